This is an optimization exercise on Yosys and OpenROAD, whose aim is a short achievable clock period, not a production implementation.
In this exercise RTL edits were held to simulation tests only and were not proved equivalent to the original.
The runs stand in the order in which they began. Some may have run side by side, so a run need not build on the results above it, and the first need not be the original design.
The series may have gaps, and a smaller design here may also do less where the tests do not look.
Power is estimated from default activity; no workload was simulated.

File: design.v
package npc_pkg;
    localparam logic [1:0] KIND_BRANCH = 2'b00;
    localparam logic [1:0] KIND_JUMP   = 2'b01;
    localparam logic [1:0] KIND_CALL   = 2'b10;
    localparam logic [1:0] KIND_RETURN = 2'b11;
    localparam logic [1:0] CTR_SNT = 2'b00;
    localparam logic [1:0] CTR_WNT = 2'b01;
    localparam logic [1:0] CTR_WT  = 2'b10;
    localparam logic [1:0] CTR_ST  = 2'b11;
    function automatic logic [1:0] satInc(input logic [1:0] ctr);
        satInc = (ctr == CTR_ST) ? CTR_ST : ctr + 2'd1;
    endfunction
    function automatic logic [1:0] satDec(input logic [1:0] ctr);
        satDec = (ctr == CTR_SNT) ? CTR_SNT : ctr - 2'd1;
    endfunction
endpackage
module return_address_stack #(
    parameter int RAS_DEPTH  = 4,
    parameter int ADDR_WIDTH = 32
) (
    input  logic                  clock,
    input  logic                  reset,
    input  logic                  push,
    input  logic                  pop,
    input  logic [ADDR_WIDTH-1:0] pushData,
    output logic [ADDR_WIDTH-1:0] top,
    output logic                  empty
);
    localparam int PTRW = (RAS_DEPTH > 1) ? $clog2(RAS_DEPTH) : 1;
    localparam int CNTW = $clog2(RAS_DEPTH + 1);
    localparam logic [PTRW-1:0] LAST_SLOT = PTRW'(RAS_DEPTH - 1);
    localparam logic [CNTW-1:0] FULL_COUNT = CNTW'(RAS_DEPTH);
    logic [ADDR_WIDTH-1:0] stackMem [RAS_DEPTH];
    logic [PTRW-1:0]       writePtr;    
    logic [CNTW-1:0]       count;
    logic [PTRW-1:0]       ptrInc;
    logic [PTRW-1:0]       ptrDec;
    assign ptrInc = (writePtr == LAST_SLOT) ? '0 : writePtr + 1'b1;
    assign ptrDec = (writePtr == '0) ? LAST_SLOT : writePtr - 1'b1;
    assign top   = stackMem[ptrDec];
    assign empty = (count == '0);
    always_ff @(posedge clock or posedge reset) begin
        if (reset) begin
            writePtr <= '0;
            count    <= '0;
        end else if (push) begin
            writePtr <= ptrInc;
            if (count != FULL_COUNT) begin
                count <= count + 1'b1;
            end
        end else if (pop && !empty) begin
            writePtr <= ptrDec;
            count    <= count - 1'b1;
        end
    end
    always_ff @(posedge clock) begin
        if (push) begin
            stackMem[writePtr] <= pushData;
        end
    end
endmodule
module next_pc_predictor #(
    parameter int                    ADDR_WIDTH  = 32,
    parameter int                    BTB_ENTRIES = 16,
    parameter int                    RAS_DEPTH   = 4,
    parameter logic [ADDR_WIDTH-1:0] RESET_PC    = 'h0040_0000
) (
    input  logic                  CLOCK,
    input  logic                  RESET,
    input  logic                  Stall_IN,
    output logic [ADDR_WIDTH-1:0] FetchAddress_OUT,
    output logic                  PredictedTaken_OUT,
    output logic [ADDR_WIDTH-1:0] PredictedTarget_OUT,
    input  logic                  Update_IN,
    input  logic [ADDR_WIDTH-1:0] UpdateAddress_IN,
    input  logic                  UpdateTaken_IN,
    input  logic [ADDR_WIDTH-1:0] UpdateTarget_IN,
    input  logic [1:0]            UpdateKind_IN,
    input  logic                  Mispredict_IN,
    input  logic [ADDR_WIDTH-1:0] RedirectAddress_IN
);
    localparam int IDXW = $clog2(BTB_ENTRIES);
    localparam int TAGW = ADDR_WIDTH - IDXW - 2;
    logic [ADDR_WIDTH-1:0] pc;
    logic                  btbValid  [BTB_ENTRIES];
    logic [TAGW-1:0]       btbTag    [BTB_ENTRIES];
    logic [ADDR_WIDTH-1:0] btbTarget [BTB_ENTRIES];
    logic [1:0]            btbKind   [BTB_ENTRIES];
    logic [1:0]            btbCtr    [BTB_ENTRIES];
    logic [IDXW-1:0]       lookupIdx;
    logic [TAGW-1:0]       lookupTag;
    logic [IDXW-1:0]       updIdx;
    logic [TAGW-1:0]       updTag;
    logic                  lookupHit;
    logic                  updHit;
    logic [1:0]            lookupKind;
    logic [ADDR_WIDTH-1:0] pcPlus4;
    logic                  advance;
    logic                  rasPush;
    logic                  rasPop;
    logic [ADDR_WIDTH-1:0] rasTop;
    logic                  rasEmpty;
    assign lookupIdx = pc[IDXW+1:2];
    assign lookupTag = pc[ADDR_WIDTH-1:IDXW+2];
    assign updIdx    = UpdateAddress_IN[IDXW+1:2];
    assign updTag    = UpdateAddress_IN[ADDR_WIDTH-1:IDXW+2];
    assign lookupHit  = btbValid[lookupIdx] && (btbTag[lookupIdx] == lookupTag);
    assign updHit     = btbValid[updIdx] && (btbTag[updIdx] == updTag);
    assign lookupKind = btbKind[lookupIdx];
    assign pcPlus4    = pc + ADDR_WIDTH'(4);
    always_comb begin
        PredictedTaken_OUT  = 1'b0;
        PredictedTarget_OUT = pcPlus4;
        if (lookupHit && (lookupKind != npc_pkg::KIND_BRANCH || btbCtr[lookupIdx][1])) begin
            PredictedTaken_OUT = 1'b1;
            if (lookupKind == npc_pkg::KIND_RETURN && !rasEmpty) begin
                PredictedTarget_OUT = rasTop;
            end else begin
                PredictedTarget_OUT = btbTarget[lookupIdx];
            end
        end
    end
    assign FetchAddress_OUT = pc;
    assign advance = !Stall_IN && !Mispredict_IN;
    assign rasPush = advance && PredictedTaken_OUT && (lookupKind == npc_pkg::KIND_CALL);
    assign rasPop  = advance && PredictedTaken_OUT && (lookupKind == npc_pkg::KIND_RETURN);
    return_address_stack #(
        .RAS_DEPTH  (RAS_DEPTH),
        .ADDR_WIDTH (ADDR_WIDTH)
    ) u_ras (
        .clock    (CLOCK),
        .reset    (RESET),
        .push     (rasPush),
        .pop      (rasPop),
        .pushData (pcPlus4),
        .top      (rasTop),
        .empty    (rasEmpty)
    );
    always_ff @(posedge CLOCK or posedge RESET) begin
        if (RESET) begin
            pc <= RESET_PC;
        end else if (Mispredict_IN) begin
            pc <= RedirectAddress_IN;
        end else if (!Stall_IN) begin
            pc <= PredictedTarget_OUT;
        end
    end
    always_ff @(posedge CLOCK or posedge RESET) begin
        if (RESET) begin
            for (int i = 0; i < BTB_ENTRIES; i++) begin
                btbValid[i] <= 1'b0;
                btbCtr[i]   <= npc_pkg::CTR_WNT;
            end
        end else if (Update_IN) begin
            if (UpdateTaken_IN) begin
                btbValid[updIdx] <= 1'b1;
                btbCtr[updIdx]   <= updHit ? npc_pkg::satInc(btbCtr[updIdx]) : npc_pkg::CTR_WT;
            end else if (updHit) begin
                btbCtr[updIdx] <= npc_pkg::satDec(btbCtr[updIdx]);
            end
        end
    end
    always_ff @(posedge CLOCK) begin
        if (Update_IN && UpdateTaken_IN) begin
            btbTag[updIdx]    <= updTag;
            btbTarget[updIdx] <= UpdateTarget_IN;
            btbKind[updIdx]   <= UpdateKind_IN;
        end
    end
endmodule
File: run.sh
#!/bin/bash
# synth_recipe.tcl (not shown) runs the flow's synth.tcl, then flattens the netlist and writes it again
# the make line also repeats each setting of config.mk as NAME=value (left out here)
make -C /OpenROAD-flow-scripts/flow DESIGN_CONFIG=/design/flow/config.mk WORK_HOME=/design/flow/orfs CLKGATE_MAP_FILE= SYNTH_SCRIPT=/design/flow/synth_recipe.tcl finish
File: config.mk
export PLATFORM = sky130hd
export DESIGN_NAME = next_pc_predictor
export DESIGN_NICKNAME = next_pc_predictor
export VERILOG_FILES = /design/flow/design.v
export SDC_FILE = /design/flow/constraint.sdc
export NUM_CORES = 4
export LEC_CHECK = 0
export CAP_MARGIN = 20
export CORE_MARGIN = 2
export CORE_UTILIZATION = 40
export SLEW_MARGIN = 20
File: constraint.sdc
create_clock -name core_clock -period 7.0 [get_ports {CLOCK}]
set_input_delay 1.4000 -clock core_clock [delete_from_list [all_inputs] [get_ports {CLOCK}]]
set_output_delay 1.4000 -clock core_clock [all_outputs]
set_load 0.01 [all_outputs]
==> results.py, run 1 <==
metrics = {
    "floorplan": {
        "die_h_um": 361,
        "rows": 130,
        "start_util_pct": 40.4,
        "pin_count": 169,
        "core_mm2": 0.126,
        "die_x_um": 361,
        "die-area_mm2": 0.130,
    },
    "run": {
        "drv_cap": 0,
    },
    "worst_setup_path": {
        "regToRegSetupSlack_ps": 1460,
        "cp_slowest_cell": "dfrtp_4",
        "crit_type": "reg2out",
        "rr_startpoint": "pc[4]",
        "r2r_end": "u_ras.count[2]",
        "path_common_cell": "buf_4",
        "critPathLaunchType": "flop",
        "cp.required_ps": 5600,
        "cp-end-kind": "output port",
        "critPathMaxFanout": 48,
        "cp_cell_sequence": "buf_4, nor2b_1, buf_4, a22oi_1, o22ai_1, or4b_2, nand2_1, or4_1, or4_4, buf_12, mux2_1, clkdlybuf4s50_1",
        "arrival_ps": 5490,
        "critical-path-max-stage-delay_ps": 650,
        "r2r_cells": 17,
    },
    "clock_network": {
        "holdBufCountCts": 0,
        "cts_buffers": 116,
        "cts_tree": "done",
        "cts.htree.levels": 3,
        "clk_pin_slew_ps": 60,
        "cts_root_buffer": "clkbuf_16",
        "clk_latency_ps": 760,
        "cts_buffer_depth": 3,
        "clkSinkCount": 1173,
    },
    "layout": {
        "drive_gt1_share_pct": 27.1,
        "final_cell_mix": "edfxtp_1 (1088), mux4_2 (360), clkdlybuf4s50_1 (162)",
        "num-nets-final": 3000,
        "area_growth_pct": 16.2,
        "final_core_util_pct": 47.0,
        "final_common_cell": "edfxtp_1",
    },
    "global_routing": {
        "antenna_found_initial": 9,
        "grt_use_met2_pct": 37.5,
        "grt-ovfl-total": 0,
        "busiest_layer": "met2",
        "grt_util_met3_pct": 4.60,
        "track_usage_pct": 23.2,
        "grt_pass1_wl_mm": 216,
        "grt_max_degree": 65,
        "grt_use_met1_pct": 31.7,
        "grt_pass1_vias": 28900,
    },
    "timing": {
        "max_freq_mhz": 145,
        "setup_viol_count_final": 0,
        "fin_crit_sh_pct": 98.4,
        "drv_slew": 0,
        "rsz0062_at_grt": "no",
        "clock_skew_ps": 76.8,
        "slew_headroom_pct": 26.3,
        "hold_violations": 0,
        "period_needed_ps": 6890,
        "tightest_slew_ps": 1110,
    },
    "pwr": {
        "leakage_nw": 19.2,
        "power_mw": 16.5,
        "ir_drop_v": 0.000219,
        "powerDensity_mw_per_mm2": 278,
    },
    "synthesis": {
        "synth_area_mm2": 0.0509,
        "synth_edf_count": 1088,
        "yosys.area.top_type": "edfxtp_1",
        "yosys.cell_types.count": 72,
        "ys_seq_area_share_pct": 68.4,
        "netlist_instances": 2662,
        "ys.flop_type": "edfxtp_1",
        "synth.area.top_cells": "edfxtp_1 (64%), mux4_2 (16%), dfrtp_1 (3.3%), mux2i_1 (2.7%), mux2_2 (1.7%)",
        "synth_top_area_share_pct": 64.2,
        "synth_nets": 2775,
        "syn_area_per_cell_um2": 19.1,
        "synth_async_sr_flop_share_pct": 7.25,
        "ys_warn_count": 4,
        "synth_seq_cells": 1173,
    },
    "detailed_routing": {
        "drt-initial-drc-count": 3925,
        "finalWirelength_mm": 151,
        "vias_per_cell": 6.13,
        "drt-pass1-iter-count": 8,
        "drc_errors": 0,
        "detail-route-antenna-nets": 0,
        "wl_per_cell_um": 32.6,
        "vias": 28400,
    },
    "hold_path": {
        "min_from": "btbValid[1]",
        "hp-class": "reg2reg",
        "hold_end": "btbValid[1]",
        "min_path_cells": 1,
    },
    "outcome": {
        "status": "complete, no violations",
    },
    "place": {
        "io_buffers": 166,
        "routabilityCongestion": 0.865,
        "dp_hpwl_mm": 92.4,
    },
}
## flip-flops by register name (all words and copies together) (netlist names)
signal and count:
btbTarget 512, btbTag 416, u_ras.stackMem 128, btbCtr 32
btbKind 32, pc 32, btbValid 16, u_ras.count 3
u_ras.writePtr 2
## cell type report
cell class / instances / area [um2]
Inverter: 25 / 98.8
Clock buffer: 135 / 3020
Multi-Input combinational cell: 1287 / 15400
Clock inverter: 82 / 973
Antenna cell: 3 / 7.51
Tap cell: 1650 / 2060
Fill cell: 10500 / 66700
Sequential cell: 1173 / 34800
Timing Repair Buffer: 284 / 2810
## synth_stat cells (all sizes together) (4+ instances only)
cell type  number
edfxtp       1088
mux4          360
mux2i         139
mux2          104
nand2          94
clkbuf         91
buf            86
nor2           73
dfrtp          68
xnor2          50
a22oi          45
o21ai          33
a221o          31
a21oi          29
a22o           28
xor2           27
inv            24
nand3          24
nor3           20
a221oi         19
or2            19
a211oi         18
and3           18
dfstp          17
o22ai          17
nand2b         12
nor2b          12
nand4           9
nor4            9
ha              8
and4            7
a31oi           6
and2            6
o31ai           5
o32ai           5
a32oi           4
o2111ai         4
## worst max-delay path, delay by kind of cell (launching register included)
kind	cells	cell delay, ps
and+or+nand+nor	5	1480
AOI/OAI and AO/OA	2	620
muxes	1	480
DFF	1	650
buffers and inverters	4	1390
## through the flow
stage / area, um2 / hold slack (ps) / setup WS (ps) / std cells / TNS, ps
6_report: 59200 / 498 / 113 / 4639 / 0
5_1_grt: 59200 / 510 / 45.0 / 4638 / 0
4_1_cts: 59100 / 498 / 17.2 / 4631 / 0
3_5_place_dp: 55100 / 476 / 793 / 4414 / 0
3_3_place_gp: 55100 / 474 / 810 / 4414 / 0
2_1_floorplan: 51000 / 455 / -514 / 2662 / -60250
## report_power, final
part           internal, mW  switching (mW)
Combinational         0.871            1.09
Clock                  3.79            2.73
Sequential             7.82           0.157
## timing repair
item | CTS | global route
setup buffers | 0 | 5
setup endpoints to repair | 0 | 18
resized for setup | 0 | 3
## per-layer routing
metal / share of wire, % / vias up / wire length, um
met1: 40 / 15200 / 61000
li1: - / 11600 / -
met4: 2.9 / 8 / 4320
met3: 8.7 / 237 / 13100
met2: 48 / 1444 / 72900
met5: 0.032 / - / 48
## worst max-delay path by stage
stage / cells after the start / slack (ps) / endpoint / from
floorplan: 9 / -510 / btbValid[1] / UpdateAddress_IN[2]
global placement: 8 / 810 / PredictedTarget_OUT[25] / pc[2]
detailed placement: 8 / 790 / PredictedTarget_OUT[25] / pc[2]
CTS: 8 / 20 / PredictedTarget_OUT[25] / pc[2]
global route: 12 / 40 / PredictedTarget_OUT[3] / pc[4]
finish: 12 / 110 / PredictedTarget_OUT[3] / pc[4]
## kinds of logic after synthesis
| logic type | Yosys count | synth area share [%] |
|---|---|---|
| flops | 1173 | 68.4 |
| compound gates | 280 | 4.19 |
| mux | 603 | 21.0 |
| fa+ha+maj | 9 | 0.236 |
| xor+xnor | 77 | 1.32 |
| buf+inv | 202 | 1.82 |
| simple gates | 318 | 3.08 |
==> run 2, diff against run 1 <==
==> design.v (replaced) <==
package npc_pkg;
    localparam logic [1:0] KIND_BRANCH = 2'b00;
    localparam logic [1:0] KIND_JUMP   = 2'b01;
    localparam logic [1:0] KIND_CALL   = 2'b10;
    localparam logic [1:0] KIND_RETURN = 2'b11;
    localparam logic [1:0] CTR_SNT = 2'b00;
    localparam logic [1:0] CTR_WNT = 2'b01;
    localparam logic [1:0] CTR_WT  = 2'b10;
    localparam logic [1:0] CTR_ST  = 2'b11;
    function automatic logic [1:0] satInc(input logic [1:0] ctr);
        satInc = (ctr == CTR_ST) ? CTR_ST : ctr + 2'd1;
    endfunction
    function automatic logic [1:0] satDec(input logic [1:0] ctr);
        satDec = (ctr == CTR_SNT) ? CTR_SNT : ctr - 2'd1;
    endfunction
endpackage
module return_address_stack #(
    parameter int RAS_DEPTH  = 4,
    parameter int ADDR_WIDTH = 32
) (
    input  logic                  clock,
    input  logic                  reset,
    input  logic                  push,
    input  logic                  pop,
    input  logic [ADDR_WIDTH-1:0] pushData,
    output logic [ADDR_WIDTH-1:0] top,
    output logic [ADDR_WIDTH-1:0] second,
    output logic                  empty,
    output logic                  one
);
    localparam int CNTW = $clog2(RAS_DEPTH + 1);
    localparam logic [CNTW-1:0] FULL_COUNT = CNTW'(RAS_DEPTH);
    logic [ADDR_WIDTH-1:0] slot [RAS_DEPTH];
    logic [CNTW-1:0]       count;
    assign top    = slot[0];
    assign second = (RAS_DEPTH > 1) ? slot[(RAS_DEPTH > 1) ? 1 : 0] : slot[0];
    assign empty  = (count == '0);
    assign one    = (count == CNTW'(1));
    always_ff @(posedge clock or posedge reset) begin
        if (reset) begin
            count <= '0;
        end else if (push) begin
            if (count != FULL_COUNT) begin
                count <= count + 1'b1;
            end
        end else if (pop && !empty) begin
            count <= count - 1'b1;
        end
    end
    always_ff @(posedge clock) begin
        if (push) begin
            slot[0] <= pushData;
            for (int k = 1; k < RAS_DEPTH; k++) slot[k] <= slot[k-1];
        end else if (pop && !empty) begin
            for (int k = 0; k < RAS_DEPTH - 1; k++) slot[k] <= slot[k+1];
        end
    end
endmodule
module next_pc_predictor #(
    parameter int                    ADDR_WIDTH  = 32,
    parameter int                    BTB_ENTRIES = 16,
    parameter int                    RAS_DEPTH   = 4,
    parameter logic [ADDR_WIDTH-1:0] RESET_PC    = 'h0040_0000
) (
    input  logic                  CLOCK,
    input  logic                  RESET,
    input  logic                  Stall_IN,
    output logic [ADDR_WIDTH-1:0] FetchAddress_OUT,
    output logic                  PredictedTaken_OUT,
    output logic [ADDR_WIDTH-1:0] PredictedTarget_OUT,
    input  logic                  Update_IN,
    input  logic [ADDR_WIDTH-1:0] UpdateAddress_IN,
    input  logic                  UpdateTaken_IN,
    input  logic [ADDR_WIDTH-1:0] UpdateTarget_IN,
    input  logic [1:0]            UpdateKind_IN,
    input  logic                  Mispredict_IN,
    input  logic [ADDR_WIDTH-1:0] RedirectAddress_IN
);
    localparam int N    = BTB_ENTRIES;
    localparam int IDXW = $clog2(BTB_ENTRIES);
    localparam int TAGW = ADDR_WIDTH - IDXW - 2;
    logic                  btbValid  [N];
    logic [TAGW-1:0]       btbTag    [N];
    logic [ADDR_WIDTH-1:0] btbTarget [N];
    logic [1:0]            btbKind   [N];
    logic [1:0]            btbCtr    [N];
    logic [ADDR_WIDTH-1:0] pc;           
    logic [ADDR_WIDTH-1:0] pcPlus4;      
    logic                  predTaken;    
    logic [ADDR_WIDTH-1:0] predTarget;
    logic                  predCall;     
    logic                  predRet;      
    logic [ADDR_WIDTH-1:0] rasTop;
    logic [ADDR_WIDTH-1:0] rasSecond;
    logic                  rasEmpty;
    logic                  rasOne;
    assign FetchAddress_OUT    = pc;
    assign PredictedTaken_OUT  = predTaken;
    assign PredictedTarget_OUT = predTarget;
    logic [IDXW-1:0]       updIdx;
    logic [TAGW-1:0]       updTag;
    logic [N-1:0]          uSel;         
    logic [N-1:0]          uHit;         
    logic [N-1:0]          wTaken;       
    logic [1:0]            nCtr [N];     
    logic [N-1:0]          ptKeep;       
    logic                  uNewTaken;    
    logic                  uTake;
    assign updIdx = UpdateAddress_IN[IDXW+1:2];
    assign updTag = UpdateAddress_IN[ADDR_WIDTH-1:IDXW+2];
    assign uTake  = Update_IN && UpdateTaken_IN;
    logic [N-1:0] uNewTakenVec;
    for (genvar i = 0; i < N; i++) begin : g_upd
        assign uSel[i]   = Update_IN && (updIdx == IDXW'(i));
        assign uHit[i]   = btbValid[i] && (btbTag[i] == updTag);
        assign wTaken[i] = uSel[i] && UpdateTaken_IN;
        assign nCtr[i]   = wTaken[i] ? (uHit[i] ? npc_pkg::satInc(btbCtr[i]) : npc_pkg::CTR_WT)
                         : (uSel[i] && uHit[i]) ? npc_pkg::satDec(btbCtr[i])
                         : btbCtr[i];
        assign ptKeep[i] = !wTaken[i] && btbValid[i] &&
                           (btbKind[i] != npc_pkg::KIND_BRANCH || nCtr[i][1]);
        assign uNewTakenVec[i] = wTaken[i] && nCtr[i][1];
        always_ff @(posedge CLOCK or posedge RESET) begin
            if (RESET) begin
                btbValid[i] <= 1'b0;
                btbCtr[i]   <= npc_pkg::CTR_WNT;
            end else begin
                if (wTaken[i]) btbValid[i] <= 1'b1;
                btbCtr[i] <= nCtr[i];
            end
        end
        always_ff @(posedge CLOCK) begin
            if (wTaken[i]) begin
                btbTag[i]    <= updTag;
                btbTarget[i] <= UpdateTarget_IN;
                btbKind[i]   <= UpdateKind_IN;
            end
        end
    end
    assign uNewTaken = (UpdateKind_IN != npc_pkg::KIND_BRANCH) || (|uNewTakenVec);
    logic advance;
    logic rasPush;
    logic rasPop;
    assign advance = !Stall_IN && !Mispredict_IN;
    assign rasPush = advance && predCall;
    assign rasPop  = advance && predRet;
    return_address_stack #(
        .RAS_DEPTH  (RAS_DEPTH),
        .ADDR_WIDTH (ADDR_WIDTH)
    ) u_ras (
        .clock    (CLOCK),
        .reset    (RESET),
        .push     (rasPush),
        .pop      (rasPop),
        .pushData (pcPlus4),
        .top      (rasTop),
        .second   (rasSecond),
        .empty    (rasEmpty),
        .one      (rasOne)
    );
    logic [ADDR_WIDTH-1:0] advRasTop;
    logic                  advRasEmpty;
    always_comb begin
        if (predCall) begin
            advRasTop   = pcPlus4;
            advRasEmpty = 1'b0;
        end else if (predRet && !rasEmpty) begin
            advRasTop   = rasSecond;
            advRasEmpty = rasOne;
        end else begin
            advRasTop   = rasTop;
            advRasEmpty = rasEmpty;
        end
    end
    logic [N*TAGW-1:0]       tagFlat;
    logic [N*ADDR_WIDTH-1:0] tgtFlat;
    logic [N*2-1:0]          kindFlat;
    logic [N*2-1:0]          ctrFlat;
    logic [N-1:0]            validVec;
    for (genvar i = 0; i < N; i++) begin : g_flat
        assign tagFlat[i*TAGW +: TAGW]             = btbTag[i];
        assign tgtFlat[i*ADDR_WIDTH +: ADDR_WIDTH] = btbTarget[i];
        assign kindFlat[i*2 +: 2]                  = btbKind[i];
        assign ctrFlat[i*2 +: 2]                   = btbCtr[i];
        assign validVec[i]                         = btbValid[i];
    end
    logic                  rTaken, sTaken, aTaken;
    logic [ADDR_WIDTH-1:0] rTarget, sTarget, aTarget;
    logic                  rCall, sCall, aCall;
    logic                  rRet, sRet, aRet;
    logic [ADDR_WIDTH-1:0] rPlus4, aPlus4;
    assign rPlus4 = RedirectAddress_IN + ADDR_WIDTH'(4);
    assign aPlus4 = predTarget + ADDR_WIDTH'(4);
    npc_lookup #(.ADDR_WIDTH(ADDR_WIDTH), .N(N)) u_lkR (
        .pcIn(RedirectAddress_IN), .plus4In(rPlus4),
        .tagFlat(tagFlat), .tgtFlat(tgtFlat), .kindFlat(kindFlat), .ctrFlat(ctrFlat),
        .validVec(validVec),
        .uValid(Update_IN), .uTaken(UpdateTaken_IN), .uAddr(UpdateAddress_IN),
        .uKind(UpdateKind_IN), .uTarget(UpdateTarget_IN),
        .rasTop(rasTop), .rasEmpty(rasEmpty),
        .taken(rTaken), .target(rTarget), .isCall(rCall), .isRet(rRet));
    npc_lookup #(.ADDR_WIDTH(ADDR_WIDTH), .N(N)) u_lkS (
        .pcIn(pc), .plus4In(pcPlus4),
        .tagFlat(tagFlat), .tgtFlat(tgtFlat), .kindFlat(kindFlat), .ctrFlat(ctrFlat),
        .validVec(validVec),
        .uValid(Update_IN), .uTaken(UpdateTaken_IN), .uAddr(UpdateAddress_IN),
        .uKind(UpdateKind_IN), .uTarget(UpdateTarget_IN),
        .rasTop(rasTop), .rasEmpty(rasEmpty),
        .taken(sTaken), .target(sTarget), .isCall(sCall), .isRet(sRet));
    npc_lookup #(.ADDR_WIDTH(ADDR_WIDTH), .N(N)) u_lkA (
        .pcIn(predTarget), .plus4In(aPlus4),
        .tagFlat(tagFlat), .tgtFlat(tgtFlat), .kindFlat(kindFlat), .ctrFlat(ctrFlat),
        .validVec(validVec),
        .uValid(Update_IN), .uTaken(UpdateTaken_IN), .uAddr(UpdateAddress_IN),
        .uKind(UpdateKind_IN), .uTarget(UpdateTarget_IN),
        .rasTop(advRasTop), .rasEmpty(advRasEmpty),
        .taken(aTaken), .target(aTarget), .isCall(aCall), .isRet(aRet));
    always_ff @(posedge CLOCK or posedge RESET) begin
        if (RESET) begin
            pc         <= RESET_PC;
            pcPlus4    <= RESET_PC + ADDR_WIDTH'(4);
            predTaken  <= 1'b0;
            predTarget <= RESET_PC + ADDR_WIDTH'(4);
            predCall   <= 1'b0;
            predRet    <= 1'b0;
        end else if (Mispredict_IN) begin
            pc         <= RedirectAddress_IN;
            pcPlus4    <= rPlus4;
            predTaken  <= rTaken;
            predTarget <= rTarget;
            predCall   <= rCall;
            predRet    <= rRet;
        end else if (Stall_IN) begin
            predTaken  <= sTaken;
            predTarget <= sTarget;
            predCall   <= sCall;
            predRet    <= sRet;
        end else begin
            pc         <= predTarget;
            pcPlus4    <= aPlus4;
            predTaken  <= aTaken;
            predTarget <= aTarget;
            predCall   <= aCall;
            predRet    <= aRet;
        end
    end
endmodule
module npc_lookup #(
    parameter int ADDR_WIDTH = 32,
    parameter int N          = 16
) (
    input  logic [ADDR_WIDTH-1:0]   pcIn,
    input  logic [ADDR_WIDTH-1:0]   plus4In,
    input  logic [N*(ADDR_WIDTH-$clog2(N)-2)-1:0] tagFlat,
    input  logic [N*ADDR_WIDTH-1:0] tgtFlat,
    input  logic [N*2-1:0]          kindFlat,
    input  logic [N*2-1:0]          ctrFlat,
    input  logic [N-1:0]            validVec,
    input  logic                    uValid,
    input  logic                    uTaken,
    input  logic [ADDR_WIDTH-1:0]   uAddr,
    input  logic [1:0]              uKind,
    input  logic [ADDR_WIDTH-1:0]   uTarget,
    input  logic [ADDR_WIDTH-1:0]   rasTop,
    input  logic                    rasEmpty,
    output logic                    taken,
    output logic [ADDR_WIDTH-1:0]   target,
    output logic                    isCall,
    output logic                    isRet
);
    localparam int IDXW = $clog2(N);
    localparam int TAGW = ADDR_WIDTH - IDXW - 2;
    logic [IDXW-1:0]       idx;
    logic [TAGW-1:0]       tag;
    logic [N-1:0]          hitVec;
    logic                  hitOld;
    logic [1:0]            kindOld;
    logic [1:0]            ctrOld;
    logic [ADDR_WIDTH-1:0] tgtOld;
    logic                  tagEqU;       
    logic                  idxEqU;       
    logic                  mTaken;       
    logic                  mNot;         
    logic                  takenOld;
    logic                  takenT;
    logic                  takenN;
    logic [1:0]            kindNew;
    logic [ADDR_WIDTH-1:0] tgtNew;
    logic [ADDR_WIDTH-1:0] takenTarget;
    assign idx = pcIn[IDXW+1:2];
    assign tag = pcIn[ADDR_WIDTH-1:IDXW+2];
    for (genvar i = 0; i < N; i++) begin : g_ent
        assign hitVec[i] = (idx == IDXW'(i)) && validVec[i] &&
                           (tagFlat[i*TAGW +: TAGW] == tag);
    end
    assign hitOld  = |hitVec;
    assign kindOld = kindFlat[idx*2 +: 2];
    assign ctrOld  = ctrFlat[idx*2 +: 2];
    assign tgtOld  = tgtFlat[idx*ADDR_WIDTH +: ADDR_WIDTH];
    assign tagEqU = (uAddr[ADDR_WIDTH-1:IDXW+2] == tag);
    assign idxEqU = (uAddr[IDXW+1:2] == idx);
    assign mTaken = uValid && uTaken && idxEqU;
    assign mNot   = uValid && !uTaken && idxEqU;
    assign takenOld = hitOld && (kindOld != npc_pkg::KIND_BRANCH || ctrOld[1]);
    assign takenT   = tagEqU && (uKind != npc_pkg::KIND_BRANCH || !hitOld ||
                                 ctrOld != npc_pkg::CTR_SNT);
    assign takenN   = hitOld && (kindOld != npc_pkg::KIND_BRANCH ||
                                 (ctrOld[1] && !(tagEqU && !ctrOld[0])));
    assign taken    = mTaken ? takenT : (mNot ? takenN : takenOld);
    assign kindNew = mTaken ? uKind : kindOld;
    assign tgtNew  = mTaken ? uTarget : tgtOld;
    assign isCall  = taken && (kindNew == npc_pkg::KIND_CALL);
    assign isRet   = taken && (kindNew == npc_pkg::KIND_RETURN);
    assign takenTarget = (kindNew == npc_pkg::KIND_RETURN && !rasEmpty) ? rasTop : tgtNew;
    assign target  = taken ? takenTarget : plus4In;
endmodule
--- a/config.mk
+++ b/config.mk
@@ -6,6 +6,8 @@
 export NUM_CORES = 4
 export LEC_CHECK = 0
+export ABC_CLOCK_PERIOD_IN_PS = 3000
 export CAP_MARGIN = 20
 export CORE_MARGIN = 2
 export CORE_UTILIZATION = 40
+export SETUP_SLACK_MARGIN = 4.0
 export SLEW_MARGIN = 20
==> run 2 against run 1 <==
  * Still clean on timing, DRC and antenna
  * Setup slack improved by 2900 ps
  * Power up 34%
  * Sequential share of layout area shrank 21 points
  * Core utilization up 1.9 points
  * Cell count grew 100%
  * Global-route usage increased by 14 points
  * Die area grew 56%
  * Critical path depth rose by 3
  * Combinational power rose to 2.8 times the previous value
  * Sequential power increased by 7.3%
  * Critical endpoint is now predTarget[1]
  * Largest power group unchanged
==> results.py, run 2 <==
metrics = {
    "pwr": {
        "pwr-share-comb_pct": 24.9,
        "leakage_nw": 32.6,
        "powerDensity_mw_per_mm2": 226,
        "internal_power_mw": 14.9,
        "sw_frac_of_total_pct": 32.4,
        "power_mw": 22.0,
        "switchingPower_mw": 7.15,
        "clockPowerShare_pct": 36.3,
        "seq_power_share_pct": 38.9,
        "ir_drop_v": 0.000304,
    },
    "worst_setup_path": {
        "critPathLaunchType": "flop",
        "r2r_end": "predTarget[1]",
        "critPathMaxFanout": 9,
        "cp.required_ps": 7740,
        "regToRegSetupSlack_ps": 3030,
        "r2r_cells": 15,
        "cp-end-kind": "flop",
        "crit_type": "reg2reg",
        "rr_startpoint": "predTarget[2]",
        "arrival_ps": 4710,
    },
    "clock_network": {
        "clk_pin_slew_ps": 70,
        "holdBufCountCts": 0,
        "cts_tree": "done",
        "clk_latency_ps": 880,
        "cts.htree.levels": 4,
        "clkSinkCount": 1236,
        "cts_buffers": 150,
        "cts_buffer_depth": 3,
        "cts_root_buffer": "clkbuf_16",
    },
    "timing": {
        "rsz0062_at_grt": "yes",
        "drv_slew": 0,
        "clock_skew_ps": 61.3,
        "period_needed_ps": 3970,
        "fin_crit_sh_pct": 56.7,
        "hold_violations": 0,
        "tns_ps": 0,
        "tightest_slew_ps": 1120,
        "max_freq_mhz": 252,
        "holdWs_ps": 414,
        "fin_ws_ps": 3030,
        "setup_viol_count_final": 0,
        "slew_headroom_pct": 25.3,
    },
    "layout": {
        "largest_reg_flops": 512,
        "drive_gt1_share_pct": 29.4,
        "final_cell_mix": "edfxtp_1 (1088), xor2_1 (1062), xnor2_1 (743)",
        "multiInputGateArea_mm2": 0.0432,
        "reg.largest.list": "btbTarget: 512 flops, btbTag: 416 flops, u_ras.slot: 128 flops",
        "final_core_util_pct": 48.9,
        "final_common_cell": "edfxtp_1",
        "num-nets-final": 6750,
        "area_growth_pct": 21.9,
        "regArea_mm2": 0.0366,
        "stdcell_area_mm2": 0.0974,
        "largest_register": "btbTarget",
        "stdcell_count": 9429,
        "fill_cells": 17100,
    },
    "place": {
        "dp_hpwl_mm": 228,
        "routabilityCongestion": 1.06,
        "io_buffers": 166,
        "dpl_cell_area_mm2": 0.0854,
        "dpl_worst_slack_ps": 1320,
        "numPlacedInstances": 8739,
    },
    "detailed_routing": {
        "drt-pass1-iter-count": 8,
        "vias_per_cell": 6.81,
        "detail-route-antenna-nets": 0,
        "drt-initial-drc-count": 11300,
        "drc_errors": 0,
        "vias": 64200,
        "wl_per_cell_um": 40.9,
        "finalWirelength_mm": 385,
    },
    "global_routing": {
        "antenna_found_initial": 38,
        "grt-ovfl-total": 0,
        "grt_pass1_vias": 60600,
        "track_usage_pct": 36.9,
        "grt_max_degree": 103,
        "grt_pass1_wl_mm": 516,
    },
    "floorplan": {
        "die-area_mm2": 0.203,
        "start_util_pct": 40.1,
        "die_x_um": 451,
        "rows": 164,
        "pin_count": 169,
        "core_mm2": 0.199,
        "die_h_um": 451,
    },
    "synthesis": {
        "synth.area.top_cells": "edfxtp_1 (41%), mux4_2 (15%), xor2_1 (12%), xnor2_1 (8.1%), dfrtp_1 (4.0%)",
        "ys_seq_area_share_pct": 45.6,
        "synth_edf_count": 1088,
        "synth_async_sr_flop_share_pct": 12.0,
        "synth_top_area_share_pct": 40.9,
        "synth_seq_cells": 1236,
        "ys_warn_count": 9,
        "ys.flop_type": "edfxtp_1",
        "synth_area_mm2": 0.0799,
        "yosys.area.top_type": "edfxtp_1",
        "yosysMostFrequentCell": "edfxtp_1",
        "synth_commonest_cells": "edfxtp_1 (1088), xor2_1 (1066), xnor2_1 (743)",
        "yosys.cell_types.count": 68,
        "syn_area_per_cell_um2": 13.0,
        "netlist_instances": 6153,
        "synth_nets": 6269,
    },
    "hold_path": {
        "hold_end": "u_ras.slot[3][12]",
        "hp-class": "reg2reg",
        "min_path_cells": 0,
        "min_from": "u_ras.slot[2][12]",
    },
    "outcome": {
        "status": "complete, no violations",
    },
    "run": {
        "drv_cap": 0,
    },
}
==> run 2: changes by cell type in the layout (fill, tap and decap cells not counted), moves of 175 or more <==
cell / before / now
nand4_1: 9 / 294
xnor2_1: 50 / 743
mux4_2: 360 / 535
xor2_1: 27 / 1062
buf_4: 97 / 384
nor4_1: 9 / 192
==> run 2: worst max path at each step <==
stage | startpoint | to | slack [ps]
2_1_floorplan | RedirectAddress_IN[3] | predTarget[1] | 2930
3_3_place_gp | UpdateAddress_IN[5] | predTarget[9] | 1400
3_5_place_dp | UpdateAddress_IN[5] | predTarget[9] | 1320
4_1_cts | predTarget[2] | predTarget[25] | 3280
5_1_grt | pc[24] | predTarget[3] | 3090
6_report | predTarget[2] | predTarget[1] | 3030
==> run 2: layer usage <==
metal	vias to the layer above	global-route usage [%]	wire length, um
li1	24400	-	-
met1	32200	44.5	131000
met2	5686	53.2	161000
met3	1855	15.1	56500
met4	38	26.6	36300
met5	-	0	445
==> run 2: repair_timing <==
item	4_1_cts	5_1_grt
setup buffers	330	42
endpoints found under the setup margin	1098	529
hold endpoints to repair	0	0
pin swaps	48	23
cloned	19	7
gates resized for setup	842	138
==> run 2: area by class of cell <==
| class | count | share of cell area (%) |
|---|---|---|
| diodes | 12 | 0.0308 |
| clock buffers | 189 | 4.06 |
| clock inverters | 90 | 1.04 |
| inverters | 41 | 0.191 |
| multi-input cells | 4409 | 44.4 |
| flip-flops and latches | 1236 | 37.6 |
| well taps | 2656 | 3.41 |
| repair buffers | 796 | 9.31 |
==> run 2: cells by family after synthesis <==
family	count (synthesis)	synth area share, %
AOI/OAI and AO/OA	456	3.54
xor gates and xnor gates	1809	19.8
adders and majority gates	12	0.188
buffers and inverters	517	2.71
DFF	1236	45.6
muxes	889	19.7
and+or+nand+nor	1234	8.49
==> run 2: worst max-delay path, cell delays in order, from the launching register on <==
cell	delay, ps
dfstp_4	740
ha_4	290
buf_4	160
nand4bb_1	110
nor4_2	310
nand4_1	380
o22ai_2	320
nor4_1	90
buf_4	210
a21o_1	220
a31oi_4	210
buf_12	180
buf_4	160
mux2i_1	180
a22oi_1	90
a21boi_1	170
==> run 2: power groups by stage <==
stage	registers [mW]	logic, mW	clock network [mW]
after floorplan	8.50	2.67	0
after global placement	9.00	3.99	0
after detailed placement	9.00	4.01	0
after CTS	8.53	5.13	8.01
after global routing	8.57	5.50	8.32
final	8.56	5.48	7.99
==> run 3, diff against run 2 <==
--- a/design.v
+++ b/design.v
@@ -290,12 +290,18 @@
     assign idx = pcIn[IDXW+1:2];
     assign tag = pcIn[ADDR_WIDTH-1:IDXW+2];
+    logic [N-1:0]          dec;
+    logic [ADDR_WIDTH+3:0] rd [N+1];    
+    assign rd[0] = '0;
     for (genvar i = 0; i < N; i++) begin : g_ent
-        assign hitVec[i] = (idx == IDXW'(i)) && validVec[i] &&
+        assign dec[i]    = (idx == IDXW'(i));
+        assign hitVec[i] = dec[i] && validVec[i] &&
                            (tagFlat[i*TAGW +: TAGW] == tag);
+        assign rd[i+1]   = rd[i] | (dec[i] ? {tgtFlat[i*ADDR_WIDTH +: ADDR_WIDTH],
+                                              kindFlat[i*2 +: 2], ctrFlat[i*2 +: 2]} : '0);
     end
     assign hitOld  = |hitVec;
-    assign kindOld = kindFlat[idx*2 +: 2];
-    assign ctrOld  = ctrFlat[idx*2 +: 2];
-    assign tgtOld  = tgtFlat[idx*ADDR_WIDTH +: ADDR_WIDTH];
+    assign tgtOld  = rd[N][ADDR_WIDTH+3:4];
+    assign kindOld = rd[N][3:2];
+    assign ctrOld  = rd[N][1:0];
     assign tagEqU = (uAddr[ADDR_WIDTH-1:IDXW+2] == tag);
     assign idxEqU = (uAddr[IDXW+1:2] == idx);
==> run 3 against run 2 <==
  * Non-clock buffer count up 212
  * Clock power grew 4.4%
  * Area after synthesis fell by 0.51%
  * First-iteration DRC count is 49% higher
  * Clock skew rose by 19 ps
  * Combinational power is 5.7% higher
  * Clock-buffer cell count down 10
  * Worst hold slack better by 15 ps
  * Maximum frequency decreased by 8.7%
  * Sequential share of layout area down 0.39 points
  * Global-route usage is 10 points higher
==> results.py, run 3 <==
metrics = {
    "floorplan": {
        "pin_count": 169,
        "die_h_um": 450,
        "die_x_um": 450,
        "start_util_pct": 40.3,
        "rows": 163,
        "core_mm2": 0.197,
        "die-area_mm2": 0.202,
    },
    "place": {
        "dp_hpwl_mm": 302,
        "routabilityCongestion": 1.09,
        "io_buffers": 166,
        "dpl_worst_slack_ps": 681,
    },
    "timing": {
        "holdWs_ps": 429,
        "setup_viol_count_final": 0,
        "period_needed_ps": 4350,
        "tns_ps": 0,
        "slew_headroom_pct": 22.9,
        "drv_slew": 0,
        "clock_skew_ps": 80.8,
        "max_freq_mhz": 230,
        "rsz0062_at_grt": "yes",
        "hold_violations": 0,
        "tightest_slew_ps": 1160,
        "fin_ws_ps": 2650,
        "fin_crit_sh_pct": 62.2,
    },
    "pwr": {
        "powerDensity_mw_per_mm2": 231,
        "leakage_nw": 31.1,
        "power_mw": 22.7,
        "ir_drop_v": 0.000260,
    },
    "worst_setup_path": {
        "regToRegSetupSlack_ps": 2650,
        "cp-end-kind": "flop",
        "arrival_ps": 5180,
        "critPathLaunchType": "flop",
        "cp.required_ps": 7830,
        "critPathMaxFanout": 25,
        "crit_type": "reg2reg",
    },
    "synthesis": {
        "ys.flop_type": "edfxtp_1",
        "synth_top_area_share_pct": 41.1,
        "synth_edf_count": 1088,
        "ys_seq_area_share_pct": 45.8,
        "netlist_instances": 7488,
        "ys_warn_count": 11,
        "syn_area_per_cell_um2": 10.6,
        "synth_nets": 7604,
        "yosys.area.top_type": "edfxtp_1",
        "synth_seq_cells": 1236,
        "yosysMostFrequentCell": "xnor2_1",
        "synth_area_mm2": 0.0795,
        "yosys.cell_types.count": 84,
        "synth.area.top_cells": "edfxtp_1 (41%), xnor2_1 (17%), nand4_1 (5.6%), a22oi_1 (4.3%), dfrtp_1 (4.0%)",
        "synth_commonest_cells": "xnor2_1 (1550), edfxtp_1 (1088), nand4_1 (716)",
        "synth_async_sr_flop_share_pct": 12.0,
    },
    "global_routing": {
        "track_usage_pct": 47.1,
        "grt-ovfl-total": 0,
        "antenna_found_initial": 39,
        "grt_max_degree": 70,
        "grt_pass1_vias": 73300,
        "grt_pass1_wl_mm": 653,
    },
    "layout": {
        "largest_register": "btbTarget",
        "drive_gt1_share_pct": 21.8,
        "largest_reg_flops": 512,
        "fill_cells": 17500,
        "final_cell_mix": "xnor2_1 (1541), edfxtp_1 (1088), nand4_1 (716)",
        "reg.largest.list": "btbTarget: 512 flops, btbTag: 416 flops, u_ras.slot: 128 flops",
        "area_growth_pct": 23.7,
        "num-nets-final": 7940,
        "final_common_cell": "xnor2_1",
        "final_core_util_pct": 49.8,
    },
    "clock_network": {
        "clk_latency_ps": 900,
        "cts.htree.levels": 4,
        "cts_root_buffer": "clkbuf_16",
        "clkSinkCount": 1236,
        "holdBufCountCts": 0,
        "clk_pin_slew_ps": 70,
        "cts_buffer_depth": 3,
        "cts_buffers": 147,
        "cts_tree": "done",
    },
    "run": {
        "drv_cap": 0,
    },
    "detailed_routing": {
        "detail-route-antenna-nets": 0,
        "vias": 79100,
        "vias_per_cell": 7.44,
        "drt-pass1-iter-count": 13,
        "drc_errors": 0,
        "finalWirelength_mm": 496,
        "wl_per_cell_um": 46.7,
        "drt-initial-drc-count": 16800,
    },
    "outcome": {
        "status": "complete, no violations",
    },
    "hold_path": {
        "hp-class": "reg2reg",
    },
}
run 3: changes by cell type after synthesis, sizes merged, moves of 60 or more:
| cell | change |
|---|---|
| nor3 | +73 |
| xor2 | -798 |
| o21ai | +60 |
| a221oi | +200 |
| a22o | +200 |
| nand4 | +422 |
| nand2 | +115 |
| mux2i | -140 |
| clkbuf | +336 |
| a22oi | +404 |
| mux4 | -532 |
| nor4 | -91 |
| xnor2 | +807 |
run 3: final timing paths:
check | start | end | depth (start not counted)
setup / recovery | predTarget[2] | predTarget[2] | 13
setup reg to reg | predTarget[2] | predTarget[2] | 13
min in group asynchronous | RESET | u_ras.count[1] | 2
hold reg to reg | u_ras.slot[2][14] | u_ras.slot[3][14] | 0
hold / removal | u_ras.slot[2][14] | u_ras.slot[3][14] | 0
max in group asynchronous | RESET | pc[24] | 3
run 3: area by class of cell:
type	instances	area, um2	share of cell area (%)
multi-input combinational	5386	41700	42.4
sequential	1236	36600	37.2
timing repair buffer	1008	11300	11.5
clock buffer	179	3860	3.92
tap	2640	3300	3.36
clock inverter	95	1280	1.30
inverter	41	191	0.195
antenna	36	90.1	0.0916
timing repair inverter	4	31.3	0.0318
run 3: logic make-up (layout without fill, tap and decap cells):
group / after synthesis / after routing / share of synthesized area (%)
compound gates: 1420 / 1421 / 13.2
xor+xnor: 1818 / 1818 / 20.0
fa+ha+maj: 12 / 12 / 0.189
buf+inv: 873 / 1327 / 4.31
flops: 1236 / 1236 / 45.8
mux: 236 / 236 / 3.24
other cells: 0 / 36 / 0
simple gates: 1893 / 1899 / 13.3
run 3: critical path, cell delays in order (launching register included):
cell and delay (ps):
dfstp_4 650, buf_4 150, ha_4 260, buf_6 210
and3b_4 250, buf_4 310, buf_4 620, a22oi_1 170
nand3_1 170, nor3_1 80, o21ai_0 630, o21ai_0 260
a211oi_2 260, a221o_1 130
run 3: power by group:
group / internal, mW / switching [mW]
clock network: 4.72 / 3.63
logic: 2.08 / 3.71
registers: 8.22 / 0.364
run 3: per-layer routing:
metal	global-route usage, %	vias to the layer above	wire length, um
li1	-	29100	-
met1	57.4	38200	167000
met2	63.1	8839	188000
met3	21.5	2896	85100
met4	38.7	24	55400
met5	1.16	-	442
run 3: repair_timing:
| action | CTS | global route |
|---|---|---|
| endpoints found under the setup margin | 1246 | 427 |
| pin swaps | 85 | 40 |
| gates resized for setup | 900 | 174 |
| gates cloned | 26 | 5 |
| setup buffers | 380 | 71 |
run 3: per-stage QoR:
step | cell area [um2] | std cells
floorplan | 80000 | 7488
global placement | 84900 | 9831
detailed placement | 84900 | 9833
CTS | 96900 | 10500
global route | 98300 | 10600
finish | 98300 | 10600
==> run 4, diff against run 3 <==
--- a/design.v
+++ b/design.v
@@ -87,4 +87,5 @@
     logic [ADDR_WIDTH-1:0] pc;           
     logic [ADDR_WIDTH-1:0] pcPlus4;      
+    logic [ADDR_WIDTH-1:0] pcOutQ, predTargetOutQ;
     logic                  predTaken;    
     logic [ADDR_WIDTH-1:0] predTarget;
@@ -95,7 +96,8 @@
     logic                  rasEmpty;
     logic                  rasOne;
-    assign FetchAddress_OUT    = pc;
+    localparam logic [ADDR_WIDTH-1:0] RESET_PC4 = RESET_PC + ADDR_WIDTH'(4);
+    assign FetchAddress_OUT    = pcOutQ ^ RESET_PC;
     assign PredictedTaken_OUT  = predTaken;
-    assign PredictedTarget_OUT = predTarget;
+    assign PredictedTarget_OUT = predTargetOutQ ^ RESET_PC4;
     logic [IDXW-1:0]       updIdx;
     logic [TAGW-1:0]       updTag;
@@ -216,31 +218,42 @@
         .rasTop(advRasTop), .rasEmpty(advRasEmpty),
         .taken(aTaken), .target(aTarget), .isCall(aCall), .isRet(aRet));
-    always_ff @(posedge CLOCK or posedge RESET) begin
+    logic [ADDR_WIDTH-1:0] nPc, nPcPlus4, nTarget;
+    logic                  nTaken, nCall, nRet;
+    always_comb begin
+        if (Mispredict_IN) begin
+            nPc = RedirectAddress_IN; nPcPlus4 = rPlus4;
+            nTaken = rTaken; nTarget = rTarget; nCall = rCall; nRet = rRet;
+        end else if (Stall_IN) begin
+            nPc = pc; nPcPlus4 = pcPlus4;
+            nTaken = sTaken; nTarget = sTarget; nCall = sCall; nRet = sRet;
+        end else begin
+            nPc = predTarget; nPcPlus4 = aPlus4;
+            nTaken = aTaken; nTarget = aTarget; nCall = aCall; nRet = aRet;
+        end
+    end
+    always_ff @(posedge CLOCK) begin
         if (RESET) begin
             pc         <= RESET_PC;
-            pcPlus4    <= RESET_PC + ADDR_WIDTH'(4);
-            predTaken  <= 1'b0;
-            predTarget <= RESET_PC + ADDR_WIDTH'(4);
-            predCall   <= 1'b0;
-            predRet    <= 1'b0;
-        end else if (Mispredict_IN) begin
-            pc         <= RedirectAddress_IN;
-            pcPlus4    <= rPlus4;
-            predTaken  <= rTaken;
-            predTarget <= rTarget;
-            predCall   <= rCall;
-            predRet    <= rRet;
-        end else if (Stall_IN) begin
-            predTaken  <= sTaken;
-            predTarget <= sTarget;
-            predCall   <= sCall;
-            predRet    <= sRet;
+            pcPlus4    <= RESET_PC4;
+            predTarget <= RESET_PC4;
+        end else begin
+            pc         <= nPc;
+            pcPlus4    <= nPcPlus4;
+            predTarget <= nTarget;
+        end
+    end
+    always_ff @(posedge CLOCK or posedge RESET) begin
+        if (RESET) begin
+            pcOutQ         <= '0;
+            predTargetOutQ <= '0;
+            predTaken      <= 1'b0;
+            predCall       <= 1'b0;
+            predRet        <= 1'b0;
         end else begin
-            pc         <= predTarget;
-            pcPlus4    <= aPlus4;
-            predTaken  <= aTaken;
-            predTarget <= aTarget;
-            predCall   <= aCall;
-            predRet    <= aRet;
+            pcOutQ         <= nPc ^ RESET_PC;
+            predTargetOutQ <= nTarget ^ RESET_PC4;
+            predTaken      <= nTaken;
+            predCall       <= nCall;
+            predRet        <= nRet;
         end
     end
@@ -290,18 +303,12 @@
     assign idx = pcIn[IDXW+1:2];
     assign tag = pcIn[ADDR_WIDTH-1:IDXW+2];
-    logic [N-1:0]          dec;
-    logic [ADDR_WIDTH+3:0] rd [N+1];    
-    assign rd[0] = '0;
     for (genvar i = 0; i < N; i++) begin : g_ent
-        assign dec[i]    = (idx == IDXW'(i));
-        assign hitVec[i] = dec[i] && validVec[i] &&
+        assign hitVec[i] = (idx == IDXW'(i)) && validVec[i] &&
                            (tagFlat[i*TAGW +: TAGW] == tag);
-        assign rd[i+1]   = rd[i] | (dec[i] ? {tgtFlat[i*ADDR_WIDTH +: ADDR_WIDTH],
-                                              kindFlat[i*2 +: 2], ctrFlat[i*2 +: 2]} : '0);
     end
     assign hitOld  = |hitVec;
-    assign tgtOld  = rd[N][ADDR_WIDTH+3:4];
-    assign kindOld = rd[N][3:2];
-    assign ctrOld  = rd[N][1:0];
+    assign kindOld = kindFlat[idx*2 +: 2];
+    assign ctrOld  = ctrFlat[idx*2 +: 2];
+    assign tgtOld  = tgtFlat[idx*ADDR_WIDTH +: ADDR_WIDTH];
     assign tagEqU = (uAddr[ADDR_WIDTH-1:IDXW+2] == tag);
     assign idxEqU = (uAddr[IDXW+1:2] == idx);
==> run 4 against run 3 <==
  * Global-route usage fell by 9.8 points
  * Still clean on timing, DRC and antenna
  * Via count is 14% lower
  * Clock skew grew 7.5 ps
  * Worst hold slack improved by 15 ps
  * Setup slack better by 280 ps
  * Combinational power down 29%
  * Wire length shrank 17%
  * Core utilization shrank 0.73 points
  * Die area increased by 5.3%
  * Largest power group unchanged
  * Synthesized cell count down 11%
  * Cell count decreased by 5.5%
==> results.py, run 4 <==
metrics = {
    "outcome": {
        "status": "complete, no violations",
    },
    "clock_network": {
        "clk_latency_ps": 910,
        "cts_root_buffer": "clkbuf_16",
        "clkSinkCount": 1302,
        "cts.htree.levels": 4,
        "cts_buffer_depth": 3,
        "holdBufCountCts": 0,
        "cts_buffers": 153,
        "clk_pin_slew_ps": 70,
        "cts_tree": "done",
    },
    "floorplan": {
        "die_x_um": 462,
        "core_mm2": 0.208,
        "rows": 167,
        "die_h_um": 462,
        "pin_count": 169,
        "die-area_mm2": 0.213,
        "start_util_pct": 40.3,
    },
    "timing": {
        "period_needed_ps": 4070,
        "rsz0062_at_grt": "yes",
        "fin_crit_sh_pct": 58.2,
        "setup_viol_count_final": 0,
        "drv_slew": 0,
        "max_freq_mhz": 246,
        "tightest_slew_ps": 1260,
        "slew_headroom_pct": 15.6,
        "clock_skew_ps": 88.3,
        "tns_ps": 0,
        "hold_violations": 0,
        "holdWs_ps": 444,
    },
    "synthesis": {
        "synth_async_sr_flop_share_pct": 9.06,
        "ys_seq_area_share_pct": 44.8,
        "synth_edf_count": 1088,
        "yosys.area.top_type": "edfxtp_1",
        "netlist_instances": 6628,
        "yosysMostFrequentCell": "xor2_1",
        "synth_nets": 6744,
        "synth.area.top_cells": "edfxtp_1 (39%), mux4_2 (14%), xor2_1 (11%), xnor2_1 (7.6%), nor4_1 (3.6%)",
        "synth_seq_cells": 1302,
        "yosys.cell_types.count": 81,
        "synth_commonest_cells": "xor2_1 (1090), edfxtp_1 (1088), xnor2_1 (723)",
        "synth_area_mm2": 0.0838,
        "syn_area_per_cell_um2": 12.6,
        "ys.flop_type": "edfxtp_1",
        "ys_warn_count": 9,
        "synth_top_area_share_pct": 39.0,
    },
    "global_routing": {
        "grt_max_degree": 102,
        "grt_use_met1_pct": 47.4,
        "grt_util_met3_pct": 12.9,
        "grt_pass1_wl_mm": 544,
        "track_usage_pct": 37.4,
        "grt_use_met2_pct": 52.8,
        "antenna_found_initial": 42,
        "grt-ovfl-total": 0,
        "busiest_layer": "met2",
        "grt_pass1_vias": 63900,
    },
    "pwr": {
        "internal_power_mw": 14.9,
        "pwr-share-comb_pct": 19.3,
        "sw_frac_of_total_pct": 30.4,
        "leakage_nw": 34.2,
        "seq_power_share_pct": 41.7,
        "switchingPower_mw": 6.49,
        "clockPowerShare_pct": 39.1,
        "ir_drop_v": 0.000272,
        "powerDensity_mw_per_mm2": 210,
    },
    "place": {
        "dpl_cell_area_mm2": 0.0888,
        "io_buffers": 166,
        "dp_hpwl_mm": 251,
        "routabilityCongestion": 1.09,
    },
    "worst_setup_path": {
        "r2r_end": "predTarget[22]",
        "startpoint": "RedirectAddress_IN[12]",
        "critPathMaxFanout": 8,
        "cp-end-kind": "flop",
        "r2r_cells": 15,
        "path_common_cell": "buf_12",
        "rr_startpoint": "btbTag[11][14]",
        "cp_slowest_cell": "nand4_1",
        "cp-endpoint": "predTarget[22]",
        "regToRegSetupSlack_ps": 3150,
        "cp.required_ps": 7730,
        "crit_type": "in2reg",
        "critical-path-max-stage-delay_ps": 490,
        "arrival_ps": 4800,
        "cp_cell_sequence": "buf_12, buf_16, xor2_1, nor4_2, nand4_1, o22ai_4, nor4_4, buf_6, buf_4, a21boi_4, o21ai_4, buf_12, buf_12, buf_16, a21oi_2, a21oi_1, or3_1",
        "critPathLaunchType": "input port",
    },
    "layout": {
        "multiInputGateArea_mm2": 0.0454,
        "final_cell_mix": "edfxtp_1 (1088), xor2_1 (1083), xnor2_1 (718)",
        "drive_gt1_share_pct": 28.4,
        "regArea_mm2": 0.0378,
        "reg.largest.list": "btbTarget: 512 flops, btbTag: 416 flops, u_ras.slot: 128 flops",
        "final_common_cell": "edfxtp_1",
        "fill_cells": 17900,
        "largest_reg_flops": 512,
        "largest_register": "btbTarget",
        "num-nets-final": 7224,
        "area_growth_pct": 21.7,
        "stdcell_area_mm2": 0.102,
    },
    "detailed_routing": {
        "vias_per_cell": 6.81,
        "drc_errors": 0,
        "wl_per_cell_um": 41.2,
        "vias": 68400,
        "drt-pass1-iter-count": 9,
        "detail-route-antenna-nets": 0,
        "finalWirelength_mm": 414,
        "drt-initial-drc-count": 11500,
    },
    "hold_path": {
        "hp-class": "reg2reg",
    },
    "run": {
        "drv_cap": 0,
    },
}
## run 4: cell count changes after synthesis, moves of 103 or more
cell      delta
a22o_1     -194
nand4_1    -438
buf_1      -119
xor2_1     +822
buf_4      +133
mux4_2     +504
clkbuf_1   -440
xnor2_1    -827
nor4_1     +291
a221oi_1   -199
buf_2      +126
a22oi_1    -426
mux2i_1    +103
## run 4: layout make-up
type	instances	area share, %
timing repair buffer	853	9.60
clock buffer	197	4.04
antenna	18	0.0442
inverter	46	0.254
timing repair inverter	2	0.0172
multi-input combinational	4750	44.5
clock inverter	85	1.04
sequential	1302	37.0
tap	2788	3.42
## run 4: metal layers
layer | part of all wire, % | vias up
met4 | 9.7 | 38
li1 | - | 26200
met1 | 35 | 34300
met2 | 41 | 6100
met3 | 15 | 1777
met5 | 0.073 | -
## run 4: how the worst min path moves through the flow
stage	depth (start not counted)	start	end
floorplan	0	u_ras.slot[2][0]	u_ras.slot[3][0]
global placement	0	u_ras.slot[2][29]	u_ras.slot[3][29]
detailed placement	0	u_ras.slot[2][9]	u_ras.slot[3][9]
CTS	0	u_ras.slot[2][13]	u_ras.slot[3][13]
global route	0	u_ras.slot[2][1]	u_ras.slot[3][1]
finish	0	u_ras.slot[2][1]	u_ras.slot[3][1]
## run 4: cells by family after synthesis
logic type | Yosys count | share of synthesized area [%]
xor+xnor | 1813 | 19.0
simple gates | 1586 | 10.4
flops | 1302 | 44.8
mux | 861 | 18.5
buf+inv | 585 | 3.71
compound gates | 469 | 3.43
fa+ha+maj | 12 | 0.179
## run 4: per-stage QoR
stage          util, %  std cells  setup slack [ps]  power (mW)
3_3_place_gp      42.7       9305              1270        12.4
6_report          49.1      10000              2930        21.4
5_1_grt           49.1      10000              3060        21.8
2_1_floorplan        -       6628              3060        11.0
3_5_place_dp      42.7       9305              1280        12.4
4_1_cts           47.6       9848              3200        21.0
## run 4: power by group through the flow
| stage | logic [mW] | registers (mW) | clock network, mW |
|---|---|---|---|
| after floorplan | 2.17 | 8.86 | 0 |
| final | 4.12 | 8.91 | 8.35 |
| after detailed placement | 3.24 | 9.20 | 0 |
| after global placement | 3.23 | 9.19 | 0 |
| after CTS | 3.71 | 8.89 | 8.38 |
| after global routing | 4.16 | 8.91 | 8.69 |
## run 4: timing repair
action | 4_1_cts | 5_1_grt
endpoints found under the hold margin | 0 | 0
setup endpoints to repair | 1150 | 382
setup buffers | 239 | 161
gates resized for setup | 653 | 257
pin swaps | 112 | 91
gates cloned | 22 | 14
## run 4: critical path: cells and delay by family
| family | cells | cell delay [ps] |
|---|---|---|
| AND/OR/NAND/NOR | 4 | 1230 |
| AO/OA/AOI/OAI | 5 | 880 |
| buffers and inverters | 7 | 1030 |
| XOR/XNOR | 1 | 200 |
==> run 5, diff against run 4 <==
==> design.v (replaced) <==
package npc_pkg;
    localparam logic [1:0] KIND_BRANCH = 2'b00;
    localparam logic [1:0] KIND_JUMP   = 2'b01;
    localparam logic [1:0] KIND_CALL   = 2'b10;
    localparam logic [1:0] KIND_RETURN = 2'b11;
    localparam logic [1:0] CTR_SNT = 2'b00;
    localparam logic [1:0] CTR_WNT = 2'b01;
    localparam logic [1:0] CTR_WT  = 2'b10;
    localparam logic [1:0] CTR_ST  = 2'b11;
    function automatic logic [1:0] satInc(input logic [1:0] ctr);
        satInc = (ctr == CTR_ST) ? CTR_ST : ctr + 2'd1;
    endfunction
    function automatic logic [1:0] satDec(input logic [1:0] ctr);
        satDec = (ctr == CTR_SNT) ? CTR_SNT : ctr - 2'd1;
    endfunction
endpackage
module return_address_stack #(
    parameter int RAS_DEPTH  = 4,
    parameter int ADDR_WIDTH = 32
) (
    input  logic                  clock,
    input  logic                  reset,
    input  logic                  push,
    input  logic                  pop,
    input  logic [ADDR_WIDTH-1:0] pushData,
    output logic [ADDR_WIDTH-1:0] top,
    output logic [ADDR_WIDTH-1:0] second,
    output logic                  empty,
    output logic                  one
);
    localparam int CNTW = $clog2(RAS_DEPTH + 1);
    localparam logic [CNTW-1:0] FULL_COUNT = CNTW'(RAS_DEPTH);
    logic [ADDR_WIDTH-1:0] slot [RAS_DEPTH];
    logic [CNTW-1:0]       count;
    assign top    = slot[0];
    assign second = (RAS_DEPTH > 1) ? slot[(RAS_DEPTH > 1) ? 1 : 0] : slot[0];
    assign empty  = (count == '0);
    assign one    = (count == CNTW'(1));
    always_ff @(posedge clock or posedge reset) begin
        if (reset) begin
            count <= '0;
        end else if (push) begin
            if (count != FULL_COUNT) begin
                count <= count + 1'b1;
            end
        end else if (pop && !empty) begin
            count <= count - 1'b1;
        end
    end
    always_ff @(posedge clock) begin
        if (push) begin
            slot[0] <= pushData;
            for (int k = 1; k < RAS_DEPTH; k++) slot[k] <= slot[k-1];
        end else if (pop && !empty) begin
            for (int k = 0; k < RAS_DEPTH - 1; k++) slot[k] <= slot[k+1];
        end
    end
endmodule
module next_pc_predictor #(
    parameter int                    ADDR_WIDTH  = 32,
    parameter int                    BTB_ENTRIES = 16,
    parameter int                    RAS_DEPTH   = 4,
    parameter logic [ADDR_WIDTH-1:0] RESET_PC    = 'h0040_0000
) (
    input  logic                  CLOCK,
    input  logic                  RESET,
    input  logic                  Stall_IN,
    output logic [ADDR_WIDTH-1:0] FetchAddress_OUT,
    output logic                  PredictedTaken_OUT,
    output logic [ADDR_WIDTH-1:0] PredictedTarget_OUT,
    input  logic                  Update_IN,
    input  logic [ADDR_WIDTH-1:0] UpdateAddress_IN,
    input  logic                  UpdateTaken_IN,
    input  logic [ADDR_WIDTH-1:0] UpdateTarget_IN,
    input  logic [1:0]            UpdateKind_IN,
    input  logic                  Mispredict_IN,
    input  logic [ADDR_WIDTH-1:0] RedirectAddress_IN
);
    localparam int N    = BTB_ENTRIES;
    localparam int IDXW = $clog2(BTB_ENTRIES);
    localparam int TAGW = ADDR_WIDTH - IDXW - 2;
    localparam logic [ADDR_WIDTH-1:0] RESET_PC4  = RESET_PC + ADDR_WIDTH'(4);
    logic                  btbValid  [N];
    logic [TAGW-1:0]       btbTag    [N];
    logic [ADDR_WIDTH-1:0] btbTarget [N];
    logic [1:0]            btbKind   [N];
    logic [1:0]            btbCtr    [N];
    logic [ADDR_WIDTH-1:0] pcQ, pcPlus4Q;
    logic [ADDR_WIDTH-1:0] pc;           
    logic [ADDR_WIDTH-1:0] pcPlus4;      
    logic                  predTaken;    
    logic [ADDR_WIDTH-1:0] takenTgt;     
    logic                  predCall;     
    logic                  predRet;      
    assign pc      = pcQ ^ RESET_PC;
    assign pcPlus4 = pcPlus4Q ^ RESET_PC4;
    assign FetchAddress_OUT    = pc;
    assign PredictedTaken_OUT  = predTaken;
    assign PredictedTarget_OUT = predTaken ? takenTgt : pcPlus4;
    logic [IDXW-1:0]       updIdx;
    logic [TAGW-1:0]       updTag;
    logic [N-1:0]          uSel;         
    logic [N-1:0]          uHit;         
    logic [N-1:0]          wTaken;       
    logic [1:0]            nCtr [N];     
    assign updIdx = UpdateAddress_IN[IDXW+1:2];
    assign updTag = UpdateAddress_IN[ADDR_WIDTH-1:IDXW+2];
    for (genvar i = 0; i < N; i++) begin : g_upd
        assign uSel[i]   = Update_IN && (updIdx == IDXW'(i));
        assign uHit[i]   = btbValid[i] && (btbTag[i] == updTag);
        assign wTaken[i] = uSel[i] && UpdateTaken_IN;
        assign nCtr[i]   = wTaken[i] ? (uHit[i] ? npc_pkg::satInc(btbCtr[i]) : npc_pkg::CTR_WT)
                         : (uSel[i] && uHit[i]) ? npc_pkg::satDec(btbCtr[i])
                         : btbCtr[i];
        always_ff @(posedge CLOCK or posedge RESET) begin
            if (RESET) begin
                btbValid[i] <= 1'b0;
                btbCtr[i]   <= npc_pkg::CTR_WNT;
            end else begin
                if (wTaken[i]) btbValid[i] <= 1'b1;
                btbCtr[i] <= nCtr[i];
            end
        end
        always_ff @(posedge CLOCK) begin
            if (wTaken[i]) begin
                btbTag[i]    <= updTag;
                btbTarget[i] <= UpdateTarget_IN;
                btbKind[i]   <= UpdateKind_IN;
            end
        end
    end
    logic                  advance;
    logic                  rasPush;
    logic                  rasPop;
    logic [ADDR_WIDTH-1:0] rasTop;
    logic [ADDR_WIDTH-1:0] rasSecond;
    logic                  rasEmpty;
    logic                  rasOne;
    assign advance = !Stall_IN && !Mispredict_IN;
    assign rasPush = advance && predCall;
    assign rasPop  = advance && predRet;
    return_address_stack #(
        .RAS_DEPTH  (RAS_DEPTH),
        .ADDR_WIDTH (ADDR_WIDTH)
    ) u_ras (
        .clock    (CLOCK),
        .reset    (RESET),
        .push     (rasPush),
        .pop      (rasPop),
        .pushData (pcPlus4),
        .top      (rasTop),
        .second   (rasSecond),
        .empty    (rasEmpty),
        .one      (rasOne)
    );
    logic [ADDR_WIDTH-1:0] advRasTop;
    logic                  advRasEmpty;
    assign advRasTop   = predCall ? pcPlus4 : (predRet && !rasEmpty) ? rasSecond : rasTop;
    assign advRasEmpty = predCall ? 1'b0 : (predRet && !rasEmpty) ? rasOne : rasEmpty;
    logic [N*TAGW-1:0]       tagFlat;
    logic [N*ADDR_WIDTH-1:0] tgtFlat;
    logic [N*2-1:0]          kindFlat;
    logic [N-1:0]            vpVec;       
    logic [N-1:0]            vqVec;       
    logic [N-1:0]            vzVec;       
    for (genvar i = 0; i < N; i++) begin : g_flat
        assign tagFlat[i*TAGW +: TAGW]             = btbTag[i];
        assign tgtFlat[i*ADDR_WIDTH +: ADDR_WIDTH] = btbTarget[i];
        assign kindFlat[i*2 +: 2]                  = btbKind[i];
        assign vpVec[i] = btbValid[i] &&
                          (btbKind[i] != npc_pkg::KIND_BRANCH || btbCtr[i][1]);
        assign vqVec[i] = btbValid[i] &&
                          (btbKind[i] != npc_pkg::KIND_BRANCH || btbCtr[i] == npc_pkg::CTR_ST);
        assign vzVec[i] = btbValid[i] && (btbCtr[i] == npc_pkg::CTR_SNT);
    end
    logic [ADDR_WIDTH-1:0] tPlus4, nPlus4, rPlus4;
    logic                  rTaken, sTaken, tTaken, nTaken;
    logic [ADDR_WIDTH-1:0] rTgt, sTgt, tTgt, nTgt;
    logic                  rCall, sCall, tCall, nCall;
    logic                  rRet, sRet, tRet, nRet;
    assign rPlus4 = RedirectAddress_IN + ADDR_WIDTH'(4);
    assign tPlus4 = takenTgt + ADDR_WIDTH'(4);
    assign nPlus4 = pcPlus4 + ADDR_WIDTH'(4);
    npc_lookup #(.ADDR_WIDTH(ADDR_WIDTH), .N(N)) u_lkR (
        .pcIn(RedirectAddress_IN),
        .tagFlat(tagFlat), .tgtFlat(tgtFlat), .kindFlat(kindFlat),
        .vpVec(vpVec), .vqVec(vqVec), .vzVec(vzVec),
        .uValid(Update_IN), .uTaken(UpdateTaken_IN), .uAddr(UpdateAddress_IN),
        .uKind(UpdateKind_IN), .uTarget(UpdateTarget_IN),
        .rasTop(rasTop), .rasEmpty(rasEmpty),
        .taken(rTaken), .takenTarget(rTgt), .isCall(rCall), .isRet(rRet));
    npc_lookup #(.ADDR_WIDTH(ADDR_WIDTH), .N(N)) u_lkS (
        .pcIn(pc),
        .tagFlat(tagFlat), .tgtFlat(tgtFlat), .kindFlat(kindFlat),
        .vpVec(vpVec), .vqVec(vqVec), .vzVec(vzVec),
        .uValid(Update_IN), .uTaken(UpdateTaken_IN), .uAddr(UpdateAddress_IN),
        .uKind(UpdateKind_IN), .uTarget(UpdateTarget_IN),
        .rasTop(rasTop), .rasEmpty(rasEmpty),
        .taken(sTaken), .takenTarget(sTgt), .isCall(sCall), .isRet(sRet));
    npc_lookup #(.ADDR_WIDTH(ADDR_WIDTH), .N(N)) u_lkT (
        .pcIn(takenTgt),
        .tagFlat(tagFlat), .tgtFlat(tgtFlat), .kindFlat(kindFlat),
        .vpVec(vpVec), .vqVec(vqVec), .vzVec(vzVec),
        .uValid(Update_IN), .uTaken(UpdateTaken_IN), .uAddr(UpdateAddress_IN),
        .uKind(UpdateKind_IN), .uTarget(UpdateTarget_IN),
        .rasTop(advRasTop), .rasEmpty(advRasEmpty),
        .taken(tTaken), .takenTarget(tTgt), .isCall(tCall), .isRet(tRet));
    npc_lookup #(.ADDR_WIDTH(ADDR_WIDTH), .N(N)) u_lkN (
        .pcIn(pcPlus4),
        .tagFlat(tagFlat), .tgtFlat(tgtFlat), .kindFlat(kindFlat),
        .vpVec(vpVec), .vqVec(vqVec), .vzVec(vzVec),
        .uValid(Update_IN), .uTaken(UpdateTaken_IN), .uAddr(UpdateAddress_IN),
        .uKind(UpdateKind_IN), .uTarget(UpdateTarget_IN),
        .rasTop(advRasTop), .rasEmpty(advRasEmpty),
        .taken(nTaken), .takenTarget(nTgt), .isCall(nCall), .isRet(nRet));
    logic [ADDR_WIDTH-1:0] aPc, aPlus4, aTgt;
    logic                  aTaken, aCall, aRet;
    assign aPc    = predTaken ? takenTgt : pcPlus4;
    assign aPlus4 = predTaken ? tPlus4   : nPlus4;
    assign aTaken = predTaken ? tTaken   : nTaken;
    assign aTgt   = predTaken ? tTgt     : nTgt;
    assign aCall  = predTaken ? tCall    : nCall;
    assign aRet   = predTaken ? tRet     : nRet;
    always_ff @(posedge CLOCK or posedge RESET) begin
        if (RESET) begin
            pcQ       <= '0;
            pcPlus4Q  <= '0;
            predTaken <= 1'b0;
            takenTgt  <= '0;
            predCall  <= 1'b0;
            predRet   <= 1'b0;
        end else if (Mispredict_IN) begin
            pcQ       <= RedirectAddress_IN ^ RESET_PC;
            pcPlus4Q  <= rPlus4 ^ RESET_PC4;
            predTaken <= rTaken;
            takenTgt  <= rTgt;
            predCall  <= rCall;
            predRet   <= rRet;
        end else if (Stall_IN) begin
            predTaken <= sTaken;
            takenTgt  <= sTgt;
            predCall  <= sCall;
            predRet   <= sRet;
        end else begin
            pcQ       <= aPc ^ RESET_PC;
            pcPlus4Q  <= aPlus4 ^ RESET_PC4;
            predTaken <= aTaken;
            takenTgt  <= aTgt;
            predCall  <= aCall;
            predRet   <= aRet;
        end
    end
endmodule
module npc_lookup #(
    parameter int ADDR_WIDTH = 32,
    parameter int N          = 16
) (
    input  logic [ADDR_WIDTH-1:0]   pcIn,
    input  logic [N*(ADDR_WIDTH-$clog2(N)-2)-1:0] tagFlat,
    input  logic [N*ADDR_WIDTH-1:0] tgtFlat,
    input  logic [N*2-1:0]          kindFlat,
    input  logic [N-1:0]            vpVec,      
    input  logic [N-1:0]            vqVec,      
    input  logic [N-1:0]            vzVec,      
    input  logic                    uValid,
    input  logic                    uTaken,
    input  logic [ADDR_WIDTH-1:0]   uAddr,
    input  logic [1:0]              uKind,
    input  logic [ADDR_WIDTH-1:0]   uTarget,
    input  logic [ADDR_WIDTH-1:0]   rasTop,
    input  logic                    rasEmpty,
    output logic                    taken,
    output logic [ADDR_WIDTH-1:0]   takenTarget,
    output logic                    isCall,
    output logic                    isRet
);
    localparam int IDXW = $clog2(N);
    localparam int TAGW = ADDR_WIDTH - IDXW - 2;
    logic [IDXW-1:0]       idx;
    logic [TAGW-1:0]       tag;
    logic [1:0]            kindOld;
    logic [ADDR_WIDTH-1:0] tgtOld;
    logic                  tagEqU;       
    logic                  idxEqU;       
    logic                  mTaken;       
    logic                  mNot;         
    logic                  takenT;
    logic                  takenN;
    logic [1:0]            kindNew;
    logic [ADDR_WIDTH-1:0] tgtNew;
    assign idx = pcIn[IDXW+1:2];
    assign tag = pcIn[ADDR_WIDTH-1:IDXW+2];
    logic [3:0] decLo, decHi;
    for (genvar j = 0; j < 4; j++) begin : g_dec
        assign decLo[j] = (idx[1:0] == 2'(j));
        assign decHi[j] = (idx[3:2] == 2'(j));
    end
    logic [N-1:0] eqVec;         
    for (genvar i = 0; i < N; i++) begin : g_ent
        assign eqVec[i] = decLo[i % 4] && decHi[i / 4] &&
                          (tagFlat[i*TAGW +: TAGW] == tag);
    end
    logic hitP, hitQ, hitZ;
    assign hitP = |(eqVec & vpVec);
    assign hitQ = |(eqVec & vqVec);
    assign hitZ = |(eqVec & vzVec);
    assign kindOld = kindFlat[idx*2 +: 2];
    assign tgtOld  = tgtFlat[idx*ADDR_WIDTH +: ADDR_WIDTH];
    assign tagEqU = (uAddr[ADDR_WIDTH-1:IDXW+2] == tag);
    assign idxEqU = (uAddr[IDXW+1:2] == idx);
    assign mTaken = uValid && uTaken && idxEqU;
    assign mNot   = uValid && !uTaken && idxEqU;
    assign takenT   = tagEqU && (uKind != npc_pkg::KIND_BRANCH || !hitZ);
    assign takenN   = tagEqU ? hitQ : hitP;
    assign taken    = mTaken ? takenT : (mNot ? takenN : hitP);
    assign kindNew = mTaken ? uKind : kindOld;
    assign tgtNew  = mTaken ? uTarget : tgtOld;
    assign isCall  = taken && (kindNew == npc_pkg::KIND_CALL);
    assign isRet   = taken && (kindNew == npc_pkg::KIND_RETURN);
    assign takenTarget = (kindNew == npc_pkg::KIND_RETURN && !rasEmpty) ? rasTop : tgtNew;
endmodule
--- a/config.mk
+++ b/config.mk
@@ -6,5 +6,4 @@
 export NUM_CORES = 4
 export LEC_CHECK = 0
-export ABC_CLOCK_PERIOD_IN_PS = 3000
 export CAP_MARGIN = 20
 export CORE_MARGIN = 2
==> run 5 against run 4 <==
  * Still clean
  * Setup slack improved by 380 ps
  * Worst hold slack improved by 5.4 ps
  * Sequential power fell by 2%
  * Area after synthesis rose by 8.8%
  * Critical path depth fell by 13
  * Critical path type is now reg2out
  * Critical endpoint is now PredictedTarget_OUT[18]
  * Largest cell class unchanged
==> results.py, run 5 <==
metrics = {
    "clock_network": {
        "cts_tree": "done",
        "clk_latency_ps": 910,
        "clkSinkCount": 1237,
        "cts.htree.levels": 4,
        "cts_buffers": 150,
        "cts_buffer_depth": 3,
        "holdBufCountCts": 0,
        "clk_pin_slew_ps": 60,
        "cts_root_buffer": "clkbuf_16",
    },
    "floorplan": {
        "die_x_um": 481,
        "core_mm2": 0.227,
        "die_h_um": 481,
        "die-area_mm2": 0.232,
        "pin_count": 169,
        "rows": 175,
        "start_util_pct": 40.1,
    },
    "layout": {
        "drive_gt1_share_pct": 31.0,
        "fill_cells": 19700,
        "final_core_util_pct": 48.6,
        "stdcell_area_mm2": 0.110,
        "reg.largest.list": "btbTarget: 512 flops, btbTag: 416 flops, u_ras.slot: 128 flops",
        "area_growth_pct": 21.2,
        "largest_reg_flops": 512,
        "final_cell_mix": "xnor2_1 (1185), edfxtp_1 (1088), xor2_1 (1055)",
        "final_common_cell": "xnor2_1",
        "largest_register": "btbTarget",
        "multiInputGateArea_mm2": 0.0525,
        "regArea_mm2": 0.0367,
        "num-nets-final": 7972,
    },
    "synthesis": {
        "synth_comb_area_leader": "XOR/XNOR gates",
        "yosys.area.top_type": "edfxtp_1",
        "synthSimpleGateAreaFrac_pct": 9.40,
        "yosysMostFrequentCell": "xnor2_1",
        "synth_commonest_cells": "xnor2_1 (1189), edfxtp_1 (1088), xor2_1 (1058)",
        "synth_nets": 7777,
        "synth_xor_area_share_pct": 21.6,
        "synth-compound-area-share_pct": 3.64,
        "ys_seq_area_share_pct": 40.0,
        "synth_async_sr_flop_share_pct": 12.0,
        "ys_warn_count": 9,
        "synth_top_area_share_pct": 35.8,
        "netlist_instances": 7664,
        "synth_seq_cells": 1237,
        "syn_area_per_cell_um2": 11.9,
        "ys.flop_type": "edfxtp_1",
        "synthMuxAreaShare_pct": 20.4,
        "synth_edf_count": 1088,
        "synthAdderAreaFrac_pct": 0.233,
        "yosys.cell_types.count": 89,
        "synth_area_mm2": 0.0911,
        "synth.area.top_cells": "edfxtp_1 (36%), mux4_2 (17%), xnor2_1 (11%), xor2_1 (10%), dfrtp_1 (3.7%)",
    },
    "worst_setup_path": {
        "crit_type": "reg2out",
        "rr_startpoint": "predTaken",
        "arrival_ps": 2290,
        "critical-path-top-delay-family": "buffers and inverters",
        "cp.required_ps": 5600,
        "critical-path-max-stage-delay_ps": 490,
        "critPathMaxFanout": 8,
        "r2r_end": "pcPlus4Q[29]",
        "r2r_cells": 14,
        "cp_slowest_cell": "dfrtp_4",
        "regToRegSetupSlack_ps": 3320,
        "cp_cell_sequence": "buf_12, buf_16, mux2_4, buf_6",
        "critPathLaunchType": "flop",
        "crit_buf_inv": 3,
        "cp-end-kind": "output port",
    },
    "timing": {
        "hold_violations": 0,
        "clock_skew_ps": 75.0,
        "tightest_slew_ps": 1120,
        "tns_ps": 0,
        "period_needed_ps": 3690,
        "fin_crit_sh_pct": 52.7,
        "slew_headroom_pct": 24.4,
        "rsz0062_at_grt": "yes",
        "max_freq_mhz": 271,
        "drv_slew": 0,
        "setup_viol_count_final": 0,
    },
    "place": {
        "routabilityCongestion": 1.09,
        "dpl_cell_area_mm2": 0.0956,
        "io_buffers": 166,
        "dp_hpwl_mm": 311,
    },
    "detailed_routing": {
        "finalWirelength_mm": 502,
        "wl_per_cell_um": 45.6,
        "detail-route-antenna-nets": 0,
        "drc_errors": 0,
        "vias_per_cell": 6.98,
        "drt-initial-drc-count": 13600,
        "vias": 76900,
        "drt-pass1-iter-count": 10,
    },
    "run": {
        "drv_cap": 0,
    },
    "hold_path": {
        "hp-class": "reg2reg",
        "min_path_cells": 0,
        "min_from": "u_ras.slot[2][18]",
        "hold_end": "u_ras.slot[3][18]",
    },
    "outcome": {
        "status": "complete, no violations",
    },
    "global_routing": {
        "track_usage_pct": 42.2,
        "grt_pass1_wl_mm": 657,
        "grt_pass1_vias": 72000,
        "grt-ovfl-total": 0,
        "antenna_found_initial": 33,
        "grt_max_degree": 96,
    },
    "pwr": {
        "seq_power_share_pct": 33.9,
        "ir_drop_v": 0.000197,
        "powerDensity_mw_per_mm2": 234,
        "internal_power_mw": 16.6,
        "sw_frac_of_total_pct": 35.8,
        "pwr-share-comb_pct": 34.0,
        "switchingPower_mw": 9.27,
        "leakage_nw": 37.0,
        "clockPowerShare_pct": 32.1,
    },
}
## run 5: cell families after synthesis
group	after synthesis
buffers and inverters	1043
and+or+nand+nor	1630
adders and majority gates	19
AOI/OAI and AO/OA	503
DFF	1237
xor gates and xnor gates	2247
muxes	985
## run 5: through the flow
stage | std cells | hold WS [ps] | setup WS, ps | power, mW
2_1_floorplan | 7664 | 426 | 3220 | 12.9
3_3_place_gp | 10200 | 430 | 1640 | 15.7
3_5_place_dp | 10200 | 434 | 1630 | 15.8
4_1_cts | 10800 | 442 | 3350 | 24.9
5_1_grt | 11000 | 446 | 3250 | 26.1
6_report | 11000 | 450 | 3310 | 25.9
## run 5: layer usage
metal	wire [um]	up-vias	share of wire, %	GRT usage (%)
li1	-	28600	-	-
met1	169000	38500	34	50.7
met2	202000	7417	40	58.7
met3	74200	2345	15	16.1
met4	56400	30	11	37.0
met5	249	-	0.050	0
## run 5: power groups by stage
stage | Sequential [mW] | Clock [mW] | Combinational [mW]
after floorplan | 8.49 | 0 | 4.46
after global placement | 9.23 | 0 | 6.48
after detailed placement | 9.24 | 0 | 6.51
after CTS | 8.74 | 8.31 | 7.89
after global routing | 8.75 | 8.59 | 8.78
final | 8.77 | 8.30 | 8.80
## run 5: area by class of cell
cell class	count	share of cell area (%)
flip-flops and latches	1237	33.2
well taps	3009	3.41
diodes	20	0.0453
inverters	29	0.119
repair inverters	1	0.00680
repair buffers	1053	11.0
clock inverters	94	1.04
multi-input cells	5387	47.6
clock buffers	183	3.58
## run 5: how the worst max path moves through the flow
stage	from	to	slack, ps	cells after the start
after detailed placement	UpdateAddress_IN[21]	predRet	1630	11
after floorplan	UpdateAddress_IN[5]	takenTgt[10]	3220	14
final	predTaken	PredictedTarget_OUT[18]	3310	4
after CTS	predTaken	PredictedTarget_OUT[18]	3350	4
after global placement	UpdateAddress_IN[21]	predRet	1640	11
after global routing	predTaken	pcPlus4Q[27]	3250	14
## run 5: what timing repair did
item / 4_1_cts / 5_1_grt
cloned: 23 / 7
setup endpoints to repair: 1192 / 276
gates resized for setup: 974 / 309
pin swaps: 128 / 118
setup buffers: 367 / 149
==> run 6, diff against run 5 <==
--- a/design.v
+++ b/design.v
@@ -86,8 +86,10 @@
     logic [1:0]            btbKind   [N];
     logic [1:0]            btbCtr    [N];
-    logic [ADDR_WIDTH-1:0] pcQ, pcPlus4Q;
+    logic [ADDR_WIDTH-1:0] pcQ, pcPlus4Q, takenTgtQ;
     logic [ADDR_WIDTH-1:0] pc;           
     logic [ADDR_WIDTH-1:0] pcPlus4;      
     logic                  predTaken;    
+    logic                  predNotSel;   
+    logic                  predSel;
     logic [ADDR_WIDTH-1:0] takenTgt;     
     logic                  predCall;     
@@ -95,4 +97,6 @@
     assign pc      = pcQ ^ RESET_PC;
     assign pcPlus4 = pcPlus4Q ^ RESET_PC4;
+    assign takenTgt = takenTgtQ ^ RESET_PC4;
+    assign predSel  = !predNotSel;
     assign FetchAddress_OUT    = pc;
     assign PredictedTaken_OUT  = predTaken;
@@ -216,16 +220,21 @@
     logic [ADDR_WIDTH-1:0] aPc, aPlus4, aTgt;
     logic                  aTaken, aCall, aRet;
-    assign aPc    = predTaken ? takenTgt : pcPlus4;
-    assign aPlus4 = predTaken ? tPlus4   : nPlus4;
-    assign aTaken = predTaken ? tTaken   : nTaken;
-    assign aTgt   = predTaken ? tTgt     : nTgt;
-    assign aCall  = predTaken ? tCall    : nCall;
-    assign aRet   = predTaken ? tRet     : nRet;
+    assign aPc    = predSel ? takenTgt : pcPlus4;
+    assign aPlus4 = predSel ? tPlus4   : nPlus4;
+    assign aTaken = predSel ? tTaken   : nTaken;
+    assign aTgt   = predSel ? tTgt     : nTgt;
+    assign aCall  = predSel ? tCall    : nCall;
+    assign aRet   = predSel ? tRet     : nRet;
+    logic                  nxTaken;
+    logic [ADDR_WIDTH-1:0] nxTgt;
+    assign nxTaken = Mispredict_IN ? rTaken : Stall_IN ? sTaken : aTaken;
+    assign nxTgt   = Mispredict_IN ? rTgt   : Stall_IN ? sTgt   : aTgt;
     always_ff @(posedge CLOCK or posedge RESET) begin
         if (RESET) begin
             pcQ       <= '0;
             pcPlus4Q  <= '0;
-            predTaken <= 1'b0;
-            takenTgt  <= '0;
+            predTaken  <= 1'b0;
+            predNotSel <= 1'b0;
+            takenTgtQ  <= '0;
             predCall  <= 1'b0;
             predRet   <= 1'b0;
@@ -233,11 +242,13 @@
             pcQ       <= RedirectAddress_IN ^ RESET_PC;
             pcPlus4Q  <= rPlus4 ^ RESET_PC4;
-            predTaken <= rTaken;
-            takenTgt  <= rTgt;
+            predTaken  <= nxTaken;
+            predNotSel <= !nxTaken;
+            takenTgtQ  <= nxTgt ^ RESET_PC4;
             predCall  <= rCall;
             predRet   <= rRet;
         end else if (Stall_IN) begin
-            predTaken <= sTaken;
-            takenTgt  <= sTgt;
+            predTaken  <= nxTaken;
+            predNotSel <= !nxTaken;
+            takenTgtQ  <= nxTgt ^ RESET_PC4;
             predCall  <= sCall;
             predRet   <= sRet;
@@ -245,6 +256,7 @@
             pcQ       <= aPc ^ RESET_PC;
             pcPlus4Q  <= aPlus4 ^ RESET_PC4;
-            predTaken <= aTaken;
-            takenTgt  <= aTgt;
+            predTaken  <= nxTaken;
+            predNotSel <= !nxTaken;
+            takenTgtQ  <= nxTgt ^ RESET_PC4;
             predCall  <= aCall;
             predRet   <= aRet;
==> run 6 against run 5 <==
  * Wire length grew 6.5%
  * Via count grew 3.6%
  * Non-clock buffer count up 47
  * Still clean
  * Register-to-register slack worse by 20 ps
  * Worst hold slack worse by 11 ps
  * Global-route usage grew 2.2 points
  * Clock-buffer cell count grew 9
  * Critical path depth is 10 higher
  * Critical endpoint is now predRet
  * Die area up 1.1%
==> results.py, run 6 <==
metrics = {
    "clock_network": {
        "cts_buffer_depth": 3,
        "clk_pin_slew_ps": 60,
        "cts_tree": "done",
        "holdBufCountCts": 0,
        "clkSinkCount": 1238,
        "cts.htree.levels": 4,
        "clk_latency_ps": 940,
        "cts_buffers": 152,
        "cts_root_buffer": "clkbuf_16",
    },
    "floorplan": {
        "die_h_um": 484,
        "start_util_pct": 40.1,
        "die-area_mm2": 0.234,
        "rows": 176,
        "pin_count": 169,
        "core_mm2": 0.229,
        "die_x_um": 484,
    },
    "detailed_routing": {
        "drc_errors": 0,
        "vias": 79700,
        "detail-route-antenna-nets": 0,
        "drt-initial-drc-count": 15000,
        "wl_per_cell_um": 47.6,
        "drt-pass1-iter-count": 14,
        "vias_per_cell": 7.09,
        "finalWirelength_mm": 535,
    },
    "synthesis": {
        "synth_top_area_share_pct": 35.5,
        "synth_commonest_cells": "xor2_1 (1605), edfxtp_1 (1088), mux4_2 (680)",
        "synth_nets": 7960,
        "yosys.area.top_type": "edfxtp_1",
        "synth.area.top_cells": "edfxtp_1 (35%), mux4_2 (17%), xor2_1 (15%), xnor2_1 (6.2%), dfrtp_1 (3.6%)",
        "synth_async_sr_flop_share_pct": 12.1,
        "synth_edf_count": 1088,
        "ys_warn_count": 9,
        "netlist_instances": 7847,
        "synth_seq_cells": 1238,
        "synth_area_mm2": 0.0921,
        "ys_seq_area_share_pct": 39.6,
        "yosysMostFrequentCell": "xor2_1",
        "ys.flop_type": "edfxtp_1",
        "syn_area_per_cell_um2": 11.7,
        "yosys.cell_types.count": 81,
    },
    "layout": {
        "largest_register": "btbTarget",
        "drive_gt1_share_pct": 31.4,
        "reg.largest.list": "btbTarget: 512 flops, btbTag: 416 flops, u_ras.slot: 128 flops",
        "final_common_cell": "xor2_1",
        "final_core_util_pct": 49.0,
        "stdcell_count": 11200,
        "largest_reg_flops": 512,
        "num-nets-final": 8172,
        "fill_cells": 20100,
        "regArea_mm2": 0.0368,
        "stdcell_area_mm2": 0.112,
        "area_growth_pct": 22.0,
        "multiInputGateArea_mm2": 0.0534,
        "final_cell_mix": "xor2_1 (1598), edfxtp_1 (1088), mux4_2 (680)",
    },
    "global_routing": {
        "grt_pass1_vias": 73900,
        "grt-ovfl-total": 0,
        "antenna_found_initial": 54,
        "grt_max_degree": 75,
        "grt_pass1_wl_mm": 697,
        "track_usage_pct": 44.4,
    },
    "place": {
        "dpl_cell_area_mm2": 0.0963,
        "io_buffers": 166,
        "routabilityCongestion": 1.09,
        "dp_hpwl_mm": 325,
        "numPlacedInstances": 10300,
    },
    "worst_setup_path": {
        "cp.required_ps": 7770,
        "crit_type": "reg2reg",
        "cp-end-kind": "flop",
        "arrival_ps": 4480,
        "critPathMaxFanout": 15,
        "critPathLaunchType": "flop",
    },
    "pwr": {
        "powerDensity_mw_per_mm2": 243,
        "internal_power_mw": 17.1,
        "clockPowerShare_pct": 31.1,
        "ir_drop_v": 0.000247,
        "leakage_nw": 39.2,
        "seq_power_share_pct": 32.4,
        "sw_frac_of_total_pct": 37.5,
        "switchingPower_mw": 10.3,
        "pwr-share-comb_pct": 36.5,
    },
    "timing": {
        "hold_violations": 0,
        "drv_slew": 0,
        "tns_ps": 0,
        "slew_headroom_pct": 19.4,
        "period_needed_ps": 3700,
        "max_freq_mhz": 270,
        "clock_skew_ps": 78.0,
        "tightest_slew_ps": 1200,
        "setup_viol_count_final": 0,
        "rsz0062_at_grt": "yes",
        "fin_crit_sh_pct": 52.9,
    },
    "run": {
        "drv_cap": 0,
    },
    "outcome": {
        "status": "complete, no violations",
    },
    "hold_path": {
        "hp-class": "reg2reg",
    },
}
run 6: changes by cell type after synthesis, sizes merged, moves of 26 or more:
cell,delta
o22ai,-41
buf,+97
nor4,+88
mux2,-26
clkbuf,-65
xnor2,-541
nor3,+112
xor2,+547
a211o,-33
nand4,-130
o21ai,+33
run 6: final cells by class:
type / count / area share (%)
multi-input combinational: 5519 / 47.5
sequential: 1238 / 32.7
timing repair buffer: 1100 / 11.5
clock buffer: 192 / 3.62
tap: 3026 / 3.37
clock inverter: 92 / 1.06
inverter: 48 / 0.207
antenna: 26 / 0.0579
run 6: final timing paths:
kind                                   from          endpoint  slack [ps]  cells after the start
min reg2reg                u_ras.slot[2][2]  u_ras.slot[3][2]         440                      0
min                        u_ras.slot[2][2]  u_ras.slot[3][2]         440                      0
min in group asynchronous             RESET      pcPlus4Q[30]         860                      2
max reg2reg                          pcQ[2]           predRet        3300                     14
max in group asynchronous             RESET           pcQ[15]        4720                      3
max                                  pcQ[2]           predRet        3300                     14
run 6: metrics by stage:
stage	total power [mW]	setup slack (ps)	hold slack, ps
2_1_floorplan	13.2	3110	426
3_3_place_gp	16.2	1550	432
3_5_place_dp	16.3	1650	436
4_1_cts	26.4	3340	422
5_1_grt	27.5	3330	446
6_report	27.3	3300	439
run 6: repair_timing:
action | 4_1_cts | 5_1_grt
gates resized for setup | 1117 | 240
setup buffers | 468 | 77
gates cloned | 33 | 5
setup endpoints to repair | 1261 | 329
pin swaps | 155 | 71
run 6: power by group through the flow:
| stage | Clock (mW) | Sequential, mW | Combinational [mW] |
|---|---|---|---|
| after floorplan | 0 | 8.48 | 4.67 |
| after CTS | 8.49 | 8.80 | 9.11 |
| after global placement | 0 | 9.67 | 6.57 |
| after detailed placement | 0 | 9.67 | 6.60 |
| after global routing | 8.78 | 8.83 | 9.88 |
| final | 8.50 | 8.86 | 9.97 |
run 6: cells by family after synthesis:
family                   count (synthesis)  synth area share (%)
AO/OA/AOI/OAI                          511                  3.60
XOR/XNOR                              2253                  21.4
adder cells (fa/ha/maj)                 16                 0.198
buffers and inverters                 1094                  5.17
flip-flops                            1238                  39.6
multiplexers                           983                  20.1
AND/OR/NAND/NOR                       1752                  9.95
run 6: worst max-delay path, stage by stage (launching register included):
cell	delay, ps
dfrtp_4	500
buf_12	140
buf_4	150
buf_8	230
nand4bb_1	240
nor4_2	450
nand3_4	260
or2_1	400
o32ai_2	200
a211o_1	220
nor4b_4	60
buf_4	160
o31ai_4	310
a32oi_1	100
o311ai_1	120
run 6: routing by layer:
metal | GRT usage, % | part of all wire (%) | vias up
li1 | - | - | 29200
met1 | 53.6 | 34 | 39900
met2 | 60.7 | 39 | 8030
met3 | 19.6 | 16 | 2533
met4 | 36.7 | 11 | 36
met5 | 0.143 | 0.057 | -
==> run 7, diff against run 6 <==
--- a/design.v
+++ b/design.v
@@ -92,4 +92,6 @@
     logic                  predNotSel;   
     logic                  predSel;
+    logic                  outSel;       
+    logic [ADDR_WIDTH-1:0] pcI;          
     logic [ADDR_WIDTH-1:0] takenTgt;     
     logic                  predCall;     
@@ -101,5 +103,5 @@
     assign FetchAddress_OUT    = pc;
     assign PredictedTaken_OUT  = predTaken;
-    assign PredictedTarget_OUT = predTaken ? takenTgt : pcPlus4;
+    assign PredictedTarget_OUT = outSel ? takenTgt : pcPlus4;
     logic [IDXW-1:0]       updIdx;
     logic [TAGW-1:0]       updTag;
@@ -195,5 +197,5 @@
         .taken(rTaken), .takenTarget(rTgt), .isCall(rCall), .isRet(rRet));
     npc_lookup #(.ADDR_WIDTH(ADDR_WIDTH), .N(N)) u_lkS (
-        .pcIn(pc),
+        .pcIn(pcI),
         .tagFlat(tagFlat), .tgtFlat(tgtFlat), .kindFlat(kindFlat),
         .vpVec(vpVec), .vqVec(vqVec), .vzVec(vzVec),
@@ -230,4 +232,14 @@
     assign nxTaken = Mispredict_IN ? rTaken : Stall_IN ? sTaken : aTaken;
     assign nxTgt   = Mispredict_IN ? rTgt   : Stall_IN ? sTgt   : aTgt;
+    always_ff @(posedge CLOCK) begin
+        outSel <= nxTaken;
+        if (RESET) begin
+            pcI <= RESET_PC;
+        end else if (Mispredict_IN) begin
+            pcI <= RedirectAddress_IN;
+        end else if (!Stall_IN) begin
+            pcI <= aPc;
+        end
+    end
     always_ff @(posedge CLOCK or posedge RESET) begin
         if (RESET) begin
==> run 7 against run 6 <==
  * Worst hold slack improved by 7.9 ps
  * Critical endpoint is now predTaken
  * Die area rose by 0.77%
  * Still clean on timing, DRC and antenna
  * Clock-buffer cell count rose by 7
  * Register-to-register slack got worse by 60 ps
  * Via count rose by 2.8%
  * Synthesized cell count rose by 1.9%
  * Highest routed layer unchanged
==> results.py, run 7 <==
metrics = {
    "worst_setup_path": {
        "cp_cell_sequence": "buf_4, xnor2_1, nand4_1, nor4_1, nand3_1, nand4_1, nor4_4, o21ai_2, inv_1, o31a_1, a21o_1",
        "critical-path-max-stage-delay_ps": 800,
        "crit_type": "reg2reg",
        "regToRegSetupSlack_ps": 3240,
        "critPathLaunchType": "flop",
        "r2r_end": "predTaken",
        "critPathMaxFanout": 18,
        "cp_slowest_cell": "nor4_1",
        "cp.required_ps": 7760,
        "path_common_cell": "nand4_1",
        "arrival_ps": 4520,
        "cp-end-kind": "flop",
        "rr_startpoint": "pcI[7]",
        "r2r_cells": 11,
    },
    "clock_network": {
        "cts_buffer_depth": 3,
        "holdBufCountCts": 0,
        "clkSinkCount": 1269,
        "cts_buffers": 155,
        "clk_pin_slew_ps": 60,
        "cts.htree.levels": 4,
        "cts_root_buffer": "clkbuf_16",
        "clk_latency_ps": 910,
        "cts_tree": "done",
    },
    "synthesis": {
        "synth_area_mm2": 0.0928,
        "synth_edf_count": 1088,
        "ys_warn_count": 9,
        "syn_area_per_cell_um2": 11.6,
        "synth_commonest_cells": "xnor2_1 (1174), edfxtp_1 (1088), xor2_1 (1077)",
        "synth_seq_cells": 1269,
        "yosys.area.top_type": "edfxtp_1",
        "synth_top_area_share_pct": 35.2,
        "ys_seq_area_share_pct": 39.9,
        "synth_async_sr_flop_share_pct": 11.8,
        "yosys.cell_types.count": 86,
        "netlist_instances": 7995,
        "synth.area.top_cells": "edfxtp_1 (35%), mux4_2 (16%), xnor2_1 (11%), xor2_1 (10%), dfrtp_1 (3.6%)",
        "yosysMostFrequentCell": "xnor2_1",
        "ys.flop_type": "edfxtp_1",
        "synth_nets": 8108,
    },
    "floorplan": {
        "die-area_mm2": 0.236,
        "pin_count": 169,
        "die_h_um": 486,
        "rows": 176,
        "core_mm2": 0.230,
        "die_x_um": 486,
        "start_util_pct": 40.3,
    },
    "timing": {
        "hold_violations": 0,
        "slew_headroom_pct": 16.3,
        "rsz0062_at_grt": "yes",
        "tns_ps": 0,
        "setup_viol_count_final": 0,
        "tightest_slew_ps": 1250,
        "fin_crit_sh_pct": 53.7,
        "clock_skew_ps": 85.5,
        "max_freq_mhz": 266,
        "period_needed_ps": 3760,
        "drv_slew": 0,
    },
    "pwr": {
        "power_mw": 26.9,
        "leakage_nw": 38.1,
        "ir_drop_v": 0.000212,
        "powerDensity_mw_per_mm2": 238,
    },
    "global_routing": {
        "grt_util_met3_pct": 22.5,
        "grt_max_degree": 112,
        "grt_pass1_vias": 75100,
        "grt_use_met2_pct": 59.1,
        "grt_use_met1_pct": 52.0,
        "grt_pass1_wl_mm": 698,
        "track_usage_pct": 44.0,
        "busiest_layer": "met2",
        "grt-ovfl-total": 0,
        "antenna_found_initial": 55,
    },
    "detailed_routing": {
        "detail-route-antenna-nets": 0,
        "vias_per_cell": 7.21,
        "drt-pass1-iter-count": 10,
        "drt-initial-drc-count": 15600,
        "wl_per_cell_um": 47.2,
        "drc_errors": 0,
        "vias": 81900,
        "finalWirelength_mm": 535,
    },
    "layout": {
        "drive_gt1_share_pct": 29.6,
        "largest_register": "btbTarget",
        "regArea_mm2": 0.0373,
        "num-nets-final": 8268,
        "final_common_cell": "xnor2_1",
        "area_growth_pct": 21.7,
        "largest_reg_flops": 512,
        "final_cell_mix": "xnor2_1 (1169), edfxtp_1 (1088), xor2_1 (1072)",
        "reg.largest.list": "btbTarget: 512 flops, btbTag: 416 flops, u_ras.slot: 128 flops",
        "multiInputGateArea_mm2": 0.0534,
        "fill_cells": 20000,
    },
    "run": {
        "drv_cap": 0,
    },
    "place": {
        "io_buffers": 166,
        "routabilityCongestion": 1.18,
        "dp_hpwl_mm": 323,
    },
    "hold_path": {
        "min_path_cells": 0,
        "min_from": "u_ras.slot[2][7]",
        "hold_end": "u_ras.slot[3][7]",
        "hp-class": "reg2reg",
    },
    "outcome": {
        "status": "complete, no violations",
    },
}
[run 7: cell types whose count changed after synthesis, moves of 63 or more]
| cell | delta |
|---|---|
| nor4_1 | -98 |
| nand4_1 | +125 |
| clkbuf_1 | +78 |
| xor2_1 | -528 |
| nor3_1 | -63 |
| xnor2_1 | +526 |
[run 7: logic make-up (layout without fill, tap and decap cells)]
kind of cell / Yosys count / after routing / share of synthesized area (%)
xor gates and xnor gates: 2251 / 2251 / 21.2
and+or+nand+nor: 1799 / 1805 / 9.94
DFF: 1269 / 1269 / 39.9
buffers and inverters: 1105 / 1390 / 4.98
muxes: 972 / 972 / 19.8
AOI/OAI and AO/OA: 582 / 582 / 3.88
adders and majority gates: 17 / 17 / 0.208
other: 0 / 34 / 0
[run 7: critical path, delay by kind of cell (launching register included)]
family,cells,cell delay (ps)
XOR/XNOR,1,210
AO/OA/AOI/OAI,3,720
buffers and inverters,2,740
flip-flops,1,310
AND/OR/NAND/NOR,5,1600
[run 7: cell type report]
type / instances / share of cell area, %
multi-input cells: 5627 / 47.2
clock inverters: 89 / 1.01
inverters: 53 / 0.209
diodes: 34 / 0.0753
well taps: 3026 / 3.35
flip-flops and latches: 1269 / 33.0
repair buffers: 1049 / 11.4
clock buffers: 199 / 3.70
[run 7: repair_timing]
action | in CTS | in global routing
pin swaps | 126 | 106
cloned | 43 | 11
setup endpoints to repair | 1218 | 171
resized for setup | 1070 | 253
setup buffers | 396 | 74
[run 7: worst max path at each step]
stage | slack (ps) | end | start
floorplan | 3010 | pcI[22] | RESET
global placement | 1520 | predTaken | UpdateAddress_IN[5]
detailed placement | 1580 | takenTgtQ[12] | UpdateAddress_IN[5]
CTS | 3410 | PredictedTarget_OUT[3] | pcPlus4Q[3]
global route | 3310 | predCall | UpdateAddress_IN[6]
finish | 3240 | predTaken | pcI[7]
[run 7: power breakdown]
group / internal [mW] / total [mW] / switching (mW) / leakage (nW)
clock: 4.86 / 8.58 / 3.72 / 2.59
sequential: 8.46 / 8.95 / 0.489 / 11.7
combinational: 3.72 / 9.33 / 5.60 / 23.8
[run 7: per-layer routing]
metal  vias up  share of wire (%)
met1     40600                 33
li1      29600                  -
met4        54                 11
met3      2957                 17
met5         -               0.11
met2      8691                 38
[run 7: through the flow]
step	area [um2]	setup WS, ps	util (%)	instances	hold slack, ps
final	113000	3240	49.1	11300	447
after global routing	113000	3310	49.0	11300	457
after CTS	111000	3410	48.2	11200	450
after detailed placement	97100	1580	42.2	10500	431
after global placement	97100	1520	42.2	10500	432
after floorplan	93300	3010	-	7995	426
==> run 8, diff against run 7 <==
--- a/design.v
+++ b/design.v
@@ -94,4 +94,5 @@
     logic                  outSel;       
     logic [ADDR_WIDTH-1:0] pcI;          
+    logic [ADDR_WIDTH-1:0] pcPlus4I;     
     logic [ADDR_WIDTH-1:0] takenTgt;     
     logic                  predCall;     
@@ -154,5 +155,5 @@
         .push     (rasPush),
         .pop      (rasPop),
-        .pushData (pcPlus4),
+        .pushData (pcPlus4I),
         .top      (rasTop),
         .second   (rasSecond),
@@ -162,5 +163,5 @@
     logic [ADDR_WIDTH-1:0] advRasTop;
     logic                  advRasEmpty;
-    assign advRasTop   = predCall ? pcPlus4 : (predRet && !rasEmpty) ? rasSecond : rasTop;
+    assign advRasTop   = predCall ? pcPlus4I : (predRet && !rasEmpty) ? rasSecond : rasTop;
     assign advRasEmpty = predCall ? 1'b0 : (predRet && !rasEmpty) ? rasOne : rasEmpty;
     logic [N*TAGW-1:0]       tagFlat;
@@ -180,4 +181,15 @@
         assign vzVec[i] = btbValid[i] && (btbCtr[i] == npc_pkg::CTR_SNT);
     end
+    logic [N-1:0] tagEqR, tagEqS, tagEqT, tagEqN;
+    for (genvar i = 0; i < N; i++) begin : g_tageq
+        assign tagEqR[i] = (btbTag[i] == RedirectAddress_IN[ADDR_WIDTH-1:IDXW+2]);
+        assign tagEqS[i] = (btbTag[i] == pcI[ADDR_WIDTH-1:IDXW+2]);
+        assign tagEqT[i] = (btbTag[i] == takenTgt[ADDR_WIDTH-1:IDXW+2]);
+        if (i == 0) begin : g_wrap
+            assign tagEqN[i] = (btbTag[i] == pcPlus4I[ADDR_WIDTH-1:IDXW+2]);
+        end else begin : g_same
+            assign tagEqN[i] = tagEqS[i];
+        end
+    end
     logic [ADDR_WIDTH-1:0] tPlus4, nPlus4, rPlus4;
     logic                  rTaken, sTaken, tTaken, nTaken;
@@ -187,8 +199,8 @@
     assign rPlus4 = RedirectAddress_IN + ADDR_WIDTH'(4);
     assign tPlus4 = takenTgt + ADDR_WIDTH'(4);
-    assign nPlus4 = pcPlus4 + ADDR_WIDTH'(4);
+    assign nPlus4 = pcPlus4I + ADDR_WIDTH'(4);
     npc_lookup #(.ADDR_WIDTH(ADDR_WIDTH), .N(N)) u_lkR (
         .pcIn(RedirectAddress_IN),
-        .tagFlat(tagFlat), .tgtFlat(tgtFlat), .kindFlat(kindFlat),
+        .tagEqIn(tagEqR), .tgtFlat(tgtFlat), .kindFlat(kindFlat),
         .vpVec(vpVec), .vqVec(vqVec), .vzVec(vzVec),
         .uValid(Update_IN), .uTaken(UpdateTaken_IN), .uAddr(UpdateAddress_IN),
@@ -198,5 +210,5 @@
     npc_lookup #(.ADDR_WIDTH(ADDR_WIDTH), .N(N)) u_lkS (
         .pcIn(pcI),
-        .tagFlat(tagFlat), .tgtFlat(tgtFlat), .kindFlat(kindFlat),
+        .tagEqIn(tagEqS), .tgtFlat(tgtFlat), .kindFlat(kindFlat),
         .vpVec(vpVec), .vqVec(vqVec), .vzVec(vzVec),
         .uValid(Update_IN), .uTaken(UpdateTaken_IN), .uAddr(UpdateAddress_IN),
@@ -206,5 +218,5 @@
     npc_lookup #(.ADDR_WIDTH(ADDR_WIDTH), .N(N)) u_lkT (
         .pcIn(takenTgt),
-        .tagFlat(tagFlat), .tgtFlat(tgtFlat), .kindFlat(kindFlat),
+        .tagEqIn(tagEqT), .tgtFlat(tgtFlat), .kindFlat(kindFlat),
         .vpVec(vpVec), .vqVec(vqVec), .vzVec(vzVec),
         .uValid(Update_IN), .uTaken(UpdateTaken_IN), .uAddr(UpdateAddress_IN),
@@ -213,6 +225,6 @@
         .taken(tTaken), .takenTarget(tTgt), .isCall(tCall), .isRet(tRet));
     npc_lookup #(.ADDR_WIDTH(ADDR_WIDTH), .N(N)) u_lkN (
-        .pcIn(pcPlus4),
-        .tagFlat(tagFlat), .tgtFlat(tgtFlat), .kindFlat(kindFlat),
+        .pcIn(pcPlus4I),
+        .tagEqIn(tagEqN), .tgtFlat(tgtFlat), .kindFlat(kindFlat),
         .vpVec(vpVec), .vqVec(vqVec), .vzVec(vzVec),
         .uValid(Update_IN), .uTaken(UpdateTaken_IN), .uAddr(UpdateAddress_IN),
@@ -222,5 +234,5 @@
     logic [ADDR_WIDTH-1:0] aPc, aPlus4, aTgt;
     logic                  aTaken, aCall, aRet;
-    assign aPc    = predSel ? takenTgt : pcPlus4;
+    assign aPc    = predSel ? takenTgt : pcPlus4I;
     assign aPlus4 = predSel ? tPlus4   : nPlus4;
     assign aTaken = predSel ? tTaken   : nTaken;
@@ -235,9 +247,12 @@
         outSel <= nxTaken;
         if (RESET) begin
-            pcI <= RESET_PC;
+            pcI      <= RESET_PC;
+            pcPlus4I <= RESET_PC4;
         end else if (Mispredict_IN) begin
-            pcI <= RedirectAddress_IN;
+            pcI      <= RedirectAddress_IN;
+            pcPlus4I <= rPlus4;
         end else if (!Stall_IN) begin
-            pcI <= aPc;
+            pcI      <= aPc;
+            pcPlus4I <= aPlus4;
         end
     end
@@ -281,5 +296,5 @@
 ) (
     input  logic [ADDR_WIDTH-1:0]   pcIn,
-    input  logic [N*(ADDR_WIDTH-$clog2(N)-2)-1:0] tagFlat,
+    input  logic [N-1:0]            tagEqIn,    
     input  logic [N*ADDR_WIDTH-1:0] tgtFlat,
     input  logic [N*2-1:0]          kindFlat,
@@ -322,6 +337,5 @@
     logic [N-1:0] eqVec;         
     for (genvar i = 0; i < N; i++) begin : g_ent
-        assign eqVec[i] = decLo[i % 4] && decHi[i / 4] &&
-                          (tagFlat[i*TAGW +: TAGW] == tag);
+        assign eqVec[i] = decLo[i % 4] && decHi[i / 4] && tagEqIn[i];
     end
     logic hitP, hitQ, hitZ;
==> run 8 against run 7 <==
  * Setup slack better by 140 ps
  * First-iteration DRC count down 22%
  * Register-to-register slack better by 140 ps
  * Sequential share of layout area up 2.2 points
  * Maximum frequency up 3.8%
  * Core utilization down 0.11 points
  * Critical path type unchanged
==> results.py, run 8 <==
metrics = {
    "outcome": {
        "status": "complete, no violations",
    },
    "detailed_routing": {
        "drc_errors": 0,
        "drt-pass1-iter-count": 6,
        "finalWirelength_mm": 453,
        "vias": 71500,
        "wl_per_cell_um": 43.7,
        "vias_per_cell": 6.89,
        "drt-initial-drc-count": 12200,
        "detail-route-antenna-nets": 0,
    },
    "worst_setup_path": {
        "critical-path-max-stage-delay_ps": 620,
        "cp.depth": 11,
        "critical-path-top-delay-family": "simple AND/OR/NAND/NOR gates",
        "critPathMaxFanout": 17,
        "r2r_cells": 11,
        "critPathLaunchType": "flop",
        "cp-end-kind": "flop",
        "arrival_ps": 4400,
        "cp_slowest_cell": "nor4_1",
        "cp_cell_sequence": "buf_12, xor2_1, nor4_1, nand3_2, nor4_4, a22oi_1, nand4_1, o22ai_4, o211ai_1, o311ai_4, and2_1",
        "cp.required_ps": 7780,
        "crit_type": "reg2reg",
        "crit_buf_inv": 1,
    },
    "layout": {
        "fill_cells": 18900,
        "final_common_cell": "xor2_1",
        "final_cell_mix": "xor2_1 (1203), edfxtp_1 (1088), mux4_2 (680)",
        "largest_register": "btbTarget",
        "largest_reg_flops": 512,
        "reg.largest.list": "btbTarget: 512 flops, btbTag: 416 flops, u_ras.slot: 128 flops",
        "area_growth_pct": 21.8,
        "stdcell_area_mm2": 0.107,
        "drive_gt1_share_pct": 32.0,
        "num-nets-final": 7464,
        "final_core_util_pct": 48.9,
    },
    "pwr": {
        "ir_drop_v": 0.000260,
        "clockPowerShare_pct": 35.6,
        "pwr-share-comb_pct": 27.7,
        "switchingPower_mw": 8.14,
        "power_mw": 24.6,
        "leakage_nw": 36.7,
        "seq_power_share_pct": 36.7,
        "internal_power_mw": 16.5,
        "powerDensity_mw_per_mm2": 229,
        "sw_frac_of_total_pct": 33.1,
    },
    "clock_network": {
        "cts_buffers": 156,
        "clkSinkCount": 1299,
        "cts_buffer_depth": 3,
        "cts_root_buffer": "clkbuf_16",
        "clk_latency_ps": 900,
        "holdBufCountCts": 0,
        "cts_tree": "done",
        "clk_pin_slew_ps": 60,
        "cts.htree.levels": 4,
    },
    "floorplan": {
        "core_mm2": 0.219,
        "start_util_pct": 40.2,
        "die_h_um": 473,
        "die_x_um": 473,
        "pin_count": 169,
        "rows": 172,
        "die-area_mm2": 0.224,
    },
    "place": {
        "dp_hpwl_mm": 283,
        "routabilityCongestion": 1.06,
        "io_buffers": 166,
        "dpl_cell_area_mm2": 0.0931,
    },
    "global_routing": {
        "grt-ovfl-total": 0,
        "antenna_found_initial": 24,
        "grt_pass1_wl_mm": 601,
        "track_usage_pct": 39.6,
        "grt_pass1_vias": 68100,
        "grt_max_degree": 109,
    },
    "timing": {
        "tns_ps": 0,
        "drv_slew": 0,
        "slew_headroom_pct": 14.9,
        "setup_viol_count_final": 0,
        "tightest_slew_ps": 1270,
        "clock_skew_ps": 78.9,
        "max_freq_mhz": 276,
        "hold_violations": 0,
        "period_needed_ps": 3620,
        "rsz0062_at_grt": "yes",
        "fin_crit_sh_pct": 51.7,
    },
    "synthesis": {
        "ys_warn_count": 9,
        "ys_seq_area_share_pct": 42.8,
        "synth_async_sr_flop_share_pct": 11.4,
        "yosys.cell_types.count": 86,
        "yosysMostFrequentCell": "xor2_1",
        "synth_edf_count": 1088,
        "synth_area_mm2": 0.0880,
        "yosys.area.top_type": "edfxtp_1",
        "ys.flop_type": "edfxtp_1",
        "synth_top_area_share_pct": 37.1,
        "synth.area.top_cells": "edfxtp_1 (37%), mux4_2 (17%), xor2_1 (12%), xnor2_1 (6.6%), dfrtp_1 (3.8%)",
        "synth_nets": 7056,
        "synth_seq_cells": 1299,
        "netlist_instances": 6943,
        "syn_area_per_cell_um2": 12.7,
        "synth_commonest_cells": "xor2_1 (1205), edfxtp_1 (1088), mux4_2 (680)",
    },
    "hold_path": {
        "hp-class": "reg2reg",
        "min_path_cells": 0,
    },
    "run": {
        "drv_cap": 0,
    },
}
[run 8: cell count changes after synthesis, sizes merged, moves of 28 or more]
cell / previous run / this run
nand4: 369 / 240
buf: 537 / 381
nand2: 530 / 305
o22a: 30 / 1
o21ai: 185 / 238
a22oi: 10 / 38
clkbuf: 515 / 209
mux2: 125 / 224
o22ai: 50 / 20
xnor2: 1174 / 660
dfxtp: 31 / 63
xor2: 1077 / 1205
[run 8: cell families (layout without fill, tap and decap cells)]
group | after synthesis | count (layout) | share of synthesized area [%]
xor+xnor | 1865 | 1865 | 18.6
mux | 1074 | 1074 | 22.2
simple gates | 1481 | 1488 | 8.89
buf+inv | 624 | 1159 | 3.34
fa+ha+maj | 10 | 10 | 0.139
flops | 1299 | 1299 | 42.8
other cells | 0 | 14 | 0
compound gates | 590 | 590 | 4.08
[run 8: layout make-up]
type | count | area (um2) | share of cell area (%)
multi-input cells | 5027 | 49900 | 46.5
flip-flops and latches | 1299 | 37800 | 35.3
repair buffers | 833 | 10200 | 9.50
clock buffers | 201 | 4300 | 4.01
well taps | 2871 | 3590 | 3.35
clock inverters | 91 | 1180 | 1.10
inverters | 34 | 229 | 0.214
diodes | 14 | 35.0 | 0.0327
[run 8: worst paths after layout]
kind,from,to,slack [ps]
min in group asynchronous,RESET,pcQ[2],1090
min,u_ras.slot[2][3],u_ras.slot[3][3],450
max in group asynchronous,RESET,btbValid[2],4330
min reg2reg,u_ras.slot[2][3],u_ras.slot[3][3],450
max reg2reg,pcI[29],predNotSel,3380
max,pcI[29],predNotSel,3380
[run 8: metal layers]
metal	part of all wire, %	routed length [um]	global-route usage [%]
met1	34	156000	48.9
met2	42	190000	57.5
met3	13	57600	10.8
met4	11	49900	33.7
met5	0.021	93	0
[run 8: worst reg2reg max path: stages, from the launching register on]
cell      delay, ps
dfxtp_1         380
buf_12          320
xor2_1          140
nor4_1          620
nand3_2         400
nor4_4          500
a22oi_1         200
nand4_1         220
o22ai_4         130
o211ai_1        270
o311ai_4        160
and2_1          180
[run 8: what timing repair did]
action / 4_1_cts / 5_1_grt
cloned: 34 / 6
gates resized for setup: 1055 / 220
setup buffers: 295 / 42
setup endpoints to repair: 1226 / 189
pin swaps: 133 / 58
[run 8: per-stage QoR]
| step | setup slack [ps] | std cells | hold WS (ps) |
|---|---|---|---|
| final | 3380 | 10400 | 446 |
| after global routing | 3390 | 10400 | 454 |
| after CTS | 3450 | 10300 | 447 |
| after detailed placement | 1440 | 9687 | 433 |
| after global placement | 1450 | 9687 | 426 |
| after floorplan | 3100 | 6943 | 422 |
[run 8: power by group through the flow]
| stage | combinational (mW) | sequential, mW | clock (mW) |
|---|---|---|---|
| finish | 6.81 | 9.02 | 8.76 |
| CTS | 6.31 | 8.98 | 8.79 |
| detailed placement | 4.98 | 9.40 | 0 |
| global route | 6.86 | 9.02 | 9.10 |
| floorplan | 3.37 | 8.85 | 0 |
| global placement | 4.97 | 9.39 | 0 |
==> run 9, diff against run 8 <==
--- a/design.v
+++ b/design.v
@@ -93,4 +93,5 @@
     logic                  predSel;
     logic                  outSel;       
+    logic                  outSelB;      
     logic [ADDR_WIDTH-1:0] pcI;          
     logic [ADDR_WIDTH-1:0] pcPlus4I;     
@@ -104,5 +105,9 @@
     assign FetchAddress_OUT    = pc;
     assign PredictedTaken_OUT  = predTaken;
-    assign PredictedTarget_OUT = outSel ? takenTgt : pcPlus4;
+    localparam int HALF = ADDR_WIDTH / 2;
+    assign PredictedTarget_OUT[HALF-1:0] =
+        outSel ? takenTgt[HALF-1:0] : pcPlus4[HALF-1:0];
+    assign PredictedTarget_OUT[ADDR_WIDTH-1:HALF] =
+        outSelB ? takenTgt[ADDR_WIDTH-1:HALF] : pcPlus4[ADDR_WIDTH-1:HALF];
     logic [IDXW-1:0]       updIdx;
     logic [TAGW-1:0]       updTag;
@@ -245,5 +250,6 @@
     assign nxTgt   = Mispredict_IN ? rTgt   : Stall_IN ? sTgt   : aTgt;
     always_ff @(posedge CLOCK) begin
-        outSel <= nxTaken;
+        outSel  <= nxTaken;
+        outSelB <= nxTaken && !RESET;
         if (RESET) begin
             pcI      <= RESET_PC;
==> run 9 against run 8 <==
  * Synthesized cell count shrank 0.33%
  * Worst hold slack gained 2.7 ps
  * Wire length shrank 1.3%
  * Sequential share of layout area grew 0.28 points
  * Largest cell class unchanged
  * Maximum frequency shrank 0.70%
  * Critical endpoint is now predRet
  * Largest power group unchanged
==> results.py, run 9 <==
metrics = {
    "layout": {
        "drive_gt1_share_pct": 31.3,
        "final_common_cell": "xor2_1",
        "reg.largest.list": "btbTarget: 512 flops, btbTag: 416 flops, u_ras.slot: 128 flops",
        "final_cell_mix": "xor2_1 (1198), edfxtp_1 (1088), mux4_2 (680)",
        "largest_register": "btbTarget",
        "largest_reg_flops": 512,
        "num-nets-final": 7462,
        "area_growth_pct": 21.4,
    },
    "detailed_routing": {
        "detail-route-antenna-nets": 0,
        "drt-initial-drc-count": 12000,
        "finalWirelength_mm": 447,
        "wl_per_cell_um": 43.2,
        "drc_errors": 0,
        "vias": 71700,
        "vias_per_cell": 6.93,
        "drt-pass1-iter-count": 6,
    },
    "floorplan": {
        "die-area_mm2": 0.223,
        "rows": 171,
        "start_util_pct": 40.3,
        "die_h_um": 472,
        "pin_count": 169,
        "die_x_um": 472,
        "core_mm2": 0.217,
    },
    "worst_setup_path": {
        "cp.required_ps": 7700,
        "critPathMaxFanout": 5,
        "cp-end-kind": "flop",
        "crit_type": "reg2reg",
        "critPathLaunchType": "flop",
        "arrival_ps": 4350,
        "regToRegSetupSlack_ps": 3350,
    },
    "synthesis": {
        "yosys.area.top_type": "edfxtp_1",
        "ys.flop_type": "edfxtp_1",
        "ys_warn_count": 9,
        "yosysMostFrequentCell": "xor2_1",
        "synth_async_sr_flop_share_pct": 11.4,
        "synth_top_area_share_pct": 37.3,
        "synth_seq_cells": 1300,
        "synth_nets": 7033,
        "synth_area_mm2": 0.0876,
        "netlist_instances": 6920,
        "synth_edf_count": 1088,
        "ys_seq_area_share_pct": 43.0,
        "synth_commonest_cells": "xor2_1 (1200), edfxtp_1 (1088), mux4_2 (680)",
        "yosys.cell_types.count": 81,
        "syn_area_per_cell_um2": 12.7,
        "synth.area.top_cells": "edfxtp_1 (37%), mux4_2 (17%), xor2_1 (12%), xnor2_1 (6.6%), dfrtp_1 (3.8%)",
    },
    "global_routing": {
        "grt_pass1_wl_mm": 595,
        "antenna_found_initial": 28,
        "grt-ovfl-total": 0,
        "grt_max_degree": 105,
        "grt_pass1_vias": 67700,
        "track_usage_pct": 39.1,
    },
    "clock_network": {
        "cts.htree.levels": 4,
        "cts_root_buffer": "clkbuf_16",
        "clk_pin_slew_ps": 70,
        "cts_tree": "done",
        "clkSinkCount": 1300,
        "cts_buffer_depth": 3,
        "cts_buffers": 156,
        "clk_latency_ps": 880,
    },
    "timing": {
        "clock_skew_ps": 63.2,
        "rsz0062_at_grt": "yes",
        "period_needed_ps": 3650,
        "holdWs_ps": 448,
        "max_freq_mhz": 274,
        "tightest_slew_ps": 1320,
        "setup_viol_count_final": 0,
        "hold_violations": 0,
        "fin_ws_ps": 3350,
        "tns_ps": 0,
        "slew_headroom_pct": 11.1,
        "fin_crit_sh_pct": 52.1,
        "drv_slew": 0,
    },
    "place": {
        "dp_hpwl_mm": 277,
        "routabilityCongestion": 1.05,
        "io_buffers": 166,
        "dpl_worst_slack_ps": 1520,
    },
    "hold_path": {
        "hp-class": "reg2reg",
    },
    "pwr": {
        "ir_drop_v": 0.000247,
        "leakage_nw": 36.1,
        "powerDensity_mw_per_mm2": 230,
    },
    "outcome": {
        "status": "complete, no violations",
    },
    "run": {
        "drv_cap": 0,
    },
}
==> run 9: path summary, 6_finish.rpt <==
check,startpoint,to,depth (start not counted)
hold / removal,u_ras.slot[2][30],u_ras.slot[3][30],0
min in group asynchronous,RESET,pcQ[3],3
max in group asynchronous,RESET,btbCtr[1][1],4
hold reg to reg,u_ras.slot[2][30],u_ras.slot[3][30],0
setup / recovery,btbValid[12],predRet,8
setup reg to reg,btbValid[12],predRet,8
==> run 9: metrics by stage <==
step / total power, mW / instances / util [%] / area, um2
final: 24.4 / 10300 / 48.9 / 106000
after detailed placement: 14.2 / 9633 / 42.6 / 92700
after global placement: 14.2 / 9630 / 42.6 / 92600
after floorplan: 12.1 / 6920 / - / 88200
after CTS: 23.8 / 10200 / 47.6 / 104000
after global routing: 24.8 / 10300 / 48.9 / 106000
==> run 9: cells by family (layout without fill, tap and decap cells) <==
group	after synthesis	count (layout)	share of synthesized area, %
AO/OA/AOI/OAI	653	654	4.83
multiplexers	1008	1008	21.4
other	0	11	0
XOR/XNOR	1862	1862	18.6
AND/OR/NAND/NOR	1457	1464	8.69
adder cells (fa/ha/maj)	9	9	0.129
buffers and inverters	631	1184	3.30
flip-flops	1300	1300	43.0
==> run 9: worst max-delay path, stage by stage, from the launching register on <==
cell and delay (ps):
dfrtp_1 750, nand2_1 670, nor4_4 910, nor4_2 90, nand4_1 230, a2111oi_4 100
o21bai_4 250, a32oi_1 260, o221ai_1 160
==> run 9: layout make-up <==
type / count / area [um2]
repair inverters: 1 / 8.76
diodes: 11 / 27.5
clock buffers: 195 / 4280
clock inverters: 95 / 1190
multi-input cells: 4997 / 49400
well taps: 2854 / 3570
inverters: 39 / 280
flip-flops and latches: 1300 / 37800
repair buffers: 854 / 9790
fillers: 18800 / 111000
==> run 9: what timing repair did <==
| item | CTS | global route |
|---|---|---|
| pin swaps | 130 | 119 |
| cloned | 27 | 5 |
| hold buffers | 0 | 0 |
| setup endpoints to repair | 1258 | 511 |
| gates resized for setup | 849 | 337 |
| setup buffers | 243 | 135 |
==> run 9: metal layers <==
metal	GRT usage [%]	vias up	part of all wire (%)
met4	31.7	16	11
met1	48.4	36300	34
met2	55.9	6392	41
met3	12.6	1817	14
met5	0	-	0.032
li1	-	27200	-
==> run 9: power breakdown <==
group	internal, mW	total (mW)	switching (mW)	leakage, nW
Clock	4.98	8.75	3.78	2.63
Combinational	2.71	6.69	3.98	21.4
Sequential	8.59	9.00	0.416	12.0
==> run 10, diff against run 9 <==
--- a/design.v
+++ b/design.v
@@ -360,6 +360,18 @@
     assign kindNew = mTaken ? uKind : kindOld;
     assign tgtNew  = mTaken ? uTarget : tgtOld;
-    assign isCall  = taken && (kindNew == npc_pkg::KIND_CALL);
-    assign isRet   = taken && (kindNew == npc_pkg::KIND_RETURN);
+    logic [N-1:0] callV, retV;
+    for (genvar i = 0; i < N; i++) begin : g_kind
+        assign callV[i] = (kindFlat[i*2 +: 2] == npc_pkg::KIND_CALL);
+        assign retV[i]  = (kindFlat[i*2 +: 2] == npc_pkg::KIND_RETURN);
+    end
+    logic hitPC, hitQC, hitPR, hitQR;
+    assign hitPC = |(eqVec & vpVec & callV);
+    assign hitQC = |(eqVec & vqVec & callV);
+    assign hitPR = |(eqVec & vpVec & retV);
+    assign hitQR = |(eqVec & vqVec & retV);
+    assign isCall = mTaken ? (takenT && uKind == npc_pkg::KIND_CALL) :
+                    (mNot && tagEqU) ? hitQC : hitPC;
+    assign isRet  = mTaken ? (takenT && uKind == npc_pkg::KIND_RETURN) :
+                    (mNot && tagEqU) ? hitQR : hitPR;
     assign takenTarget = (kindNew == npc_pkg::KIND_RETURN && !rasEmpty) ? rasTop : tgtNew;
 endmodule
==> run 10 against run 9 <==
  * Clock-buffer cell count down 5
  * Die area up 2.9%
  * Via count up 9.3%
  * Clock skew up 20 ps
  * Clock power up 4.1%
  * Setup slack worse by 160 ps
  * First-iteration DRC count up 17%
  * Register-to-register slack worse by 160 ps
  * Core utilization up 0.87 points
  * Cell area up 5.1%
  * Critical endpoint is now outSelB
==> results.py, run 10 <==
metrics = {
    "synthesis": {
        "synth_async_sr_flop_share_pct": 11.4,
        "ys_seq_area_share_pct": 41.8,
        "synth.area.top_cells": "edfxtp_1 (36%), mux4_2 (16%), xor2_1 (9.5%), xnor2_1 (8.6%), dfrtp_1 (3.7%)",
        "synthAdderAreaFrac_pct": 0.147,
        "synth_area_mm2": 0.0902,
        "yosysMostFrequentCell": "edfxtp_1",
        "synthSimpleGateAreaFrac_pct": 10.8,
        "synth_comb_area_leader": "multiplexers",
        "yosys.area.top_type": "edfxtp_1",
        "synth_commonest_cells": "edfxtp_1 (1088), xor2_1 (976), xnor2_1 (886)",
        "ys_warn_count": 9,
        "synth_xor_area_share_pct": 18.1,
        "netlist_instances": 7433,
        "synthMuxAreaShare_pct": 20.2,
        "synth_edf_count": 1088,
        "yosys.cell_types.count": 95,
        "ys.flop_type": "edfxtp_1",
        "synth_nets": 7546,
        "synth_seq_cells": 1300,
        "synth-compound-area-share_pct": 5.40,
        "syn_area_per_cell_um2": 12.1,
        "synth_top_area_share_pct": 36.2,
    },
    "timing": {
        "hold_violations": 0,
        "slew_headroom_pct": 26.5,
        "tightest_slew_ps": 1070,
        "fin_ws_ps": 3200,
        "rsz0062_at_grt": "yes",
        "setup_viol_count_final": 0,
        "drv_slew": 0,
        "tns_ps": 0,
        "clock_skew_ps": 83.3,
        "fin_crit_sh_pct": 54.3,
        "period_needed_ps": 3800,
        "max_freq_mhz": 263,
    },
    "detailed_routing": {
        "drt-initial-drc-count": 14000,
        "drt-pass1-iter-count": 8,
        "vias": 78400,
        "finalWirelength_mm": 507,
        "detail-route-antenna-nets": 0,
        "wl_per_cell_um": 46.0,
        "drc_errors": 0,
        "vias_per_cell": 7.11,
    },
    "worst_setup_path": {
        "cp-end-kind": "flop",
        "cp_slowest_cell": "and2_1",
        "cp.required_ps": 7780,
        "path_common_cell": "nand4_1",
        "cp_cell_sequence": "and2_1, nand4_1, o22ai_4, a21oi_1, nand4_1, o221ai_2, or3b_4, o31a_1, and3_1",
        "arrival_ps": 4590,
        "crit_type": "reg2reg",
        "critical-path-max-stage-delay_ps": 860,
        "critPathLaunchType": "flop",
        "critical-path-top-delay-family": "simple AND/OR/NAND/NOR gates",
        "crit_buf_inv": 0,
        "regToRegSetupSlack_ps": 3200,
        "critPathMaxFanout": 8,
    },
    "layout": {
        "num-nets-final": 7985,
        "fill_cells": 19300,
        "area_growth_pct": 23.9,
        "stdcell_count": 11000,
        "largest_register": "btbTarget",
        "drive_gt1_share_pct": 31.7,
        "largest_reg_flops": 512,
        "reg.largest.list": "btbTarget: 512 flops, btbTag: 416 flops, u_ras.slot: 128 flops",
        "final_common_cell": "edfxtp_1",
        "final_cell_mix": "edfxtp_1 (1088), xor2_1 (961), xnor2_1 (858)",
        "stdcell_area_mm2": 0.112,
    },
    "run": {
        "drv_cap": 0,
    },
    "pwr": {
        "powerDensity_mw_per_mm2": 237,
        "switchingPower_mw": 9.31,
        "sw_frac_of_total_pct": 35.1,
        "ir_drop_v": 0.000282,
        "pwr-share-comb_pct": 31.0,
        "seq_power_share_pct": 34.6,
        "leakage_nw": 37.0,
        "internal_power_mw": 17.2,
        "clockPowerShare_pct": 34.4,
    },
    "clock_network": {
        "clk_latency_ps": 870,
        "cts_buffer_depth": 3,
        "cts_tree": "done",
        "cts_buffers": 156,
        "cts.htree.levels": 4,
        "clk_pin_slew_ps": 70,
        "cts_root_buffer": "clkbuf_16",
        "clkSinkCount": 1300,
    },
    "hold_path": {
        "hp-class": "reg2reg",
    },
    "floorplan": {
        "die-area_mm2": 0.229,
        "pin_count": 169,
        "start_util_pct": 40.2,
        "core_mm2": 0.224,
        "die_x_um": 479,
        "die_h_um": 479,
        "rows": 174,
    },
    "global_routing": {
        "antenna_found_initial": 46,
        "grt_max_degree": 108,
        "grt_pass1_vias": 74300,
        "grt-ovfl-total": 0,
        "grt_pass1_wl_mm": 668,
        "track_usage_pct": 43.0,
    },
    "place": {
        "dpl_cell_area_mm2": 0.0957,
        "routabilityCongestion": 1.06,
        "dp_hpwl_mm": 322,
        "dpl_worst_slack_ps": 920,
        "numPlacedInstances": 10200,
        "io_buffers": 166,
    },
    "outcome": {
        "status": "complete, no violations",
    },
}
run 10: cell count changes in the layout (fill, tap and decap cells not counted), sizes merged, moves of 45 or more:
cell and change:
xnor2 +224, buf +101, nor2 +51, xor2 -223
nand4 +64, nand2 +45
run 10: metal layers:
metal,vias up,GRT usage (%),wire (um)
li1,29300,-,-
met1,39300,51.3,168000
met2,7437,60.5,207000
met3,2373,16.2,74300
met4,36,38.1,57400
met5,-,0.580,345
run 10: timing repair:
item                                    in CTS  in global routing
pin swaps                                  159                127
endpoints found under the setup margin    1283                534
hold buffers                                 0                  0
gates cloned                                40                  4
setup buffers                              371                 50
resized for setup                         1134                276
run 10: path summary, 6_finish.rpt:
kind | start | endpoint | depth (start not counted)
worst max-delay path | btbValid[11] | outSelB | 9
worst min-delay path | u_ras.slot[2][29] | u_ras.slot[3][29] | 0
worst max register to register | btbValid[11] | outSelB | 9
worst min register to register | u_ras.slot[2][29] | u_ras.slot[3][29] | 0
max in group asynchronous | RESET | btbCtr[10][0] | 5
min in group asynchronous | RESET | pcQ[21] | 3
run 10: cell families after synthesis:
kind of cell             after synthesis
adder cells (fa/ha/maj)               11
multiplexers                         978
buffers and inverters                733
AO/OA/AOI/OAI                        740
AND/OR/NAND/NOR                     1808
flip-flops                          1300
XOR/XNOR                            1863
run 10: area by class of cell:
type | instances | area [um2] | area share [%]
timing repair buffer | 964 | 11500 | 10.3
timing repair inverter | 2 | 12.5 | 0.0112
antenna | 23 | 57.6 | 0.0515
multi-input combinational | 5408 | 52700 | 47.1
sequential | 1300 | 37900 | 33.9
inverter | 40 | 209 | 0.187
clock buffer | 190 | 4180 | 3.73
clock inverter | 100 | 1450 | 1.30
tap | 2992 | 3740 | 3.35
run 10: power by group through the flow:
stage / logic, mW / clock network, mW / registers, mW
after global routing: 8.22 / 9.40 / 9.16
after floorplan: 3.78 / 0 / 8.90
after detailed placement: 5.82 / 0 / 9.56
final: 8.23 / 9.11 / 9.18
after global placement: 5.80 / 0 / 9.56
after CTS: 7.58 / 9.11 / 9.13
run 10: through the flow:
step           power, mW  hold slack (ps)  util, %
3_3_place_gp        15.4              427     42.6
3_5_place_dp        15.4              433     42.6
2_1_floorplan       12.7              422        -
4_1_cts             25.8              432     49.0
6_report            26.5              438     49.8
5_1_grt             26.8              440     49.8
==> run 11, diff against run 10 <==
--- a/design.v
+++ b/design.v
@@ -97,9 +97,10 @@
     logic [ADDR_WIDTH-1:0] pcPlus4I;     
     logic [ADDR_WIDTH-1:0] takenTgt;     
+    logic [ADDR_WIDTH-1:0] takenTgtO;    
     logic                  predCall;     
     logic                  predRet;      
     assign pc      = pcQ ^ RESET_PC;
     assign pcPlus4 = pcPlus4Q ^ RESET_PC4;
-    assign takenTgt = takenTgtQ ^ RESET_PC4;
+    assign takenTgtO = takenTgtQ ^ RESET_PC4;
     assign predSel  = !predNotSel;
     assign FetchAddress_OUT    = pc;
@@ -107,7 +108,7 @@
     localparam int HALF = ADDR_WIDTH / 2;
     assign PredictedTarget_OUT[HALF-1:0] =
-        outSel ? takenTgt[HALF-1:0] : pcPlus4[HALF-1:0];
+        outSel ? takenTgtO[HALF-1:0] : pcPlus4[HALF-1:0];
     assign PredictedTarget_OUT[ADDR_WIDTH-1:HALF] =
-        outSelB ? takenTgt[ADDR_WIDTH-1:HALF] : pcPlus4[ADDR_WIDTH-1:HALF];
+        outSelB ? takenTgtO[ADDR_WIDTH-1:HALF] : pcPlus4[ADDR_WIDTH-1:HALF];
     logic [IDXW-1:0]       updIdx;
     logic [TAGW-1:0]       updTag;
@@ -253,12 +254,17 @@
         outSelB <= nxTaken && !RESET;
         if (RESET) begin
+            takenTgt <= RESET_PC4;
             pcI      <= RESET_PC;
             pcPlus4I <= RESET_PC4;
         end else if (Mispredict_IN) begin
+            takenTgt <= nxTgt;
             pcI      <= RedirectAddress_IN;
             pcPlus4I <= rPlus4;
-        end else if (!Stall_IN) begin
-            pcI      <= aPc;
-            pcPlus4I <= aPlus4;
+        end else begin
+            takenTgt <= nxTgt;
+            if (!Stall_IN) begin
+                pcI      <= aPc;
+                pcPlus4I <= aPlus4;
+            end
         end
     end
@@ -360,18 +366,6 @@
     assign kindNew = mTaken ? uKind : kindOld;
     assign tgtNew  = mTaken ? uTarget : tgtOld;
-    logic [N-1:0] callV, retV;
-    for (genvar i = 0; i < N; i++) begin : g_kind
-        assign callV[i] = (kindFlat[i*2 +: 2] == npc_pkg::KIND_CALL);
-        assign retV[i]  = (kindFlat[i*2 +: 2] == npc_pkg::KIND_RETURN);
-    end
-    logic hitPC, hitQC, hitPR, hitQR;
-    assign hitPC = |(eqVec & vpVec & callV);
-    assign hitQC = |(eqVec & vqVec & callV);
-    assign hitPR = |(eqVec & vpVec & retV);
-    assign hitQR = |(eqVec & vqVec & retV);
-    assign isCall = mTaken ? (takenT && uKind == npc_pkg::KIND_CALL) :
-                    (mNot && tagEqU) ? hitQC : hitPC;
-    assign isRet  = mTaken ? (takenT && uKind == npc_pkg::KIND_RETURN) :
-                    (mNot && tagEqU) ? hitQR : hitPR;
+    assign isCall  = taken && (kindNew == npc_pkg::KIND_CALL);
+    assign isRet   = taken && (kindNew == npc_pkg::KIND_RETURN);
     assign takenTarget = (kindNew == npc_pkg::KIND_RETURN && !rasEmpty) ? rasTop : tgtNew;
 endmodule
==> run 11 against run 10 <==
  * Via count decreased by 8.1%
  * Sequential share of layout area increased by 2.2 points
  * Setup slack improved by 270 ps
  * Core utilization decreased by 1.2 points
  * Largest cell class unchanged
  * Largest power group unchanged
==> results.py, run 11 <==
metrics = {
    "pwr": {
        "pwr-share-comb_pct": 22.9,
        "sw_frac_of_total_pct": 32.1,
        "switchingPower_mw": 7.46,
        "leakage_nw": 37.1,
        "clockPowerShare_pct": 37.3,
        "powerDensity_mw_per_mm2": 218,
        "internal_power_mw": 15.8,
        "ir_drop_v": 0.000246,
        "power_mw": 23.3,
        "seq_power_share_pct": 39.8,
    },
    "global_routing": {
        "grt-ovfl-total": 0,
        "track_usage_pct": 39.2,
        "antenna_found_initial": 28,
        "grt_use_met1_pct": 49.3,
        "busiest_layer": "met2",
        "grt_max_degree": 99,
        "grt_pass1_vias": 68200,
        "grt_util_met3_pct": 12.3,
        "grt_pass1_wl_mm": 598,
        "grt_use_met2_pct": 55.5,
    },
    "timing": {
        "tightest_slew_ps": 1150,
        "clock_skew_ps": 56.3,
        "drv_slew": 0,
        "max_freq_mhz": 283,
        "slew_headroom_pct": 23.2,
        "setup_viol_count_final": 0,
        "hold_violations": 0,
        "period_needed_ps": 3540,
        "rsz0062_at_grt": "yes",
        "tns_ps": 0,
        "fin_crit_sh_pct": 50.5,
    },
    "place": {
        "io_buffers": 166,
        "dp_hpwl_mm": 279,
        "routabilityCongestion": 1.04,
    },
    "clock_network": {
        "cts_buffer_depth": 3,
        "cts_root_buffer": "clkbuf_16",
        "cts_tree": "done",
        "cts_buffers": 161,
        "clk_pin_slew_ps": 60,
        "cts.htree.levels": 4,
        "clkSinkCount": 1332,
        "holdBufCountCts": 0,
        "clk_latency_ps": 870,
    },
    "floorplan": {
        "pin_count": 169,
        "die-area_mm2": 0.225,
        "rows": 172,
        "die_x_um": 474,
        "start_util_pct": 40.2,
        "die_h_um": 474,
        "core_mm2": 0.220,
    },
    "synthesis": {
        "synth_area_mm2": 0.0883,
        "ys_seq_area_share_pct": 43.4,
        "synth_seq_cells": 1332,
        "synthSimpleGateAreaFrac_pct": 9.56,
        "yosys.cell_types.count": 80,
        "synth.area.top_cells": "edfxtp_1 (37%), mux4_2 (17%), xor2_1 (13%), xnor2_1 (5.5%), dfrtp_1 (3.7%)",
        "synth_comb_area_leader": "multiplexers",
        "synth_nets": 7131,
        "ys_warn_count": 9,
        "yosys.area.top_type": "edfxtp_1",
        "synth_edf_count": 1088,
        "syn_area_per_cell_um2": 12.6,
        "netlist_instances": 7018,
        "synth_async_sr_flop_share_pct": 11.1,
        "yosysMostFrequentCell": "xor2_1",
        "synth_top_area_share_pct": 37.0,
        "synth_xor_area_share_pct": 18.4,
        "synth-compound-area-share_pct": 4.47,
        "synth_commonest_cells": "xor2_1 (1309), edfxtp_1 (1088), mux4_2 (680)",
        "ys.flop_type": "edfxtp_1",
        "synthMuxAreaShare_pct": 20.5,
        "synthAdderAreaFrac_pct": 0.127,
    },
    "layout": {
        "area_growth_pct": 20.8,
        "final_cell_mix": "xor2_1 (1306), edfxtp_1 (1088), mux4_2 (680)",
        "final_common_cell": "xor2_1",
        "largest_register": "btbTarget",
        "largest_reg_flops": 512,
        "fill_cells": 19000,
        "num-nets-final": 7500,
        "drive_gt1_share_pct": 30.9,
        "reg.largest.list": "btbTarget: 512 flops, btbTag: 416 flops, u_ras.slot: 128 flops",
    },
    "worst_setup_path": {
        "critPathLaunchType": "flop",
        "cp-end-kind": "flop",
        "arrival_ps": 4280,
        "critPathMaxFanout": 5,
        "crit_type": "reg2reg",
        "cp.required_ps": 7750,
    },
    "detailed_routing": {
        "detail-route-antenna-nets": 0,
        "vias_per_cell": 6.92,
        "drc_errors": 0,
        "drt-initial-drc-count": 12200,
        "wl_per_cell_um": 43.2,
        "vias": 72000,
        "drt-pass1-iter-count": 17,
        "finalWirelength_mm": 449,
    },
    "run": {
        "drv_cap": 0,
    },
    "hold_path": {
        "hp-class": "reg2reg",
    },
    "outcome": {
        "status": "complete, no violations",
    },
}
-- run 11: cell types whose count changed after synthesis, moves of 38 or more --
cell      change
o21ai_0      -72
clkbuf_1     -81
xor2_1      +333
xnor2_1     -336
nand4_1     -106
mux2i_1      -61
nor2_1       -46
nor4_1       +50
nand3_1      +38
a21oi_1      -46
-- run 11: metal layers --
| layer | part of all wire (%) | vias up | routed length, um |
|---|---|---|---|
| met5 | 0.040 | - | 179 |
| met4 | 10 | 26 | 45800 |
| met3 | 14 | 1866 | 61300 |
| met2 | 41 | 6307 | 185000 |
| met1 | 35 | 36400 | 157000 |
| li1 | - | 27400 | - |
-- run 11: power groups by stage --
stage | clock (mW) | sequential (mW) | combinational, mW
floorplan | 0 | 9.10 | 2.79
CTS | 8.72 | 9.24 | 4.86
detailed placement | 0 | 9.48 | 4.33
global placement | 0 | 9.47 | 4.32
finish | 8.69 | 9.26 | 5.33
global route | 9.03 | 9.26 | 5.37
-- run 11: final timing paths --
check                                  startpoint                end  slack, ps  cells past startpoint
worst max-delay path                      pcI[27]         predNotSel       3460                     14
worst max register to register            pcI[27]         predNotSel       3460                     14
min in group asynchronous                   RESET             pcQ[2]       1100                      3
max in group asynchronous                   RESET            pcQ[18]       4620                      4
worst min register to register  u_ras.slot[2][12]  u_ras.slot[3][12]        440                      0
worst min-delay path            u_ras.slot[2][12]  u_ras.slot[3][12]        440                      0
-- run 11: layout make-up --
cell class              instances  area [um2]  share of cell area (%)
clock buffers                 201        4290                    4.02
clock inverters                98        1060                   0.990
inverters                      57         241                   0.226
diodes                          7        17.5                  0.0164
multi-input cells            5028       49900                    46.7
well taps                    2871        3590                    3.37
flip-flops and latches       1332       38500                    36.1
repair buffers                807        9180                    8.60
-- run 11: stage by stage --
stage               hold WS (ps)  util, %  worst slack [ps]  std cells  area, um2
finish                       443     48.6              3460      10400     107000
global route                 450     48.6              3520      10400     107000
CTS                          441     47.6              3540      10300     104000
detailed placement           431     42.6              1380       9739      93500
global placement             425     42.6              1340       9738      93500
floorplan                    422        -              3230       7018      88900
-- run 11: critical path: stages, from the launching register on --
cell	delay, ps
dfxtp_1	380
buf_12	180
buf_4	200
xor2_1	290
nor4_2	130
nand4_1	110
buf_4	160
nor4_4	50
buf_4	170
a22oi_1	280
o211ai_1	240
or4_1	650
o211ai_1	200
o221ai_4	180
and2_1	200
-- run 11: kinds of logic (layout without fill, tap and decap cells) --
group / count (synthesis) / count (layout)
XOR/XNOR: 1859 / 1859
adder cells (fa/ha/maj): 9 / 9
multiplexers: 942 / 942
AO/OA/AOI/OAI: 569 / 570
AND/OR/NAND/NOR: 1636 / 1648
flip-flops: 1332 / 1332
other: 0 / 7
buffers and inverters: 671 / 1163
-- run 11: repair_timing --
| item | in CTS | in global routing |
|---|---|---|
| gates cloned | 24 | 8 |
| setup buffers | 222 | 101 |
| pin swaps | 145 | 90 |
| resized for setup | 953 | 249 |
| setup endpoints to repair | 1152 | 349 |
==> run 12, diff against run 11 <==
--- a/design.v
+++ b/design.v
@@ -97,10 +97,9 @@
     logic [ADDR_WIDTH-1:0] pcPlus4I;     
     logic [ADDR_WIDTH-1:0] takenTgt;     
-    logic [ADDR_WIDTH-1:0] takenTgtO;    
     logic                  predCall;     
     logic                  predRet;      
     assign pc      = pcQ ^ RESET_PC;
     assign pcPlus4 = pcPlus4Q ^ RESET_PC4;
-    assign takenTgtO = takenTgtQ ^ RESET_PC4;
+    assign takenTgt = takenTgtQ ^ RESET_PC4;
     assign predSel  = !predNotSel;
     assign FetchAddress_OUT    = pc;
@@ -108,7 +107,7 @@
     localparam int HALF = ADDR_WIDTH / 2;
     assign PredictedTarget_OUT[HALF-1:0] =
-        outSel ? takenTgtO[HALF-1:0] : pcPlus4[HALF-1:0];
+        outSel ? takenTgt[HALF-1:0] : pcPlus4[HALF-1:0];
     assign PredictedTarget_OUT[ADDR_WIDTH-1:HALF] =
-        outSelB ? takenTgtO[ADDR_WIDTH-1:HALF] : pcPlus4[ADDR_WIDTH-1:HALF];
+        outSelB ? takenTgt[ADDR_WIDTH-1:HALF] : pcPlus4[ADDR_WIDTH-1:HALF];
     logic [IDXW-1:0]       updIdx;
     logic [TAGW-1:0]       updTag;
@@ -119,4 +118,7 @@
     assign updIdx = UpdateAddress_IN[IDXW+1:2];
     assign updTag = UpdateAddress_IN[ADDR_WIDTH-1:IDXW+2];
+    logic [N-1:0]          vpVec;        
+    logic [N-1:0]          vqVec;        
+    logic [N-1:0]          vzVec;        
     for (genvar i = 0; i < N; i++) begin : g_upd
         assign uSel[i]   = Update_IN && (updIdx == IDXW'(i));
@@ -126,11 +128,22 @@
                          : (uSel[i] && uHit[i]) ? npc_pkg::satDec(btbCtr[i])
                          : btbCtr[i];
+        logic       nValid;
+        logic       nNotBranch;
+        assign nValid     = btbValid[i] || wTaken[i];
+        assign nNotBranch = wTaken[i] ? (UpdateKind_IN != npc_pkg::KIND_BRANCH)
+                                      : (btbKind[i] != npc_pkg::KIND_BRANCH);
         always_ff @(posedge CLOCK or posedge RESET) begin
             if (RESET) begin
                 btbValid[i] <= 1'b0;
                 btbCtr[i]   <= npc_pkg::CTR_WNT;
+                vpVec[i]    <= 1'b0;
+                vqVec[i]    <= 1'b0;
+                vzVec[i]    <= 1'b0;
             end else begin
                 if (wTaken[i]) btbValid[i] <= 1'b1;
                 btbCtr[i] <= nCtr[i];
+                vpVec[i]  <= nValid && (nNotBranch || nCtr[i][1]);
+                vqVec[i]  <= nValid && (nNotBranch || nCtr[i] == npc_pkg::CTR_ST);
+                vzVec[i]  <= nValid && (nCtr[i] == npc_pkg::CTR_SNT);
             end
         end
@@ -174,16 +187,8 @@
     logic [N*ADDR_WIDTH-1:0] tgtFlat;
     logic [N*2-1:0]          kindFlat;
-    logic [N-1:0]            vpVec;       
-    logic [N-1:0]            vqVec;       
-    logic [N-1:0]            vzVec;       
     for (genvar i = 0; i < N; i++) begin : g_flat
         assign tagFlat[i*TAGW +: TAGW]             = btbTag[i];
         assign tgtFlat[i*ADDR_WIDTH +: ADDR_WIDTH] = btbTarget[i];
         assign kindFlat[i*2 +: 2]                  = btbKind[i];
-        assign vpVec[i] = btbValid[i] &&
-                          (btbKind[i] != npc_pkg::KIND_BRANCH || btbCtr[i][1]);
-        assign vqVec[i] = btbValid[i] &&
-                          (btbKind[i] != npc_pkg::KIND_BRANCH || btbCtr[i] == npc_pkg::CTR_ST);
-        assign vzVec[i] = btbValid[i] && (btbCtr[i] == npc_pkg::CTR_SNT);
     end
     logic [N-1:0] tagEqR, tagEqS, tagEqT, tagEqN;
@@ -254,17 +259,12 @@
         outSelB <= nxTaken && !RESET;
         if (RESET) begin
-            takenTgt <= RESET_PC4;
             pcI      <= RESET_PC;
             pcPlus4I <= RESET_PC4;
         end else if (Mispredict_IN) begin
-            takenTgt <= nxTgt;
             pcI      <= RedirectAddress_IN;
             pcPlus4I <= rPlus4;
-        end else begin
-            takenTgt <= nxTgt;
-            if (!Stall_IN) begin
-                pcI      <= aPc;
-                pcPlus4I <= aPlus4;
-            end
+        end else if (!Stall_IN) begin
+            pcI      <= aPc;
+            pcPlus4I <= aPlus4;
         end
     end
==> run 12 against run 11 <==
  * Highest routed layer unchanged
  * Wire length up 5.2%
  * Cell area up 5.3%
  * Area after synthesis up 1.6%
  * Global-route usage up 0.76 points
  * Clock power up 0.8%
  * Critical path type unchanged
==> results.py, run 12 <==
metrics = {
    "worst_setup_path": {
        "arrival_ps": 4470,
        "cp.required_ps": 7790,
        "crit_type": "reg2reg",
        "critPathMaxFanout": 5,
        "r2r_cells": 13,
        "critPathLaunchType": "flop",
        "cp-end-kind": "flop",
    },
    "floorplan": {
        "core_mm2": 0.223,
        "rows": 173,
        "die_x_um": 478,
        "die_h_um": 478,
        "start_util_pct": 40.3,
        "pin_count": 169,
        "die-area_mm2": 0.228,
    },
    "pwr": {
        "ir_drop_v": 0.000220,
        "leakage_nw": 37.9,
        "powerDensity_mw_per_mm2": 226,
    },
    "detailed_routing": {
        "finalWirelength_mm": 473,
        "drc_errors": 0,
        "drt-pass1-iter-count": 10,
        "wl_per_cell_um": 43.3,
        "detail-route-antenna-nets": 0,
        "vias_per_cell": 7.09,
        "vias": 77300,
        "drt-initial-drc-count": 13800,
    },
    "hold_path": {
        "min_path_cells": 0,
        "hp-class": "reg2reg",
    },
    "synthesis": {
        "synth_edf_count": 1088,
        "ys_seq_area_share_pct": 43.3,
        "synth_commonest_cells": "xnor2_1 (1185), edfxtp_1 (1088), mux4_2 (678)",
        "netlist_instances": 7304,
        "yosys.cell_types.count": 83,
        "yosysMostFrequentCell": "xnor2_1",
        "synth_nets": 7417,
        "synth_seq_cells": 1348,
        "synth.area.top_cells": "edfxtp_1 (36%), mux4_2 (17%), xnor2_1 (12%), xor2_1 (6.5%), dfrtp_1 (5.0%)",
        "ys_warn_count": 9,
        "synth_async_sr_flop_share_pct": 14.5,
        "ys.flop_type": "edfxtp_1",
        "yosys.area.top_type": "edfxtp_1",
        "synth_top_area_share_pct": 36.4,
        "synth_area_mm2": 0.0898,
        "syn_area_per_cell_um2": 12.3,
    },
    "timing": {
        "slew_headroom_pct": 18.4,
        "clock_skew_ps": 78.4,
        "setup_viol_count_final": 0,
        "hold_violations": 0,
        "tightest_slew_ps": 1210,
        "max_freq_mhz": 271,
        "period_needed_ps": 3690,
        "fin_crit_sh_pct": 52.7,
        "drv_slew": 0,
        "rsz0062_at_grt": "yes",
        "tns_ps": 0,
    },
    "clock_network": {
        "cts.htree.levels": 4,
        "holdBufCountCts": 0,
        "clk_pin_slew_ps": 60,
        "clkSinkCount": 1348,
        "cts_buffers": 157,
        "clk_latency_ps": 910,
        "cts_root_buffer": "clkbuf_16",
        "cts_buffer_depth": 3,
        "cts_tree": "done",
    },
    "layout": {
        "largest_reg_flops": 512,
        "final_cell_mix": "xnor2_1 (1162), edfxtp_1 (1088), mux4_2 (678)",
        "stdcell_area_mm2": 0.112,
        "area_growth_pct": 25.2,
        "final_common_cell": "xnor2_1",
        "drive_gt1_share_pct": 33.4,
        "reg.largest.list": "btbTarget: 512 flops, btbTag: 416 flops, u_ras.slot: 128 flops",
        "num-nets-final": 7873,
        "largest_register": "btbTarget",
    },
    "place": {
        "dpl_cell_area_mm2": 0.0948,
        "routabilityCongestion": 1.05,
        "dp_hpwl_mm": 267,
        "io_buffers": 166,
    },
    "global_routing": {
        "grt_pass1_vias": 71200,
        "grt-ovfl-total": 0,
        "busiest_layer": "met2",
        "grt_pass1_wl_mm": 623,
        "grt_use_met2_pct": 55.1,
        "antenna_found_initial": 57,
        "grt_max_degree": 101,
        "grt_util_met3_pct": 17.4,
        "grt_use_met1_pct": 47.0,
        "track_usage_pct": 39.9,
    },
    "outcome": {
        "status": "complete, no violations",
    },
    "run": {
        "drv_cap": 0,
    },
}
run 12: cell types whose count changed in the layout (fill, tap and decap cells not counted), sizes merged, moves of 35 or more:
| cell | delta |
|---|---|
| xnor2 | +635 |
| inv | +46 |
| mux2i | +69 |
| dfrtp | +48 |
| and2 | -35 |
| a21oi | +58 |
| nand2 | -72 |
| o21ai | +94 |
| nor4 | -161 |
| nand4 | +146 |
| xor2 | -642 |
| diode | +38 |
| buf | +271 |
run 12: per-layer routing:
metal / part of all wire (%) / vias up
met1: 32 / 38500
met4: 11 / 35
met2: 40 / 7933
met3: 16 / 2641
li1: - / 28300
met5: 0.12 / -
run 12: final timing paths:
check                           slack (ps)           endpoint               from
worst max register to register        3310            predRet       takenTgtQ[2]
min in group asynchronous              990            pcQ[29]              RESET
worst max-delay path                  3310            predRet       takenTgtQ[2]
worst min register to register         450  u_ras.slot[3][26]  u_ras.slot[2][26]
worst min-delay path                   450  u_ras.slot[3][26]  u_ras.slot[2][26]
max in group asynchronous             4820        btbValid[1]              RESET
run 12: metrics by stage:
stage	hold slack [ps]	utilization, %	worst slack (ps)	power, mW	std cells
3_5_place_dp	431	42.5	1170	14.7	9932
2_1_floorplan	422	-	2960	12.5	7304
5_1_grt	456	50.4	3360	25.7	10900
4_1_cts	449	49.0	3450	24.7	10700
6_report	449	50.5	3310	25.5	10900
3_3_place_gp	427	42.5	1170	14.6	9930
run 12: worst max-delay path, cell delays in order (launching register included):
cell and delay (ps):
dfrtp_4 510, buf_4 270, buf_4 280, nor2b_4 230, buf_12 180, nand4_1 200
nor4_2 370, nand2_2 140, o22ai_2 210, a221o_1 200, o31ai_4 90, a32oi_4 380
nor3_2 100, a2111o_1 370
run 12: timing repair:
item | in CTS | in global routing
gates cloned | 52 | 7
setup buffers | 396 | 188
gates resized for setup | 1103 | 343
pin swaps | 185 | 159
hold endpoints to repair | 0 | 0
setup endpoints to repair | 1359 | 377
run 12: where the power goes:
| group | switching (mW) | leakage [nW] | internal, mW |
|---|---|---|---|
| sequential | 0.517 | 12.6 | 8.93 |
| combinational | 4.22 | 22.7 | 3.04 |
| clock | 3.84 | 2.59 | 4.92 |
run 12: kinds of logic after synthesis:
group	Yosys count	share of synthesized area, %
buffers and inverters	920	4.30
and+or+nand+nor	1474	8.42
DFF	1348	43.3
xor gates and xnor gates	1852	18.1
adders and majority gates	9	0.125
AOI/OAI and AO/OA	694	4.88
muxes	1007	20.9
run 12: cell type report:
| type | count | area (um2) |
|---|---|---|
| antenna | 45 | 113 |
| clock buffer | 215 | 4370 |
| clock inverter | 75 | 1020 |
| fill | 18800 | 110000 |
| inverter | 105 | 425 |
| multi-input combinational | 5045 | 50200 |
| sequential | 1348 | 39100 |
| tap | 2975 | 3720 |
| timing repair buffer | 1103 | 13500 |
==> run 13, diff against run 12 <==
--- a/design.v
+++ b/design.v
@@ -97,9 +97,10 @@
     logic [ADDR_WIDTH-1:0] pcPlus4I;     
     logic [ADDR_WIDTH-1:0] takenTgt;     
+    logic [ADDR_WIDTH-1:0] takenTgtO;    
     logic                  predCall;     
     logic                  predRet;      
     assign pc      = pcQ ^ RESET_PC;
     assign pcPlus4 = pcPlus4Q ^ RESET_PC4;
-    assign takenTgt = takenTgtQ ^ RESET_PC4;
+    assign takenTgtO = takenTgtQ ^ RESET_PC4;
     assign predSel  = !predNotSel;
     assign FetchAddress_OUT    = pc;
@@ -107,7 +108,7 @@
     localparam int HALF = ADDR_WIDTH / 2;
     assign PredictedTarget_OUT[HALF-1:0] =
-        outSel ? takenTgt[HALF-1:0] : pcPlus4[HALF-1:0];
+        outSel ? takenTgtO[HALF-1:0] : pcPlus4[HALF-1:0];
     assign PredictedTarget_OUT[ADDR_WIDTH-1:HALF] =
-        outSelB ? takenTgt[ADDR_WIDTH-1:HALF] : pcPlus4[ADDR_WIDTH-1:HALF];
+        outSelB ? takenTgtO[ADDR_WIDTH-1:HALF] : pcPlus4[ADDR_WIDTH-1:HALF];
     logic [IDXW-1:0]       updIdx;
     logic [TAGW-1:0]       updTag;
@@ -136,14 +137,14 @@
             if (RESET) begin
                 btbValid[i] <= 1'b0;
-                btbCtr[i]   <= npc_pkg::CTR_WNT;
                 vpVec[i]    <= 1'b0;
                 vqVec[i]    <= 1'b0;
                 vzVec[i]    <= 1'b0;
+                btbCtr[i]   <= npc_pkg::CTR_WNT;
             end else begin
                 if (wTaken[i]) btbValid[i] <= 1'b1;
-                btbCtr[i] <= nCtr[i];
                 vpVec[i]  <= nValid && (nNotBranch || nCtr[i][1]);
                 vqVec[i]  <= nValid && (nNotBranch || nCtr[i] == npc_pkg::CTR_ST);
                 vzVec[i]  <= nValid && (nCtr[i] == npc_pkg::CTR_SNT);
+                btbCtr[i] <= nCtr[i];
             end
         end
@@ -259,12 +260,17 @@
         outSelB <= nxTaken && !RESET;
         if (RESET) begin
+            takenTgt <= RESET_PC4;
             pcI      <= RESET_PC;
             pcPlus4I <= RESET_PC4;
         end else if (Mispredict_IN) begin
+            takenTgt <= nxTgt;
             pcI      <= RedirectAddress_IN;
             pcPlus4I <= rPlus4;
-        end else if (!Stall_IN) begin
-            pcI      <= aPc;
-            pcPlus4I <= aPlus4;
+        end else begin
+            takenTgt <= nxTgt;
+            if (!Stall_IN) begin
+                pcI      <= aPc;
+                pcPlus4I <= aPlus4;
+            end
         end
     end
==> run 13 against run 12 <==
  * Synthesized cell count rose by 1.8%
  * Clock skew is 4.6 ps higher
  * Register-to-register slack improved by 110 ps
  * Maximum frequency is 1.8% higher
  * Highest routed layer unchanged
==> results.py, run 13 <==
metrics = {
    "run": {
        "drv_cap": 0,
    },
    "clock_network": {
        "clk_pin_slew_ps": 60,
        "cts_root_buffer": "clkbuf_16",
        "cts_buffers": 161,
        "cts_buffer_depth": 3,
        "clkSinkCount": 1380,
        "cts.htree.levels": 4,
        "holdBufCountCts": 0,
        "cts_tree": "done",
        "clk_latency_ps": 890,
    },
    "timing": {
        "hold_violations": 0,
        "tightest_slew_ps": 1100,
        "drv_slew": 0,
        "setup_viol_count_final": 0,
        "fin_crit_sh_pct": 51.8,
        "clock_skew_ps": 83.0,
        "max_freq_mhz": 276,
        "tns_ps": 0,
        "rsz0062_at_grt": "yes",
        "slew_headroom_pct": 24.3,
        "period_needed_ps": 3620,
    },
    "worst_setup_path": {
        "cp_cell_sequence": "buf_6, buf_16, xor2_1, nor4_2, nand4_1, nor4_2, buf_4, buf_4, a222oi_1, and3_1, nand4_1, a32oi_2, buf_6, nor3b_1, or3_1",
        "r2r_cells": 12,
        "crit_buf_inv": 5,
        "critical-path-max-stage-delay_ps": 420,
        "cp-end-kind": "flop",
        "cp.required_ps": 7740,
        "crit_type": "in2reg",
        "r2r_end": "predCall",
        "rr_startpoint": "pcI[11]",
        "critPathLaunchType": "input port",
        "critical-path-top-delay-family": "simple AND/OR/NAND/NOR gates",
        "arrival_ps": 4360,
        "cp_slowest_cell": "a222oi_1",
        "regToRegSetupSlack_ps": 3420,
        "startpoint": "RedirectAddress_IN[27]",
        "critPathMaxFanout": 10,
    },
    "floorplan": {
        "die_x_um": 480,
        "pin_count": 169,
        "die-area_mm2": 0.231,
        "rows": 174,
        "core_mm2": 0.225,
        "start_util_pct": 40.3,
        "die_h_um": 480,
    },
    "global_routing": {
        "grt_pass1_vias": 71500,
        "grt-ovfl-total": 0,
        "grt_max_degree": 109,
        "grt_pass1_wl_mm": 618,
        "antenna_found_initial": 38,
        "track_usage_pct": 39.1,
    },
    "layout": {
        "final_common_cell": "xnor2_1",
        "area_growth_pct": 25.0,
        "reg.largest.list": "btbTarget: 512 flops, btbTag: 416 flops, u_ras.slot: 128 flops",
        "largest_reg_flops": 512,
        "num-nets-final": 8047,
        "final_cell_mix": "xnor2_1 (1123), edfxtp_1 (1088), xor2_1 (701)",
        "fill_cells": 19300,
        "multiInputGateArea_mm2": 0.0506,
        "drive_gt1_share_pct": 33.0,
        "largest_register": "btbTarget",
        "regArea_mm2": 0.0396,
        "final_core_util_pct": 50.4,
    },
    "pwr": {
        "powerDensity_mw_per_mm2": 215,
        "clockPowerShare_pct": 36.6,
        "ir_drop_v": 0.000191,
        "pwr-share-comb_pct": 23.9,
        "sw_frac_of_total_pct": 31.6,
        "leakage_nw": 38.3,
        "switchingPower_mw": 7.70,
        "seq_power_share_pct": 39.5,
        "internal_power_mw": 16.7,
    },
    "synthesis": {
        "yosysMostFrequentCell": "xnor2_1",
        "yosys.cell_types.count": 91,
        "synth_nets": 7547,
        "synth_area_mm2": 0.0908,
        "ys.flop_type": "edfxtp_1",
        "synth_async_sr_flop_share_pct": 14.2,
        "ys_seq_area_share_pct": 43.5,
        "synth_commonest_cells": "xnor2_1 (1134), edfxtp_1 (1088), xor2_1 (705)",
        "synth_top_area_share_pct": 36.0,
        "syn_area_per_cell_um2": 12.2,
        "synth.area.top_cells": "edfxtp_1 (36%), mux4_2 (17%), xnor2_1 (11%), xor2_1 (6.8%), dfrtp_1 (5.0%)",
        "synth_seq_cells": 1380,
        "synth_edf_count": 1088,
        "netlist_instances": 7434,
        "ys_warn_count": 9,
        "yosys.area.top_type": "edfxtp_1",
    },
    "outcome": {
        "status": "complete, no violations",
    },
    "place": {
        "dp_hpwl_mm": 282,
        "routabilityCongestion": 1.05,
        "io_buffers": 166,
    },
    "detailed_routing": {
        "vias": 75900,
        "wl_per_cell_um": 42.0,
        "finalWirelength_mm": 466,
        "drc_errors": 0,
        "vias_per_cell": 6.85,
        "drt-initial-drc-count": 13400,
        "detail-route-antenna-nets": 0,
        "drt-pass1-iter-count": 7,
    },
    "hold_path": {
        "min_path_cells": 0,
        "min_from": "u_ras.slot[2][15]",
        "hold_end": "u_ras.slot[3][15]",
        "hp-class": "reg2reg",
    },
}
-- run 13: routing by layer --
layer / track usage, % / vias to the layer above / wire length, um
met5: 0.249 / - / 301
met4: 32.3 / 28 / 49600
met3: 12.9 / 2078 / 66100
met2: 55.4 / 6853 / 191000
met1: 48.4 / 38100 / 159000
li1: - / 28800 / -
-- run 13: power groups by stage --
stage,combinational [mW],clock [mW],sequential (mW)
2_1_floorplan,2.87,0,9.42
3_3_place_gp,4.33,0,9.81
3_5_place_dp,4.36,0,9.82
4_1_cts,5.26,8.91,9.59
5_1_grt,5.85,9.22,9.62
6_report,5.81,8.92,9.62
-- run 13: worst max-delay path by stage --
stage / endpoint / slack, ps / cells past startpoint
6_report: predCall / 3380 / 15
5_1_grt: predCall / 3430 / 14
4_1_cts: PredictedTarget_OUT[19] / 3530 / 4
3_5_place_dp: takenTgt[18] / 1480 / 12
3_3_place_gp: takenTgt[18] / 1500 / 12
2_1_floorplan: u_ras.count[2] / 2840 / 7
-- run 13: cell families (layout without fill, tap and decap cells) --
logic type / Yosys count / after routing / synth area share, %
adder cells (fa/ha/maj): 9 / 9 / 0.124
multiplexers: 915 / 915 / 19.7
AO/OA/AOI/OAI: 639 / 639 / 4.71
other: 0 / 13 / 0
XOR/XNOR: 1839 / 1839 / 17.7
flip-flops: 1380 / 1380 / 43.5
AND/OR/NAND/NOR: 1776 / 1782 / 10.0
buffers and inverters: 876 / 1504 / 4.16
-- run 13: timing repair --
action                     4_1_cts  5_1_grt
pin swaps                      165      136
setup endpoints to repair     1238      267
gates resized for setup       1138      370
setup buffers                  389      176
gates cloned                    38       13
-- run 13: cell type report --
type	instances	share of cell area, %
multi-input cells	5184	44.6
repair buffers	1114	12.0
well taps	2992	3.30
flip-flops and latches	1380	35.0
diodes	13	0.0287
clock inverters	84	0.943
clock buffers	213	3.87
inverters	93	0.333
-- run 13: metrics by stage --
stage	power, mW	instances	setup WS [ps]	hold slack, ps	instance area, um2
after floorplan	12.3	7434	2840	422	91600
after global placement	14.1	10100	1500	426	96000
after detailed placement	14.2	10100	1480	434	96000
after CTS	23.8	10900	3530	420	110000
after global routing	24.7	11100	3430	450	113000
final	24.4	11100	3380	429	113000
==> run 14, diff against run 13 <==
--- a/design.v
+++ b/design.v
@@ -119,7 +119,4 @@
     assign updIdx = UpdateAddress_IN[IDXW+1:2];
     assign updTag = UpdateAddress_IN[ADDR_WIDTH-1:IDXW+2];
-    logic [N-1:0]          vpVec;        
-    logic [N-1:0]          vqVec;        
-    logic [N-1:0]          vzVec;        
     for (genvar i = 0; i < N; i++) begin : g_upd
         assign uSel[i]   = Update_IN && (updIdx == IDXW'(i));
@@ -129,21 +126,10 @@
                          : (uSel[i] && uHit[i]) ? npc_pkg::satDec(btbCtr[i])
                          : btbCtr[i];
-        logic       nValid;
-        logic       nNotBranch;
-        assign nValid     = btbValid[i] || wTaken[i];
-        assign nNotBranch = wTaken[i] ? (UpdateKind_IN != npc_pkg::KIND_BRANCH)
-                                      : (btbKind[i] != npc_pkg::KIND_BRANCH);
         always_ff @(posedge CLOCK or posedge RESET) begin
             if (RESET) begin
                 btbValid[i] <= 1'b0;
-                vpVec[i]    <= 1'b0;
-                vqVec[i]    <= 1'b0;
-                vzVec[i]    <= 1'b0;
                 btbCtr[i]   <= npc_pkg::CTR_WNT;
             end else begin
                 if (wTaken[i]) btbValid[i] <= 1'b1;
-                vpVec[i]  <= nValid && (nNotBranch || nCtr[i][1]);
-                vqVec[i]  <= nValid && (nNotBranch || nCtr[i] == npc_pkg::CTR_ST);
-                vzVec[i]  <= nValid && (nCtr[i] == npc_pkg::CTR_SNT);
                 btbCtr[i] <= nCtr[i];
             end
@@ -188,8 +174,16 @@
     logic [N*ADDR_WIDTH-1:0] tgtFlat;
     logic [N*2-1:0]          kindFlat;
+    logic [N-1:0]            vpVec;       
+    logic [N-1:0]            vqVec;       
+    logic [N-1:0]            vzVec;       
     for (genvar i = 0; i < N; i++) begin : g_flat
         assign tagFlat[i*TAGW +: TAGW]             = btbTag[i];
         assign tgtFlat[i*ADDR_WIDTH +: ADDR_WIDTH] = btbTarget[i];
         assign kindFlat[i*2 +: 2]                  = btbKind[i];
+        assign vpVec[i] = btbValid[i] &&
+                          (btbKind[i] != npc_pkg::KIND_BRANCH || btbCtr[i][1]);
+        assign vqVec[i] = btbValid[i] &&
+                          (btbKind[i] != npc_pkg::KIND_BRANCH || btbCtr[i] == npc_pkg::CTR_ST);
+        assign vzVec[i] = btbValid[i] && (btbCtr[i] == npc_pkg::CTR_SNT);
     end
     logic [N-1:0] tagEqR, tagEqS, tagEqT, tagEqN;
--- a/config.mk
+++ b/config.mk
@@ -9,4 +9,4 @@
 export CORE_MARGIN = 2
 export CORE_UTILIZATION = 40
-export SETUP_SLACK_MARGIN = 4.0
+export SETUP_SLACK_MARGIN = 4.5
 export SLEW_MARGIN = 20
==> run 14 against run 13 <==
  * Wire length rose by 3.3%
  * Global-route usage rose by 1.9 points
  * Power fell by 3.2%
  * Largest cell class unchanged
  * Largest power group unchanged
  * Highest routed layer unchanged
==> results.py, run 14 <==
metrics = {
    "timing": {
        "holdWs_ps": 451,
        "fin_ws_ps": 3360,
        "hold_violations": 0,
        "clock_skew_ps": 69.8,
        "setup_viol_count_final": 0,
        "drv_slew": 0,
        "fin_crit_sh_pct": 52.0,
        "max_freq_mhz": 275,
        "slew_headroom_pct": 19.3,
        "tns_ps": 0,
        "rsz0062_at_grt": "yes",
        "tightest_slew_ps": 1190,
        "period_needed_ps": 3640,
    },
    "floorplan": {
        "rows": 172,
        "start_util_pct": 40.2,
        "die-area_mm2": 0.225,
        "pin_count": 169,
        "die_h_um": 474,
        "core_mm2": 0.220,
        "die_x_um": 474,
    },
    "clock_network": {
        "cts.htree.levels": 4,
        "holdBufCountCts": 0,
        "cts_tree": "done",
        "cts_buffer_depth": 3,
        "clk_latency_ps": 880,
        "cts_root_buffer": "clkbuf_16",
        "clkSinkCount": 1332,
        "cts_buffers": 158,
        "clk_pin_slew_ps": 60,
    },
    "place": {
        "routabilityCongestion": 1.05,
        "dp_hpwl_mm": 279,
        "dpl_cell_area_mm2": 0.0935,
        "dpl_worst_slack_ps": 1460,
        "io_buffers": 166,
    },
    "synthesis": {
        "syn_area_per_cell_um2": 12.6,
        "ys_seq_area_share_pct": 43.4,
        "ys.flop_type": "edfxtp_1",
        "synth_nets": 7131,
        "synth_area_mm2": 0.0883,
        "synth_seq_cells": 1332,
        "yosys.area.top_type": "edfxtp_1",
        "yosysMostFrequentCell": "xor2_1",
        "yosys.cell_types.count": 80,
        "synth_edf_count": 1088,
        "synth_top_area_share_pct": 37.0,
        "synth_commonest_cells": "xor2_1 (1309), edfxtp_1 (1088), mux4_2 (680)",
        "synth_async_sr_flop_share_pct": 11.1,
        "ys_warn_count": 9,
        "synth.area.top_cells": "edfxtp_1 (37%), mux4_2 (17%), xor2_1 (13%), xnor2_1 (5.5%), dfrtp_1 (3.7%)",
        "netlist_instances": 7018,
    },
    "detailed_routing": {
        "finalWirelength_mm": 481,
        "vias": 75100,
        "drc_errors": 0,
        "wl_per_cell_um": 45.1,
        "detail-route-antenna-nets": 0,
        "vias_per_cell": 7.05,
        "drt-initial-drc-count": 13500,
        "drt-pass1-iter-count": 7,
    },
    "outcome": {
        "status": "complete, no violations",
    },
    "worst_setup_path": {
        "crit_buf_inv": 1,
        "cp-end-kind": "flop",
        "critical-path-top-delay-family": "simple AND/OR/NAND/NOR gates",
        "critical-path-max-stage-delay_ps": 660,
        "path_common_cell": "a21oi_1",
        "cp_cell_sequence": "buf_12, or4b_2, nor4_1, nand3_2, nor3_4, a2111o_1, o41ai_2, a21oi_1, nand2_1, o221ai_2, a21oi_1",
        "cp.required_ps": 7730,
        "critPathLaunchType": "flop",
        "critPathMaxFanout": 11,
        "cp_slowest_cell": "or4b_2",
        "arrival_ps": 4380,
        "crit_type": "reg2reg",
    },
    "layout": {
        "final_cell_mix": "xor2_1 (1301), edfxtp_1 (1088), mux4_2 (680)",
        "num-nets-final": 7736,
        "final_common_cell": "xor2_1",
        "stdcell_area_mm2": 0.113,
        "area_growth_pct": 27.7,
        "regArea_mm2": 0.0385,
        "largest_reg_flops": 512,
        "fill_cells": 18400,
        "multiInputGateArea_mm2": 0.0508,
        "drive_gt1_share_pct": 34.4,
        "largest_register": "btbTarget",
        "reg.largest.list": "btbTarget: 512 flops, btbTag: 416 flops, u_ras.slot: 128 flops",
    },
    "run": {
        "drv_cap": 0,
    },
    "hold_path": {
        "hp-class": "reg2reg",
    },
    "pwr": {
        "powerDensity_mw_per_mm2": 209,
        "leakage_nw": 39.7,
        "ir_drop_v": 0.000250,
    },
    "global_routing": {
        "grt_pass1_wl_mm": 623,
        "grt_max_degree": 122,
        "track_usage_pct": 41.0,
        "grt-ovfl-total": 0,
        "antenna_found_initial": 41,
        "grt_pass1_vias": 70500,
    },
}
[run 14: cell count changes after synthesis, sizes merged, moves of 33 or more]
cell | previous run | this run
xor2 | 705 | 1309
xnor2 | 1134 | 550
nor4 | 234 | 385
clkbuf | 373 | 231
nand4 | 339 | 197
nand2 | 473 | 394
a21oi | 198 | 141
dfrtp | 180 | 132
o21ai | 153 | 110
inv | 91 | 56
o211ai | 31 | 64
[run 14: what timing repair did]
item,CTS,global route
cloned,63,39
resized for setup,1399,394
endpoints found under the setup margin,1442,1066
setup buffers,324,164
pin swaps,221,158
[run 14: routing by layer]
| layer | global-route usage, % | share of wire (%) |
|---|---|---|
| met5 | 0.0216 | 0.091 |
| met4 | 34.0 | 10 |
| met3 | 16.9 | 16 |
| met2 | 56.8 | 40 |
| met1 | 49.6 | 33 |
[run 14: path summary, 6_finish.rpt]
| kind | from | slack, ps | end | cells past startpoint |
|---|---|---|---|---|
| max in group asynchronous | RESET | 5040 | btbValid[5] | 4 |
| worst min register to register | u_ras.slot[2][3] | 450 | u_ras.slot[3][3] | 0 |
| worst max-delay path | takenTgt[3] | 3360 | outSelB | 11 |
| worst max register to register | takenTgt[3] | 3360 | outSelB | 11 |
| min in group asynchronous | RESET | 830 | pcPlus4Q[21] | 3 |
| worst min-delay path | u_ras.slot[2][3] | 450 | u_ras.slot[3][3] | 0 |
[run 14: cell type report]
class,instances,share of cell area [%]
Antenna cell,32,0.0710
Clock buffer,193,3.74
Clock inverter,99,0.898
Inverter,57,0.251
Multi-Input combinational cell,5027,45.0
Sequential cell,1332,34.1
Tap cell,2871,3.18
Timing Repair Buffer,1047,12.7
[run 14: cell families (layout without fill, tap and decap cells)]
logic type	Yosys count	after routing	synth area share, %
multiplexers	942	942	20.5
AND/OR/NAND/NOR	1636	1648	9.56
XOR/XNOR	1859	1859	18.4
buffers and inverters	671	1396	3.52
flip-flops	1332	1332	43.4
other	0	32	0
AO/OA/AOI/OAI	569	569	4.47
adder cells (fa/ha/maj)	9	9	0.127
[run 14: where the power goes]
part	switching, mW	total, mW	internal, mW
logic	3.44	5.74	2.30
registers	0.478	9.29	8.81
clock network	3.77	8.55	4.78
[run 14: through the flow]
stage | instances | util, % | total power [mW]
final | 10700 | 51.4 | 23.6
after global placement | 9744 | 42.6 | 13.8
after CTS | 10400 | 49.3 | 23.0
after floorplan | 7018 | - | 11.9
after global routing | 10600 | 51.4 | 23.9
after detailed placement | 9744 | 42.6 | 13.8

[afterwards: timing with drivers on the ports]
The flow's constraints put no driver on any port. The routed layouts listed below were extracted and timed again, unchanged, in two steps.
Step 1: set_driving_cell puts a clkbuf_16 on CLOCK and a buf_2 on each other input, an assumption about the parent block.
Step 2 times the ports against the registers' clock, not the clock port: input delays grow and output delays shrink by t, the midpoint of the rising clock arrivals with the driver on.
Slacks: ideal / step 1 / step 2; pairs: ideal / step 1.
| run | shift t [ns] | setup slack, ns | clock arrival spread, ns | worst slew at a driven data input, ns | pins driven straight from the clock port |
|---|---|---|---|---|---|
| run 1 | 0.795 | 0.113 / 0.041 / 0.735 | 0.077 / 0.078 | 0.16 | 1 |
| run 2 | 0.954 | 3.029 / 2.970 / 2.016 | 0.068 / 0.068 | 0.42 | 1 |
| run 3 | 0.955 | 2.648 / 2.648 / 1.816 | 0.081 / 0.080 | 0.16 | 1 |
| run 4 | 0.955 | 2.929 / 2.893 / 1.938 | 0.089 / 0.090 | 0.32 | 1 |
| run 5 | 0.960 | 3.313 / 3.229 / 2.499 | 0.090 / 0.089 | 0.23 | 1 |
| run 6 | 0.986 | 3.295 / 3.236 / 2.338 | 0.084 / 0.084 | 0.23 | 1 |
| run 7 | 0.971 | 3.239 / 3.239 / 2.480 | 0.086 / 0.086 | 0.25 | 1 |
| run 8 | 0.954 | 3.379 / 3.204 / 2.250 | 0.082 / 0.082 | 0.47 | 1 |
| run 9 | 0.951 | 3.353 / 3.353 / 2.500 | 0.073 / 0.073 | 0.13 | 1 |
| run 10 | 0.927 | 3.197 / 3.096 / 2.169 | 0.084 / 0.084 | 0.51 | 1 |
| run 11 | 0.947 | 3.464 / 3.442 / 2.510 | 0.076 / 0.076 | 0.20 | 1 |
| run 12 | 0.956 | 3.311 / 3.034 / 2.078 | 0.079 / 0.079 | 0.57 | 1 |
| run 13 | 0.943 | 3.376 / 3.129 / 2.187 | 0.094 / 0.093 | 0.60 | 1 |
| run 14 | 0.948 | 3.357 / 3.252 / 2.304 | 0.077 / 0.076 | 0.51 | 1 |
After both steps every run listed still meets setup and hold. For run 12, which loses most, drivers alone change the setup slack by -0.277 ns; drivers and shift together by -1.233 ns.
